Source: an optimization exercise on an open RTL-to-GDS flow (aim: small area, a short achievable clock period and few clock cycles). Production flows keep margins and buffers that such runs may drop.
RTL that was checked went through simulation tests only; none was proved equivalent to the original.
Order is by start time. A run may have started before the one above it ended, and the first run may already hold edits.
Not every run is shown, and edits may drop behaviour that the tests do not exercise.
For runs 3 to 5 and 11, only the layout was checked, not whether the RTL still works.
Power and IR drop assume default switching activity.

==> design/flow/design.v <==
`timescale 1ns/100ps
package ahci_dma_pkg;
    typedef logic [31:0] addr_t;        
    typedef logic [63:0] qword_t;       
    typedef logic [31:0] dword_t;       
    typedef logic [4:0]  ct_index_t;    
    typedef logic [15:0] prd_count_t;   
    typedef logic [18:0] qw_count_t;    
    typedef logic [3:0]  burst_len_t;   
    typedef logic [3:0]  cache_t;       
    typedef logic [5:0]  axi_id_t;
    localparam burst_len_t CT_BURST_LEN  = 4'd15;    
    localparam burst_len_t PRD_BURST_LEN = 4'd1;     
    localparam burst_len_t MAX_BURST_LEN = 4'd15;
    localparam addr_t      PRDT_OFFSET   = 32'h80;
    localparam cache_t     CACHE_DEFAULT = 4'h3;
    localparam axi_id_t    ID_CT   = 6'd0;
    localparam axi_id_t    ID_PRD  = 6'd1;
    localparam axi_id_t    ID_DATA = 6'd2;
    localparam int         FIFO_QWORDS = 32;
    localparam int         PRD_IRQ_BIT = 31;         
    localparam int         PRD_DBC_MSB = 21;         
    typedef enum logic [2:0] {
        st_idle, st_ct, st_prd, st_data, st_drain
    } dma_state_t;
    typedef enum logic [1:0] {
        kind_ct, kind_prd, kind_data
    } req_kind_t;
endpackage
`timescale 1ns/100ps
module ahci_dma_cfg (
    input  logic   hclk,
    input  logic   hrst,
    input  ahci_dma_pkg::cache_t cache_wr_data,
    input  logic   cache_we,
    output ahci_dma_pkg::cache_t arcache         
);
    always_ff @(posedge hclk) begin
        if (hrst) begin
            arcache <= ahci_dma_pkg::CACHE_DEFAULT;
        end else if (cache_we) begin
            arcache <= cache_wr_data;
        end
    end
endmodule
`timescale 1ns/100ps
module ahci_dma_ctl (
    input  logic       hclk,
    input  logic       hrst,
    input  logic       cmd_start,
    input  ahci_dma_pkg::addr_t      ctba,           
    input  ahci_dma_pkg::prd_count_t prdtl,
    input  ahci_dma_pkg::ct_index_t  ct_addr,
    input  logic       ct_re,
    output ahci_dma_pkg::dword_t     ct_data,
    output logic       ct_busy,
    output logic       cmd_busy,
    output logic       cmd_done,
    output logic       prd_done,
    output logic       prd_irq,
    output logic       req_valid,
    output ahci_dma_pkg::req_kind_t  req_kind,
    output ahci_dma_pkg::addr_t      req_addr,
    output ahci_dma_pkg::qw_count_t  req_qwords,
    input  logic       req_ready,
    input  ahci_dma_pkg::qword_t     rdata,
    input  logic       ctl_beat,       
    input  logic       rlast,
    output logic       prd_qwords_go,
    output ahci_dma_pkg::qw_count_t  prd_qwords,
    output logic       prd_last,
    input  logic       prd_drained,
    input  logic       cmd_drained
);
    ahci_dma_pkg::dma_state_t state;
    ahci_dma_pkg::dword_t     ct_mem [32];
    ahci_dma_pkg::addr_t      ct_base;        
    ahci_dma_pkg::addr_t      prd_addr;       
    ahci_dma_pkg::addr_t      data_addr;      
    ahci_dma_pkg::qw_count_t  xfer_qwords;
    logic       xfer_irq;       
    ahci_dma_pkg::prd_count_t prds_left;      
    logic [3:0] beat_idx;       
    logic       ct_done_r;
    logic       req_take;
    logic       ctl_last;
    logic       done_w;
    assign req_take = req_valid && req_ready;
    assign ctl_last = ctl_beat && rlast;
    assign done_w   = cmd_drained || (ct_done_r && prds_left == '0);
    always_comb begin
        req_kind = ahci_dma_pkg::kind_data;
        req_addr = data_addr;
        if (state == ahci_dma_pkg::st_ct) begin
            req_kind = ahci_dma_pkg::kind_ct;
            req_addr = ct_base;
        end else if (state == ahci_dma_pkg::st_prd) begin
            req_kind = ahci_dma_pkg::kind_prd;
            req_addr = prd_addr;
        end
    end
    assign req_qwords    = xfer_qwords;      
    assign prd_qwords    = xfer_qwords;
    assign prd_qwords_go = (state == ahci_dma_pkg::st_data) && req_take;
    assign prd_last      = (prds_left == '0);    
    always_ff @(posedge hclk) begin
        if (ct_re) begin
            ct_data <= ct_mem[ct_addr];
        end
        if (ctl_beat && state == ahci_dma_pkg::st_ct) begin
            ct_mem[{beat_idx, 1'b0}] <= rdata[31:0];     
            ct_mem[{beat_idx, 1'b1}] <= rdata[63:32];
        end
        if (ctl_beat && state == ahci_dma_pkg::st_prd) begin
            if (!beat_idx[0]) begin
                data_addr <= {rdata[31:3], 3'b000};      
            end else begin
                xfer_qwords <= rdata[32 + ahci_dma_pkg::PRD_DBC_MSB : 35] + 19'd1;
                xfer_irq    <= rdata[32 + ahci_dma_pkg::PRD_IRQ_BIT];
            end
        end
        if (state == ahci_dma_pkg::st_idle && cmd_start) begin
            ct_base  <= {ctba[31:7], 7'd0};
            prd_addr <= {ctba[31:7], 7'd0} + ahci_dma_pkg::PRDT_OFFSET;
        end else if (state == ahci_dma_pkg::st_prd && ctl_last) begin
            prd_addr <= prd_addr + 32'd16;               
        end
    end
    always_ff @(posedge hclk) begin
        if (hrst) begin
            state     <= ahci_dma_pkg::st_idle;
            req_valid <= 1'b0;
            ct_busy   <= 1'b0;
            cmd_busy  <= 1'b0;
            cmd_done  <= 1'b0;
            prd_done  <= 1'b0;
            prd_irq   <= 1'b0;
            ct_done_r <= 1'b0;
            beat_idx  <= '0;
            prds_left <= '0;
        end else begin
            prd_done  <= prd_drained;
            prd_irq   <= prd_drained && xfer_irq;
            cmd_done  <= done_w;
            ct_done_r <= 1'b0;
            if (req_take) begin
                req_valid <= 1'b0;
                beat_idx  <= '0;
            end else if (ctl_beat) begin
                beat_idx <= beat_idx + 4'd1;
            end
            if (done_w) begin
                cmd_busy <= 1'b0;                        
            end
            case (state)
                ahci_dma_pkg::st_idle: begin
                    if (cmd_start) begin
                        state     <= ahci_dma_pkg::st_ct;
                        req_valid <= 1'b1;
                        ct_busy   <= 1'b1;
                        cmd_busy  <= 1'b1;
                        prds_left <= prdtl;
                    end
                end
                ahci_dma_pkg::st_ct: begin
                    if (ctl_last) begin
                        ct_busy   <= 1'b0;
                        ct_done_r <= 1'b1;
                        if (prds_left == '0) begin
                            state <= ahci_dma_pkg::st_drain;           
                        end else begin
                            state     <= ahci_dma_pkg::st_prd;
                            req_valid <= 1'b1;
                        end
                    end
                end
                ahci_dma_pkg::st_prd: begin
                    if (ctl_last) begin
                        state     <= ahci_dma_pkg::st_data;
                        req_valid <= 1'b1;
                        prds_left <= prds_left - 16'd1;
                    end
                end
                ahci_dma_pkg::st_data: begin
                    if (req_take) begin
                        state <= ahci_dma_pkg::st_drain;
                    end
                end
                ahci_dma_pkg::st_drain: begin
                    if (done_w) begin
                        state <= ahci_dma_pkg::st_idle;
                    end else if (prd_drained) begin
                        state     <= ahci_dma_pkg::st_prd;             
                        req_valid <= 1'b1;
                    end
                end
                default: state <= ahci_dma_pkg::st_idle;
            endcase
        end
    end
endmodule
`timescale 1ns/100ps
module ahci_dma_ar (
    input  logic       hclk,
    input  logic       hrst,
    input  logic       req_valid,
    input  ahci_dma_pkg::req_kind_t  req_kind,
    input  ahci_dma_pkg::addr_t      req_addr,
    input  ahci_dma_pkg::qw_count_t  req_qwords,
    output logic       req_ready,
    input  logic       space_ok,         
    input  ahci_dma_pkg::cache_t     arcache_cfg,
    output ahci_dma_pkg::addr_t      araddr,
    output ahci_dma_pkg::burst_len_t arlen,
    output ahci_dma_pkg::axi_id_t    arid,
    output ahci_dma_pkg::cache_t     arcache,
    output logic       arvalid,
    input  logic       arready,
    input  logic       rvalid,
    input  logic       rready,
    input  logic       rlast,
    output logic       data_burst_go,
    output ahci_dma_pkg::burst_len_t data_burst_len
);
    ahci_dma_pkg::req_kind_t kind;
    ahci_dma_pkg::addr_t     cur_addr;
    ahci_dma_pkg::qw_count_t left;             
    logic      busy;             
    logic      outstanding;      
    logic      last_burst;
    logic      issue;
    logic      ar_take;
    assign req_ready  = !busy;
    assign last_burst = (kind != ahci_dma_pkg::kind_data) || (left <= 19'd16);
    assign issue      = busy && !arvalid && !outstanding &&
                        (kind != ahci_dma_pkg::kind_data || space_ok);
    assign ar_take    = arvalid && arready;
    assign data_burst_go  = ar_take && (arid == ahci_dma_pkg::ID_DATA);
    assign data_burst_len = arlen;
    always_ff @(posedge hclk) begin
        if (hrst) begin
            busy        <= 1'b0;
            outstanding <= 1'b0;
            arvalid     <= 1'b0;
            arcache     <= ahci_dma_pkg::CACHE_DEFAULT;
        end else begin
            if (req_valid && req_ready) begin
                busy <= 1'b1;
            end else if (ar_take && last_burst) begin
                busy <= 1'b0;
            end
            if (issue) begin
                arvalid <= 1'b1;
                arcache <= arcache_cfg;                  
            end else if (ar_take) begin
                arvalid <= 1'b0;                         
            end
            if (ar_take) begin
                outstanding <= 1'b1;
            end else if (rvalid && rready && rlast) begin
                outstanding <= 1'b0;
            end
        end
    end
    always_ff @(posedge hclk) begin
        if (req_valid && req_ready) begin
            kind     <= req_kind;
            cur_addr <= req_addr;
            left     <= req_qwords;
        end else if (ar_take) begin
            cur_addr <= cur_addr + 32'd128;              
            left     <= left - 19'd16;
        end
        if (issue) begin
            araddr <= cur_addr;
            case (kind)
                ahci_dma_pkg::kind_ct: begin
                    arlen <= ahci_dma_pkg::CT_BURST_LEN;
                    arid  <= ahci_dma_pkg::ID_CT;
                end
                ahci_dma_pkg::kind_prd: begin
                    arlen <= ahci_dma_pkg::PRD_BURST_LEN;
                    arid  <= ahci_dma_pkg::ID_PRD;
                end
                default: begin
                    arlen <= last_burst ? left[3:0] - 4'd1 : ahci_dma_pkg::MAX_BURST_LEN;
                    arid  <= ahci_dma_pkg::ID_DATA;
                end
            endcase
        end
    end
endmodule
`timescale 1ns/100ps
module ahci_dma_rd_fifo (
    input  logic       hclk,
    input  logic       hrst,
    input  ahci_dma_pkg::qword_t     rdata,
    input  logic       data_beat,
    input  logic       data_burst_go,
    input  ahci_dma_pkg::burst_len_t data_burst_len,
    output logic       space_ok,
    input  logic       prd_qwords_go,
    input  ahci_dma_pkg::qw_count_t  prd_qwords,
    input  logic       prd_last,
    output ahci_dma_pkg::dword_t     sys_out,
    output logic       sys_dav,
    input  logic       sys_re,
    output logic       prd_drained,
    output logic       cmd_drained
);
    ahci_dma_pkg::qword_t      mem [ahci_dma_pkg::FIFO_QWORDS];
    logic [4:0]  wr_ptr;
    logic [4:0]  rd_ptr;
    logic        rd_half;        
    logic [5:0]  fill;           
    logic [5:0]  resv;           
    logic [19:0] dw_left;        
    logic        last_prd;
    logic        pop;
    logic        qw_pop;
    assign sys_dav  = (fill != '0);
    assign pop      = sys_re && sys_dav;
    assign qw_pop   = pop && rd_half;                    
    assign sys_out  = rd_half ? mem[rd_ptr][63:32] : mem[rd_ptr][31:0];
    assign space_ok = (resv <= 6'(ahci_dma_pkg::FIFO_QWORDS - int'(ahci_dma_pkg::MAX_BURST_LEN) - 1));
    assign prd_drained = pop && (dw_left == 20'd1);
    assign cmd_drained = prd_drained && last_prd;
    always_ff @(posedge hclk) begin
        if (data_beat) begin
            mem[wr_ptr] <= rdata;
        end
        if (prd_qwords_go) begin
            last_prd <= prd_last;
        end
    end
    always_ff @(posedge hclk) begin
        if (hrst) begin
            wr_ptr  <= '0;
            rd_ptr  <= '0;
            rd_half <= 1'b0;
            fill    <= '0;
            resv    <= '0;
            dw_left <= '0;
        end else begin
            if (data_beat) begin
                wr_ptr <= wr_ptr + 5'd1;
            end
            if (pop) begin
                rd_half <= !rd_half;
            end
            if (qw_pop) begin
                rd_ptr <= rd_ptr + 5'd1;
            end
            fill <= fill + {5'd0, data_beat} - {5'd0, qw_pop};
            resv <= resv + (data_burst_go ? {2'd0, data_burst_len} + 6'd1 : 6'd0)
                         - {5'd0, qw_pop};
            if (prd_qwords_go) begin
                dw_left <= {prd_qwords, 1'b0};           
            end else if (pop) begin
                dw_left <= dw_left - 20'd1;
            end
        end
    end
endmodule
`timescale 1ns/100ps
module ahci_dma (
    input  logic       hclk,
    input  logic       hrst,
    input  logic       cmd_start,
    input  ahci_dma_pkg::addr_t      ctba,
    input  ahci_dma_pkg::prd_count_t prdtl,
    input  ahci_dma_pkg::ct_index_t  ct_addr,
    input  logic       ct_re,
    output ahci_dma_pkg::dword_t     ct_data,
    output logic       ct_busy,
    output logic       cmd_busy,
    output logic       cmd_done,
    output logic       prd_done,
    output logic       prd_irq,
    output ahci_dma_pkg::dword_t     sys_out,
    output logic       sys_dav,
    input  logic       sys_re,
    input  ahci_dma_pkg::cache_t     cache_wr_data,
    input  logic       cache_we,
    output ahci_dma_pkg::addr_t      araddr,
    output ahci_dma_pkg::burst_len_t arlen,
    output ahci_dma_pkg::axi_id_t    arid,
    output ahci_dma_pkg::cache_t     arcache,
    output logic [2:0] arsize,
    output logic [1:0] arburst,
    output logic       arvalid,
    input  logic       arready,
    input  ahci_dma_pkg::qword_t     rdata,
    input  logic       rvalid,
    input  logic       rlast,
    input  ahci_dma_pkg::axi_id_t    rid,
    output logic       rready
);
    logic       req_valid;
    ahci_dma_pkg::req_kind_t  req_kind;
    ahci_dma_pkg::addr_t      req_addr;
    ahci_dma_pkg::qw_count_t  req_qwords;
    logic       req_ready;
    logic       space_ok;
    ahci_dma_pkg::cache_t     arcache_cfg;
    logic       data_burst_go;
    ahci_dma_pkg::burst_len_t data_burst_len;
    logic       prd_qwords_go;
    ahci_dma_pkg::qw_count_t  prd_qwords;
    logic       prd_last;
    logic       prd_drained;
    logic       cmd_drained;
    logic       data_beat;
    logic       ctl_beat;
    assign rready    = 1'b1;        
    assign arsize    = 3'd3;        
    assign arburst   = 2'b01;       
    assign data_beat = rvalid && rready && (rid == ahci_dma_pkg::ID_DATA);
    assign ctl_beat  = rvalid && rready && (rid != ahci_dma_pkg::ID_DATA);
    ahci_dma_cfg ahci_dma_cfg_i (.*, .arcache(arcache_cfg));
    ahci_dma_ctl ahci_dma_ctl_i (.*);
    ahci_dma_ar ahci_dma_ar_i (.*);
    ahci_dma_rd_fifo ahci_dma_rd_fifo_i (.*);
endmodule
==> design/flow/run.sh <==
#!/bin/bash
# synth_recipe.tcl (not shown) runs the flow's synth.tcl, then flattens the netlist and writes it again
# the make line also repeats each setting of config.mk as NAME=value (left out here)
make -C /OpenROAD-flow-scripts/flow DESIGN_CONFIG=/design/flow/config.mk WORK_HOME=/design/flow/orfs CLKGATE_MAP_FILE= SYNTH_SCRIPT=/design/flow/synth_recipe.tcl finish
==> design/flow/config.mk <==
export PLATFORM = sky130hd
export DESIGN_NAME = ahci_dma
export DESIGN_NICKNAME = ahci_dma
export VERILOG_FILES = /design/flow/design.v
export SDC_FILE = /design/flow/constraint.sdc
export NUM_CORES = 4
export LEC_CHECK = 0
export CAP_MARGIN = 20
export CORE_MARGIN = 2
export CORE_UTILIZATION = 40
export SLEW_MARGIN = 20
==> design/flow/constraint.sdc <==
create_clock -name core_clock -period 6.0 [get_ports {hclk}]
set_input_delay 1.2000 -clock core_clock [delete_from_list [all_inputs] [get_ports {hclk}]]
set_output_delay 1.2000 -clock core_clock [all_outputs]
set_load 0.01 [all_outputs]
==> results.yml, run 1 <==
run_status:
  outcome: "no timing/DRC/antenna violations"
detailed_routing:
  drt-total-wl_um: 345000
  wl_per_cell_um: 30.7
  vias: 65671
  viasPerCell: 5.84
  dr.pass1.iters: 5
  ant_nets: 0
  drc: 0
  drtIter0Drc: 8056
timing:
  setup_viol: 0
  finalClockSkew_ns: 0.0509
  fmax_mhz: 173
  rsz0062_at_grt: "false"
  max_slew.worst_pin.slew_ns: 1.16
  min_period_ns: 5.76
  fin_crit_sh_pct: 96.1
  finalMaxSlewViolations: 0
  holdWs_ns: 0.418
  setup_tns_ns: 0
  max_slew_margin_pct: 22.5
  hold_viol_final: 0
grt:
  overflow: 0
  grt_max_degree: 134
  grt_antenna_before_repair: 31
  grt_pass1_vias: 66328
  grt_usage_pct: 20.6
  grt_pass1_wl_um: 487000
yosys:
  postSynthAreaPerCell_sq_um: 21.4
  synthCells: 6087
  synth_edf_count: 3292
  async_flop_share_pct: 0
  synth.distinct_cells: 70
  syn-cell-area_sq_mm: 0.131
  synth_area_leaders: "edfxtp_1 76%, mux4_2 14%, dfxtp_1 1.4%"
  synth_warnings: 4
  synth_top_area_share_pct: 75.7
  yosys.area.top_type: "edfxtp_1"
  ys.flop_type: "edfxtp_1"
  yosysSeqAreaShare_pct: 77.1
  ys_ff_latch: 3381
clock_tree:
  cts.sinks: 3381
  clockBufferDepth: 4
  clk_pin_slew_ns: 0.06
  cts_tree: "built"
  post_cts_buffers: 0
  clock_latency_ns: 0.92
  cts-root-buf: "clkbuf_16"
  h-tree-depth: 5
  cts_buffers: 349
power_and_ir_drop:
  p_leak_nw: 46.3
  peakVddDrop_uv: 275
  pwr_density_cell_mw_per_mm2: 352
worst_setup_path:
  crit_fanout: 20
  ff2ff_setup_slack_ns: 2.57
  r2r_end: "ahci_dma_ctl_i.prds_left[12]"
  end_kind: "primary output"
  r2r_cells: 9
  reg2reg_from: "ahci_dma_ctl_i.state[1]"
  cp-start-kind: "register"
  criticalPathCategory: "register to primary output"
  crit_required_ns: 4.80
  cp.arrival_ns: 4.56
placement:
  placed_area_sq_mm: 0.140
  io_buffer_count: 238
  dp_hpwl_um: 193000
  place_congestion: 0.793
cells_and_area:
  final_nets: 6788
  area_growth_pct: 16.1
  fin_area_sq_mm: 0.152
  final_common_cell: "edfxtp_1"
  final_cell_mix: "3292 x edfxtp_1, 820 x mux4_2, 358 x clkbuf_16"
  n_fill_cell: 26592
  layout-drive-gt1-share_pct: 25.7
floorplan:
  coreArea_sq_mm: 0.325
  die_area_sq_mm: 0.331
  die_h_um: 575
  io_pins: 259
  die_w_um: 575
  start_util_pct: 40.2
  rows: 209
worst_hold_path:
  hold_path.class: "register to register"
  hp-start: "ahci_dma_ar_i.cur_addr[5]"
  worst_hold_path.endpoint: "ahci_dma_ar_i.araddr[5]"
  holdPathStages: 0
flow_run:
  cap_violations: 0
[registers in the layout, summed over array words and instances (netlist names), 3 cells and up, named ones only]
name,count
ahci_dma_rd_fifo_i.dw_left,20
ahci_dma_rd_fifo_i.fill,6
ahci_dma_rd_fifo_i.resv,6
ahci_dma_rd_fifo_i.rd_ptr,5
ahci_dma_ar_i.cur_addr,29
ahci_dma_ar_i.left,19
ahci_dma_ctl_i.ct_data,32
ahci_dma_rd_fifo_i.wr_ptr,5
ahci_dma_ar_i.arcache,4
ahci_dma_ctl_i.data_addr,29
ahci_dma_ctl_i.beat_idx,4
ahci_dma_ar_i.arlen,4
ahci_dma_ctl_i.ct_base,25
ahci_dma_ctl_i.prds_left,16
ahci_dma_ctl_i.ct_mem,1024
ahci_dma_ar_i.araddr,29
ahci_dma_ctl_i.prd_addr,28
ahci_dma_cfg_i.arcache,4
ahci_dma_ctl_i.xfer_qwords,19
ahci_dma_ctl_i.state,3
ahci_dma_rd_fifo_i.mem,2048
[timing repair]
item | in CTS | in global routing
hold buffers | 0 | 0
endpoints found under the setup margin | 3 | 2
gates resized for setup | 3 | 3
[worst max-delay path, stage by stage, from the launching register on]
cell	delay (ns)
dfxtp_2	0.67
or2_2	0.86
o22ai_1	0.29
nor4_1	0.94
o22a_1	0.28
clkdlybuf4s50_1	0.56
[cell type report]
type	instances	area (sq um)	share of cell area, %
antenna	10	25.0	0.0165
sequential	3381	101000	66.4
clock buffer	433	9280	6.12
inverter	49	184	0.121
clock inverter	206	1980	1.30
multi-input combinational	2333	28800	19.0
timing repair buffer	500	5310	3.50
tap	4325	5410	3.57
[cell usage after synthesis, types with 48 or more instances]
cell type and instances:
nand3_1 61, inv_1 48, clkbuf_1 181, mux2i_1 59
mux4_2 820, o21ai_0 50, a211oi_1 92, nor2b_1 65
dfxtp_1 89, xnor2_1 91, nor2_1 186, o22ai_1 130
nor3_1 61, edfxtp_1 3292, a21oi_1 80, nand2_1 135
xor2_1 52, buf_2 96
[metal layers]
layer | track usage (%) | vias up | wire length, um
met4 | 5.10 | 2 | 8310
met3 | 3.25 | 491 | 29400
met2 | 33.4 | 2956 | 165000
li1 | - | 26664 | -
met5 | 0 | - | 15
met1 | 29.1 | 35558 | 142000
[logic make-up (layout without fill, tap and decap cells)]
| logic type | count (synthesis) | after routing | share of synthesized area [%] |
|---|---|---|---|
| AOI/OAI and AO/OA | 519 | 519 | 2.69 |
| xor gates and xnor gates | 143 | 143 | 0.959 |
| adders and majority gates | 38 | 38 | 0.376 |
| buffers and inverters | 384 | 1188 | 1.26 |
| DFF | 3381 | 3381 | 77.1 |
| muxes | 913 | 913 | 14.9 |
| other | 2 | 23 | 0.00575 |
| and+or+nand+nor | 707 | 707 | 2.74 |
[worst max path at each step]
stage | start | end | slack, ns
after global placement | rid[3] | ahci_dma_rd_fifo_i.mem[2][14] | 0.71
final | register | sys_out[15] | 0.24
after floorplan | rid[3] | ahci_dma_rd_fifo_i.mem[31][0] | 0.38
after CTS | register | sys_out[7] | 0.009
after detailed placement | register | sys_out[11] | 0.86
after global routing | register | sys_out[22] | 0.08
[where the power goes]
group | switching, mW | total (mW) | internal (mW)
Sequential | 0.310 | 26.6 | 26.3
Combinational | 2.94 | 5.37 | 2.43
Clock | 9.06 | 21.4 | 12.4
Total | 12.3 | 53.4 | 41.1
[per-stage QoR]
| stage | util, % | power (mW) | std cells | setup slack, ns |
|---|---|---|---|---|
| after global placement | 43.2 | 32.4 | 10579 | 0.707 |
| final | 46.7 | 53.4 | 11237 | 0.235 |
| after CTS | 46.7 | 53.8 | 11220 | 0.00875 |
| after detailed placement | 43.2 | 32.5 | 10581 | 0.856 |
| after floorplan | - | 30.4 | 6098 | 0.378 |
| after global routing | 46.7 | 55.1 | 11228 | 0.0786 |
Testbench counts, summed over its fixed seeds: cycles 58,722.
==> inputs of run 2 (changes only) <==
==> design/flow/design.v (replaced) <==
`timescale 1ns/100ps
package ahci_dma_pkg;
    typedef logic [31:0] addr_t;        
    typedef logic [63:0] qword_t;       
    typedef logic [31:0] dword_t;       
    typedef logic [4:0]  ct_index_t;    
    typedef logic [15:0] prd_count_t;   
    typedef logic [18:0] qw_count_t;    
    typedef logic [3:0]  burst_len_t;   
    typedef logic [3:0]  cache_t;       
    typedef logic [5:0]  axi_id_t;
    localparam burst_len_t CT_BURST_LEN  = 4'd15;    
    localparam burst_len_t PRD_BURST_LEN = 4'd1;     
    localparam burst_len_t MAX_BURST_LEN = 4'd15;
    localparam addr_t      PRDT_OFFSET   = 32'h80;
    localparam cache_t     CACHE_DEFAULT = 4'h3;
    localparam axi_id_t    ID_CT   = 6'd0;
    localparam axi_id_t    ID_PRD  = 6'd1;
    localparam axi_id_t    ID_DATA = 6'd2;
    localparam int         FIFO_QWORDS = 32;
    localparam int         PRD_IRQ_BIT = 31;         
    localparam int         PRD_DBC_MSB = 21;         
    typedef enum logic [2:0] {
        st_idle, st_ct, st_prd, st_data, st_drain
    } dma_state_t;
    typedef enum logic [1:0] {
        kind_ct, kind_prd, kind_data
    } req_kind_t;
endpackage
`timescale 1ns/100ps
module ahci_dma (
    input  logic       hclk,
    input  logic       hrst,
    input  logic       cmd_start,
    input  ahci_dma_pkg::addr_t      ctba,
    input  ahci_dma_pkg::prd_count_t prdtl,
    input  ahci_dma_pkg::ct_index_t  ct_addr,
    input  logic       ct_re,
    output ahci_dma_pkg::dword_t     ct_data,
    output logic       ct_busy,
    output logic       cmd_busy,
    output logic       cmd_done,
    output logic       prd_done,
    output logic       prd_irq,
    output ahci_dma_pkg::dword_t     sys_out,
    output logic       sys_dav,
    input  logic       sys_re,
    input  ahci_dma_pkg::cache_t     cache_wr_data,
    input  logic       cache_we,
    output ahci_dma_pkg::addr_t      araddr,
    output ahci_dma_pkg::burst_len_t arlen,
    output ahci_dma_pkg::axi_id_t    arid,
    output ahci_dma_pkg::cache_t     arcache,
    output logic [2:0] arsize,
    output logic [1:0] arburst,
    output logic       arvalid,
    input  logic       arready,
    input  ahci_dma_pkg::qword_t     rdata,
    input  logic       rvalid,
    input  logic       rlast,
    input  ahci_dma_pkg::axi_id_t    rid,
    output logic       rready
);
    localparam int FQ   = 3;                
    localparam int PW   = 2;                
    localparam int DLIM = 2;                
    logic rx, rx_ct, rx_prd, rx_dat;
    assign rx     = rvalid && rready;
    assign rx_ct  = rx && (rid[1:0] == 2'd0);
    assign rx_prd = rx && rid[0];
    assign rx_dat = rx && rid[1];
    logic [3:0] cfg;
    always_ff @(posedge hclk) begin
        if (hrst) begin
            cfg <= ahci_dma_pkg::CACHE_DEFAULT;
        end else if (cache_we) begin
            cfg <= cache_wr_data;
        end
    end
    assign arcache = cfg;
    logic [1023:0] ct_q;                    
    always_ff @(posedge hclk) begin
        if (rx_ct) begin
            ct_q <= {rdata, ct_q[1023:64]};
        end
        ct_data <= ct_q[{ct_addr, 5'd0} +: 32];
    end
    logic [28:0] ar_a;                      
    logic [1:0]  ar_id;
    logic [27:0] prd_ptr;                   
    logic [27:0] prd_nxt;
    logic [15:0] prds_left;                 
    logic        prds_nz;
    logic [14:0] bcnt;                      
    logic [3:0]  tail;                      
    logic        irq_cur;
    logic [1:0]  outst;                     
    logic        fin;                       
    logic        st_ct, st_prd, st_pw, st_dat, st_dw;
    logic        ar_take, dat_end, fin_end;
    logic [1:0]  outst_nx;
    logic        nxt_prd;                   
    assign araddr  = {ar_a, 3'b000};
    assign arid    = {4'd0, ar_id};
    assign arsize  = 3'd3;
    assign arburst = 2'b01;
    assign prd_nxt  = prd_ptr + 28'd1;
    assign prds_nz  = (prds_left != 16'd0);
    assign ar_take  = arvalid && arready;
    assign dat_end  = rx_dat && rlast;
    assign fin_end  = dat_end && fin && (outst == 2'd1);
    assign nxt_prd  = ((st_ct && arready) || (st_dat && arready && bcnt == 15'd0)) && prds_nz;
    assign outst_nx = outst + {1'b0, ar_take && st_dat} - {1'b0, dat_end};
    always_ff @(posedge hclk) begin
        if (hrst) begin
            arvalid   <= 1'b0;
            st_ct     <= 1'b0;
            st_prd    <= 1'b0;
            st_pw     <= 1'b0;
            st_dat    <= 1'b0;
            st_dw     <= 1'b0;
            outst     <= 2'd0;
            fin       <= 1'b0;
            prds_left <= 16'd0;
        end else begin
            outst <= outst_nx;
            if (fin_end) begin
                fin <= 1'b0;
            end
            if (cmd_start) begin
                arvalid   <= 1'b1;
                st_ct     <= 1'b1;
                prds_left <= prdtl;
            end
            if (st_ct && arready) begin
                st_ct <= 1'b0;
                if (prds_nz) begin
                    st_prd <= 1'b1;
                end else begin
                    arvalid <= 1'b0;
                end
            end
            if (st_prd && arready) begin
                st_prd  <= 1'b0;
                st_pw   <= 1'b1;
                arvalid <= 1'b0;
            end
            if (st_pw && rx_prd && rlast) begin
                st_pw     <= 1'b0;
                st_dat    <= 1'b1;
                arvalid   <= 1'b1;
                prds_left <= prds_left - 16'd1;
            end
            if (st_dat && arready) begin
                if (bcnt == 15'd0) begin
                    fin    <= 1'b1;
                    st_dat <= 1'b0;
                    if (prds_nz) begin
                        st_prd <= 1'b1;
                    end else begin
                        arvalid <= 1'b0;
                    end
                end else if (outst_nx == 2'(DLIM)) begin
                    st_dat  <= 1'b0;
                    st_dw   <= 1'b1;
                    arvalid <= 1'b0;
                end
            end
            if (st_dw && outst != 2'(DLIM)) begin
                st_dw   <= 1'b0;
                st_dat  <= 1'b1;
                arvalid <= 1'b1;
            end
        end
    end
    always_ff @(posedge hclk) begin
        if (cmd_start) begin
            ar_a    <= {ctba[31:7], 4'd0};
            arlen   <= ahci_dma_pkg::CT_BURST_LEN;
            ar_id   <= 2'd0;
            prd_ptr <= {ctba[31:7], 3'b111};
        end
        if (nxt_prd) begin
            ar_a    <= {prd_nxt, 1'b0};
            arlen   <= ahci_dma_pkg::PRD_BURST_LEN;
            ar_id   <= 2'd1;
            prd_ptr <= prd_nxt;
        end
        if (st_dat && arready && bcnt != 15'd0) begin
            ar_a[28:4] <= ar_a[28:4] + 25'd1;
            bcnt       <= bcnt - 15'd1;
            arlen      <= (bcnt == 15'd1) ? tail : ahci_dma_pkg::MAX_BURST_LEN;
        end
        if (st_pw && rx_prd) begin
            if (!rlast) begin
                ar_a <= rdata[31:3];
            end else begin
                bcnt    <= rdata[53:39];
                tail    <= rdata[38:35];
                irq_cur <= rdata[63];
                arlen   <= (rdata[53:39] != 15'd0) ? ahci_dma_pkg::MAX_BURST_LEN : rdata[38:35];
                ar_id   <= 2'd2;
            end
        end
    end
    logic [63:0] fq_d [FQ];
    logic [2:0]  fq_t [FQ];                 
    logic [PW-1:0] wp, rp;
    logic [PW:0]   cnt, cnt_nx;
    logic        hi;                        
    logic        ld, deq, pop;
    logic [2:0]  o_t;
    logic [63:0] head_d;
    logic [2:0]  head_t;
    assign pop    = sys_dav && sys_re;
    assign ld     = !sys_dav || pop;
    assign deq    = ld && (cnt != '0) && hi;
    assign cnt_nx = cnt + {{PW{1'b0}}, rx_dat} - {{PW{1'b0}}, deq};
    assign head_d = fq_d[rp];
    assign head_t = fq_t[rp];
    always_ff @(posedge hclk) begin
        if (rx_dat) begin
            fq_d[wp] <= rdata;
            fq_t[wp] <= {fin_end && !prds_nz, fin_end && irq_cur, fin_end};
        end
        if (ld && cnt != '0) begin
            sys_out <= hi ? head_d[63:32] : head_d[31:0];
            o_t     <= hi ? head_t : 3'd0;
        end
    end
    always_ff @(posedge hclk) begin
        if (hrst) begin
            wp       <= '0;
            rp       <= '0;
            cnt      <= '0;
            hi       <= 1'b0;
            sys_dav  <= 1'b0;
            rready   <= 1'b1;
            ct_busy  <= 1'b0;
            cmd_busy <= 1'b0;
            cmd_done <= 1'b0;
            prd_done <= 1'b0;
            prd_irq  <= 1'b0;
        end else begin
            cnt    <= cnt_nx;
            rready <= (cnt_nx < (PW+1)'(FQ)) || (outst_nx == 2'd0);
            if (rx_dat) begin
                wp <= (wp == PW'(FQ - 1)) ? '0 : wp + 1'b1;
            end
            if (deq) begin
                rp <= (rp == PW'(FQ - 1)) ? '0 : rp + 1'b1;
            end
            if (ld) begin
                sys_dav <= (cnt != '0);
                if (cnt != '0) begin
                    hi <= !hi;
                end
            end
            prd_done <= pop && o_t[0];
            prd_irq  <= pop && o_t[1];
            cmd_done <= (pop && o_t[2]) || (rx_ct && rlast && !prds_nz);
            if (cmd_start) begin
                ct_busy  <= 1'b1;
                cmd_busy <= 1'b1;
            end else begin
                if (rx_ct && rlast) begin
                    ct_busy <= 1'b0;
                end
                if ((pop && o_t[2]) || (rx_ct && rlast && !prds_nz)) begin
                    cmd_busy <= 1'b0;
                end
            end
        end
    end
endmodule
==> run 2 against run 1 <==
- largest cell class unchanged
- clock skew down 0.032 ns
- non-clock buffer count decreased by 221
- register-to-register slack gained 0.45 ns
- combinational power is 53% lower
- sequential share of layout area decreased by 2.0 points
- setup slack improved by 2.4 ns
==> results.yml, run 2 <==
run_status:
  outcome: "no timing/DRC/antenna violations"
timing:
  setup_tns_ns: 0
  finalClockSkew_ns: 0.0185
  rsz0062_at_grt: "false"
  max_slew_margin_pct: 26.6
  max_slew.worst_pin.slew_ns: 1.10
  fin_crit_sh_pct: 56.6
  min_period_ns: 3.40
  hold_viol_final: 0
  finalMaxSlewViolations: 0
  fmax_mhz: 294
  holdWs_ns: 0.428
  setup_viol: 0
cells_and_area:
  area_growth_pct: 16.4
  n_fill_cell: 11258
  top_regs: "ct_q: 1024 flops, fq_d: 192 flops"
  final_common_cell: "edfxtp_1"
  fin_area_sq_mm: 0.0643
  layout-drive-gt1-share_pct: 21.5
  final_nets: 3166
  regMostFlops: "ct_q"
  largest_reg_flops: 1024
  final_cell_mix: "1293 x edfxtp_1, 352 x mux4_2, 228 x clkdlybuf4s50_1"
grt:
  grt_pass1_wl_um: 174000
  grt_pass1_vias: 28495
  overflow: 0
  grt_antenna_before_repair: 19
  grt_max_degree: 201
  grt_usage_pct: 16.2
worst_setup_path:
  cpPeakStageDelay_ns: 0.63
  ff2ff_setup_slack_ns: 3.02
  crit_start: "arready"
  end_kind: "register"
  reg2reg_from: "bcnt[2]"
  path_cells: "clkdlybuf4s50_1, inv_1, nor2_2, nand2_1, ha_1, inv_1, ha_1, xor2_1, xnor2_1, or2_2, or3_1, a21oi_1"
  cp_top_family: "simple AND/OR/NAND/NOR gates"
  cp_slowest_cell: "clkdlybuf4s50_1"
  crit_fanout: 10
  crit_required_ns: 6.68
  cp-start-kind: "primary input"
  worst-path-buf-inv: 3
  cp.arrival_ns: 4.08
  criticalPathCategory: "primary input to register"
yosys:
  yosys.area.top_type: "edfxtp_1"
  synth.distinct_cells: 73
  synth_area_leaders: "edfxtp_1 70%, mux4_2 14%, dfxtp_1 4.6%"
  yosysSeqAreaShare_pct: 74.9
  yosys-top-cells-count: "1293 x edfxtp_1, 352 x mux4_2, 128 x dfxtp_1"
  ys.flop_type: "edfxtp_1"
  synth_warnings: 1
  synthCells: 2740
  synth_top_area_share_pct: 70.2
  syn-cell-area_sq_mm: 0.0553
  postSynthAreaPerCell_sq_um: 20.2
  synth_edf_count: 1293
  post-synth-top-count-cell: "edfxtp_1"
  async_flop_share_pct: 0
  ys_ff_latch: 1421
floorplan:
  rows: 136
  die_w_um: 376
  coreArea_sq_mm: 0.137
  io_pins: 259
  die_h_um: 376
  die_area_sq_mm: 0.141
  start_util_pct: 40.3
power_and_ir_drop:
  p_leak_nw: 20.4
  pwr_density_cell_mw_per_mm2: 365
  peakVddDrop_uv: 245
  power_mw: 23.5
clock_tree:
  postCtsHoldBufs: 0
  h-tree-depth: 4
  cts_buffers: 146
  clockBufferDepth: 3
  post_cts_resized: 0
  cts.sinks: 1421
  cts-root-buf: "clkbuf_16"
  clk_pin_slew_ns: 0.06
  clock_latency_ns: 0.75
  post_cts_buffers: 0
  cts_tree: "built"
detailed_routing:
  wl_per_cell_um: 23.1
  ant_nets: 0
  route.met2.wl_um: 54700
  vias: 27132
  wl_met3_um: 6040
  viasPerCell: 5.50
  drc: 0
  dr.pass1.iters: 6
  top_layer_used: "met5"
  wl_met1_um: 49600
  drtIter0Drc: 2516
  drt-total-wl_um: 114000
placement:
  io_buffer_count: 234
  placed_area_sq_mm: 0.0597
  dp_hpwl_um: 70700
  place_congestion: 0.815
worst_hold_path:
  hp-start: "ct_q[337]"
  hold_path.class: "register to register"
flow_run:
  cap_violations: 0
run 2: cell types whose count changed in the layout (fill, tap and decap cells not counted), sizes merged, moves of 58 or more:
cell,delta
buf,-280
clkinv,-102
o22ai,-124
clkbuf,-240
clkdlybuf4s50,+59
a211oi,-77
nor2,-88
edfxtp,-1999
xnor2,-74
nor2b,-58
mux4,-468
run 2: path summary, 6_finish.rpt:
path,endpoint,depth (start not counted)
max,st_dw,12
min,ct_q[273],0
max reg2reg,ar_a[20],5
min reg2reg,ct_q[273],0
run 2: where the power goes:
part	switching [mW]	internal, mW
registers	0.496	11.7
clock network	3.66	5.08
logic	1.32	1.22
total	5.48	18.0
run 2: logic make-up (layout without fill, tap and decap cells):
kind of cell	count (synthesis)	after routing	share of synthesized area [%]
xor gates and xnor gates	36	36	0.570
muxes	449	449	16.2
AOI/OAI and AO/OA	257	257	3.09
buffers and inverters	182	563	1.45
and+or+nand+nor	382	382	3.55
DFF	1421	1421	74.9
adders and majority gates	11	11	0.263
other	2	17	0.0136
run 2: per-layer routing:
layer	vias up	track usage, %
li1	11945	-
met1	14223	22.2
met2	743	25.4
met3	203	3.70
met4	18	5.89
met5	-	0
run 2: layout make-up:
class / count / area (sq um) / share of cell area, %
well taps: 1794 / 2240 / 3.49
clock inverters: 67 / 658 / 1.02
flip-flops and latches: 1421 / 41400 / 64.3
clock buffers: 193 / 3950 / 6.14
diodes: 5 / 12.5 / 0.0194
inverters: 24 / 90.1 / 0.140
repair buffers: 279 / 2800 / 4.36
multi-input cells: 1147 / 13200 / 20.5
run 2: worst register-to-register path, cell delays in order (launching register included):
cell     delay [ns]
dfxtp_1        0.37
nor4_1         0.60
a41o_1         0.30
and3_2         0.86
nand3_1        0.34
a221o_1        0.40
run 2: through the flow:
step | setup WS, ns | util, % | instances
final | 2.60 | 46.9 | 4930
after global routing | 2.36 | 46.9 | 4930
after CTS | 2.67 | 46.8 | 4924
after detailed placement | 1.84 | 43.5 | 4664
after global placement | 1.89 | 43.5 | 4664
after floorplan | -21.02 | - | 2750
Testbench counts for the RTL of run 2, summed over its fixed seeds: cycles 55,724.
==> inputs of run 3 (changes only) <==
--- a/design/flow/design.v
+++ b/design/flow/design.v
@@ -78,12 +78,40 @@
         end
     end
     assign arcache = cfg;
-    logic [1023:0] ct_q;                    
-    always_ff @(posedge hclk) begin
-        if (rx_ct) begin
-            ct_q <= {rdata, ct_q[1023:64]};
-        end
-        ct_data <= ct_q[{ct_addr, 5'd0} +: 32];
+    logic [63:0] cr [4][4];
+    logic [1:0]  cg [4];
+    logic [3:0]  ct_cnt;                    
+    logic [1:0]  ct_ph;                     
+    logic [1:0]  ct_ph_nx, ct_e_nx;
+    logic        ct_ok_nx;                  
+    logic [1:0]  rd_pos [4];
+    always_ff @(posedge hclk) begin
+        for (int m = 0; m < 4; m++) begin
+            cr[m][0] <= (rx_ct && ct_cnt[3:2] == 2'(m)) ? rdata : cr[m][3];
+            cr[m][1] <= cr[m][0];
+            cr[m][2] <= cr[m][1];
+            cr[m][3] <= cr[m][2];
+            cg[m]    <= (rx_ct && ct_cnt == {2'(m), 2'd0}) ? 2'd0 : cg[m] + 2'd1;
+        end
+    end
+    assign ct_ph_nx = (rx_ct && ct_cnt[1:0] == 2'd0) ? 2'd0 : ct_ph + 2'd1;
+    assign ct_e_nx  = ct_cnt[1:0] + {1'b0, rx_ct};
+    assign ct_ok_nx = (ct_e_nx == 2'd0) || (ct_ph_nx == ct_e_nx - 2'd1);
+    always_ff @(posedge hclk) begin
+        ct_ph <= ct_ph_nx;
+        if (hrst || cmd_start) begin
+            ct_cnt <= 4'd0;
+        end else if (rx_ct) begin
+            ct_cnt <= ct_cnt + 4'd1;
+        end
+    end
+    always_comb begin
+        for (int m = 0; m < 4; m++) begin
+            rd_pos[m] = cg[m] - ct_addr[2:1];
+        end
+    end
+    always_ff @(posedge hclk) begin
+        ct_data <= cr[ct_addr[4:3]][rd_pos[ct_addr[4:3]]][{ct_addr[0], 5'd0} +: 32];
     end
     logic [28:0] ar_a;                      
     logic [1:0]  ar_id;
@@ -243,7 +271,11 @@
             prd_irq  <= 1'b0;
         end else begin
             cnt    <= cnt_nx;
-            rready <= (cnt_nx < (PW+1)'(FQ)) || (outst_nx == 2'd0);
+            if (ct_busy && !(rx_ct && rlast)) begin
+                rready <= ct_ok_nx;             
+            end else begin
+                rready <= (cnt_nx < (PW+1)'(FQ)) || (outst_nx == 2'd0);
+            end
             if (rx_dat) begin
                 wp <= (wp == PW'(FQ - 1)) ? '0 : wp + 1'b1;
             end
--- a/design/flow/config.mk
+++ b/design/flow/config.mk
@@ -8,4 +8,5 @@
 export CAP_MARGIN = 20
 export CORE_MARGIN = 2
 export CORE_UTILIZATION = 40
+export SETUP_SLACK_MARGIN = 3.0
 export SLEW_MARGIN = 20
==> run 3 against run 2 <==
- still clean
- final cell count up 32%
- clock power increased by 2.5%
- flip-flop and latch count grew 14
- global-route usage grew 11 points
- core utilization increased by 4.0 points
- area after synthesis is 12% lower
- combinational power increased by 73%
- highest routed layer unchanged
==> results.yml, run 3 <==
power_and_ir_drop:
  peakVddDrop_uv: 326
  power_frac_comb_pct: 17.9
  switching_power_mw: 6.75
  power_mw: 24.6
  p_sw_share_pct: 27.5
  p_leak_nw: 23.5
  clockPowerShare_pct: 36.5
  internal_power_mw: 17.8
  pwr_density_cell_mw_per_mm2: 401
  p_seq_share_pct: 45.6
yosys:
  synth_top_area_share_pct: 48.0
  synth_mux_area_share_pct: 7.79
  ys_ff_latch: 1435
  synth_warnings: 4
  synth_area_leaders: "dfxtp_1 48%, edfxtp_1 17%, nand2_1 6.3%"
  synth.distinct_cells: 81
  synth_comb_area_leader: "simple AND/OR/NAND/NOR gates"
  async_flop_share_pct: 0
  synth_adder_area_share_pct: 0.427
  yosysSeqAreaShare_pct: 64.5
  synth-xor-area-share_pct: 1.72
  postSynthAreaPerCell_sq_um: 11.2
  synthCells: 4332
  post-synth-top-count-cell: "dfxtp_1"
  yosys-top-cells-count: "1166 x dfxtp_1, 812 x nand2_1, 269 x edfxtp_1"
  synth-simple-area-share_pct: 12.4
  synth_compound_area_share_pct: 10.4
  ys.flop_type: "dfxtp_1"
  synth_edf_count: 269
  syn-cell-area_sq_mm: 0.0487
  yosys.area.top_type: "dfxtp_1"
floorplan:
  io_pins: 259
  coreArea_sq_mm: 0.120
  die_w_um: 353
  start_util_pct: 40.5
  die_h_um: 353
  rows: 127
  die_area_sq_mm: 0.125
timing:
  finalClockSkew_ns: 0.0295
  setup_viol: 0
  fin_crit_sh_pct: 57.6
  hold_viol_final: 0
  setup_tns_ns: 0
  finalMaxSlewViolations: 0
  fmax_mhz: 290
  max_slew_margin_pct: 23.8
  max_slew.worst_pin.slew_ns: 1.14
  min_period_ns: 3.45
  postLayoutSetupSlackWorst_ns: 2.55
  rsz0062_at_grt: "true"
  holdWs_ns: 0.330
clock_tree:
  cts.sinks: 1435
  cts_buffers: 143
  clockBufferDepth: 3
  cts_tree: "built"
  clock_latency_ns: 0.77
  postCtsHoldBufs: 0
  h-tree-depth: 4
  cts-root-buf: "clkbuf_16"
  clk_pin_slew_ns: 0.06
cells_and_area:
  largest_reg_flops: 1024
  final_common_cell: "dfxtp_1"
  final_nets: 4910
  regArea_sq_mm: 0.0315
  regMostFlops: "cr"
  fin_area_sq_mm: 0.0612
  area_growth_pct: 25.7
  n_fill_cell: 10425
  instances_no_fill: 6487
  fin_util_pct: 50.9
  top_regs: "cr: 1024 flops, fq_d: 192 flops"
  multiInputGateArea_sq_mm: 0.0171
  layout-drive-gt1-share_pct: 17.8
  final_cell_mix: "1145 x dfxtp_1, 802 x nand2_1, 269 x edfxtp_1"
  diodes: 0
detailed_routing:
  drc: 0
  vias: 36692
  ant_nets: 0
  wl_per_cell_um: 26.6
  drtIter0Drc: 4025
  dr.pass1.iters: 6
  viasPerCell: 5.66
  drt-total-wl_um: 172000
worst_setup_path:
  end_kind: "register"
  criticalPathCategory: "primary input to register"
  cp_slowest_cell: "mux4_2"
  cp_top_family: "buffers and inverters"
  cpPeakStageDelay_ns: 0.51
  crit_fanout: 4
  path_cells: "buf_12, mux4_2, inv_2, ha_4, xor2_4, buf_6, xnor2_4, buf_6, nor2_4, buf_12, buf_4, buf_8, a221o_1, a221oi_2, and3_1, o32ai_4"
  worst-path-buf-inv: 7
  crit_required_ns: 6.61
  cp.arrival_ns: 4.06
  cp-start-kind: "primary input"
placement:
  dp_hpwl_um: 104000
  io_buffer_count: 234
  dp_cells: 6071
  place_congestion: 0.850
  post-place-ws_ns: 1.05
  placed_area_sq_mm: 0.0535
grt:
  grt_pass1_wl_um: 247000
  grt_antenna_before_repair: 12
  grt_pass1_vias: 35479
  grt_usage_pct: 26.9
  overflow: 0
  grt_max_degree: 69
worst_hold_path:
  hold_path.class: "register to register"
flow_run:
  cap_violations: 0
run_status:
  outcome: "no timing/DRC/antenna violations"
## run 3: changes by cell type in the layout (fill, tap and decap cells not counted), moves of 38 or more
cell,change
mux4_2,-309
a21oi_1,+101
dfxtp_1,+1020
o21ai_0,+110
nand2_1,+722
a22oi_1,+75
nor2_1,+89
nor3_1,+45
buf_4,+158
mux2_2,+42
nand3_1,+104
mux2i_1,+127
edfxtp_1,-1024
buf_12,+38
## run 3: what timing repair did
action,CTS,global route
pin swaps,68,50
gates resized for setup,249,87
endpoints found under the setup margin,161,190
gates cloned,10,4
hold endpoints to repair,0,0
setup buffers,110,30
## run 3: per-layer routing
layer	GRT usage (%)	share of wire (%)	up-vias
met2	41.2	44	1956
met3	5.79	10	359
li1	-	-	16286
met1	36.9	42	18087
met4	10.7	3.9	4
met5	0	0.0081	-
## run 3: worst paths after layout
check / endpoint / from / slack, ns / cells after the start
worst max-delay path: ct_data[22] / ct_addr[4] / 2.55 / 16
worst min-delay path: cr[1][30] / cr[0][30] / 0.33 / 0
worst max register to register: ct_data[22] / cg[0][0] / 2.79 / 15
worst min register to register: cr[1][30] / cr[0][30] / 0.33 / 0
## run 3: cell families after synthesis
group	after synthesis
mux	314
other cells	2
compound gates	765
simple gates	1410
xor+xnor	87
flops	1435
buf+inv	303
fa+ha+maj	16
## run 3: layout make-up
| type | instances | share of cell area (%) |
|---|---|---|
| Sequential cell | 1435 | 51.4 |
| Tap cell | 1612 | 3.30 |
| Clock buffer | 202 | 6.77 |
| Inverter | 34 | 0.223 |
| Timing Repair inverter | 1 | 0.0123 |
| Multi-Input combinational cell | 2604 | 27.9 |
| Timing Repair Buffer | 539 | 9.48 |
| Clock inverter | 60 | 0.898 |
## run 3: power groups by stage
stage,sequential (mW),clock [mW],combinational (mW)
global placement,11.4,0,3.44
floorplan,11.3,0,1.88
detailed placement,11.4,0,3.46
finish,11.2,8.96,4.39
CTS,11.2,9.04,4.15
global route,11.3,9.44,4.56
==> inputs of run 4 (changes only) <==
--- a/design/flow/design.v
+++ b/design/flow/design.v
@@ -61,9 +61,6 @@
     input  ahci_dma_pkg::axi_id_t    rid,
     output logic       rready
 );
-    localparam int FQ   = 3;                
-    localparam int PW   = 2;                
-    localparam int DLIM = 2;                
     logic rx, rx_ct, rx_prd, rx_dat;
     assign rx     = rvalid && rready;
     assign rx_ct  = rx && (rid[1:0] == 2'd0);
@@ -84,7 +81,6 @@
     logic [1:0]  ct_ph;                     
     logic [1:0]  ct_ph_nx, ct_e_nx;
     logic        ct_ok_nx;                  
-    logic [1:0]  rd_pos [4];
     always_ff @(posedge hclk) begin
         for (int m = 0; m < 4; m++) begin
             cr[m][0] <= (rx_ct && ct_cnt[3:2] == 2'(m)) ? rdata : cr[m][3];
@@ -105,13 +101,22 @@
             ct_cnt <= ct_cnt + 4'd1;
         end
     end
+    logic [31:0] rd_sel;
+    logic [31:0] rd_or;
     always_comb begin
+        rd_or = 32'd0;
         for (int m = 0; m < 4; m++) begin
-            rd_pos[m] = cg[m] - ct_addr[2:1];
+            for (int i = 0; i < 4; i++) begin
+                for (int h = 0; h < 2; h++) begin
+                    rd_sel[8*m + 2*i + h] = (ct_addr[4:3] == 2'(m)) && (ct_addr[0] == 1'(h)) &&
+                                            (ct_addr[2:1] == cg[m] - 2'(i));
+                    rd_or = rd_or | ({32{rd_sel[8*m + 2*i + h]}} & cr[m][i][32*h +: 32]);
+                end
+            end
         end
     end
     always_ff @(posedge hclk) begin
-        ct_data <= cr[ct_addr[4:3]][rd_pos[ct_addr[4:3]]][{ct_addr[0], 5'd0} +: 32];
+        ct_data <= rd_or;
     end
     logic [28:0] ar_a;                      
     logic [1:0]  ar_id;
@@ -120,25 +125,33 @@
     logic [15:0] prds_left;                 
     logic        prds_nz;
     logic [14:0] bcnt;                      
+    logic        bz;
     logic [3:0]  tail;                      
     logic        irq_cur;
-    logic [1:0]  outst;                     
+    logic        o1, o2;                    
+    logic        o1_nx, o2_nx;
     logic        fin;                       
     logic        st_ct, st_prd, st_pw, st_dat, st_dw;
-    logic        ar_take, dat_end, fin_end;
-    logic [1:0]  outst_nx;
+    logic        inc, dec, fin_end;
     logic        nxt_prd;                   
+    logic        adv;                       
+    logic        pb0, pb1;                  
     assign araddr  = {ar_a, 3'b000};
     assign arid    = {4'd0, ar_id};
     assign arsize  = 3'd3;
     assign arburst = 2'b01;
-    assign prd_nxt  = prd_ptr + 28'd1;
-    assign prds_nz  = (prds_left != 16'd0);
-    assign ar_take  = arvalid && arready;
-    assign dat_end  = rx_dat && rlast;
-    assign fin_end  = dat_end && fin && (outst == 2'd1);
-    assign nxt_prd  = ((st_ct && arready) || (st_dat && arready && bcnt == 15'd0)) && prds_nz;
-    assign outst_nx = outst + {1'b0, ar_take && st_dat} - {1'b0, dat_end};
+    assign prd_nxt = prd_ptr + 28'd1;
+    assign prds_nz = (prds_left != 16'd0);
+    assign bz      = (bcnt == 15'd0);
+    assign inc     = st_dat && arready;
+    assign dec     = rx_dat && rlast;
+    assign fin_end = dec && fin && !o2;
+    assign o1_nx   = inc || (o1 && !(dec && !o2));
+    assign o2_nx   = (inc && !dec && o1) || (o2 && (!dec || inc));
+    assign nxt_prd = ((st_ct && arready) || (inc && bz)) && prds_nz;
+    assign adv     = inc && !bz;
+    assign pb0     = st_pw && rx_prd && !rlast;
+    assign pb1     = st_pw && rx_prd && rlast;
     always_ff @(posedge hclk) begin
         if (hrst) begin
             arvalid   <= 1'b0;
@@ -147,11 +160,13 @@
             st_pw     <= 1'b0;
             st_dat    <= 1'b0;
             st_dw     <= 1'b0;
-            outst     <= 2'd0;
+            o1        <= 1'b0;
+            o2        <= 1'b0;
             fin       <= 1'b0;
             prds_left <= 16'd0;
         end else begin
-            outst <= outst_nx;
+            o1 <= o1_nx;
+            o2 <= o2_nx;
             if (fin_end) begin
                 fin <= 1'b0;
             end
@@ -161,40 +176,33 @@
                 prds_left <= prdtl;
             end
             if (st_ct && arready) begin
-                st_ct <= 1'b0;
-                if (prds_nz) begin
-                    st_prd <= 1'b1;
-                end else begin
-                    arvalid <= 1'b0;
-                end
+                st_ct   <= 1'b0;
+                st_prd  <= prds_nz;
+                arvalid <= prds_nz;
             end
             if (st_prd && arready) begin
                 st_prd  <= 1'b0;
                 st_pw   <= 1'b1;
                 arvalid <= 1'b0;
             end
-            if (st_pw && rx_prd && rlast) begin
+            if (pb1) begin
                 st_pw     <= 1'b0;
                 st_dat    <= 1'b1;
                 arvalid   <= 1'b1;
                 prds_left <= prds_left - 16'd1;
             end
-            if (st_dat && arready) begin
-                if (bcnt == 15'd0) begin
-                    fin    <= 1'b1;
-                    st_dat <= 1'b0;
-                    if (prds_nz) begin
-                        st_prd <= 1'b1;
-                    end else begin
-                        arvalid <= 1'b0;
-                    end
-                end else if (outst_nx == 2'(DLIM)) begin
-                    st_dat  <= 1'b0;
-                    st_dw   <= 1'b1;
-                    arvalid <= 1'b0;
-                end
+            if (inc && bz) begin
+                fin     <= 1'b1;
+                st_dat  <= 1'b0;
+                st_prd  <= prds_nz;
+                arvalid <= prds_nz;
+            end
+            if (adv && (o2 || (o1 && !dec))) begin
+                st_dat  <= 1'b0;                
+                st_dw   <= 1'b1;
+                arvalid <= 1'b0;
             end
-            if (st_dw && outst != 2'(DLIM)) begin
+            if (st_dw && !o2) begin
                 st_dw   <= 1'b0;
                 st_dat  <= 1'b1;
                 arvalid <= 1'b1;
@@ -214,53 +222,64 @@
             ar_id   <= 2'd1;
             prd_ptr <= prd_nxt;
         end
-        if (st_dat && arready && bcnt != 15'd0) begin
+        if (adv) begin
             ar_a[28:4] <= ar_a[28:4] + 25'd1;
             bcnt       <= bcnt - 15'd1;
             arlen      <= (bcnt == 15'd1) ? tail : ahci_dma_pkg::MAX_BURST_LEN;
         end
-        if (st_pw && rx_prd) begin
-            if (!rlast) begin
-                ar_a <= rdata[31:3];
-            end else begin
-                bcnt    <= rdata[53:39];
-                tail    <= rdata[38:35];
-                irq_cur <= rdata[63];
-                arlen   <= (rdata[53:39] != 15'd0) ? ahci_dma_pkg::MAX_BURST_LEN : rdata[38:35];
-                ar_id   <= 2'd2;
-            end
+        if (pb0) begin
+            ar_a <= rdata[31:3];
+        end
+        if (pb1) begin
+            bcnt    <= rdata[53:39];
+            tail    <= rdata[38:35];
+            irq_cur <= rdata[63];
+            arlen   <= (rdata[53:39] != 15'd0) ? ahci_dma_pkg::MAX_BURST_LEN : rdata[38:35];
+            ar_id   <= 2'd2;
         end
     end
-    logic [63:0] fq_d [FQ];
-    logic [2:0]  fq_t [FQ];                 
-    logic [PW-1:0] wp, rp;
-    logic [PW:0]   cnt, cnt_nx;
+    logic [63:0] fq_d [3];
+    logic [2:0]  fq_t [3];                  
+    logic [2:0]  wp, rp;                    
+    logic [2:0]  cnt;                       
     logic        hi;                        
-    logic        ld, deq, pop;
+    logic        ld, deq, pop, up, dn, full_nx;
     logic [2:0]  o_t;
     logic [63:0] head_d;
     logic [2:0]  head_t;
-    assign pop    = sys_dav && sys_re;
-    assign ld     = !sys_dav || pop;
-    assign deq    = ld && (cnt != '0) && hi;
-    assign cnt_nx = cnt + {{PW{1'b0}}, rx_dat} - {{PW{1'b0}}, deq};
-    assign head_d = fq_d[rp];
-    assign head_t = fq_t[rp];
-    always_ff @(posedge hclk) begin
-        if (rx_dat) begin
-            fq_d[wp] <= rdata;
-            fq_t[wp] <= {fin_end && !prds_nz, fin_end && irq_cur, fin_end};
+    logic        done_nx;
+    assign pop     = sys_dav && sys_re;
+    assign ld      = !sys_dav || sys_re;
+    assign deq     = ld && cnt[0] && hi;
+    assign up      = rx_dat && !deq;
+    assign dn      = deq && !rx_dat;
+    assign full_nx = !deq && (cnt[2] || (cnt[1] && rx_dat));
+    assign done_nx = (pop && o_t[2]) || (rx_ct && rlast && !prds_nz);
+    always_comb begin
+        head_d = 64'd0;
+        head_t = 3'd0;
+        for (int i = 0; i < 3; i++) begin
+            head_d = head_d | ({64{rp[i]}} & fq_d[i]);
+            head_t = head_t | ({3{rp[i]}} & fq_t[i]);
         end
-        if (ld && cnt != '0) begin
+    end
+    always_ff @(posedge hclk) begin
+        for (int i = 0; i < 3; i++) begin
+            if (rx_dat && wp[i]) begin
+                fq_d[i] <= rdata;
+                fq_t[i] <= {fin_end && !prds_nz, fin_end && irq_cur, fin_end};
+            end
+        end
+        if (ld && cnt[0]) begin
             sys_out <= hi ? head_d[63:32] : head_d[31:0];
             o_t     <= hi ? head_t : 3'd0;
         end
     end
     always_ff @(posedge hclk) begin
         if (hrst) begin
-            wp       <= '0;
-            rp       <= '0;
-            cnt      <= '0;
+            wp       <= 3'b001;
+            rp       <= 3'b001;
+            cnt      <= 3'b000;
             hi       <= 1'b0;
             sys_dav  <= 1'b0;
             rready   <= 1'b1;
@@ -270,27 +289,31 @@
             prd_done <= 1'b0;
             prd_irq  <= 1'b0;
         end else begin
-            cnt    <= cnt_nx;
+            if (up) begin
+                cnt <= {cnt[1:0], 1'b1};
+            end else if (dn) begin
+                cnt <= {1'b0, cnt[2:1]};
+            end
             if (ct_busy && !(rx_ct && rlast)) begin
                 rready <= ct_ok_nx;             
             end else begin
-                rready <= (cnt_nx < (PW+1)'(FQ)) || (outst_nx == 2'd0);
+                rready <= !full_nx || !o1_nx;
             end
             if (rx_dat) begin
-                wp <= (wp == PW'(FQ - 1)) ? '0 : wp + 1'b1;
+                wp <= {wp[1:0], wp[2]};
             end
             if (deq) begin
-                rp <= (rp == PW'(FQ - 1)) ? '0 : rp + 1'b1;
+                rp <= {rp[1:0], rp[2]};
             end
             if (ld) begin
-                sys_dav <= (cnt != '0);
-                if (cnt != '0) begin
+                sys_dav <= cnt[0];
+                if (cnt[0]) begin
                     hi <= !hi;
                 end
             end
             prd_done <= pop && o_t[0];
             prd_irq  <= pop && o_t[1];
-            cmd_done <= (pop && o_t[2]) || (rx_ct && rlast && !prds_nz);
+            cmd_done <= done_nx;
             if (cmd_start) begin
                 ct_busy  <= 1'b1;
                 cmd_busy <= 1'b1;
@@ -298,7 +321,7 @@
                 if (rx_ct && rlast) begin
                     ct_busy <= 1'b0;
                 end
-                if ((pop && o_t[2]) || (rx_ct && rlast && !prds_nz)) begin
+                if (done_nx) begin
                     cmd_busy <= 1'b0;
                 end
             end
--- a/design/flow/config.mk
+++ b/design/flow/config.mk
@@ -8,5 +8,5 @@
 export CAP_MARGIN = 20
 export CORE_MARGIN = 2
 export CORE_UTILIZATION = 40
-export SETUP_SLACK_MARGIN = 3.0
+export SETUP_SLACK_MARGIN = 3.5
 export SLEW_MARGIN = 20
==> run 4 against run 3 <==
- non-clock buffer count rose by 155
- clock power rose by 2.9%
- via count rose by 2.0%
- sequential power fell by 4%
- clock-buffer cell count rose by 4
- critical path type unchanged
==> results.yml, run 4 <==
grt:
  grt_antenna_before_repair: 8
  grt_max_degree: 65
  grt_pass1_vias: 35620
  grt_pass1_wl_um: 257000
  grt_usage_pct: 29.5
  overflow: 0
yosys:
  synth_edf_count: 317
  syn-cell-area_sq_mm: 0.0478
  ys_ff_latch: 1435
  synth_top_area_share_pct: 46.8
  yosysSeqAreaShare_pct: 66.7
  yosys.area.top_type: "dfxtp_1"
  async_flop_share_pct: 0
  synth.distinct_cells: 77
  yosys-top-cells-count: "1118 x dfxtp_1, 839 x nand2_1, 317 x edfxtp_1"
  synth_warnings: 5
  synthCells: 4069
  post-synth-top-count-cell: "dfxtp_1"
  ys.flop_type: "dfxtp_1"
  postSynthAreaPerCell_sq_um: 11.8
  synth_area_leaders: "dfxtp_1 47%, edfxtp_1 20%, nand2_1 6.6%"
timing:
  hold_viol_final: 0
  finalMaxSlewViolations: 0
  fmax_mhz: 346
  setup_viol: 0
  setup_tns_ns: 0
  holdWs_ns: 0.322
  min_period_ns: 2.89
  fin_crit_sh_pct: 48.1
  max_slew_margin_pct: 24.6
  rsz0062_at_grt: "true"
  max_slew.worst_pin.slew_ns: 1.13
  finalClockSkew_ns: 0.0337
floorplan:
  io_pins: 259
  die_h_um: 350
  die_w_um: 350
  start_util_pct: 40.4
  die_area_sq_mm: 0.122
  coreArea_sq_mm: 0.118
  rows: 126
clock_tree:
  cts_buffers: 146
  clk_pin_slew_ns: 0.06
  clockBufferDepth: 3
  cts-root-buf: "clkbuf_16"
  clock_latency_ns: 0.79
  h-tree-depth: 4
  cts.sinks: 1435
  cts_tree: "built"
  postCtsHoldBufs: 0
worst_hold_path:
  hold_path.class: "register to register"
  holdPathStages: 0
worst_setup_path:
  r2r_cells: 11
  cp.arrival_ns: 3.53
  path_cells: "buf_12, buf_12, buf_6, buf_12, xor2_4, buf_6, buf_6, nand3_4, nor2_4, buf_12, a222oi_1, nand4_1, or4_1"
  worst-path-buf-inv: 7
  crit_fanout: 4
  criticalPathCategory: "primary input to register"
  path_common_cell: "buf_12"
  cp.depth: 13
  cp_top_family: "simple AND/OR/NAND/NOR gates"
  crit_required_ns: 6.64
  cpPeakStageDelay_ns: 0.52
  end_kind: "register"
  cp-start-kind: "primary input"
  cp_slowest_cell: "or4_1"
cells_and_area:
  layout-drive-gt1-share_pct: 25.5
  final_common_cell: "dfxtp_1"
  regMostFlops: "cr"
  final_nets: 4848
  largest_reg_flops: 1024
  final_cell_mix: "1083 x dfxtp_1, 812 x nand2_1, 317 x edfxtp_1"
  area_growth_pct: 32.9
  top_regs: "cr: 1024 flops, fq_d: 192 flops"
power_and_ir_drop:
  power_mw: 22.7
  peakVddDrop_uv: 308
  p_sw_share_pct: 26.2
  p_seq_share_pct: 47.5
  p_leak_nw: 24.7
  switching_power_mw: 5.93
  clockPowerShare_pct: 40.7
  power_frac_comb_pct: 11.8
  internal_power_mw: 16.7
  pwr_density_cell_mw_per_mm2: 356
detailed_routing:
  drtIter0Drc: 4632
  drt-total-wl_um: 190000
  dr.pass1.iters: 9
  drc: 0
  ant_nets: 0
  vias: 37429
  wl_per_cell_um: 29.6
  viasPerCell: 5.83
run_status:
  outcome: "no timing/DRC/antenna violations"
placement:
  io_buffer_count: 234
  place_congestion: 0.917
  dp_hpwl_um: 111000
flow_run:
  cap_violations: 0
-- run 4: final cells by class --
type,count,area [sq um]
diodes,2,5.00
repair inverters,2,12.5
inverters,18,85.1
clock inverters,60,742
multi-input cells,2405,17300
fillers,9798,54800
well taps,1600,2000
clock buffers,206,4170
flip-flops and latches,1435,32000
repair buffers,694,7280
-- run 4: logic make-up after synthesis --
group / count (synthesis) / share of synthesized area [%]
xor gates and xnor gates: 95 / 2.11
AOI/OAI and AO/OA: 702 / 10.8
DFF: 1435 / 66.7
and+or+nand+nor: 1288 / 11.6
buffers and inverters: 253 / 2.26
other: 2 / 0.0157
muxes: 284 / 6.24
adders and majority gates: 10 / 0.262
-- run 4: metrics by stage --
stage / setup slack, ns / cells / instance area, sq um / utilization (%)
after floorplan: 2.97 / 4079 / 48600 / -
after global placement: 1.18 / 5800 / 52800 / 44.6
after detailed placement: 1.15 / 5802 / 52800 / 44.6
after CTS: 3.15 / 6312 / 61400 / 51.9
after global routing: 3.14 / 6421 / 63600 / 53.7
final: 3.11 / 6422 / 63600 / 53.7
-- run 4: routing by layer --
metal	track usage, %	share of wire [%]	wire (um)	vias up
li1	-	-	-	16041
met1	39.2	39	73400	18335
met2	44.7	44	82600	2440
met3	6.48	11	21500	609
met4	16.0	6.5	12300	4
met5	0	0.017	32	-
-- run 4: final timing paths --
| kind | start | end | slack (ns) |
|---|---|---|---|
| min | cr[4][47] | cr[5][47] | 0.32 |
| max | ct_addr[1] | ct_data[28] | 3.11 |
| max reg2reg | bcnt[6] | ar_a[16] | 3.20 |
| min reg2reg | cr[4][47] | cr[5][47] | 0.32 |
-- run 4: power groups by stage --
stage	Combinational (mW)	Sequential (mW)	Clock, mW
final	2.68	10.8	9.22
after detailed placement	2.13	10.9	0
after CTS	2.42	10.7	9.27
after global routing	2.74	10.8	9.68
after floorplan	1.08	10.8	0
after global placement	2.12	10.9	0
-- run 4: what timing repair did --
action	CTS	global route
pin swaps	135	140
setup endpoints to repair	738	526
gates cloned	34	6
resized for setup	916	241
setup buffers	210	102
==> inputs of run 5 (changes only) <==
--- a/design/flow/design.v
+++ b/design/flow/design.v
@@ -81,9 +81,12 @@
     logic [1:0]  ct_ph;                     
     logic [1:0]  ct_ph_nx, ct_e_nx;
     logic        ct_ok_nx;                  
+    logic        ct_mode_nx;                
+    logic [1:0]  ct_grp_nx;
+    logic [3:0]  ctw;                       
     always_ff @(posedge hclk) begin
         for (int m = 0; m < 4; m++) begin
-            cr[m][0] <= (rx_ct && ct_cnt[3:2] == 2'(m)) ? rdata : cr[m][3];
+            cr[m][0] <= ctw[m] ? rdata : cr[m][3];
             cr[m][1] <= cr[m][0];
             cr[m][2] <= cr[m][1];
             cr[m][3] <= cr[m][2];
@@ -93,8 +96,19 @@
     assign ct_ph_nx = (rx_ct && ct_cnt[1:0] == 2'd0) ? 2'd0 : ct_ph + 2'd1;
     assign ct_e_nx  = ct_cnt[1:0] + {1'b0, rx_ct};
     assign ct_ok_nx = (ct_e_nx == 2'd0) || (ct_ph_nx == ct_e_nx - 2'd1);
+    assign ct_grp_nx = ct_cnt[3:2] + {1'b0, rx_ct && ct_cnt[1:0] == 2'd3};
+    assign ct_mode_nx = ct_busy && !(rx_ct && rlast);
     always_ff @(posedge hclk) begin
         ct_ph <= ct_ph_nx;
+        for (int m = 0; m < 4; m++) begin
+            if (hrst) begin
+                ctw[m] <= 1'b0;
+            end else if (cmd_start) begin
+                ctw[m] <= (m == 0);
+            end else begin
+                ctw[m] <= ct_mode_nx && ct_ok_nx && (ct_grp_nx == 2'(m));
+            end
+        end
         if (hrst || cmd_start) begin
             ct_cnt <= 4'd0;
         end else if (rx_ct) begin
@@ -125,7 +139,7 @@
     logic [15:0] prds_left;                 
     logic        prds_nz;
     logic [14:0] bcnt;                      
-    logic        bz;
+    logic        bz, b1;                    
     logic [3:0]  tail;                      
     logic        irq_cur;
     logic        o1, o2;                    
@@ -141,8 +155,6 @@
     assign arsize  = 3'd3;
     assign arburst = 2'b01;
     assign prd_nxt = prd_ptr + 28'd1;
-    assign prds_nz = (prds_left != 16'd0);
-    assign bz      = (bcnt == 15'd0);
     assign inc     = st_dat && arready;
     assign dec     = rx_dat && rlast;
     assign fin_end = dec && fin && !o2;
@@ -164,6 +176,7 @@
             o2        <= 1'b0;
             fin       <= 1'b0;
             prds_left <= 16'd0;
+            prds_nz   <= 1'b0;
         end else begin
             o1 <= o1_nx;
             o2 <= o2_nx;
@@ -174,6 +187,7 @@
                 arvalid   <= 1'b1;
                 st_ct     <= 1'b1;
                 prds_left <= prdtl;
+                prds_nz   <= (prdtl != 16'd0);
             end
             if (st_ct && arready) begin
                 st_ct   <= 1'b0;
@@ -190,6 +204,7 @@
                 st_dat    <= 1'b1;
                 arvalid   <= 1'b1;
                 prds_left <= prds_left - 16'd1;
+                prds_nz   <= (prds_left != 16'd1);
             end
             if (inc && bz) begin
                 fin     <= 1'b1;
@@ -225,13 +240,17 @@
         if (adv) begin
             ar_a[28:4] <= ar_a[28:4] + 25'd1;
             bcnt       <= bcnt - 15'd1;
-            arlen      <= (bcnt == 15'd1) ? tail : ahci_dma_pkg::MAX_BURST_LEN;
+            bz         <= b1;
+            b1         <= (bcnt == 15'd2);
+            arlen      <= b1 ? tail : ahci_dma_pkg::MAX_BURST_LEN;
         end
         if (pb0) begin
             ar_a <= rdata[31:3];
         end
         if (pb1) begin
             bcnt    <= rdata[53:39];
+            bz      <= (rdata[53:39] == 15'd0);
+            b1      <= (rdata[53:39] == 15'd1);
             tail    <= rdata[38:35];
             irq_cur <= rdata[63];
             arlen   <= (rdata[53:39] != 15'd0) ? ahci_dma_pkg::MAX_BURST_LEN : rdata[38:35];
@@ -248,6 +267,7 @@
     logic [63:0] head_d;
     logic [2:0]  head_t;
     logic        done_nx;
+    logic [2:0]  fw;                        
     assign pop     = sys_dav && sys_re;
     assign ld      = !sys_dav || sys_re;
     assign deq     = ld && cnt[0] && hi;
@@ -265,7 +285,7 @@
     end
     always_ff @(posedge hclk) begin
         for (int i = 0; i < 3; i++) begin
-            if (rx_dat && wp[i]) begin
+            if (fw[i]) begin
                 fq_d[i] <= rdata;
                 fq_t[i] <= {fin_end && !prds_nz, fin_end && irq_cur, fin_end};
             end
@@ -278,6 +298,7 @@
     always_ff @(posedge hclk) begin
         if (hrst) begin
             wp       <= 3'b001;
+            fw       <= 3'b001;
             rp       <= 3'b001;
             cnt      <= 3'b000;
             hi       <= 1'b0;
@@ -294,7 +315,7 @@
             end else if (dn) begin
                 cnt <= {1'b0, cnt[2:1]};
             end
-            if (ct_busy && !(rx_ct && rlast)) begin
+            if (ct_mode_nx) begin
                 rready <= ct_ok_nx;             
             end else begin
                 rready <= !full_nx || !o1_nx;
@@ -302,6 +323,7 @@
             if (rx_dat) begin
                 wp <= {wp[1:0], wp[2]};
             end
+            fw <= full_nx ? 3'b000 : (rx_dat ? {wp[1:0], wp[2]} : wp);
             if (deq) begin
                 rp <= {rp[1:0], rp[2]};
             end
==> run 5 against run 4 <==
- hold slack gained 0.012 ns
- synthesized cell count shrank 6.5%
- sequential share of layout area grew 2.9 points
- highest routed layer unchanged
- largest power group unchanged
- final cell count shrank 6.8%
- first-iteration DRC count shrank 20%
- flip-flop and latch count grew 10
- die area grew 1.4%
==> results.yml, run 5 <==
timing:
  setup_tns_ns: 0
  setup_viol: 0
  fmax_mhz: 347
  fin_crit_sh_pct: 48.0
  max_slew_margin_pct: 24.1
  hold_viol_final: 0
  finalMaxSlewViolations: 0
  max_slew.worst_pin.slew_ns: 1.14
  finalClockSkew_ns: 0.0296
  min_period_ns: 2.88
  rsz0062_at_grt: "true"
clock_tree:
  cts_buffers: 147
  h-tree-depth: 4
  cts_tree: "built"
  cts.sinks: 1445
  cts-root-buf: "clkbuf_16"
  clockBufferDepth: 3
  clk_pin_slew_ns: 0.06
  clock_latency_ns: 0.77
placement:
  dp_hpwl_um: 108000
  place_congestion: 0.906
  io_buffer_count: 234
yosys:
  postSynthAreaPerCell_sq_um: 12.7
  synth-simple-area-share_pct: 8.18
  yosys-top-cells-count: "1126 x dfxtp_1, 362 x nand2_1, 319 x edfxtp_1"
  synth_area_leaders: "dfxtp_1 46%, edfxtp_1 20%, mux2_2 6.0%"
  ys_ff_latch: 1445
  syn-cell-area_sq_mm: 0.0485
  synth_comb_area_leader: "multiplexers"
  post-synth-top-count-cell: "dfxtp_1"
  yosys.area.top_type: "dfxtp_1"
  synth_adder_area_share_pct: 0.309
  synth_top_area_share_pct: 46.5
  synth_mux_area_share_pct: 10.8
  synth.distinct_cells: 78
  synth_warnings: 5
  ys.flop_type: "dfxtp_1"
  yosysSeqAreaShare_pct: 66.2
  synth_compound_area_share_pct: 10.2
  async_flop_share_pct: 0
  synthCells: 3806
  synth-xor-area-share_pct: 2.03
  synth_edf_count: 319
worst_hold_path:
  hold_path.class: "register to register"
  hp-start: "cr[9][45]"
  holdPathStages: 0
  worst_hold_path.endpoint: "cr[10][45]"
detailed_routing:
  ant_nets: 0
  vias: 34099
  dr.pass1.iters: 8
  drtIter0Drc: 3727
  wl_per_cell_um: 28.4
  drt-total-wl_um: 170000
  drc: 0
  viasPerCell: 5.70
flow_run:
  cap_violations: 0
cells_and_area:
  top_regs: "cr: 1024 flops, fq_d: 192 flops"
  n_fill_cell: 10427
  final_common_cell: "dfxtp_1"
  largest_reg_flops: 1024
  regMostFlops: "cr"
  layout-drive-gt1-share_pct: 25.5
  final_cell_mix: "1085 x dfxtp_1, 346 x nand2_1, 319 x edfxtp_1"
  final_nets: 4394
  area_growth_pct: 24.8
floorplan:
  coreArea_sq_mm: 0.120
  die_w_um: 352
  rows: 127
  start_util_pct: 40.4
  die_h_um: 352
  io_pins: 259
  die_area_sq_mm: 0.124
worst_setup_path:
  crit_required_ns: 6.66
  cp-start-kind: "primary input"
  end_kind: "register"
  r2r_end: "ctw[0]"
  cp.arrival_ns: 3.54
  r2r_cells: 11
  cp_slowest_cell: "or3_4"
  cpPeakStageDelay_ns: 0.41
  ff2ff_setup_slack_ns: 3.30
  criticalPathCategory: "primary input to register"
  reg2reg_from: "rready"
  crit_fanout: 3
  path_cells: "buf_6, nor4bb_4, buf_6, ha_4, xnor2_4, ha_4, xnor2_1, or3_1, a21oi_2, o31ai_4, or3_4, a21oi_2"
run_status:
  outcome: "no timing/DRC/antenna violations"
power_and_ir_drop:
  pwr_density_cell_mw_per_mm2: 373
  peakVddDrop_uv: 309
  power_mw: 22.6
  p_leak_nw: 22.8
grt:
  grt_pass1_vias: 33222
  grt_antenna_before_repair: 21
  grt_usage_pct: 26.4
  grt_max_degree: 70
  grt_pass1_wl_um: 239000
  overflow: 0
run 5: critical path, delay by kind of cell:
family	cells	cell delay, ns
and+or+nand+nor	3	1.06
AOI/OAI and AO/OA	3	0.41
adders and majority gates	2	0.37
buffers and inverters	2	0.26
xor gates and xnor gates	2	0.24
run 5: what timing repair did:
action	CTS	global route
setup buffers	97	70
setup endpoints to repair	280	117
gates cloned	7	4
hold buffers	0	0
gates resized for setup	691	93
pin swaps	31	46
run 5: layout make-up:
cell class | count | area (sq um) | area share, %
timing repair inverter | 1 | 7.51 | 0.0124
sequential | 1445 | 32200 | 53.2
clock inverter | 49 | 499 | 0.825
clock buffer | 222 | 4400 | 7.27
inverter | 14 | 56.3 | 0.0930
tap | 1612 | 2020 | 3.33
timing repair buffer | 506 | 4680 | 7.74
antenna | 7 | 17.5 | 0.0289
multi-input combinational | 2131 | 16600 | 27.5
run 5: power by group:
group | internal, mW | total, mW | switching, mW | leakage, nW
registers | 10.5 | 10.8 | 0.357 | 12.2
clock network | 5.39 | 9.28 | 3.89 | 2.42
logic | 0.961 | 2.43 | 1.47 | 8.14
total | 16.8 | 22.6 | 5.72 | 22.8
run 5: through the flow:
step	setup WS [ns]	instance area, sq um	util, %	hold WS, ns	instances
global placement	1.21	53300	44.3	0.329	5530
floorplan	2.69	49400	-	0.323	3816
finish	3.12	60500	50.4	0.334	5987
CTS	3.11	59400	49.4	0.331	5906
detailed placement	1.24	53300	44.3	0.331	5531
global route	3.02	60500	50.4	0.342	5980
run 5: routing by layer:
metal | share of wire [%] | vias to the layer above | GRT usage (%)
met5 | 0.015 | - | 0
met4 | 4.3 | 4 | 10.9
met1 | 41 | 17019 | 35.4
met2 | 45 | 1685 | 41.4
met3 | 9.4 | 357 | 5.94
li1 | - | 15034 | -
run 5: worst max-delay path by stage:
stage	endpoint	cells past startpoint	slack, ns	start
after floorplan	ctw[0]	11	2.69	rid[1]
after global placement	ct_data[13]	7	1.21	ct_addr[1]
after detailed placement	ct_data[13]	7	1.24	ct_addr[1]
after CTS	ctw[0]	12	3.11	rid[0]
after global routing	ctw[0]	12	3.02	rid[1]
final	ctw[0]	12	3.12	rid[1]
run 5: cell families (layout without fill, tap and decap cells):
| logic type | Yosys count | in the layout |
|---|---|---|
| AO/OA/AOI/OAI | 696 | 696 |
| buffers and inverters | 243 | 792 |
| adder cells (fa/ha/maj) | 12 | 12 |
| XOR/XNOR | 96 | 96 |
| AND/OR/NAND/NOR | 849 | 852 |
| flip-flops | 1445 | 1445 |
| multiplexers | 463 | 463 |
| other | 2 | 19 |
==> inputs of run 6 (changes only) <==
--- a/design/flow/design.v
+++ b/design/flow/design.v
@@ -63,7 +63,7 @@
 );
     logic rx, rx_ct, rx_prd, rx_dat;
     assign rx     = rvalid && rready;
-    assign rx_ct  = rx && (rid[1:0] == 2'd0);
+    assign rx_ct  = rx && ct_busy;
     assign rx_prd = rx && rid[0];
     assign rx_dat = rx && rid[1];
     logic [3:0] cfg;
@@ -76,38 +76,42 @@
     end
     assign arcache = cfg;
     logic [63:0] cr [4][4];
-    logic [1:0]  cg [4];
+    logic [1:0]  cg;
     logic [3:0]  ct_cnt;                    
-    logic [1:0]  ct_ph;                     
-    logic [1:0]  ct_ph_nx, ct_e_nx;
-    logic        ct_ok_nx;                  
-    logic        ct_mode_nx;                
-    logic [1:0]  ct_grp_nx;
+    logic [1:0]  ct_e;                      
+    logic        ok_no, ok_rx, mode_rx;
     logic [3:0]  ctw;                       
+    logic [3:0]  ctw_no, ctw_rx;
+    logic [1:0]  grp_rx;
+    logic        ct_rdy_nx;                 
     always_ff @(posedge hclk) begin
         for (int m = 0; m < 4; m++) begin
             cr[m][0] <= ctw[m] ? rdata : cr[m][3];
             cr[m][1] <= cr[m][0];
             cr[m][2] <= cr[m][1];
             cr[m][3] <= cr[m][2];
-            cg[m]    <= (rx_ct && ct_cnt == {2'(m), 2'd0}) ? 2'd0 : cg[m] + 2'd1;
         end
     end
-    assign ct_ph_nx = (rx_ct && ct_cnt[1:0] == 2'd0) ? 2'd0 : ct_ph + 2'd1;
-    assign ct_e_nx  = ct_cnt[1:0] + {1'b0, rx_ct};
-    assign ct_ok_nx = (ct_e_nx == 2'd0) || (ct_ph_nx == ct_e_nx - 2'd1);
-    assign ct_grp_nx = ct_cnt[3:2] + {1'b0, rx_ct && ct_cnt[1:0] == 2'd3};
-    assign ct_mode_nx = ct_busy && !(rx_ct && rlast);
-    always_ff @(posedge hclk) begin
-        ct_ph <= ct_ph_nx;
+    assign ct_e    = ct_cnt[1:0];
+    assign ok_no   = (ct_cnt == 4'd0) || (cg + 2'd2 == ct_e);
+    assign ok_rx   = (ct_cnt == 4'd0) || (cg + 2'd1 == ct_e);
+    assign mode_rx = (ct_cnt != 4'd15);
+    assign grp_rx  = ct_cnt[3:2] + {1'b0, ct_e == 2'd3};
+    always_comb begin
         for (int m = 0; m < 4; m++) begin
-            if (hrst) begin
-                ctw[m] <= 1'b0;
-            end else if (cmd_start) begin
-                ctw[m] <= (m == 0);
-            end else begin
-                ctw[m] <= ct_mode_nx && ct_ok_nx && (ct_grp_nx == 2'(m));
-            end
+            ctw_no[m] = ok_no && (ct_cnt[3:2] == 2'(m));
+            ctw_rx[m] = mode_rx && ok_rx && (grp_rx == 2'(m));
+        end
+    end
+    assign ct_rdy_nx = rx_ct ? (!mode_rx || ok_rx) : ok_no;
+    always_ff @(posedge hclk) begin
+        cg <= (rx_ct && ct_cnt == 4'd0) ? 2'd0 : cg + 2'd1;
+        if (hrst) begin
+            ctw <= 4'd0;
+        end else if (cmd_start) begin
+            ctw <= 4'd1;
+        end else begin
+            ctw <= ct_busy ? (rx_ct ? ctw_rx : ctw_no) : 4'd0;
         end
         if (hrst || cmd_start) begin
             ct_cnt <= 4'd0;
@@ -117,13 +121,17 @@
     end
     logic [31:0] rd_sel;
     logic [31:0] rd_or;
+    logic [3:0]  rd_slot;
     always_comb begin
+        for (int i = 0; i < 4; i++) begin
+            rd_slot[i] = (ct_addr[2:1] == cg - 2'(i));
+        end
         rd_or = 32'd0;
         for (int m = 0; m < 4; m++) begin
             for (int i = 0; i < 4; i++) begin
                 for (int h = 0; h < 2; h++) begin
                     rd_sel[8*m + 2*i + h] = (ct_addr[4:3] == 2'(m)) && (ct_addr[0] == 1'(h)) &&
-                                            (ct_addr[2:1] == cg[m] - 2'(i));
+                                            rd_slot[i];
                     rd_or = rd_or | ({32{rd_sel[8*m + 2*i + h]}} & cr[m][i][32*h +: 32]);
                 end
             end
@@ -315,8 +323,8 @@
             end else if (dn) begin
                 cnt <= {1'b0, cnt[2:1]};
             end
-            if (ct_mode_nx) begin
-                rready <= ct_ok_nx;             
+            if (ct_busy) begin
+                rready <= ct_rdy_nx;            
             end else begin
                 rready <= !full_nx || !o1_nx;
             end
--- a/design/flow/config.mk
+++ b/design/flow/config.mk
@@ -8,5 +8,7 @@
 export CAP_MARGIN = 20
 export CORE_MARGIN = 2
 export CORE_UTILIZATION = 40
+export CTS_CLUSTER_DIAMETER = 100
+export CTS_CLUSTER_SIZE = 30
 export SETUP_SLACK_MARGIN = 3.5
 export SLEW_MARGIN = 20
==> run 6 against run 5 <==
- hold slack lost 0.0043 ns
- global-route usage shrank 2.5 points
- clock power shrank 49%
- critical path depth shrank 11
- final cell count shrank 6.0%
- setup slack gained 0.31 ns
- final area shrank 7.6%
- power shrank 21%
- critical path type is now register to primary output
- largest cell class unchanged
==> results.yml, run 6 <==
power_and_ir_drop:
  p_leak_nw: 20.8
  power_mw: 17.9
  peakVddDrop_uv: 240
  pwr_density_cell_mw_per_mm2: 320
cells_and_area:
  layout-drive-gt1-share_pct: 22.2
  largest_reg_flops: 1024
  fin_util_pct: 46.5
  top_regs: "cr: 1024 flops, fq_d: 192 flops"
  final_cell_mix: "1066 x dfxtp_1, 328 x mux2_2, 319 x edfxtp_1"
  area_growth_pct: 14.9
  final_common_cell: "dfxtp_1"
  regMostFlops: "cr"
  final_nets: 4132
worst_setup_path:
  cp_slowest_cell: "edfxtp_1"
  cpPeakStageDelay_ns: 0.49
  crit_fanout: 2
  criticalPathCategory: "register to primary output"
  cp-start-kind: "register"
  cp_top_family: "flip-flops"
  end_kind: "primary output"
  cp.arrival_ns: 1.37
  crit_required_ns: 4.80
  path_cells: "buf_2"
  worst-path-buf-inv: 1
floorplan:
  die_w_um: 353
  die_area_sq_mm: 0.125
  io_pins: 259
  rows: 127
  coreArea_sq_mm: 0.120
  start_util_pct: 40.5
  die_h_um: 353
placement:
  io_buffer_count: 234
  place_congestion: 0.864
  dp_hpwl_um: 95000
yosys:
  synthCells: 3730
  synth.distinct_cells: 74
  async_flop_share_pct: 0
  synth_area_leaders: "dfxtp_1 46%, edfxtp_1 20%, mux2_2 7.7%"
  synth_warnings: 4
  ys.flop_type: "dfxtp_1"
  yosysSeqAreaShare_pct: 65.7
  synth_top_area_share_pct: 46.0
  syn-cell-area_sq_mm: 0.0487
  ys_ff_latch: 1437
  postSynthAreaPerCell_sq_um: 13.1
  yosys-top-cells-count: "1118 x dfxtp_1, 333 x mux2_2, 319 x edfxtp_1"
  post-synth-top-count-cell: "dfxtp_1"
  yosys.area.top_type: "dfxtp_1"
  synth_edf_count: 319
detailed_routing:
  wl_met3_um: 12900
  dr.pass1.iters: 7
  wl_per_cell_um: 27.6
  ant_nets: 0
  route.met2.wl_um: 71100
  viasPerCell: 5.76
  vias: 32410
  drc: 0
  wl_met1_um: 66200
  top_layer_used: "met5"
  drt-total-wl_um: 155000
  drtIter0Drc: 3598
timing:
  finalClockSkew_ns: 0.0321
  setup_viol: 0
  max_slew_margin_pct: 26.0
  min_period_ns: 2.57
  fin_crit_sh_pct: 42.8
  hold_viol_final: 0
  rsz0062_at_grt: "true"
  fmax_mhz: 389
  setup_tns_ns: 0
  finalMaxSlewViolations: 0
  holdWs_ns: 0.330
  max_slew.worst_pin.slew_ns: 1.11
clock_tree:
  clk_pin_slew_ns: 0.12
  h-tree-depth: 2
  cts.sinks: 1437
  clockBufferDepth: 3
  cts_buffers: 55
  clock_latency_ns: 0.70
  postCtsHoldBufs: 0
  cts-root-buf: "clkbuf_16"
  cts_tree: "built"
grt:
  grt_antenna_before_repair: 15
  grt_usage_pct: 23.9
  grt_pass1_wl_um: 221000
  grt_max_degree: 70
  grt_pass1_vias: 31887
  overflow: 0
flow_run:
  cap_violations: 0
run_status:
  outcome: "no timing/DRC/antenna violations"
worst_hold_path:
  hold_path.class: "register to register"
## run 6: cell types whose count changed after synthesis, sizes merged, moves of 17 or more
cell / previous run / this run
a221oi: 61 / 78
buf: 74 / 107
mux2: 260 / 333
mux2i: 180 / 163
mux4: 23 / 40
nand2: 362 / 244
nand3: 80 / 56
nor2: 132 / 157
nor3: 65 / 41
nor4: 48 / 20
o21ai: 74 / 129
o22ai: 61 / 25
xnor2: 53 / 36
## run 6: area by class of cell
cell class	instances	area (sq um)
fillers	10874	64300
flip-flops and latches	1437	32100
multi-input cells	2041	16100
repair buffers	431	4020
well taps	1612	2020
clock buffers	75	1510
inverters	19	85.1
clock inverters	5	81.3
diodes	4	10.0
repair inverters	1	7.51
## run 6: kinds of logic after synthesis
| kind of cell | synth area share (%) |
|---|---|
| AND/OR/NAND/NOR | 6.13 |
| multiplexers | 12.9 |
| other | 0.0154 |
| flip-flops | 65.7 |
| buffers and inverters | 2.47 |
| XOR/XNOR | 1.24 |
| AO/OA/AOI/OAI | 11.3 |
| adder cells (fa/ha/maj) | 0.257 |
## run 6: stage by stage
| step | std cells | instance area, sq um | worst slack [ns] |
|---|---|---|---|
| floorplan | 3740 | 49300 | 3.27 |
| global placement | 5413 | 52900 | 1.42 |
| detailed placement | 5414 | 52900 | 1.41 |
| CTS | 5590 | 55500 | 3.38 |
| global route | 5621 | 55900 | 3.38 |
| finish | 5625 | 55900 | 3.43 |
## run 6: routing by layer
layer  track usage [%]  vias up
li1                  -    14429
met4              7.38        2
met3              4.31      256
met2              38.5     1488
met5                 0        -
met1              32.8    16235
## run 6: power by group
part           total [mW]  switching (mW)  internal [mW]
Sequential           10.8           0.361           10.4
Clock                4.75            2.94           1.80
Combinational        2.36            1.43          0.927
Total                17.9            4.74           13.2
## run 6: final timing paths
check	start	end	slack (ns)	depth (start not counted)
worst max-delay path	ar_a[21]	araddr[24]	3.43	1
worst min-delay path	cr[0][22]	cr[1][22]	0.33	0
worst max register to register	prd_ptr[5]	ar_a[16]	3.48	7
worst min register to register	cr[0][22]	cr[1][22]	0.33	0
## run 6: timing repair
item / 4_1_cts / 5_1_grt
endpoints found under the setup margin: 310 / 127
cloned: 16 / 5
resized for setup: 606 / 52
endpoints found under the hold margin: 0 / 0
pin swaps: 13 / 14
setup buffers: 80 / 26
Testbench counts for the RTL of run 6, summed over its fixed seeds: cycles 56,609.
==> inputs of run 7 (changes only) <==
--- a/design/flow/config.mk
+++ b/design/flow/config.mk
@@ -8,7 +8,5 @@
 export CAP_MARGIN = 20
 export CORE_MARGIN = 2
 export CORE_UTILIZATION = 40
-export CTS_CLUSTER_DIAMETER = 100
-export CTS_CLUSTER_SIZE = 30
 export SETUP_SLACK_MARGIN = 3.5
 export SLEW_MARGIN = 20
==> run 7 against run 6 <==
- core utilization grew 2.7 points
- hold slack better by 0.0086 ns
- clock skew decreased by 0.0055 ns
- clock power up 96%
- register-to-register slack improved by 0.05 ns
- combinational power about the same
- sequential share of layout area shrank 3.2 points
- wire length increased by 1.5%
- setup slack worse by 0.024 ns
- clock-buffer cell count increased by 140
- largest cell class unchanged
- largest power group unchanged
==> results.yml, run 7 <==
run_status:
  outcome: "no timing/DRC/antenna violations"
yosys:
  synth_edf_count: 319
  yosys.area.top_type: "dfxtp_1"
  synthCells: 3730
  post-synth-top-count-cell: "dfxtp_1"
  async_flop_share_pct: 0
  synth-simple-area-share_pct: 6.13
  yosysSeqAreaShare_pct: 65.7
  yosys-top-cells-count: "1118 x dfxtp_1, 333 x mux2_2, 319 x edfxtp_1"
  synth_warnings: 4
  ys.flop_type: "dfxtp_1"
  synth_comb_area_leader: "multiplexers"
  synth_top_area_share_pct: 46.0
  synth_mux_area_share_pct: 12.9
  synth_compound_area_share_pct: 11.3
  synth.distinct_cells: 74
  synth_adder_area_share_pct: 0.257
  syn-cell-area_sq_mm: 0.0487
  ys_ff_latch: 1437
  synth-xor-area-share_pct: 1.24
  postSynthAreaPerCell_sq_um: 13.1
  synth_area_leaders: "dfxtp_1 46%, edfxtp_1 20%, mux2_2 7.7%"
floorplan:
  die_h_um: 353
  die_w_um: 353
  rows: 127
  coreArea_sq_mm: 0.120
  die_area_sq_mm: 0.125
  start_util_pct: 40.5
  io_pins: 259
clock_tree:
  clockBufferDepth: 3
  cts_buffers: 145
  clock_latency_ns: 0.76
  cts.sinks: 1437
  h-tree-depth: 4
  postCtsHoldBufs: 0
  clk_pin_slew_ns: 0.06
  cts_tree: "built"
  cts-root-buf: "clkbuf_16"
cells_and_area:
  largest_reg_flops: 1024
  top_regs: "cr: 1024 flops, fq_d: 192 flops"
  regMostFlops: "cr"
  final_nets: 4209
  area_growth_pct: 21.6
  final_cell_mix: "1074 x dfxtp_1, 328 x mux2_2, 319 x edfxtp_1"
  final_common_cell: "dfxtp_1"
  layout-drive-gt1-share_pct: 24.7
  n_fill_cell: 10549
grt:
  grt_usage_pct: 24.5
  grt_antenna_before_repair: 15
  grt_pass1_wl_um: 225000
  overflow: 0
  grt_pass1_vias: 33139
  grt_max_degree: 70
worst_setup_path:
  crit_start: "ar_a[21]"
  cp_top_family: "flip-flops"
  ff2ff_setup_slack_ns: 3.53
  r2r_end: "prd_ptr[16]"
  cpPeakStageDelay_ns: 0.47
  end_kind: "primary output"
  path_cells: "buf_2"
  cp.arrival_ns: 1.39
  critPathCapture: "araddr[24]"
  r2r_cells: 4
  criticalPathCategory: "register to primary output"
  cp.depth: 1
  crit_fanout: 2
  worst-path-buf-inv: 1
  cp-start-kind: "register"
  crit_required_ns: 4.80
  reg2reg_from: "bz"
  cp_slowest_cell: "edfxtp_1"
placement:
  dp_hpwl_um: 95000
  io_buffer_count: 234
  place_congestion: 0.864
detailed_routing:
  ant_nets: 0
  drc: 0
  drtIter0Drc: 3542
  wl_per_cell_um: 27.2
  vias: 32987
  dr.pass1.iters: 7
  viasPerCell: 5.69
  drt-total-wl_um: 158000
timing:
  finalClockSkew_ns: 0.0266
  fmax_mhz: 386
  min_period_ns: 2.59
  fin_crit_sh_pct: 43.2
  max_slew_margin_pct: 24.2
  rsz0062_at_grt: "true"
  finalMaxSlewViolations: 0
  hold_viol_final: 0
  setup_viol: 0
  max_slew.worst_pin.slew_ns: 1.13
  setup_tns_ns: 0
power_and_ir_drop:
  p_leak_nw: 22.3
  power_mw: 22.5
  pwr_density_cell_mw_per_mm2: 379
  peakVddDrop_uv: 301
worst_hold_path:
  hold_path.class: "register to register"
  hp-start: "cr[12][32]"
flow_run:
  cap_violations: 0
run 7: cell counts after synthesis:
Identical to the previous run, type by type.
run 7: area by class of cell:
cell class | instances | area [sq um] | area share (%)
Antenna cell | 2 | 5.00 | 0.00845
Clock buffer | 215 | 4310 | 7.28
Sequential cell | 1437 | 32100 | 54.2
Timing Repair inverter | 1 | 7.51 | 0.0127
Inverter | 19 | 85.1 | 0.144
Tap cell | 1612 | 2020 | 3.41
Clock inverter | 49 | 614 | 1.04
Timing Repair Buffer | 419 | 3980 | 6.72
Multi-Input combinational cell | 2040 | 16100 | 27.2
run 7: report_power, final:
part	switching (mW)	internal (mW)
registers	0.366	10.4
clock network	3.85	5.44
logic	1.43	0.946
run 7: worst min path at each step:
stage	end	slack (ns)	cells past startpoint
after global routing	cr[13][62]	0.34	0
final	cr[13][32]	0.34	0
after detailed placement	cr[7][32]	0.33	0
after CTS	cr[3][56]	0.33	0
after floorplan	cr[3][30]	0.32	0
after global placement	cr[7][44]	0.33	0
run 7: routing by layer:
metal / global-route usage (%) / part of all wire [%] / vias to the layer above / wire, um
li1: - / - / 14697 / -
met1: 33.0 / 42 / 16489 / 66700
met2: 38.8 / 46 / 1506 / 71800
met3: 5.12 / 8.5 / 293 / 13400
met4: 8.98 / 3.6 / 2 / 5660
met5: 0 / 0.0044 / - / 7
run 7: metrics by stage:
stage	worst slack, ns	util (%)	hold slack [ns]	cells	area (sq um)
6_report	3.41	49.2	0.339	5794	59200
5_1_grt	3.37	49.2	0.339	5792	59200
4_1_cts	3.37	48.8	0.334	5764	58700
3_5_place_dp	1.41	44.0	0.329	5414	52900
3_3_place_gp	1.42	44.0	0.327	5413	52900
2_1_floorplan	3.27	-	0.323	3740	49300
run 7: cells by family (layout without fill, tap and decap cells):
kind of cell / Yosys count / count (layout)
xor gates and xnor gates: 68 / 69
adders and majority gates: 10 / 10
buffers and inverters: 268 / 703
other: 2 / 14
muxes: 536 / 536
and+or+nand+nor: 643 / 647
DFF: 1437 / 1437
AOI/OAI and AO/OA: 766 / 766
run 7: timing repair:
| action | 4_1_cts | 5_1_grt |
|---|---|---|
| setup buffers | 71 | 23 |
| gates cloned | 15 | 5 |
| endpoints found under the setup margin | 308 | 131 |
| pin swaps | 11 | 8 |
| gates resized for setup | 613 | 45 |
==> inputs of run 8 (changes only) <==
--- a/design/flow/design.v
+++ b/design/flow/design.v
@@ -81,12 +81,13 @@
     logic [1:0]  ct_e;                      
     logic        ok_no, ok_rx, mode_rx;
     logic [3:0]  ctw;                       
+    logic [3:0]  ctk;                       
     logic [3:0]  ctw_no, ctw_rx;
     logic [1:0]  grp_rx;
     logic        ct_rdy_nx;                 
     always_ff @(posedge hclk) begin
         for (int m = 0; m < 4; m++) begin
-            cr[m][0] <= ctw[m] ? rdata : cr[m][3];
+            cr[m][0] <= ({64{ctw[m]}} & rdata) | ({64{ctk[m]}} & cr[m][3]);
             cr[m][1] <= cr[m][0];
             cr[m][2] <= cr[m][1];
             cr[m][3] <= cr[m][2];
@@ -108,10 +109,13 @@
         cg <= (rx_ct && ct_cnt == 4'd0) ? 2'd0 : cg + 2'd1;
         if (hrst) begin
             ctw <= 4'd0;
+            ctk <= 4'hf;
         end else if (cmd_start) begin
             ctw <= 4'd1;
+            ctk <= 4'he;
         end else begin
             ctw <= ct_busy ? (rx_ct ? ctw_rx : ctw_no) : 4'd0;
+            ctk <= ct_busy ? ~(rx_ct ? ctw_rx : ctw_no) : 4'hf;
         end
         if (hrst || cmd_start) begin
             ct_cnt <= 4'd0;
--- a/design/flow/config.mk
+++ b/design/flow/config.mk
@@ -8,5 +8,7 @@
 export CAP_MARGIN = 20
 export CORE_MARGIN = 2
 export CORE_UTILIZATION = 40
+export CTS_CLUSTER_DIAMETER = 100
+export CTS_CLUSTER_SIZE = 30
 export SETUP_SLACK_MARGIN = 3.5
 export SLEW_MARGIN = 20
==> run 8 against run 7 <==
- die area decreased by 0.89%
- critical endpoint is now sys_out[2]
- non-clock buffer count up 34
- first-iteration DRC count rose by 12%
- global-route usage up 1.4 points
- largest cell class unchanged
- clock skew increased by 0.016 ns
- flip-flop and latch count is 4 higher
- clock power is 47% lower
- synthesized cell count rose by 0.99%
- setup slack improved by 0.017 ns
- final area down 5.4%
==> results.yml, run 8 <==
floorplan:
  start_util_pct: 40.3
  rows: 127
  coreArea_sq_mm: 0.120
  io_pins: 259
  die_h_um: 351
  die_w_um: 351
  die_area_sq_mm: 0.123
worst_setup_path:
  crit_fanout: 1
  cp_top_family: "flip-flops"
  path_cells: "buf_2"
  cp.arrival_ns: 1.38
  end_kind: "primary output"
  worst-path-buf-inv: 1
  crit_required_ns: 4.80
  cp-start-kind: "register"
  cp_slowest_cell: "edfxtp_1"
  criticalPathCategory: "register to primary output"
  cpPeakStageDelay_ns: 0.48
power_and_ir_drop:
  p_leak_nw: 20.7
  peakVddDrop_uv: 229
  pwr_density_cell_mw_per_mm2: 327
cells_and_area:
  final_nets: 4153
  area_growth_pct: 16.1
  multiInputGateArea_sq_mm: 0.0157
  top_regs: "cr: 1024 flops, fq_d: 192 flops"
  n_fill_cell: 10848
  fin_area_sq_mm: 0.0560
  regArea_sq_mm: 0.0322
  fin_util_pct: 46.8
  layout-drive-gt1-share_pct: 17.6
  largest_reg_flops: 1024
  regMostFlops: "cr"
  final_common_cell: "dfxtp_1"
  final_cell_mix: "1072 x dfxtp_1, 319 x edfxtp_1, 297 x a22o_1"
timing:
  max_slew.worst_pin.slew_ns: 1.05
  finalMaxSlewViolations: 0
  setup_viol: 0
  hold_viol_final: 0
  postLayoutSetupSlackWorst_ns: 3.42
  rsz0062_at_grt: "true"
  max_slew_margin_pct: 30.1
  min_period_ns: 2.58
  finalClockSkew_ns: 0.0422
  fmax_mhz: 388
  fin_crit_sh_pct: 42.9
  setup_tns_ns: 0
yosys:
  synthCells: 3767
  synth_top_area_share_pct: 46.6
  synth.distinct_cells: 83
  yosys-top-cells-count: "1122 x dfxtp_1, 319 x edfxtp_1, 297 x a22o_1"
  post-synth-top-count-cell: "dfxtp_1"
  synth_area_leaders: "dfxtp_1 47%, edfxtp_1 20%, a22o_1 5.4%"
  postSynthAreaPerCell_sq_um: 12.8
  async_flop_share_pct: 0
  yosys.area.top_type: "dfxtp_1"
  synth_edf_count: 319
  syn-cell-area_sq_mm: 0.0482
  synth_warnings: 4
  yosysSeqAreaShare_pct: 66.4
  ys.flop_type: "dfxtp_1"
  ys_ff_latch: 1441
detailed_routing:
  wl_per_cell_um: 29.6
  drt-total-wl_um: 167000
  drc: 0
  dr.pass1.iters: 9
  vias: 33950
  drtIter0Drc: 3951
  viasPerCell: 6.01
  ant_nets: 0
run_status:
  outcome: "no timing/DRC/antenna violations"
clock_tree:
  cts.sinks: 1441
  clock_latency_ns: 0.73
  cts_buffers: 55
  cts-root-buf: "clkbuf_16"
  clockBufferDepth: 3
  cts_tree: "built"
  clk_pin_slew_ns: 0.11
  h-tree-depth: 2
grt:
  overflow: 0
  grt_antenna_before_repair: 11
  grt_max_degree: 68
  grt_usage_pct: 25.9
  grt_pass1_vias: 33057
  grt_pass1_wl_um: 233000
worst_hold_path:
  hold_path.class: "register to register"
placement:
  dp_hpwl_um: 100000
  place_congestion: 0.892
  io_buffer_count: 234
  placed_area_sq_mm: 0.0526
  post-place-ws_ns: 1.64
flow_run:
  cap_violations: 0
==> run 8: cell types whose count changed after synthesis, moves of 20 or more <==
cell and change:
mux2i_1 -25, a221oi_1 +20, a22o_1 +261, a22oi_1 +38, mux2_2 -241, nand2_1 -45, buf_1 +40
==> run 8: power breakdown <==
| part | switching (mW) | internal, mW |
|---|---|---|
| Combinational | 1.64 | 1.05 |
| Clock | 2.99 | 1.88 |
| Sequential | 0.343 | 10.4 |
| Total | 4.98 | 13.4 |
==> run 8: cells by family after synthesis <==
| kind of cell | after synthesis | share of synthesized area, % |
|---|---|---|
| muxes | 260 | 6.29 |
| adders and majority gates | 10 | 0.259 |
| and+or+nand+nor | 615 | 5.93 |
| xor gates and xnor gates | 66 | 1.23 |
| DFF | 1441 | 66.4 |
| AOI/OAI and AO/OA | 1071 | 17.0 |
| buffers and inverters | 302 | 2.88 |
| other | 2 | 0.0156 |
==> run 8: metrics by stage <==
step,total power [mW],hold WS (ns),instances
2_1_floorplan,12.0,0.326,3777
6_report,18.3,0.326,5647
4_1_cts,18.1,0.336,5578
5_1_grt,18.9,0.344,5643
3_3_place_gp,13.2,0.327,5420
3_5_place_dp,13.3,0.332,5420
==> run 8: cell type report <==
cell class | instances | area share [%]
Clock inverter | 9 | 0.250
Timing Repair Buffer | 453 | 7.88
Antenna cell | 6 | 0.0268
Sequential cell | 1441 | 57.4
Clock buffer | 70 | 2.67
Inverter | 16 | 0.132
Timing Repair inverter | 1 | 0.0134
Tap cell | 1612 | 3.60
Multi-Input combinational cell | 2039 | 28.0
==> run 8: per-layer routing <==
metal / track usage (%) / share of wire, % / vias to the layer above
met2: 40.9 / 45 / 1782
met4: 7.93 / 3.4 / 2
met5: 0 / 0.0078 / -
met1: 35.8 / 42 / 17082
li1: - / - / 14747
met3: 5.21 / 9.7 / 337
==> run 8: worst paths after layout <==
| path | start | end | slack, ns | cells after the start |
|---|---|---|---|---|
| max reg2reg | cg[0] | ct_data[2] | 3.57 | 6 |
| max | sys_out[2] | sys_out[2] | 3.42 | 1 |
| min | cr[13][63] | cr[14][63] | 0.33 | 0 |
| min reg2reg | cr[13][63] | cr[14][63] | 0.33 | 0 |
==> run 8: timing repair <==
action,in CTS,in global routing
resized for setup,611,81
hold buffers,0,0
setup endpoints to repair,253,116
cloned,14,10
setup buffers,65,53
pin swaps,11,11
Testbench counts for the RTL of run 8, summed over its fixed seeds: cycles 56,609.
==> inputs of run 9 (changes only) <==
--- a/design/flow/config.mk
+++ b/design/flow/config.mk
@@ -8,7 +8,7 @@
 export CAP_MARGIN = 20
 export CORE_MARGIN = 2
 export CORE_UTILIZATION = 40
-export CTS_CLUSTER_DIAMETER = 100
+export CTS_CLUSTER_DIAMETER = 80
 export CTS_CLUSTER_SIZE = 30
 export SETUP_SLACK_MARGIN = 3.5
 export SLEW_MARGIN = 20
==> run 9 against run 8 <==
- largest power group unchanged
- hold slack better by 0.011 ns
- sequential share of layout area rose by 0.15 points
- power up 0.65%
==> results.yml, run 9 <==
worst_setup_path:
  critPathCapture: "sys_out[2]"
  cp_slowest_cell: "edfxtp_1"
  cp-start-kind: "register"
  criticalPathCategory: "register to primary output"
  crit_required_ns: 4.80
  end_kind: "primary output"
  crit_fanout: 1
  cp.depth: 1
  r2r_cells: 7
  ff2ff_setup_slack_ns: 3.58
  path_cells: "buf_2"
  r2r_end: "ar_a[27]"
  crit_start: "sys_out[2]"
  reg2reg_from: "ar_a[6]"
  cp.arrival_ns: 1.40
  cp_top_family: "flip-flops"
  worst-path-buf-inv: 1
  cpPeakStageDelay_ns: 0.49
clock_tree:
  cts.sinks: 1441
  clock_latency_ns: 0.75
  clockBufferDepth: 3
  h-tree-depth: 2
  postCtsHoldBufs: 0
  cts-root-buf: "clkbuf_16"
  cts_buffers: 60
  clk_pin_slew_ns: 0.12
  cts_tree: "built"
power_and_ir_drop:
  internal_power_mw: 13.4
  p_seq_share_pct: 58.4
  pwr_density_cell_mw_per_mm2: 330
  p_sw_share_pct: 27.6
  clockPowerShare_pct: 28.0
  p_leak_nw: 20.6
  power_mw: 18.5
  power_frac_comb_pct: 13.7
  peakVddDrop_uv: 247
  switching_power_mw: 5.09
timing:
  min_period_ns: 2.60
  rsz0062_at_grt: "true"
  hold_viol_final: 0
  finalMaxSlewViolations: 0
  max_slew_margin_pct: 30.0
  setup_tns_ns: 0
  setup_viol: 0
  fmax_mhz: 385
  max_slew.worst_pin.slew_ns: 1.05
  finalClockSkew_ns: 0.0422
  fin_crit_sh_pct: 43.3
cells_and_area:
  instances_no_fill: 5624
  top_regs: "cr: 1024 flops, fq_d: 192 flops"
  final_nets: 4126
  fin_util_pct: 46.6
  fin_area_sq_mm: 0.0559
  largest_reg_flops: 1024
  n_fill_cell: 10887
  regMostFlops: "cr"
  layout-drive-gt1-share_pct: 17.0
  final_common_cell: "dfxtp_1"
  final_cell_mix: "1075 x dfxtp_1, 319 x edfxtp_1, 297 x a22o_1"
  area_growth_pct: 15.8
detailed_routing:
  dr.pass1.iters: 9
  drc: 0
  drt-total-wl_um: 167000
  viasPerCell: 6.03
  vias: 33937
  ant_nets: 0
  wl_per_cell_um: 29.7
  drtIter0Drc: 4237
worst_hold_path:
  hold_path.class: "register to register"
grt:
  overflow: 0
  grt_pass1_vias: 33073
  grt_pass1_wl_um: 233000
  grt_antenna_before_repair: 15
  grt_max_degree: 68
  grt_usage_pct: 25.9
yosys:
  synth.distinct_cells: 83
  synth_area_leaders: "dfxtp_1 47%, edfxtp_1 20%, a22o_1 5.4%"
  synth_edf_count: 319
  yosysSeqAreaShare_pct: 66.4
  ys_ff_latch: 1441
  yosys.area.top_type: "dfxtp_1"
  async_flop_share_pct: 0
  synthCells: 3767
  synth_warnings: 4
  synth_top_area_share_pct: 46.6
  ys.flop_type: "dfxtp_1"
  syn-cell-area_sq_mm: 0.0482
  postSynthAreaPerCell_sq_um: 12.8
  post-synth-top-count-cell: "dfxtp_1"
  yosys-top-cells-count: "1122 x dfxtp_1, 319 x edfxtp_1, 297 x a22o_1"
floorplan:
  die_area_sq_mm: 0.123
  rows: 127
  io_pins: 259
  die_h_um: 351
  die_w_um: 351
  start_util_pct: 40.3
  coreArea_sq_mm: 0.120
flow_run:
  cap_violations: 0
placement:
  placed_area_sq_mm: 0.0526
  place_congestion: 0.892
  io_buffer_count: 234
  dp_cells: 5420
  dp_hpwl_um: 100000
run_status:
  outcome: "no timing/DRC/antenna violations"
[run 9: cell counts after synthesis]
No cell type changed its count.
[run 9: how the worst min path moves through the flow]
stage                     slack, ns         end        from  cells past startpoint
final                          0.34  cr[13][44]  cr[12][44]                      0
after global routing           0.34  cr[15][14]  cr[14][14]                      0
after CTS                      0.33   cr[3][14]   cr[2][14]                      0
after detailed placement       0.33   cr[6][55]   cr[5][55]                      0
after global placement         0.33   cr[14][7]   cr[13][7]                      0
after floorplan                0.33   cr[10][9]    cr[9][9]                      0
[run 9: through the flow]
stage	setup WS, ns	hold WS, ns
3_5_place_dp	1.64	0.332
4_1_cts	3.37	0.334
2_1_floorplan	3.15	0.326
3_3_place_gp	1.64	0.327
6_report	3.40	0.337
5_1_grt	3.37	0.337
[run 9: kinds of logic after synthesis]
| family | share of synthesized area [%] |
|---|---|
| flip-flops | 66.4 |
| AO/OA/AOI/OAI | 17.0 |
| AND/OR/NAND/NOR | 5.93 |
| buffers and inverters | 2.88 |
| multiplexers | 6.29 |
| XOR/XNOR | 1.23 |
| adder cells (fa/ha/maj) | 0.259 |
| other | 0.0156 |
[run 9: worst reg2reg max path, stage by stage, from the launching register on]
cell and delay (ns):
edfxtp_1 0.42, buf_4 0.16, nand3_1 0.32, nor4_4 0.66
nand3_1 0.16, xor2_1 0.17, a21oi_1 0.09, a22o_1 0.21
[run 9: what timing repair did]
item                                    4_1_cts  5_1_grt
pin swaps                                    10        8
endpoints found under the hold margin         0        0
setup buffers                                63       23
endpoints found under the setup margin      255      100
cloned                                       13       11
gates resized for setup                     616       63
[run 9: metal layers]
layer	global-route usage [%]	up-vias	share of wire (%)
met5	0	-	0.0096
met3	4.19	317	9.6
li1	-	14706	-
met4	8.36	2	3.5
met2	41.1	1880	45
met1	36.1	17032	42
[run 9: layout make-up]
| cell class | instances | area (sq um) | area share [%] |
|---|---|---|---|
| Antenna cell | 5 | 12.5 | 0.0224 |
| Clock buffer | 70 | 1600 | 2.87 |
| Clock inverter | 19 | 258 | 0.461 |
| Inverter | 16 | 73.8 | 0.132 |
| Multi-Input combinational cell | 2040 | 15700 | 28.0 |
| Sequential cell | 1441 | 32200 | 57.5 |
| Tap cell | 1612 | 2020 | 3.61 |
| Timing Repair Buffer | 420 | 4100 | 7.34 |
| Timing Repair inverter | 1 | 7.51 | 0.0134 |
[run 9: power groups by stage]
stage	combinational, mW	sequential [mW]	clock, mW
6_report	2.52	10.8	5.17
5_1_grt	2.60	10.8	5.56
4_1_cts	2.39	10.8	5.22
3_5_place_dp	2.28	11.0	0
3_3_place_gp	2.27	11.0	0
2_1_floorplan	1.12	10.9	0
==> inputs of run 10 (changes only) <==
--- a/design/flow/config.mk
+++ b/design/flow/config.mk
@@ -7,7 +7,7 @@
 export LEC_CHECK = 0
 export CAP_MARGIN = 20
 export CORE_MARGIN = 2
-export CORE_UTILIZATION = 40
+export CORE_UTILIZATION = 55
 export CTS_CLUSTER_DIAMETER = 80
 export CTS_CLUSTER_SIZE = 30
 export SETUP_SLACK_MARGIN = 3.5
==> run 10 against run 9 <==
- critical endpoint is now ct_data[2]
- sequential power is essentially flat
- wire length down 2.1%
- final area down 0.44%
- non-clock buffer count grew 25
- largest power group unchanged
==> results.yml, run 10 <==
power_and_ir_drop:
  p_leak_nw: 20.8
  pwr_density_cell_mw_per_mm2: 330
  peakVddDrop_uv: 309
clock_tree:
  cts_buffers: 57
  cts_tree: "built"
  cts-root-buf: "clkbuf_16"
  cts.sinks: 1441
  clk_pin_slew_ns: 0.11
  clockBufferDepth: 3
  h-tree-depth: 2
  clock_latency_ns: 0.70
  postCtsHoldBufs: 0
cells_and_area:
  top_regs: "cr: 1024 flops, fq_d: 192 flops"
  fin_util_pct: 64.0
  final_common_cell: "dfxtp_1"
  regMostFlops: "cr"
  area_growth_pct: 15.3
  largest_reg_flops: 1024
  final_cell_mix: "1082 x dfxtp_1, 319 x edfxtp_1, 297 x a22o_1"
  final_nets: 4145
  layout-drive-gt1-share_pct: 16.8
grt:
  grt_max_degree: 68
  grt_antenna_before_repair: 8
  grt_pass1_wl_um: 234000
  grt_usage_pct: 35.2
  overflow: 0
  grt_pass1_vias: 34688
worst_hold_path:
  hold_path.class: "register to register"
  holdPathStages: 0
  worst_hold_path.endpoint: "cr[7][55]"
  hp-start: "cr[6][55]"
placement:
  post-place-ws_ns: 1.52
  dp_hpwl_um: 94000
  io_buffer_count: 234
  place_congestion: 0.917
worst_setup_path:
  criticalPathCategory: "primary input to register"
  r2r_end: "prd_ptr[24]"
  cp_slowest_cell: "or4_1"
  ff2ff_setup_slack_ns: 3.52
  end_kind: "register"
  cpPeakStageDelay_ns: 0.56
  path_common_cell: "buf_12"
  reg2reg_from: "bz"
  worst-path-buf-inv: 3
  crit_fanout: 5
  path_cells: "buf_12, xor2_4, buf_6, buf_12, mux2i_1, o22ai_1, a22oi_1, o21ai_1, or4_1"
  cp.arrival_ns: 3.13
  cp-start-kind: "primary input"
  crit_required_ns: 6.56
  cp_top_family: "simple AND/OR/NAND/NOR gates"
  r2r_cells: 4
floorplan:
  die_h_um: 300
  die_w_um: 300
  start_util_pct: 55.5
  rows: 108
  io_pins: 259
  die_area_sq_mm: 0.0901
  coreArea_sq_mm: 0.0869
yosys:
  ys_ff_latch: 1441
  postSynthAreaPerCell_sq_um: 12.8
  synth_warnings: 4
  synthCells: 3767
  synth.distinct_cells: 83
  yosys-top-cells-count: "1122 x dfxtp_1, 319 x edfxtp_1, 297 x a22o_1"
  yosys.area.top_type: "dfxtp_1"
  yosysSeqAreaShare_pct: 66.4
  synth_edf_count: 319
  syn-cell-area_sq_mm: 0.0482
  post-synth-top-count-cell: "dfxtp_1"
  synth_area_leaders: "dfxtp_1 47%, edfxtp_1 20%, a22o_1 5.4%"
  synth_top_area_share_pct: 46.6
  ys.flop_type: "dfxtp_1"
  async_flop_share_pct: 0
detailed_routing:
  viasPerCell: 6.70
  ant_nets: 0
  drt-total-wl_um: 163000
  drtIter0Drc: 3774
  vias: 34707
  wl_per_cell_um: 31.5
  dr.pass1.iters: 7
  drc: 0
run_status:
  outcome: "no timing/DRC/antenna violations"
flow_run:
  cap_violations: 0
timing:
  max_slew.worst_pin.slew_ns: 1.25
  setup_tns_ns: 0
  finalMaxSlewViolations: 0
  hold_viol_final: 0
  setup_viol: 0
  rsz0062_at_grt: "true"
  postLayoutSetupSlackWorst_ns: 3.43
  fin_crit_sh_pct: 42.9
  finalClockSkew_ns: 0.0337
  min_period_ns: 2.57
  max_slew_margin_pct: 16.4
  fmax_mhz: 389
run 10: cell counts after synthesis:
No cell type changed its count.
run 10: logic make-up after synthesis:
| kind of cell | count (synthesis) | synth area share (%) |
|---|---|---|
| other cells | 2 | 0.0156 |
| compound gates | 1071 | 17.0 |
| xor+xnor | 66 | 1.23 |
| flops | 1441 | 66.4 |
| mux | 260 | 6.29 |
| simple gates | 615 | 5.93 |
| fa+ha+maj | 10 | 0.259 |
| buf+inv | 302 | 2.88 |
run 10: report_power, final:
group	leakage [nW]	total (mW)	switching [mW]	internal (mW)
registers	12.2	10.8	0.324	10.4
clock network	0.842	4.93	2.99	1.94
logic	7.73	2.66	1.61	1.05
run 10: per-stage QoR:
stage               hold slack, ns  total power, mW  instances  cell area [sq um]
floorplan                    0.326             12.0       3777              49100
global placement             0.329             13.2       4966              52000
detailed placement           0.332             13.2       4966              52000
CTS                          0.350             18.2       5142              55100
global route                 0.351             18.8       5179              55600
finish                       0.336             18.3       5183              55600
run 10: worst max-delay path by stage:
stage	startpoint	slack [ns]	to	cells after the start
global route	ar_a[13]	3.42	araddr[16]	1
CTS	ar_a[8]	3.38	ar_a[25]	7
floorplan	ct_addr[3]	3.15	ct_data[17]	8
finish	ct_addr[2]	3.43	ct_data[2]	9
global placement	ct_addr[2]	1.48	ct_data[18]	7
detailed placement	ct_addr[2]	1.52	ct_data[17]	7
run 10: layout make-up:
class	count	area, sq um
inverter	16	83.8
clock inverter	14	194
fill	6588	31300
antenna	4	10.0
clock buffer	70	1540
sequential	1441	32100
timing repair inverter	1	7.51
multi-input combinational	2037	15700
timing repair buffer	445	4580
tap	1155	1450
run 10: metal layers:
metal  routed length (um)  global-route usage, %  vias up
met5                   16                      0        -
met4                 8640                   16.1        2
met3                16400                   6.24      490
met2                73700                   55.7     2195
met1                64500                   47.3    17282
li1                     -                      -    14738
run 10: repair_timing:
item                       in CTS  in global routing
setup buffers                  68                 32
gates cloned                   24                  5
resized for setup             562                 64
setup endpoints to repair     297                104
pin swaps                      12                 16
==> inputs of run 11 (changes only) <==
--- a/design/flow/design.v
+++ b/design/flow/design.v
@@ -305,6 +305,9 @@
         if (ld && cnt[0]) begin
             sys_out <= hi ? head_d[63:32] : head_d[31:0];
             o_t     <= hi ? head_t : 3'd0;
+        end else if (ld && rx_dat) begin
+            sys_out <= rdata[31:0];             
+            o_t     <= 3'd0;
         end
     end
     always_ff @(posedge hclk) begin
@@ -340,8 +343,8 @@
                 rp <= {rp[1:0], rp[2]};
             end
             if (ld) begin
-                sys_dav <= cnt[0];
-                if (cnt[0]) begin
+                sys_dav <= cnt[0] || rx_dat;
+                if (cnt[0] || rx_dat) begin
                     hi <= !hi;
                 end
             end
--- a/design/flow/config.mk
+++ b/design/flow/config.mk
@@ -7,7 +7,7 @@
 export LEC_CHECK = 0
 export CAP_MARGIN = 20
 export CORE_MARGIN = 2
-export CORE_UTILIZATION = 55
+export CORE_UTILIZATION = 40
 export CTS_CLUSTER_DIAMETER = 80
 export CTS_CLUSTER_SIZE = 30
 export SETUP_SLACK_MARGIN = 3.5
==> run 11 against run 10 <==
- still clean
- register-to-register slack improved by 0.08 ns
- power is 1.4% lower
- clock skew up 0.0013 ns
- fmax decreased by 1.2%
- critical path depth down 3
- global-route usage down 10 points
==> results.yml, run 11 <==
yosys:
  yosys.area.top_type: "dfxtp_1"
  yosysSeqAreaShare_pct: 66.0
  syn-cell-area_sq_mm: 0.0485
  postSynthAreaPerCell_sq_um: 12.6
  synth_area_leaders: "dfxtp_1 46%, edfxtp_1 20%, a22o_1 5.1%"
  synth_edf_count: 319
  yosys-top-cells-count: "1122 x dfxtp_1, 319 x edfxtp_1, 282 x a22o_1"
  synthCells: 3842
  synth.distinct_cells: 80
  ys_ff_latch: 1441
  post-synth-top-count-cell: "dfxtp_1"
  ys.flop_type: "dfxtp_1"
  synth_top_area_share_pct: 46.3
  async_flop_share_pct: 0
  synth_warnings: 4
detailed_routing:
  drtIter0Drc: 3583
  route.met2.wl_um: 73000
  wl_met1_um: 67300
  drt-total-wl_um: 160000
  viasPerCell: 5.88
  drc: 0
  dr.pass1.iters: 6
  ant_nets: 0
  vias: 33636
  wl_per_cell_um: 28.1
  wl_met3_um: 13900
  top_layer_used: "met5"
power_and_ir_drop:
  peakVddDrop_uv: 291
  p_leak_nw: 20.6
  pwr_density_cell_mw_per_mm2: 323
  clockPowerShare_pct: 28.6
  switching_power_mw: 4.82
  p_seq_share_pct: 59.3
  internal_power_mw: 13.3
  p_sw_share_pct: 26.6
  power_mw: 18.1
  power_frac_comb_pct: 12.1
timing:
  setup_tns_ns: 0
  hold_viol_final: 0
  fin_crit_sh_pct: 43.4
  max_slew_margin_pct: 32.6
  max_slew.worst_pin.slew_ns: 1.01
  setup_viol: 0
  fmax_mhz: 384
  min_period_ns: 2.60
  finalMaxSlewViolations: 0
  finalClockSkew_ns: 0.0350
  rsz0062_at_grt: "true"
clock_tree:
  cts-root-buf: "clkbuf_16"
  h-tree-depth: 2
  cts.sinks: 1441
  clock_latency_ns: 0.74
  clk_pin_slew_ns: 0.11
  postCtsHoldBufs: 0
  cts_tree: "built"
  cts_buffers: 59
  clockBufferDepth: 3
floorplan:
  coreArea_sq_mm: 0.120
  rows: 127
  die_h_um: 352
  start_util_pct: 40.4
  die_area_sq_mm: 0.124
  die_w_um: 352
  io_pins: 259
worst_setup_path:
  end_kind: "register"
  worst-path-buf-inv: 1
  cpPeakStageDelay_ns: 0.52
  cp.arrival_ns: 3.09
  path_cells: "clkdlybuf4s50_1, nand4_1, nand2b_1, nand2_1, nor2_1, a221o_1"
  crit_required_ns: 6.48
  cp-start-kind: "primary input"
  cp_top_family: "simple AND/OR/NAND/NOR gates"
  crit_fanout: 8
  cp_slowest_cell: "nand2b_1"
  criticalPathCategory: "primary input to register"
cells_and_area:
  top_regs: "cr: 1024 flops, fq_d: 192 flops"
  layout-drive-gt1-share_pct: 17.1
  fin_util_pct: 46.6
  fin_area_sq_mm: 0.0559
  final_common_cell: "dfxtp_1"
  regMostFlops: "cr"
  area_growth_pct: 15.3
  largest_reg_flops: 1024
  n_fill_cell: 10917
  final_nets: 4216
  final_cell_mix: "1070 x dfxtp_1, 319 x edfxtp_1, 282 x a22o_1"
grt:
  grt_max_degree: 68
  grt_pass1_wl_um: 228000
  grt_usage_pct: 24.7
  overflow: 0
  grt_pass1_vias: 33091
  grt_antenna_before_repair: 9
placement:
  dp_hpwl_um: 97000
  io_buffer_count: 234
  place_congestion: 0.838
  placed_area_sq_mm: 0.0527
flow_run:
  cap_violations: 0
run_status:
  outcome: "no timing/DRC/antenna violations"
worst_hold_path:
  hold_path.class: "register to register"
[run 11: changes by cell type after synthesis, sizes merged, moves of 16 or more]
cell	before	now
nand2	198	238
o21ai	134	170
mux2i	139	170
a221oi	101	76
buf	159	140
nor2	172	191
a221o	26	10
o22ai	30	46
[run 11: final timing paths]
| check | cells past startpoint | endpoint | from | slack (ns) |
|---|---|---|---|---|
| worst max-delay path | 6 | ar_a[8] | rid[0] | 3.40 |
| worst min-delay path | 0 | cr[6][41] | cr[5][41] | 0.33 |
| worst max register to register | 7 | ar_a[27] | prd_ptr[0] | 3.60 |
| worst min register to register | 0 | cr[6][41] | cr[5][41] | 0.33 |
[run 11: per-stage QoR]
step	worst slack [ns]	instances	hold WS (ns)
after floorplan	3.23	3852	0.326
after global placement	1.56	5499	0.327
after detailed placement	1.53	5499	0.332
after CTS	3.38	5680	0.321
after global routing	3.37	5718	0.320
final	3.40	5720	0.325
[run 11: worst reg2reg max path, stage by stage, from the launching register on]
cell and delay, ns:
edfxtp_1 0.44, ha_1 0.24, nand4_1 0.21, or3_4 0.46, nor4_2 0.32, xnor2_1 0.18
o211ai_1 0.12, a22o_1 0.21
[run 11: cells by family (layout without fill, tap and decap cells)]
| logic type | Yosys count | after routing | share of synthesized area (%) |
|---|---|---|---|
| adders and majority gates | 10 | 10 | 0.258 |
| DFF | 1441 | 1441 | 66.0 |
| AOI/OAI and AO/OA | 1060 | 1060 | 16.2 |
| xor gates and xnor gates | 65 | 65 | 1.19 |
| other | 2 | 16 | 0.0155 |
| buffers and inverters | 298 | 543 | 2.77 |
| muxes | 297 | 297 | 7.17 |
| and+or+nand+nor | 669 | 676 | 6.38 |
[run 11: what timing repair did]
item,4_1_cts,5_1_grt
endpoints found under the setup margin,299,158
cloned,12,5
setup buffers,74,31
resized for setup,586,71
pin swaps,19,9
[run 11: routing by layer]
layer  up-vias  global-route usage, %
met4         2                   8.59
met3       320                   4.71
met2      1604                   39.6
met5         -                      0
li1      14912                      -
met1     16798                   33.5
[run 11: power by group through the flow]
stage / Sequential (mW) / Clock, mW / Combinational (mW)
after detailed placement: 10.9 / 0 / 1.96
after global routing: 10.8 / 5.56 / 2.26
final: 10.7 / 5.17 / 2.20
after CTS: 10.7 / 5.23 / 2.10
after global placement: 10.9 / 0 / 1.95
after floorplan: 10.8 / 0 / 0.983
[run 11: cell type report]
cell class	instances	area, sq um	share of cell area (%)
sequential	1441	32200	57.5
inverter	18	90.1	0.161
antenna	4	10.0	0.0179
timing repair buffer	429	3860	6.90
timing repair inverter	1	7.51	0.0134
multi-input combinational	2120	15900	28.4
clock inverter	22	292	0.521
clock buffer	73	1580	2.83
tap	1612	2020	3.61
==> inputs of run 12 (changes only) <==
--- a/design/flow/design.v
+++ b/design/flow/design.v
@@ -305,9 +305,6 @@
         if (ld && cnt[0]) begin
             sys_out <= hi ? head_d[63:32] : head_d[31:0];
             o_t     <= hi ? head_t : 3'd0;
-        end else if (ld && rx_dat) begin
-            sys_out <= rdata[31:0];             
-            o_t     <= 3'd0;
         end
     end
     always_ff @(posedge hclk) begin
@@ -343,8 +340,8 @@
                 rp <= {rp[1:0], rp[2]};
             end
             if (ld) begin
-                sys_dav <= cnt[0] || rx_dat;
-                if (cnt[0] || rx_dat) begin
+                sys_dav <= cnt[0];
+                if (cnt[0]) begin
                     hi <= !hi;
                 end
             end
--- a/design/flow/config.mk
+++ b/design/flow/config.mk
@@ -10,5 +10,6 @@
 export CORE_UTILIZATION = 40
 export CTS_CLUSTER_DIAMETER = 80
 export CTS_CLUSTER_SIZE = 30
+export PLACE_DENSITY = 0.8
 export SETUP_SLACK_MARGIN = 3.5
 export SLEW_MARGIN = 20
==> run 12 against run 11 <==
- sequential power hardly changed
- setup slack worse by 0.027 ns
- wire length rose by 0.84%
- critical endpoint is now ct_data[15]
- clock power down 7.0%
- global-route usage increased by 0.20 points
- largest cell class unchanged
==> results.yml, run 12 <==
grt:
  grt_max_degree: 68
  overflow: 0
  grt_usage_pct: 24.9
  grt_antenna_before_repair: 20
  grt_pass1_vias: 34110
  grt_pass1_wl_um: 228000
timing:
  min_period_ns: 2.63
  finalClockSkew_ns: 0.0337
  finalMaxSlewViolations: 0
  rsz0062_at_grt: "true"
  hold_viol_final: 0
  fin_crit_sh_pct: 43.8
  max_slew_margin_pct: 14.4
  setup_viol: 0
  setup_tns_ns: 0
  fmax_mhz: 380
  max_slew.worst_pin.slew_ns: 1.28
yosys:
  post-synth-top-count-cell: "dfxtp_1"
  synth.distinct_cells: 83
  syn-cell-area_sq_mm: 0.0482
  synth_top_area_share_pct: 46.6
  synthCells: 3767
  postSynthAreaPerCell_sq_um: 12.8
  ys.flop_type: "dfxtp_1"
  async_flop_share_pct: 0
  synth_edf_count: 319
  synth_warnings: 4
  ys_ff_latch: 1441
  yosys-top-cells-count: "1122 x dfxtp_1, 319 x edfxtp_1, 297 x a22o_1"
  yosysSeqAreaShare_pct: 66.4
  yosys.area.top_type: "dfxtp_1"
  synth_area_leaders: "dfxtp_1 47%, edfxtp_1 20%, a22o_1 5.4%"
clock_tree:
  h-tree-depth: 2
  cts-root-buf: "clkbuf_16"
  cts.sinks: 1441
  clockBufferDepth: 3
  clock_latency_ns: 0.72
  postCtsHoldBufs: 0
  clk_pin_slew_ns: 0.11
  cts_buffers: 56
  cts_tree: "built"
detailed_routing:
  drtIter0Drc: 5668
  ant_nets: 0
  drt-total-wl_um: 162000
  drc: 0
  viasPerCell: 6.26
  wl_per_cell_um: 28.9
  vias: 35091
  dr.pass1.iters: 9
cells_and_area:
  n_fill_cell: 10342
  regMostFlops: "cr"
  final_nets: 4110
  layout-drive-gt1-share_pct: 16.2
  instances_no_fill: 5607
  area_growth_pct: 15.2
  fin_area_sq_mm: 0.0555
  final_common_cell: "dfxtp_1"
  largest_reg_flops: 1024
  top_regs: "cr: 1024 flops, fq_d: 192 flops"
  final_cell_mix: "1079 x dfxtp_1, 319 x edfxtp_1, 297 x a22o_1"
run_status:
  outcome: "no timing/DRC/antenna violations"
worst_setup_path:
  cp.arrival_ns: 3.24
  r2r_cells: 7
  reg2reg_from: "cg[0]"
  cp_top_family: "compound AO/OA/AOI/OAI gates"
  end_kind: "register"
  worst-path-buf-inv: 2
  cp-start-kind: "primary input"
  crit_fanout: 14
  ff2ff_setup_slack_ns: 3.50
  cp_slowest_cell: "nor2b_4"
  cpPeakStageDelay_ns: 0.64
  criticalPathCategory: "primary input to register"
  crit_start: "ct_addr[4]"
  cp.depth: 7
  critPathCapture: "ct_data[15]"
  path_cells: "buf_16, nor2b_4, buf_4, a22oi_1, a311oi_1, a31oi_1, o211ai_1"
  r2r_end: "ct_data[0]"
  crit_required_ns: 6.61
floorplan:
  coreArea_sq_mm: 0.120
  start_util_pct: 40.3
  die_w_um: 351
  die_area_sq_mm: 0.123
  die_h_um: 351
  rows: 127
  io_pins: 259
power_and_ir_drop:
  p_leak_nw: 20.4
  peakVddDrop_uv: 299
  pwr_density_cell_mw_per_mm2: 328
placement:
  io_buffer_count: 234
  place_congestion: 0.926
  dp_cells: 5415
  placed_area_sq_mm: 0.0524
  dp_hpwl_um: 95400
worst_hold_path:
  hp-start: "cr[5][56]"
  hold_path.class: "register to register"
flow_run:
  cap_violations: 0
==> run 12: timing repair <==
action                     4_1_cts  5_1_grt
pin swaps                        8        5
setup buffers                   59       21
gates cloned                    16        7
gates resized for setup        587       56
setup endpoints to repair      257      160
==> run 12: where the power goes <==
part | internal (mW) | switching, mW
registers | 10.4 | 0.383
logic | 0.971 | 1.60
clock network | 1.82 | 2.99
total | 13.2 | 4.97
==> run 12: area by class of cell <==
| type | instances | area, sq um | area share, % |
|---|---|---|---|
| Antenna cell | 8 | 20.0 | 0.0360 |
| Clock buffer | 70 | 1450 | 2.62 |
| Clock inverter | 11 | 180 | 0.324 |
| Inverter | 16 | 77.6 | 0.140 |
| Multi-Input combinational cell | 2036 | 15600 | 28.1 |
| Sequential cell | 1441 | 32100 | 57.8 |
| Tap cell | 1612 | 2020 | 3.63 |
| Timing Repair Buffer | 412 | 4030 | 7.25 |
| Timing Repair inverter | 1 | 7.51 | 0.0135 |
==> run 12: worst min-delay path by stage <==
stage / to / slack (ns) / depth (start not counted)
2_1_floorplan: cr[10][9] / 0.33 / 0
3_3_place_gp: cr[1][42] / 0.33 / 0
3_5_place_dp: cr[11][63] / 0.33 / 0
4_1_cts: cr[6][56] / 0.34 / 0
5_1_grt: cr[6][56] / 0.32 / 0
6_report: cr[6][56] / 0.33 / 0
==> run 12: stage by stage <==
stage               setup slack (ns)  power, mW  hold slack [ns]  utilization (%)
floorplan                       3.15       12.0            0.326                -
global placement                1.49       13.1            0.328             43.8
detailed placement              1.46       13.2            0.331             43.8
CTS                             3.39       18.0            0.336             45.9
global route                    3.39       18.6            0.323             46.4
finish                          3.37       18.2            0.332             46.4
==> run 12: worst reg2reg max path: cells and delay by family (launching register included) <==
family	cells	cell delay (ns)
and+or+nand+nor	4	1.23
DFF	1	0.65
buffers and inverters	1	0.31
AOI/OAI and AO/OA	2	0.27
==> run 12: logic make-up after synthesis <==
kind of cell,synth area share (%)
fa+ha+maj,0.259
simple gates,5.93
compound gates,17.0
buf+inv,2.88
xor+xnor,1.23
other cells,0.0156
mux,6.29
flops,66.4
==> run 12: layer usage <==
layer	up-vias	wire [um]	global-route usage, %
li1	14642	-	-
met1	17037	58000	31.2
met2	2796	69900	37.8
met3	602	25000	9.41
met4	14	8770	12.1
met5	-	103	0.118
Testbench counts for the RTL of run 12, summed over its fixed seeds: cycles 56,609.
==> inputs of run 13 (changes only) <==
--- a/design/flow/config.mk
+++ b/design/flow/config.mk
@@ -10,6 +10,5 @@
 export CORE_UTILIZATION = 40
 export CTS_CLUSTER_DIAMETER = 80
 export CTS_CLUSTER_SIZE = 30
-export PLACE_DENSITY = 0.8
-export SETUP_SLACK_MARGIN = 3.5
+export SETUP_SLACK_MARGIN = 3.6
 export SLEW_MARGIN = 20
==> run 13 against run 12 <==
- fmax increased by 0.78%
- still clean on timing, DRC and antenna
- largest cell class unchanged
- power rose by 2.6%
- clock-buffer cell count is 5 higher
- clock power increased by 5.6%
- via count shrank 1.8%
- core utilization increased by 1.3 points
- critical endpoint is now araddr[20]
==> results.yml, run 13 <==
yosys:
  synth.distinct_cells: 83
  yosys-top-cells-count: "1122 x dfxtp_1, 319 x edfxtp_1, 297 x a22o_1"
  synthCells: 3767
  synth_top_area_share_pct: 46.6
  synth_mux_area_share_pct: 6.29
  yosysSeqAreaShare_pct: 66.4
  ys.flop_type: "dfxtp_1"
  post-synth-top-count-cell: "dfxtp_1"
  synth_warnings: 4
  synth_edf_count: 319
  synth_comb_area_leader: "compound AO/OA/AOI/OAI gates"
  syn-cell-area_sq_mm: 0.0482
  ys_ff_latch: 1441
  synth_adder_area_share_pct: 0.259
  synth-simple-area-share_pct: 5.93
  synth-xor-area-share_pct: 1.23
  postSynthAreaPerCell_sq_um: 12.8
  synth_area_leaders: "dfxtp_1 47%, edfxtp_1 20%, a22o_1 5.4%"
  yosys.area.top_type: "dfxtp_1"
  synth_compound_area_share_pct: 17.0
  async_flop_share_pct: 0
worst_hold_path:
  hold_path.class: "register to register"
  hp-start: "cr[6][20]"
  worst_hold_path.endpoint: "cr[7][20]"
  holdPathStages: 0
grt:
  grt_pass1_vias: 33360
  grt_pass1_wl_um: 238000
  grt_usage_pct: 26.7
  grt_antenna_before_repair: 12
  overflow: 0
  grt_max_degree: 70
worst_setup_path:
  crit_required_ns: 4.80
  criticalPathCategory: "register to primary output"
  r2r_end: "ct_data[17]"
  r2r_cells: 7
  crit_fanout: 4
  cp_slowest_cell: "edfxtp_1"
  worst-path-buf-inv: 1
  path_cells: "buf_2"
  cp_top_family: "flip-flops"
  end_kind: "primary output"
  cp-start-kind: "register"
  reg2reg_from: "cg[0]"
  cpPeakStageDelay_ns: 0.50
  cp.arrival_ns: 1.41
  ff2ff_setup_slack_ns: 3.66
power_and_ir_drop:
  pwr_density_cell_mw_per_mm2: 327
  clockPowerShare_pct: 27.2
  power_frac_comb_pct: 14.9
  p_leak_nw: 21.1
  peakVddDrop_uv: 256
  p_seq_share_pct: 57.9
  switching_power_mw: 5.15
  p_sw_share_pct: 27.6
  internal_power_mw: 13.5
  power_mw: 18.7
cells_and_area:
  final_cell_mix: "1065 x dfxtp_1, 319 x edfxtp_1, 297 x a22o_1"
  instances_no_fill: 5697
  top_regs: "cr: 1024 flops, fq_d: 192 flops"
  regMostFlops: "cr"
  layout-drive-gt1-share_pct: 19.3
  fin_area_sq_mm: 0.0571
  fin_util_pct: 47.6
  area_growth_pct: 18.3
  final_common_cell: "dfxtp_1"
  largest_reg_flops: 1024
  final_nets: 4196
placement:
  place_congestion: 0.886
  io_buffer_count: 234
  dp_hpwl_um: 101000
  dp_cells: 5429
  post-place-ws_ns: 1.84
  placed_area_sq_mm: 0.0527
floorplan:
  die_h_um: 351
  coreArea_sq_mm: 0.120
  die_area_sq_mm: 0.123
  io_pins: 259
  rows: 127
  die_w_um: 351
  start_util_pct: 40.3
timing:
  fmax_mhz: 383
  min_period_ns: 2.61
  fin_crit_sh_pct: 43.5
  hold_viol_final: 0
  postLayoutSetupSlackWorst_ns: 3.39
  max_slew_margin_pct: 27.6
  setup_tns_ns: 0
  rsz0062_at_grt: "true"
  max_slew.worst_pin.slew_ns: 1.09
  holdWs_ns: 0.337
  setup_viol: 0
  finalMaxSlewViolations: 0
  finalClockSkew_ns: 0.0378
clock_tree:
  cts_tree: "built"
  clock_latency_ns: 0.72
  clockBufferDepth: 3
  postCtsHoldBufs: 0
  h-tree-depth: 2
  cts.sinks: 1441
  cts-root-buf: "clkbuf_16"
  clk_pin_slew_ns: 0.11
  cts_buffers: 59
detailed_routing:
  drtIter0Drc: 4247
  drc: 0
  wl_per_cell_um: 30.1
  dr.pass1.iters: 9
  ant_nets: 0
  drt-total-wl_um: 171000
  vias: 34447
  viasPerCell: 6.05
flow_run:
  cap_violations: 0
run_status:
  outcome: "no timing/DRC/antenna violations"
[run 13: how the worst max path moves through the flow]
stage,startpoint,to,slack (ns),depth (start not counted)
finish,ar_a[17],araddr[20],3.39,1
global route,ar_a[17],araddr[20],3.34,1
CTS,ar_a[17],araddr[20],3.36,1
detailed placement,ct_addr[1],ct_data[22],1.84,10
global placement,ct_addr[1],ct_data[22],1.90,10
floorplan,ct_addr[3],ct_data[17],3.15,8
[run 13: power by group through the flow]
stage | combinational [mW] | clock [mW] | sequential, mW
after floorplan | 1.12 | 0 | 10.9
after global placement | 2.30 | 0 | 11.0
after detailed placement | 2.31 | 0 | 11.0
after CTS | 2.57 | 5.13 | 10.8
after global routing | 2.86 | 5.45 | 10.9
final | 2.78 | 5.08 | 10.8
[run 13: cells by family (layout without fill, tap and decap cells)]
kind of cell,count (synthesis),count (layout)
adder cells (fa/ha/maj),10,10
AND/OR/NAND/NOR,615,627
AO/OA/AOI/OAI,1071,1071
buffers and inverters,302,592
XOR/XNOR,66,66
flip-flops,1441,1441
other,2,18
multiplexers,260,260
[run 13: cell type report]
cell class,instances,area (sq um)
Clock inverter,15,216
Sequential cell,1441,32200
Fill cell,10787,62700
Clock buffer,75,1590
Timing Repair inverter,1,7.51
Timing Repair Buffer,485,5070
Tap cell,1612,2020
Antenna cell,6,15.0
Inverter,16,75.1
Multi-Input combinational cell,2046,15900
[run 13: per-layer routing]
layer / GRT usage, % / share of wire, %
met1: 36.5 / 41
met2: 42.5 / 45
met3: 4.74 / 9.7
met4: 9.20 / 3.9
met5: 0 / 0.0076
[run 13: timing repair]
action | CTS | global route
setup buffers | 73 | 67
pin swaps | 11 | 25
cloned | 22 | 10
setup endpoints to repair | 277 | 158
gates resized for setup | 717 | 100

==> static timing again, ports no longer ideal <==
The flow's constraints put no driver on any port. The routed layouts listed below were extracted and timed again, unchanged, in two steps. Step 1 sets driving cells, clkbuf_16 on the clock port and buf_2 on the other inputs (assumed; they add their load-dependent delay and slew). Step 2 also shifts input and output timing later by t, the mid clock arrival at the registers, as if the neighbouring blocks saw the same clock. Three values: ideal, step 1, step 2; two values: the first two.
run	t, ns	setup slack, ns	hold slack, ns	worst register clock-pin slew, ns	pins driven straight from the clock port
run 1	1.012	0.235 / 0.126 / 0.940	0.418 / 0.418 / 0.418	0.07 / 0.07	1
run 2	0.816	2.603 / 2.575 / 1.759	0.428 / 0.428 / 0.428	0.07 / 0.07	1
run 3	0.824	2.546 / 2.554 / 1.731	0.330 / 0.330 / 0.330	0.07 / 0.07	1
run 4	0.845	3.114 / 3.119 / 2.274	0.322 / 0.322 / 0.322	0.08 / 0.08	1
run 5	0.819	3.120 / 3.135 / 2.317	0.334 / 0.334 / 0.334	0.07 / 0.07	1
run 6	0.770	3.431 / 3.279 / 2.509	0.330 / 0.330 / 0.330	0.12 / 0.12	1
run 7	0.821	3.407 / 3.290 / 2.469	0.339 / 0.339 / 0.339	0.07 / 0.07	1
run 8	0.782	3.424 / 3.263 / 2.481	0.326 / 0.326 / 0.326	0.12 / 0.12	1
run 9	0.798	3.402 / 3.319 / 2.521	0.337 / 0.337 / 0.337	0.12 / 0.12	1
run 10	0.747	3.428 / 3.271 / 2.524	0.336 / 0.336 / 0.336	0.12 / 0.12	1
run 11	0.792	3.397 / 3.337 / 2.583	0.325 / 0.325 / 0.325	0.12 / 0.12	1
run 12	0.774	3.370 / 3.249 / 2.475	0.332 / 0.332 / 0.332	0.12 / 0.12	1
run 13	0.785	3.390 / 3.307 / 2.522	0.337 / 0.337 / 0.337	0.12 / 0.12	1
After both steps setup and hold are still met in every run listed. For run 8, which loses most, drivers alone change the setup slack by -0.161 ns; drivers and shift together by -0.943 ns.
